From an optimization exercise on the open Yosys and OpenROAD flow, aimed at small area, a short achievable clock period and few clock cycles per item; shortcuts taken in it are not production practice. Function was checked by simulation only, so behaviour that the tests miss may differ from the original. Runs are listed by start time; runs that overlapped did not see each other's results, and the first one shown may already differ from the original design. Not every run is shown, and edits may drop behaviour that the tests do not exercise.

File: design/flow/config.mk
export PLATFORM = sky130hd
export DESIGN_NAME = qr_cordic_top
export DESIGN_NICKNAME = qr_cordic_top
export VERILOG_FILES = /design/flow/design.v
export SDC_FILE = /design/flow/constraint.sdc
export NUM_CORES = 4
export LEC_CHECK = 0
export CAP_MARGIN = 20
export CORE_MARGIN = 2
export CORE_UTILIZATION = 40
export SLEW_MARGIN = 20
File: design/flow/constraint.sdc
create_clock -name core_clock -period 6.5 [get_ports {clk}]
set_input_delay 1.3000 -clock core_clock [delete_from_list [all_inputs] [get_ports {clk}]]
set_output_delay 1.3000 -clock core_clock [all_outputs]
set_load 0.01 [all_outputs]
File: design/flow/design.v
package qr_pkg;
	localparam int R_LEN    = 12;
	localparam int ROW_LEN  = 3;
	localparam int K_LEN    = 10;
	localparam int K_FRAC   = 9;
	localparam int ITER_LEN = 4;
	localparam logic signed [K_LEN-1:0] K_VALUE = 10'sd311;
	typedef logic signed [R_LEN-1:0] sample_t;
	typedef struct packed {
		logic [ROW_LEN-1:0] row;
		logic               col;
	} mat_addr_t;
	typedef struct packed {
		sample_t a1;
		sample_t a2;
	} a_row_t;
	typedef struct packed {
		logic                load;
		logic                step;
		logic                scale;
		logic [ITER_LEN-1:0] iter;
	} cordic_ctl_t;
	typedef enum logic [2:0] {
		IDLE,
		LOAD,
		ROT,
		MUL_K,
		DONE
	} qr_state_e;
	function automatic sample_t micro_rot_x(
		input sample_t             x,
		input sample_t             y,
		input logic                dir,
		input logic [ITER_LEN-1:0] sh
	);
		if (dir) begin
			micro_rot_x = x + (y >>> sh);
		end else begin
			micro_rot_x = x - (y >>> sh);
		end
	endfunction
	function automatic sample_t micro_rot_y(
		input sample_t             x,
		input sample_t             y,
		input logic                dir,
		input logic [ITER_LEN-1:0] sh
	);
		if (dir) begin
			micro_rot_y = y - (x >>> sh);
		end else begin
			micro_rot_y = y + (x >>> sh);
		end
	endfunction
	function automatic sample_t scale_k(input sample_t v);
		logic signed [R_LEN+K_LEN-1:0] prod;
		prod = v * K_VALUE;
		scale_k = prod[K_FRAC+R_LEN-1:K_FRAC];
	endfunction
endpackage
module a_reader
(
	input  logic               clk,
	input  logic               rst,
	input  logic               fetch,
	input  logic [qr_pkg::ROW_LEN-1:0] fetch_row,
	input  qr_pkg::sample_t            rd_a_data,
	output logic               rd_a,
	output qr_pkg::mat_addr_t          rd_a_addr,
	output qr_pkg::a_row_t             row_out
);
	logic               second;
	logic               cap_a2;
	logic [qr_pkg::ROW_LEN-1:0] row_q;
	assign rd_a = fetch | second;
	always_comb begin
		rd_a_addr.row = fetch ? fetch_row : row_q;
		rd_a_addr.col = second;
	end
	always_ff @(posedge clk or posedge rst) begin
		if (rst) begin
			second <= 1'b0;
			cap_a2 <= 1'b0;
		end else begin
			second <= fetch;
			cap_a2 <= second;
		end
	end
	always_ff @(posedge clk) begin
		if (fetch) begin
			row_q <= fetch_row;
		end
		if (second) begin
			row_out.a1 <= rd_a_data;
		end
		if (cap_a2) begin
			row_out.a2 <= rd_a_data;
		end
	end
endmodule
module givens_generate
#(
	parameter int ITER_NUM = 12
)
(
	input  logic        clk,
	input  logic        rst,
	input  qr_pkg::cordic_ctl_t ctl,
	input  qr_pkg::sample_t     y_in,
	output logic        dir,
	output qr_pkg::sample_t     x_out
);
	qr_pkg::sample_t x_q;
	qr_pkg::sample_t y_q;
	qr_pkg::sample_t y_src;
	qr_pkg::sample_t x_rot;
	qr_pkg::sample_t y_rot;
	always_comb begin
		y_src = ctl.load ? y_in : y_q;
		dir   = ~y_src[qr_pkg::R_LEN-1];
		x_rot = qr_pkg::micro_rot_x(x_q, y_src, dir, ctl.iter);
		y_rot = qr_pkg::micro_rot_y(x_q, y_src, dir, ctl.iter);
	end
	always_ff @(posedge clk or posedge rst) begin
		if (rst) begin
			x_q <= '0;
			y_q <= '0;
		end else if (ctl.step) begin
			x_q <= x_rot;
			y_q <= y_rot;
		end else if (ctl.scale) begin
			x_q <= qr_pkg::scale_k(x_q);
			y_q <= qr_pkg::scale_k(y_q);
		end else if (ctl.load) begin
			x_q <= '0;
			y_q <= y_in;
		end
	end
	assign x_out = x_q;
endmodule
module givens_rotate
(
	input  logic        clk,
	input  logic        rst,
	input  qr_pkg::cordic_ctl_t ctl,
	input  logic        dir,
	input  qr_pkg::sample_t     y_in,
	output qr_pkg::sample_t     x_out,
	output qr_pkg::sample_t     y_out
);
	qr_pkg::sample_t x_q;
	qr_pkg::sample_t y_q;
	qr_pkg::sample_t y_src;
	qr_pkg::sample_t x_rot;
	qr_pkg::sample_t y_rot;
	always_comb begin
		y_src = ctl.load ? y_in : y_q;
		x_rot = qr_pkg::micro_rot_x(x_q, y_src, dir, ctl.iter);
		y_rot = qr_pkg::micro_rot_y(x_q, y_src, dir, ctl.iter);
	end
	always_ff @(posedge clk or posedge rst) begin
		if (rst) begin
			x_q <= '0;
			y_q <= '0;
		end else if (ctl.step) begin
			x_q <= x_rot;
			y_q <= y_rot;
		end else if (ctl.scale) begin
			x_q <= qr_pkg::scale_k(x_q);
			y_q <= qr_pkg::scale_k(y_q);
		end else if (ctl.load) begin
			x_q <= '0;
			y_q <= y_in;
		end
	end
	assign x_out = x_q;
	assign y_out = y_q;
endmodule
module qr_sequencer
#(
	parameter int ROWS     = 8,
	parameter int ITER_NUM = 12
)
(
	input  logic               clk,
	input  logic               rst,
	input  logic               en,
	output qr_pkg::cordic_ctl_t        ctl_col1,
	output qr_pkg::cordic_ctl_t        ctl_r22,
	output logic               fetch,
	output logic [qr_pkg::ROW_LEN-1:0] fetch_row,
	output logic               col1_done,
	output logic               all_done
);
	localparam int LOAD_CYCLES = 3;
	localparam logic [qr_pkg::ROW_LEN:0] LAST_SLOT = (qr_pkg::ROW_LEN+1)'(ROWS);
	qr_pkg::qr_state_e           state;
	logic [qr_pkg::ITER_LEN-1:0] iter;
	logic [qr_pkg::ROW_LEN:0]    slot;
	logic                load_last;
	logic                slot_first;
	logic                col1_act;
	logic                r22_act;
	assign load_last  = (state == qr_pkg::LOAD) && (iter == qr_pkg::ITER_LEN'(LOAD_CYCLES - 1));
	assign slot_first = (state == qr_pkg::ROT) && (iter == '0);
	assign col1_act   = int'(slot) < ROWS;
	assign r22_act    = slot != '0;
	always_ff @(posedge clk or posedge rst) begin
		if (rst) begin
			state <= qr_pkg::IDLE;
			iter  <= '0;
			slot  <= '0;
		end else begin
			case (state)
				qr_pkg::IDLE: begin
					if (en) begin
						state <= qr_pkg::LOAD;
						iter  <= '0;
						slot  <= '0;
					end
				end
				qr_pkg::LOAD: begin
					if (load_last) begin
						state <= qr_pkg::ROT;
						iter  <= '0;
					end else begin
						iter <= iter + 1'b1;
					end
				end
				qr_pkg::ROT: begin
					if (iter == qr_pkg::ITER_LEN'(ITER_NUM - 1)) begin
						state <= qr_pkg::MUL_K;
						iter  <= '0;
					end else begin
						iter <= iter + 1'b1;
					end
				end
				qr_pkg::MUL_K: begin
					if (slot == LAST_SLOT) begin
						state <= qr_pkg::DONE;
					end else begin
						state <= qr_pkg::ROT;
						slot  <= slot + 1'b1;
					end
				end
				qr_pkg::DONE: state <= qr_pkg::IDLE;
				default: state <= qr_pkg::IDLE;
			endcase
		end
	end
	assign fetch     = ((state == qr_pkg::LOAD) && (iter == '0)) ||
	                   (slot_first && (int'(slot) + 1 < ROWS));
	assign fetch_row = (state == qr_pkg::LOAD) ? '0 : qr_pkg::ROW_LEN'(slot + 1'b1);
	always_comb begin
		ctl_col1.load  = load_last || (slot_first && col1_act);
		ctl_col1.step  = (state == qr_pkg::ROT) && col1_act;
		ctl_col1.scale = (state == qr_pkg::MUL_K) && col1_act;
		ctl_col1.iter  = iter;
		ctl_r22.load  = load_last || (slot_first && r22_act);
		ctl_r22.step  = (state == qr_pkg::ROT) && r22_act;
		ctl_r22.scale = (state == qr_pkg::MUL_K) && r22_act;
		ctl_r22.iter  = iter;
	end
	assign col1_done = slot_first && (slot == LAST_SLOT);
	assign all_done  = state == qr_pkg::DONE;
endmodule
module r_writer
(
	input  logic      clk,
	input  logic      rst,
	input  logic      en,
	input  logic      col1_done,
	input  logic      all_done,
	input  qr_pkg::sample_t   r11,
	input  qr_pkg::sample_t   r12,
	input  qr_pkg::sample_t   r22,
	output logic      wr_r,
	output qr_pkg::mat_addr_t wr_r_addr,
	output qr_pkg::sample_t   wr_r_data,
	output logic      valid
);
	qr_pkg::sample_t r12_q;
	logic    r12_pend;
	logic    r22_wr;
	always_ff @(posedge clk or posedge rst) begin
		if (rst) begin
			wr_r     <= 1'b0;
			r12_pend <= 1'b0;
			r22_wr   <= 1'b0;
			valid    <= 1'b0;
		end else begin
			wr_r     <= col1_done | r12_pend | all_done;
			r12_pend <= col1_done;
			r22_wr   <= all_done;
			if (en) begin
				valid <= 1'b0;
			end else if (r22_wr) begin
				valid <= 1'b1;
			end
		end
	end
	always_ff @(posedge clk) begin
		if (col1_done) begin
			wr_r_addr <= {qr_pkg::ROW_LEN'(0), 1'b0};
			wr_r_data <= r11;
			r12_q     <= r12;
		end else if (r12_pend) begin
			wr_r_addr <= {qr_pkg::ROW_LEN'(0), 1'b1};
			wr_r_data <= r12_q;
		end else if (all_done) begin
			wr_r_addr <= {qr_pkg::ROW_LEN'(1), 1'b1};
			wr_r_data <= r22;
		end
	end
endmodule
module qr_cordic_top
#(
	parameter int ROWS     = 8,
	parameter int ITER_NUM = 12
)
(
	input  logic         clk,
	input  logic         rst,
	input  logic         en,
	input  logic [11:0]  rd_a_data,
	output logic         rd_a,
	output logic [3:0]   rd_a_addr,
	output logic         wr_r,
	output logic [3:0]   wr_r_addr,
	output logic [11:0]  wr_r_data,
	output logic         valid
);
	qr_pkg::mat_addr_t          rd_a_addr_s;
	qr_pkg::mat_addr_t          wr_r_addr_s;
	assign rd_a_addr = rd_a_addr_s;
	assign wr_r_addr = wr_r_addr_s;
	qr_pkg::cordic_ctl_t        ctl_col1;
	qr_pkg::cordic_ctl_t        ctl_r22;
	logic               fetch;
	logic [qr_pkg::ROW_LEN-1:0] fetch_row;
	logic               col1_done;
	logic               all_done;
	qr_pkg::a_row_t             a_row;
	logic               dir;
	qr_pkg::sample_t            r11;
	qr_pkg::sample_t            r12;
	qr_pkg::sample_t            resid;
	qr_pkg::sample_t            r22;
	qr_sequencer #(
		.ROWS     (ROWS),
		.ITER_NUM (ITER_NUM)
	) qr_sequencer_inst (
		.clk       (clk),
		.rst       (rst),
		.en        (en),
		.ctl_col1  (ctl_col1),
		.ctl_r22   (ctl_r22),
		.fetch     (fetch),
		.fetch_row (fetch_row),
		.col1_done (col1_done),
		.all_done  (all_done)
	);
	a_reader a_reader_inst (
		.clk       (clk),
		.rst       (rst),
		.fetch     (fetch),
		.fetch_row (fetch_row),
		.rd_a_data (rd_a_data),
		.rd_a      (rd_a),
		.rd_a_addr (rd_a_addr_s),
		.row_out   (a_row)
	);
	givens_generate #(
		.ITER_NUM (ITER_NUM)
	) r11_inst (
		.clk   (clk),
		.rst   (rst),
		.ctl   (ctl_col1),
		.y_in  (a_row.a1),
		.dir   (dir),
		.x_out (r11)
	);
	givens_rotate r12_inst (
		.clk   (clk),
		.rst   (rst),
		.ctl   (ctl_col1),
		.dir   (dir),
		.y_in  (a_row.a2),
		.x_out (r12),
		.y_out (resid)
	);
	givens_generate #(
		.ITER_NUM (ITER_NUM)
	) r22_inst (
		.clk   (clk),
		.rst   (rst),
		.ctl   (ctl_r22),
		.y_in  (resid),
		.dir   (),
		.x_out (r22)
	);
	r_writer r_writer_inst (
		.clk       (clk),
		.rst       (rst),
		.en        (en),
		.col1_done (col1_done),
		.all_done  (all_done),
		.r11       (r11),
		.r12       (r12),
		.r22       (r22),
		.wr_r      (wr_r),
		.wr_r_addr (wr_r_addr_s),
		.wr_r_data (wr_r_data),
		.valid     (valid)
	);
endmodule
File: design/flow/run.sh
#!/bin/bash
# synth_recipe.tcl (not shown) runs the flow's synth.tcl, then flattens the netlist and writes it again
# the make line also repeats each setting of config.mk as NAME=value (left out here)
make -C /OpenROAD-flow-scripts/flow DESIGN_CONFIG=/design/flow/config.mk WORK_HOME=/design/flow/orfs CLKGATE_MAP_FILE= SYNTH_SCRIPT=/design/flow/synth_recipe.tcl finish
==> impl_metrics.prom, run 1 <==
# TYPE chip_impl_metric gauge
chip_impl_info{name="status",value="complete, no violations"} 1
chip_impl_info{name="setup.worst_path.start_class",value="flip-flop"} 1
chip_impl_metric{name="max_cap_viol_count",unit=""} 0
chip_impl_metric{name="final-hold-violation-count",unit=""} 0
chip_impl_metric{name="antenna_found_initial",unit=""} 0
chip_impl_metric{name="yosysTopAreaCellShare",unit="%"} 18.7
chip_impl_metric{name="finish.net_count",unit=""} 3690
chip_impl_metric{name="timing.clock.skew",unit="ns"} 0.0133
chip_impl_info{name="cp_slowest_cell",value="sky130_fd_sc_hd__fa_1"} 1
chip_impl_metric{name="period_share",unit="%"} 94.5
chip_impl_metric{name="crit_arrival",unit="ns"} 6.52
chip_impl_metric{name="crit_cells",unit=""} 24
chip_impl_metric{name="skew_pair_late_insertion_delay",unit="ns"} 0.50
chip_impl_metric{name="drt.antenna.violating_nets",unit=""} 0
chip_impl_info{name="yosysTopAreaCell",value="sky130_fd_sc_hd__fa_1"} 1
chip_impl_metric{name="async_flop_share",unit="%"} 62.7
chip_impl_metric{name="ioPinCount",unit=""} 38
chip_impl_metric{name="fmax",unit="MHz"} 163
chip_impl_metric{name="dpl-instance-area",unit="mm^2"} 0.0286
chip_impl_metric{name="areaGrowthSynthToFinish",unit="%"} 9.61
chip_impl_metric{name="place_inst",unit=""} 3910
chip_impl_metric{name="synth_compound_area_share",unit="%"} 14.5
chip_impl_metric{name="port_buffers",unit=""} 35
chip_impl_metric{name="post-route-cell-area",unit="mm^2"} 0.0292
chip_impl_metric{name="detail_route.first_pass.iterations",unit=""} 5
chip_impl_metric{name="worst_setup_hold_path_clk_slew",unit="ns"} 0.07
chip_impl_metric{name="path_buf_inv",unit=""} 4
chip_impl_metric{name="htree_levels",unit=""} 4
chip_impl_metric{name="route.detailed.wl_per_inst",unit="um"} 18.9
chip_impl_metric{name="routed-via-count",unit=""} 21408
chip_impl_info{name="hold-path-endpoint",value="r_writer_inst.wr_r_addr[0]$_SDFFE_PP0P_"} 1
chip_impl_metric{name="synth_xor_area_share",unit="%"} 6.36
chip_impl_info{name="ys_dominant_reg_cell",value="sky130_fd_sc_hd__dfrtp_1"} 1
chip_impl_metric{name="totalWireLength",unit="um"} 74500
chip_impl_metric{name="vias_per_instance",unit=""} 5.42
chip_impl_info{name="cts_tree",value="built"} 1
chip_impl_metric{name="final_layout_size_suffix_gt1_share",unit="%"} 9.57
chip_impl_metric{name="syn_inst",unit=""} 3008
chip_impl_metric{name="clock_sinks",unit=""} 142
chip_impl_metric{name="timing.critical_path.fanout_max",unit=""} 5
chip_impl_metric{name="grt_pass1_vias",unit=""} 21664
chip_impl_info{name="crit_path_max_delay_family",value="adder cells"} 1
chip_impl_metric{name="cts_buffers",unit=""} 17
chip_impl_metric{name="worst_slew_pin_slew",unit="ns"} 0.995
chip_impl_info{name="min_from",value="r_writer_inst.wr_r_addr[0]$_SDFFE_PP0P_"} 1
chip_impl_metric{name="post-dp-hpwl",unit="um"} 60600
chip_impl_metric{name="syn-mean-instance-area",unit="um^2"} 8.86
chip_impl_metric{name="min_tclk_post_route",unit="ns"} 6.14
chip_impl_info{name="critPathCaptureType",value="flip-flop"} 1
chip_impl_metric{name="globalRouteOverflowTotal",unit=""} 0
chip_impl_metric{name="groute.usage.overall",unit="%"} 22.7
chip_impl_metric{name="synth_simple_gate_area_share",unit="%"} 10.5
chip_impl_metric{name="cts-root-to-sink-buffers",unit=""} 2
chip_impl_metric{name="max_slew_violation_total_from_the_final_report",unit=""} 0
chip_impl_info{name="r2r_start",value="r11_inst.y_q[4]$_DFF_PP0_"} 1
chip_impl_metric{name="worst_path_largest_cell_delay",unit="ns"} 0.55
chip_impl_metric{name="synth_fa_ha_area_share",unit="%"} 36.0
chip_impl_metric{name="dieWidth",unit="um"} 262
chip_impl_info{name="combinational_family_with_the_most_area_after_synthesis",value="adder cells"} 1
chip_impl_metric{name="die-area",unit="mm^2"} 0.0687
chip_impl_metric{name="num_rows",unit=""} 94
chip_impl_metric{name="initial_utilization",unit="%"} 40.4
chip_impl_metric{name="fillerInstances",unit=""} 6593
chip_impl_info{name="synth_commonest_cells",value="sky130_fd_sc_hd__inv_1 (627), sky130_fd_sc_hd__ha_1 (356), sky130_fd_sc_hd__fa_1 (249)"} 1
chip_impl_metric{name="yosys_warnings",unit=""} 5
chip_impl_metric{name="dr.first_iter.drc_count",unit=""} 1435
chip_impl_metric{name="yosys_register_bits",unit=""} 142
chip_impl_metric{name="number_of_unique_standard_cell_types_used_by_synthesis",unit=""} 97
chip_impl_metric{name="synth.cell_area",unit="mm^2"} 0.0266
chip_impl_metric{name="worstHoldPathCells",unit=""} 2
chip_impl_info{name="netlist_top_cells_area",value="sky130_fd_sc_hd__fa_1 (19%), sky130_fd_sc_hd__ha_1 (17%), sky130_fd_sc_hd__inv_1 (8.8%)"} 1
chip_impl_metric{name="gpl.final_weighted_congestion",unit=""} 0.960
chip_impl_metric{name="grt_start_max_net_pins",unit=""} 62
chip_impl_metric{name="core_region_area",unit="mm^2"} 0.0659
chip_impl_metric{name="antennaDiodeCount",unit=""} 0
chip_impl_metric{name="worstPathRequired",unit="ns"} 6.88
chip_impl_metric{name="finalSetupViolCount",unit=""} 0
chip_impl_metric{name="grt_first_pass_wirelength",unit="um"} 121000
chip_impl_metric{name="number_of_standard_cells_in_the_final_layout_excluding_fillers",unit=""} 3947
chip_impl_metric{name="share_of_cell_area_taken_by_muxes_after_synthesis",unit="%"} 7.94
chip_impl_metric{name="chipHeight",unit="um"} 262
chip_impl_info{name="reg2reg_to",value="r11_inst.y_q[11]$_DFF_PP0_"} 1
chip_impl_metric{name="rrSetupSlack",unit="ns"} 0.36
chip_impl_info{name="cts-root-buf",value="sky130_fd_sc_hd__clkbuf_16"} 1
chip_impl_metric{name="synth-edff-count",unit=""} 48
chip_impl_metric{name="detail_route.drc_violations",unit=""} 0
chip_impl_info{name="post-synth-top-count-cell",value="sky130_fd_sc_hd__inv_1"} 1
chip_impl_metric{name="synth_seq_area_share",unit="%"} 14.1
chip_impl_info{name="hold_crit_class",value="flip-flop to flip-flop"} 1
chip_impl_metric{name="worst-r2r-cell-count",unit=""} 24
chip_impl_metric{name="worst_slew_margin_rel",unit="%"} 33.0
chip_impl_metric{name="fin_tns_setup",unit="ns"} 0
chip_impl_info{name="critPathMostFrequentCell",value="sky130_fd_sc_hd__inv_1"} 1
chip_impl_info{name="crit_path_cell_trace",value="ha_1, inv_1, fa_1, inv_1, ha_1, fa_1, inv_1, fa_1, inv_1, ha_1, a21o_1, a21oi_1, o21ai_0, o31ai_1, o21ai_1, or4_1, a31o_2, a21oi_1, nor2b_1, o21ai_0, o21ba_2, xor2_1, a21oi_1, a211o_1"} 1
chip_impl_info{name="critical_path_class",value="flip-flop to flip-flop"} 1
## worst max-delay path by stage
stage                                               start  slack [ns]                            to
finish                          r11_inst.y_q[4]$_DFF_PP0_        0.36    r11_inst.y_q[11]$_DFF_PP0_
global route        qr_sequencer_inst.iter[1]$_DFFE_PP0P_      -0.004    r12_inst.y_q[10]$_DFF_PP0_
CTS                 qr_sequencer_inst.iter[0]$_DFFE_PP0P_        0.17  r22_inst.x_q[11]$_DFFE_PP0P_
detailed placement  qr_sequencer_inst.iter[0]$_DFFE_PP0P_        0.22  r22_inst.x_q[11]$_DFFE_PP0P_
global placement    qr_sequencer_inst.iter[1]$_DFFE_PP0P_        0.29  r12_inst.x_q[11]$_DFFE_PP0P_
floorplan           qr_sequencer_inst.iter[1]$_DFFE_PP0P_       0.006  r22_inst.x_q[11]$_DFFE_PP0P_
## cells in the final DEF (no fill, tap or decap), types with 58 or more instances in the layout
cell                      instances
sky130_fd_sc_hd__fa_1           249
sky130_fd_sc_hd__xor2_1          58
sky130_fd_sc_hd__xnor2_1        125
sky130_fd_sc_hd__inv_1          624
sky130_fd_sc_hd__ha_1           355
sky130_fd_sc_hd__mux2i_1         78
sky130_fd_sc_hd__nand2_1        174
sky130_fd_sc_hd__o21ai_0        111
sky130_fd_sc_hd__dfrtp_1         84
sky130_fd_sc_hd__a21oi_1        151
sky130_fd_sc_hd__nor2_1         174
sky130_fd_sc_hd__buf_4          110
## state kept, by name (all words and copies together) (netlist names), 2 cells and up
name,count
r_writer_inst.wr_r_data,12
qr_sequencer_inst.iter,4
r_writer_inst.r12_q,12
r12_inst.x_q,12
a_reader_inst.row_q,3
a_reader_inst.row_out,24
qr_sequencer_inst.slot,4
r_writer_inst.wr_r_addr,2
r22_inst.y_q,12
r11_inst.x_q,12
r12_inst.y_q,12
r22_inst.x_q,12
r11_inst.y_q,12
qr_sequencer_inst.state,3
## routing by layer
layer  share of wire [%]  up-vias  GRT usage, %
li1                    -    10286             -
met1                  45    10477          30.6
met2                  48      540          38.2
met3                 5.0      105          3.07
met4                 2.4        0          6.09
met5                   0        -             0
## cell type report
type	instances	area, um^2	share of cell area [%]
clock buffer	17	425	1.46
clock inverter	15	126	0.433
inverter	629	2370	8.11
multi-input combinational	2131	20200	69.1
sequential	142	3770	12.9
tap	864	1080	3.70
timing repair buffer	149	1260	4.30
## stage by stage
step | hold slack [ns] | setup slack (ns) | utilization, %
detailed placement | 0.460 | 0.223 | 43.4
finish | 0.467 | 0.355 | 44.3
floorplan | 0.437 | 0.00628 | -
global route | 0.502 | -0.00350 | 44.3
global placement | 0.458 | 0.286 | 43.4
CTS | 0.471 | 0.174 | 44.2
## what timing repair did
action                     4_1_cts  5_1_grt
setup endpoints to repair        0        8
hold buffers                     0        0
setup buffers                    0        5
resized for setup                0       11
## kinds of logic after synthesis
kind of cell | count (synthesis)
buffers and inverters | 736
AOI/OAI and AO/OA | 585
other | 1
adders and majority gates | 619
DFF | 142
muxes | 151
and+or+nand+nor | 587
xor gates and xnor gates | 187
## tightest hold or removal path, stage by stage (launching register included)
cell and delay (ns):
sky130_fd_sc_hd__dfxtp_1 0.32, sky130_fd_sc_hd__inv_1 0.05, sky130_fd_sc_hd__a21oi_1 0.05
Testbench counts, summed over its fixed seeds: cycles 15,760, items 128.
Power of run 1 is left out: the tool's default activity adds up to more than one toggle a clock period on the data nets, which glitch-free logic cannot reach.
==> run 2: changes to the inputs <==
==> design/flow/design.v (replaced) <==
package qr_pkg;
	localparam int R_LEN = 12;
	typedef logic signed [R_LEN-1:0] sample_t;
	function automatic sample_t scale_k(input sample_t v);
		logic signed [21:0] w;
		logic signed [21:0] p;
		w = {{10{v[R_LEN-1]}}, v};
		p = (w <<< 8) + (w <<< 6) - (w <<< 3) - w;
		scale_k = p[20:9];
	endfunction
	function automatic sample_t add_sub(input sample_t x, input sample_t v, input logic d);
		logic [R_LEN:0] s;
		s = {x, 1'b1} + {(d ? v : ~v), ~d};
		add_sub = s[R_LEN:1];
	endfunction
	function automatic sample_t scale_k_inc(input sample_t v, input logic dneg, input logic dnz);
		logic signed [21:0] w;
		logic signed [21:0] c;
		logic signed [21:0] p;
		w = {{10{v[R_LEN-1]}}, v};
		c = dnz ? (dneg ? -22'sd309 : 22'sd313) : 22'sd2;
		p = (w <<< 8) + (w <<< 6) + ~(w <<< 3) + ~w + c;
		scale_k_inc = p[20:9];
	endfunction
endpackage
module qr_cordic_top
#(
	parameter int ROWS     = 8,
	parameter int ITER_NUM = 12
)
(
	input  logic         clk,
	input  logic         rst,
	input  logic         en,
	input  logic [11:0]  rd_a_data,
	output logic         rd_a,
	output logic [3:0]   rd_a_addr,
	output logic         wr_r,
	output logic [3:0]   wr_r_addr,
	output logic [11:0]  wr_r_data,
	output logic         valid
);
	typedef logic signed [11:0] smp_t;
	logic       busy;
	logic [3:0] slot;
	logic [3:0] ph;       
	logic [3:0] ph_d;     
	always_ff @(posedge clk or posedge rst) begin
		if (rst) begin
			busy  <= 1'b0;
			slot  <= '0;
			ph    <= '0;
			ph_d  <= '0;
			valid <= 1'b0;
		end else begin
			ph_d <= ph;
			if (en) begin
				busy  <= 1'b1;
				slot  <= '0;
				ph    <= 4'd11;
				valid <= 1'b0;
			end else if (busy) begin
				if (slot == 4'd10 && ph == 4'd1) begin
					busy  <= 1'b0;
					valid <= 1'b1;
					ph    <= '0;
				end else if (ph == 4'd11) begin
					ph   <= '0;
					slot <= slot + 4'd1;
				end else begin
					ph <= ph + 4'd1;
				end
			end
		end
	end
	logic rd_row;
	assign rd_row    = busy && (slot <= 4'd7) && (ph[3] & ph[1]);
	assign rd_a      = en | rd_row;
	assign rd_a_addr = en ? 4'b0000 : {slot[2:0], ph[0]};
	logic wr_r11;
	logic wr_r12;
	logic wr_r22;
	assign wr_r11 = busy && (slot == 4'd9) && (ph == 4'd0);
	assign wr_r12 = busy && (slot == 4'd9) && (ph == 4'd1);
	assign wr_r22 = busy && (slot == 4'd10) && (ph == 4'd1);
	assign wr_r      = wr_r11 | wr_r12 | wr_r22;
	assign wr_r_addr = {2'b00, wr_r22, ~wr_r11};
	smp_t x1, y1, x2, y2, x3, y3;
	logic d1;
	logic d1_q;
	logic d3;
	logic last1;
	logic last2;
	assign d1    = ~y1[11];
	assign d3    = ~y3[11];
	assign last1 = (ph == 4'd11);
	assign last2 = (ph_d == 4'd11);
	always_ff @(posedge clk) begin
		d1_q <= d1;
	end
	always_ff @(posedge clk) begin
		if (last1) begin
			x1 <= (slot == 4'd0) ? '0 : qr_pkg::scale_k_inc(x1, 1'b0, y1[11]);
			y1 <= rd_a_data;
		end else begin
			x1 <= qr_pkg::add_sub(x1, y1 >>> ph, d1);
			y1 <= qr_pkg::add_sub(y1, x1 >>> ph, ~d1);
		end
	end
	always_ff @(posedge clk) begin
		if (last2) begin
			x2 <= (slot == 4'd1) ? '0 : qr_pkg::scale_k_inc(x2, d1_q, y2[11]);
			y2 <= rd_a_data;
			x3 <= (slot == 4'd2) ? '0 : qr_pkg::scale_k_inc(x3, 1'b0, y3[11]);
			y3 <= qr_pkg::scale_k_inc(y2, ~d1_q, x2[11]);
		end else begin
			x2 <= qr_pkg::add_sub(x2, y2 >>> ph_d, d1_q);
			y2 <= qr_pkg::add_sub(y2, x2 >>> ph_d, ~d1_q);
			x3 <= qr_pkg::add_sub(x3, y3 >>> ph_d, d3);
			y3 <= qr_pkg::add_sub(y3, x3 >>> ph_d, ~d3);
		end
	end
	assign wr_r_data = ({12{wr_r11}} & x1) | ({12{wr_r12}} & x2) | ({12{wr_r22}} & x3);
endmodule
==> run 2 against run 1 <==
  * Critical path type unchanged
  * Cell count down 40%
  * Critical path depth down 4
  * Clock-buffer cell count fell by 7
  * Highest routed layer unchanged
  * Sequential share of layout area down 2.2 points
  * Setup slack improved by 0.85 ns
  * Design area fell by 42%
  * Flip-flop and latch count down 55
  * Still clean on timing, DRC and antenna
==> impl_metrics.prom, run 2 <==
# TYPE chip_impl_metric gauge
chip_impl_info{name="status",value="complete, no violations"} 1
chip_impl_metric{name="fillerInstances",unit=""} 3827
chip_impl_metric{name="synth_simple_gate_area_share",unit="%"} 11.9
chip_impl_info{name="post-synth-top-count-cell",value="sky130_fd_sc_hd__ha_1"} 1
chip_impl_info{name="cts-root-buf",value="sky130_fd_sc_hd__clkbuf_16"} 1
chip_impl_metric{name="crit_arrival",unit="ns"} 5.58
chip_impl_metric{name="finalSetupViolCount",unit=""} 0
chip_impl_info{name="netlist_top_cells_area",value="sky130_fd_sc_hd__ha_1 (20%), sky130_fd_sc_hd__fa_1 (13%), sky130_fd_sc_hd__dfxtp_1 (9.3%)"} 1
chip_impl_metric{name="grt_pass1_vias",unit=""} 13403
chip_impl_metric{name="worst-r2r-cell-count",unit=""} 20
chip_impl_metric{name="die-area",unit="mm^2"} 0.0411
chip_impl_metric{name="ctsHoldBuffers",unit=""} 0
chip_impl_metric{name="period_share",unit="%"} 81.5
chip_impl_metric{name="chipHeight",unit="um"} 203
chip_impl_metric{name="synth_fa_ha_area_share",unit="%"} 33.0
chip_impl_metric{name="sequential_cell_area",unit="mm^2"} 0.00181
chip_impl_metric{name="core_region_area",unit="mm^2"} 0.0388
chip_impl_info{name="combinational_family_with_the_most_area_after_synthesis",value="adder cells"} 1
chip_impl_metric{name="areaGrowthSynthToFinish",unit="%"} 7.30
chip_impl_metric{name="grt_start_max_net_pins",unit=""} 49
chip_impl_metric{name="globalRouteOverflowTotal",unit=""} 0
chip_impl_metric{name="post-place-ws",unit="ns"} 1.19
chip_impl_info{name="critical_path_class",value="flip-flop to flip-flop"} 1
chip_impl_info{name="mostFrequentLayoutCell",value="sky130_fd_sc_hd__ha_1"} 1
chip_impl_metric{name="timing.final.ws_setup",unit="ns"} 1.20
chip_impl_metric{name="groute.usage.overall",unit="%"} 21.3
chip_impl_info{name="synth_commonest_cells",value="sky130_fd_sc_hd__ha_1 (254), sky130_fd_sc_hd__inv_1 (197), sky130_fd_sc_hd__nor2_1 (143)"} 1
chip_impl_metric{name="dr.first_iter.drc_count",unit=""} 897
chip_impl_metric{name="drt.antenna.violating_nets",unit=""} 0
chip_impl_metric{name="worst_slew_margin_rel",unit="%"} 27.6
chip_impl_metric{name="async_flop_share",unit="%"} 16.1
chip_impl_metric{name="worst_hold_slack",unit="ns"} 0.541
chip_impl_info{name="yosysTopAreaCell",value="sky130_fd_sc_hd__ha_1"} 1
chip_impl_metric{name="grt_first_pass_wirelength",unit="um"} 70200
chip_impl_metric{name="worstPathRequired",unit="ns"} 6.79
chip_impl_metric{name="num_rows",unit=""} 72
chip_impl_metric{name="routed-via-count",unit=""} 13238
chip_impl_metric{name="initial_utilization",unit="%"} 40.6
chip_impl_metric{name="ctsResizeCount",unit=""} 0
chip_impl_metric{name="dieWidth",unit="um"} 203
chip_impl_metric{name="finish.net_count",unit=""} 2209
chip_impl_metric{name="min_tclk_post_route",unit="ns"} 5.30
chip_impl_metric{name="synth_compound_area_share",unit="%"} 18.4
chip_impl_metric{name="detail_route.drc_violations",unit=""} 0
chip_impl_metric{name="synth-edff-count",unit=""} 0
chip_impl_metric{name="timing.clock.skew",unit="ns"} 0.0156
chip_impl_metric{name="port_buffers",unit=""} 35
chip_impl_info{name="critPathCaptureType",value="flip-flop"} 1
chip_impl_info{name="setup.worst_path.start_class",value="flip-flop"} 1
chip_impl_info{name="hold_crit_class",value="flip-flop to flip-flop"} 1
chip_impl_metric{name="yosys_register_bits",unit=""} 87
chip_impl_metric{name="syn-mean-instance-area",unit="um^2"} 8.52
chip_impl_metric{name="totalWireLength",unit="um"} 42900
chip_impl_metric{name="final-hold-violation-count",unit=""} 0
chip_impl_metric{name="cts_buffers",unit=""} 9
chip_impl_metric{name="max_cap_viol_count",unit=""} 0
chip_impl_metric{name="detail_route.first_pass.iterations",unit=""} 5
chip_impl_metric{name="antennaDiodeCount",unit=""} 0
chip_impl_metric{name="ioPinCount",unit=""} 38
chip_impl_metric{name="htree_levels",unit=""} 3
chip_impl_metric{name="clock_sinks",unit=""} 87
chip_impl_metric{name="cts.repair_timing.setup_buffer_count",unit=""} 0
chip_impl_metric{name="timing.critical_path.fanout_max",unit=""} 14
chip_impl_metric{name="fmax",unit="MHz"} 189
chip_impl_metric{name="synth_seq_area_share",unit="%"} 11.5
chip_impl_info{name="ys_dominant_reg_cell",value="sky130_fd_sc_hd__dfxtp_1"} 1
chip_impl_info{name="cts_tree",value="built"} 1
chip_impl_metric{name="fin_tns_setup",unit="ns"} 0
chip_impl_metric{name="multiInputGateArea",unit="mm^2"} 0.0129
chip_impl_metric{name="skew_pair_late_insertion_delay",unit="ns"} 0.37
chip_impl_metric{name="final_layout_size_suffix_gt1_share",unit="%"} 5.97
chip_impl_metric{name="worst_slew_pin_slew",unit="ns"} 1.08
chip_impl_metric{name="cts-root-to-sink-buffers",unit=""} 2
chip_impl_metric{name="place_inst",unit=""} 2346
chip_impl_metric{name="max_slew_violation_total_from_the_final_report",unit=""} 0
chip_impl_metric{name="share_of_cell_area_taken_by_muxes_after_synthesis",unit="%"} 8.22
chip_impl_info{name="layout_common_cells",value="sky130_fd_sc_hd__ha_1 (254), sky130_fd_sc_hd__inv_1 (197), sky130_fd_sc_hd__nor2_1 (142), sky130_fd_sc_hd__a21oi_1 (129), sky130_fd_sc_hd__xnor2_1 (121)"} 1
chip_impl_metric{name="post-dp-hpwl",unit="um"} 34100
chip_impl_metric{name="yosysTopAreaCellShare",unit="%"} 20.1
chip_impl_metric{name="vias_per_instance",unit=""} 5.60
chip_impl_metric{name="yosys_warnings",unit=""} 1
chip_impl_metric{name="worst_setup_hold_path_clk_slew",unit="ns"} 0.08
chip_impl_metric{name="number_of_unique_standard_cell_types_used_by_synthesis",unit=""} 81
chip_impl_metric{name="gpl.final_weighted_congestion",unit=""} 0.875
chip_impl_metric{name="number_of_standard_cells_in_the_final_layout_excluding_fillers",unit=""} 2362
chip_impl_metric{name="antenna_found_initial",unit=""} 0
chip_impl_metric{name="route.detailed.wl_per_inst",unit="um"} 18.2
chip_impl_metric{name="worstHoldPathCells",unit=""} 2
chip_impl_metric{name="syn_inst",unit=""} 1853
chip_impl_metric{name="synth.cell_area",unit="mm^2"} 0.0158
chip_impl_info{name="rsz0062_at_grt",value="false"} 1
chip_impl_metric{name="synth_xor_area_share",unit="%"} 9.99
## run 2: cell types whose count changed after synthesis, moves of 19 or more
cell,before,now
sky130_fd_sc_hd__a221oi_1,19,0
sky130_fd_sc_hd__nand2_1,177,109
sky130_fd_sc_hd__nor2_1,179,143
sky130_fd_sc_hd__ha_1,356,254
sky130_fd_sc_hd__clkbuf_1,70,46
sky130_fd_sc_hd__edfxtp_1,48,0
sky130_fd_sc_hd__a21oi_1,154,129
sky130_fd_sc_hd__a211oi_1,29,10
sky130_fd_sc_hd__nand3_1,33,14
sky130_fd_sc_hd__dfxtp_1,5,73
sky130_fd_sc_hd__mux2i_1,82,46
sky130_fd_sc_hd__inv_1,627,197
sky130_fd_sc_hd__fa_1,249,101
sky130_fd_sc_hd__dfrtp_1,89,14
## run 2: cell families after synthesis
kind of cell             after synthesis
AO/OA/AOI/OAI                        454
XOR/XNOR                             180
adder cells (fa/ha/maj)              355
buffers and inverters                284
flip-flops                            87
multiplexers                          88
other                                  1
AND/OR/NAND/NOR                      404
## run 2: routing by layer
layer | vias up | wire length, um | global-route usage, %
li1 | 6443 | - | -
met1 | 6469 | 18300 | 26.5
met2 | 277 | 22000 | 38.9
met3 | 49 | 1810 | 2.92
met4 | 0 | 756 | 5.11
met5 | - | 0 | 0
## run 2: final cells by class
class,instances,area share (%)
flip-flops and latches,87,10.7
clock buffers,10,1.35
repair buffers,55,2.96
inverters,203,4.50
well taps,518,3.83
clock inverters,6,0.576
multi-input cells,1483,76.1
## run 2: through the flow
step / cell area (um^2) / utilization [%]
detailed placement: 16600 / 42.8
floorplan: 15800 / -
finish: 16900 / 43.6
CTS: 16900 / 43.6
global route: 16900 / 43.6
global placement: 16600 / 42.8
## run 2: final timing paths
| kind | start | end | slack [ns] |
|---|---|---|---|
| worst max register to register | d1_q$_DFF_P_ | y3[11]$_DFF_P_ | 1.20 |
| worst min register to register | valid$_DFFE_PP0P_ | valid$_DFFE_PP0P_ | 0.54 |
| worst max-delay path | d1_q$_DFF_P_ | y3[11]$_DFF_P_ | 1.20 |
| worst min-delay path | valid$_DFFE_PP0P_ | valid$_DFFE_PP0P_ | 0.54 |
| max in group asynchronous | rst | ph_d[0]$_DFF_PP0_ | 4.64 |
| min in group asynchronous | rst | ph[0]$_DFFE_PP0P_ | 1.36 |
## run 2: worst max-delay path: stages, from the launching register on
cell and delay, ns:
sky130_fd_sc_hd__dfxtp_1 0.32, sky130_fd_sc_hd__inv_1 0.05, sky130_fd_sc_hd__buf_4 0.22, sky130_fd_sc_hd__ha_1 0.32, sky130_fd_sc_hd__inv_1 0.28, sky130_fd_sc_hd__fa_1 0.55, sky130_fd_sc_hd__inv_1 0.05, sky130_fd_sc_hd__fa_1 0.49
sky130_fd_sc_hd__inv_1 0.05, sky130_fd_sc_hd__fa_1 0.49, sky130_fd_sc_hd__inv_1 0.04, sky130_fd_sc_hd__ha_1 0.22, sky130_fd_sc_hd__a211o_1 0.28, sky130_fd_sc_hd__or2_2 0.27, sky130_fd_sc_hd__o221a_2 0.28, sky130_fd_sc_hd__a311o_1 0.38
sky130_fd_sc_hd__a41o_1 0.26, sky130_fd_sc_hd__a21o_1 0.20, sky130_fd_sc_hd__a21oi_1 0.17, sky130_fd_sc_hd__xnor2_1 0.10, sky130_fd_sc_hd__a211oi_2 0.20
Testbench counts for the RTL of run 2, summed over its fixed seeds: cycles 14,352, items 128.
Power of run 2 is left out for the same reason.
==> run 3: changes to the inputs <==
==> design/flow/design.v (replaced) <==
package qr_pkg;
	localparam int R_LEN = 12;
	typedef logic signed [R_LEN-1:0] sample_t;
	function automatic sample_t add_sub(input sample_t x, input sample_t v, input logic d);
		logic [R_LEN:0] s;
		s = {x, 1'b1} + {(d ? v : ~v), ~d};
		add_sub = s[R_LEN:1];
	endfunction
	function automatic sample_t scale_k(input sample_t v);
		logic signed [21:0] w;
		logic signed [21:0] p;
		w = {{10{v[R_LEN-1]}}, v};
		p = (w <<< 8) + (w <<< 6) - (w <<< 3) - w;
		scale_k = p[20:9];
	endfunction
endpackage
module qr_cordic_top
#(
	parameter int ROWS     = 8,
	parameter int ITER_NUM = 12
)
(
	input  logic         clk,
	input  logic         rst,
	input  logic         en,
	input  logic [11:0]  rd_a_data,
	output logic         rd_a,
	output logic [3:0]   rd_a_addr,
	output logic         wr_r,
	output logic [3:0]   wr_r_addr,
	output logic [11:0]  wr_r_data,
	output logic         valid
);
	typedef logic signed [11:0] smp_t;
	localparam logic [3:0] PH_K = 4'd12;
	logic       busy;
	logic [3:0] slot;
	logic [3:0] ph;       
	logic [3:0] ph_d;     
	logic       wr_r11;
	logic       wr_r12;
	logic       wr_r22;
	always_ff @(posedge clk or posedge rst) begin
		if (rst) begin
			busy   <= 1'b0;
			valid  <= 1'b0;
			wr_r11 <= 1'b0;
			wr_r12 <= 1'b0;
			wr_r22 <= 1'b0;
		end else begin
			if (en) begin
				busy  <= 1'b1;
				valid <= 1'b0;
			end else if (wr_r22) begin
				busy  <= 1'b0;
				valid <= 1'b1;
			end
			wr_r11 <= busy && (slot == 4'd8) && (ph == PH_K);
			wr_r12 <= wr_r11;
			wr_r22 <= busy && (slot == 4'd10) && (ph == 4'd0);
		end
	end
	always_ff @(posedge clk) begin
		ph_d  <= ph;
		last1 <= en || (ph == 4'd11);
		last2 <= last1;
		if (en) begin
			slot <= '0;
			ph   <= PH_K;
		end else if (ph == PH_K) begin
			ph   <= '0;
			slot <= slot + 4'd1;
		end else begin
			ph <= ph + 4'd1;
		end
	end
	logic rd_row;
	assign rd_row    = busy && (slot <= 4'd7) && (ph == PH_K);
	assign rd_a      = en | rd_row | (busy && (slot <= 4'd7) && (ph == 4'd11));
	assign rd_a_addr = en ? 4'b0000 : {slot[2:0], rd_row};
	assign wr_r      = wr_r11 | wr_r12 | wr_r22;
	assign wr_r_addr = {2'b00, wr_r22, ~wr_r11};
	smp_t x1, y1, x2, y2, x3, y3;
	logic d1;
	logic d1_q;
	logic d3;
	logic last1;
	logic last2;
	assign d1    = ~y1[11];
	assign d3    = ~y3[11];
	always_ff @(posedge clk) begin
		d1_q <= d1;
	end
	smp_t k13;
	assign k13 = qr_pkg::scale_k(last1 ? x1 : x3);
	always_ff @(posedge clk) begin
		if (last1) begin
			x1 <= (slot == 4'd0) ? '0 : k13;
			y1 <= rd_a_data;
		end else begin
			x1 <= qr_pkg::add_sub(x1, y1 >>> ph, d1);
			y1 <= qr_pkg::add_sub(y1, x1 >>> ph, ~d1);
		end
	end
	always_ff @(posedge clk) begin
		if (last2) begin
			x2 <= (slot == 4'd1) ? '0 : qr_pkg::scale_k(x2);
			y2 <= rd_a_data;
			x3 <= (slot == 4'd2) ? '0 : k13;
			y3 <= qr_pkg::scale_k(y2);
		end else begin
			x2 <= qr_pkg::add_sub(x2, y2 >>> ph_d, d1_q);
			y2 <= qr_pkg::add_sub(y2, x2 >>> ph_d, ~d1_q);
			x3 <= qr_pkg::add_sub(x3, y3 >>> ph_d, d3);
			y3 <= qr_pkg::add_sub(y3, x3 >>> ph_d, ~d3);
		end
	end
	assign wr_r_data = ({12{wr_r11}} & x1) | ({12{wr_r12}} & x2) | ({12{wr_r22}} & x3);
endmodule
==> run 3 against run 2 <==
  * Setup slack improved by 0.39 ns
  * Non-clock buffer count down 7
  * Routed wire length down 16%
  * Fmax up 8.1%
  * Via count shrank 15%
  * Clock skew down 0.0050 ns
  * Still clean on timing, DRC and antenna
  * Cell count decreased by 14%
  * Critical path depth fell by 6
  * Register-to-register slack improved by 0.39 ns
  * Sequential share of layout area is 2.6 points higher
  * Synthesized cell count is 14% lower
  * Hold slack worse by 0.026 ns
==> impl_metrics.prom, run 3 <==
# TYPE chip_impl_metric gauge
chip_impl_info{name="status",value="complete, no violations"} 1
chip_impl_metric{name="synth_seq_area_share",unit="%"} 14.2
chip_impl_metric{name="max_slew_violation_total_from_the_final_report",unit=""} 0
chip_impl_metric{name="timing.clock.skew",unit="ns"} 0.0106
chip_impl_metric{name="gpl.final_weighted_congestion",unit=""} 0.906
chip_impl_metric{name="routed-via-count",unit=""} 11299
chip_impl_metric{name="globalRouteOverflowTotal",unit=""} 0
chip_impl_metric{name="syn_inst",unit=""} 1596
chip_impl_metric{name="crit_arrival",unit="ns"} 5.12
chip_impl_metric{name="totalWireLength",unit="um"} 35900
chip_impl_info{name="ys_dominant_reg_cell",value="sky130_fd_sc_hd__dfxtp_1"} 1
chip_impl_metric{name="post-dp-hpwl",unit="um"} 28500
chip_impl_metric{name="cts.repair_timing.setup_buffer_count",unit=""} 0
chip_impl_metric{name="min_tclk_post_route",unit="ns"} 4.90
chip_impl_metric{name="path_buf_inv",unit=""} 2
chip_impl_info{name="rsz0062_at_grt",value="false"} 1
chip_impl_metric{name="async_flop_share",unit="%"} 5.43
chip_impl_metric{name="core_region_area",unit="mm^2"} 0.0324
chip_impl_info{name="layout_common_cells",value="sky130_fd_sc_hd__ha_1 (156), sky130_fd_sc_hd__inv_1 (152), sky130_fd_sc_hd__nand2_1 (125), sky130_fd_sc_hd__nor2_1 (122), sky130_fd_sc_hd__a21oi_1 (108)"} 1
chip_impl_metric{name="die-area",unit="mm^2"} 0.0342
chip_impl_metric{name="num_rows",unit=""} 66
chip_impl_metric{name="ioPinCount",unit=""} 38
chip_impl_metric{name="skew_pair_late_insertion_delay",unit="ns"} 0.36
chip_impl_metric{name="port_buffers",unit=""} 35
chip_impl_metric{name="max_cap_viol_count",unit=""} 0
chip_impl_metric{name="finalSetupViolCount",unit=""} 0
chip_impl_info{name="synth_commonest_cells",value="sky130_fd_sc_hd__ha_1 (156), sky130_fd_sc_hd__inv_1 (152), sky130_fd_sc_hd__nand2_1 (125)"} 1
chip_impl_metric{name="worstPathRequired",unit="ns"} 6.72
chip_impl_metric{name="worst_setup_hold_path_clk_slew",unit="ns"} 0.07
chip_impl_metric{name="htree_levels",unit=""} 3
chip_impl_info{name="cts_tree",value="built"} 1
chip_impl_info{name="critical_path_class",value="flip-flop to flip-flop"} 1
chip_impl_info{name="setup.worst_path.start_class",value="flip-flop"} 1
chip_impl_info{name="mostFrequentLayoutCell",value="sky130_fd_sc_hd__ha_1"} 1
chip_impl_metric{name="yosys_warnings",unit=""} 1
chip_impl_metric{name="clock_sinks",unit=""} 92
chip_impl_metric{name="detail_route.drc_violations",unit=""} 0
chip_impl_metric{name="timing.critical_path.fanout_max",unit=""} 36
chip_impl_info{name="post-synth-top-count-cell",value="sky130_fd_sc_hd__ha_1"} 1
chip_impl_info{name="crit_path_max_delay_family",value="compound AO/OA/AOI/OAI gates"} 1
chip_impl_info{name="cts-root-buf",value="sky130_fd_sc_hd__clkbuf_16"} 1
chip_impl_metric{name="synth.cell_area",unit="mm^2"} 0.0131
chip_impl_metric{name="grt_start_max_net_pins",unit=""} 50
chip_impl_metric{name="final_layout_size_suffix_gt1_share",unit="%"} 6.68
chip_impl_metric{name="grt_pass1_vias",unit=""} 10874
chip_impl_metric{name="ctsHoldBuffers",unit=""} 0
chip_impl_metric{name="final-hold-violation-count",unit=""} 0
chip_impl_metric{name="initial_utilization",unit="%"} 40.5
chip_impl_metric{name="cts_buffers",unit=""} 9
chip_impl_metric{name="syn-mean-instance-area",unit="um^2"} 8.21
chip_impl_metric{name="finish.net_count",unit=""} 1803
chip_impl_metric{name="areaGrowthSynthToFinish",unit="%"} 7.29
chip_impl_metric{name="worst_hold_slack",unit="ns"} 0.515
chip_impl_metric{name="synth-edff-count",unit=""} 0
chip_impl_metric{name="fin_tns_setup",unit="ns"} 0
chip_impl_info{name="yosysTopAreaCell",value="sky130_fd_sc_hd__ha_1"} 1
chip_impl_metric{name="cts-root-to-sink-buffers",unit=""} 2
chip_impl_metric{name="worst_path_largest_cell_delay",unit="ns"} 0.59
chip_impl_metric{name="fmax",unit="MHz"} 204
chip_impl_metric{name="ctsResizeCount",unit=""} 0
chip_impl_info{name="netlist_top_cells_area",value="sky130_fd_sc_hd__ha_1 (15%), sky130_fd_sc_hd__dfxtp_1 (13%), sky130_fd_sc_hd__fa_1 (7.8%)"} 1
chip_impl_metric{name="chipHeight",unit="um"} 185
chip_impl_metric{name="antennaDiodeCount",unit=""} 0
chip_impl_metric{name="worst_slew_pin_slew",unit="ns"} 0.974
chip_impl_metric{name="worst_slew_margin_rel",unit="%"} 35.1
chip_impl_metric{name="period_share",unit="%"} 75.4
chip_impl_metric{name="route.detailed.wl_per_inst",unit="um"} 17.7
chip_impl_info{name="critPathCaptureType",value="flip-flop"} 1
chip_impl_info{name="hold_crit_class",value="flip-flop to flip-flop"} 1
chip_impl_metric{name="yosysTopAreaCellShare",unit="%"} 14.9
chip_impl_metric{name="groute.usage.overall",unit="%"} 21.6
chip_impl_metric{name="detail_route.first_pass.iterations",unit=""} 6
chip_impl_metric{name="dpl-instance-area",unit="mm^2"} 0.0138
chip_impl_metric{name="yosys_register_bits",unit=""} 92
chip_impl_metric{name="post-route-cell-area",unit="mm^2"} 0.0141
chip_impl_metric{name="drt.antenna.violating_nets",unit=""} 0
chip_impl_metric{name="dr.first_iter.drc_count",unit=""} 986
chip_impl_metric{name="vias_per_instance",unit=""} 5.57
chip_impl_metric{name="dieWidth",unit="um"} 185
chip_impl_info{name="cp_slowest_cell",value="sky130_fd_sc_hd__dfxtp_2"} 1
chip_impl_metric{name="number_of_unique_standard_cell_types_used_by_synthesis",unit=""} 79
chip_impl_metric{name="antenna_found_initial",unit=""} 0
chip_impl_metric{name="grt_first_pass_wirelength",unit="um"} 58800
chip_impl_info{name="crit_path_cell_trace",value="buf_4, mux2i_1, fa_1, fa_1, inv_1, ha_1, or3_1, o31ai_1, o221ai_1, a21oi_1, o2111ai_1, a21oi_1, xnor2_1, o22ai_1"} 1
## run 3: changes by cell type after synthesis, sizes merged, moves of 9 or more
cell / delta
mux2i: +17
fa: -50
a22oi: -11
nand2: +16
ha: -98
a21oi: -22
xnor2: -28
dfrtp: -9
a222oi: +13
mux2: +14
inv: -45
a21o: -13
dfxtp: +14
nor2: -21
## run 3: final timing paths
check,end,slack [ns],cells past startpoint,from
worst min-delay path,valid$_DFFE_PP0P_,0.52,2,valid$_DFFE_PP0P_
worst max-delay path,x1[10]$_DFF_P_,1.60,14,last1$_DFF_P_
max in group asynchronous,wr_r22$_DFF_PP0_,5.19,2,rst
worst min register to register,valid$_DFFE_PP0P_,0.52,2,valid$_DFFE_PP0P_
min in group asynchronous,valid$_DFFE_PP0P_,1.13,2,rst
worst max register to register,x1[10]$_DFF_P_,1.60,14,last1$_DFF_P_
## run 3: per-layer routing
layer	vias up	GRT usage (%)	routed length, um
li1	5614	-	-
met1	5302	32.0	17700
met2	324	33.1	15200
met3	59	1.99	1980
met4	0	6.89	992
met5	-	0	0
## run 3: area by class of cell
class | instances | area, um^2
tap | 442 | 553
inverter | 155 | 582
fill | 3294 | 18300
clock buffer | 10 | 229
sequential | 92 | 1870
clock inverter | 6 | 48.8
multi-input combinational | 1275 | 10300
timing repair buffer | 48 | 448
## run 3: per-stage QoR
step / setup slack [ns] / util [%] / std cells
after floorplan: 1.95 / - / 1597
after global placement: 1.73 / 42.6 / 2012
after detailed placement: 1.66 / 42.6 / 2012
after CTS: 1.59 / 43.4 / 2028
after global routing: 1.18 / 43.4 / 2028
final: 1.60 / 43.4 / 2028
## run 3: kinds of logic after synthesis
| group | synth area share [%] |
|---|---|
| AOI/OAI and AO/OA | 19.9 |
| xor gates and xnor gates | 10.7 |
| adders and majority gates | 22.7 |
| buffers and inverters | 6.98 |
| DFF | 14.2 |
| muxes | 12.0 |
| other | 0.0286 |
| and+or+nand+nor | 13.5 |
## run 3: worst reg2reg max path: cells and delay by family, from the launching register on
family | cells | cell delay (ns)
AO/OA/AOI/OAI | 6 | 1.46
XOR/XNOR | 1 | 0.17
adder cells (fa/ha/maj) | 3 | 1.26
buffers and inverters | 2 | 0.48
flip-flops | 1 | 0.59
multiplexers | 1 | 0.50
AND/OR/NAND/NOR | 1 | 0.32
Testbench counts for the RTL of run 3, summed over its fixed seeds: cycles 15,504, items 128.
Power of run 3 is left out for the same reason.
==> run 4: changes to the inputs <==
--- a/design/flow/config.mk
+++ b/design/flow/config.mk
@@ -5,6 +5,7 @@
 export SDC_FILE = /design/flow/constraint.sdc
 export NUM_CORES = 4
 export LEC_CHECK = 0
+export ABC_AREA = 1
 export CAP_MARGIN = 20
 export CORE_MARGIN = 2
 export CORE_UTILIZATION = 40
==> run 4 against run 3 <==
  * Still clean
  * Synthesized cell count up 39%
  * Sequential share of layout area down 0.87 points
  * Cell count up 31%
  * Fmax up 7.5%
  * Core utilization down 0.11 points
  * Via count up 31%
  * Global-route usage up 3.8 points
  * Routed wire length up 29%
  * Flip-flop and latch count unchanged
  * Register-to-register slack better by 0.48 ns
  * Area after synthesis up 7.8%
==> impl_metrics.prom, run 4 <==
# TYPE chip_impl_metric gauge
chip_impl_metric{name="timing.final.ws_setup",unit="ns"} 1.94
chip_impl_info{name="status",value="complete, no violations"} 1
chip_impl_info{name="cts-root-buf",value="sky130_fd_sc_hd__clkbuf_16"} 1
chip_impl_metric{name="post-place-ws",unit="ns"} 2.16
chip_impl_metric{name="fmax",unit="MHz"} 219
chip_impl_metric{name="final_layout_size_suffix_gt1_share",unit="%"} 4.26
chip_impl_info{name="post-synth-top-count-cell",value="sky130_fd_sc_hd__nand2_1"} 1
chip_impl_info{name="critical_path_class",value="flip-flop to output pin"} 1
chip_impl_metric{name="totalWireLength",unit="um"} 46200
chip_impl_metric{name="syn_inst",unit=""} 2218
chip_impl_metric{name="cts-root-to-sink-buffers",unit=""} 2
chip_impl_metric{name="synth_seq_area_share",unit="%"} 13.2
chip_impl_metric{name="vias_per_instance",unit=""} 5.57
chip_impl_metric{name="initial_utilization",unit="%"} 40.8
chip_impl_metric{name="clock_sinks",unit=""} 92
chip_impl_metric{name="final-hold-violation-count",unit=""} 0
chip_impl_metric{name="groute.usage.overall",unit="%"} 25.5
chip_impl_info{name="ys_dominant_reg_cell",value="sky130_fd_sc_hd__dfxtp_1"} 1
chip_impl_info{name="rsz0062_at_grt",value="false"} 1
chip_impl_metric{name="syn-mean-instance-area",unit="um^2"} 6.37
chip_impl_metric{name="synth.cell_area",unit="mm^2"} 0.0141
chip_impl_metric{name="grt_start_max_net_pins",unit=""} 45
chip_impl_metric{name="number_of_unique_standard_cell_types_used_by_synthesis",unit=""} 56
chip_impl_metric{name="dr.first_iter.drc_count",unit=""} 1355
chip_impl_metric{name="finish.net_count",unit=""} 2421
chip_impl_metric{name="finalSetupViolCount",unit=""} 0
chip_impl_metric{name="worst_slew_pin_slew",unit="ns"} 0.998
chip_impl_metric{name="chipHeight",unit="um"} 192
chip_impl_info{name="critPathMostFrequentCell",value="sky130_fd_sc_hd__inv_1"} 1
chip_impl_metric{name="worstPathRequired",unit="ns"} 5.20
chip_impl_info{name="netlist_top_cells_area",value="sky130_fd_sc_hd__nand2_1 (16%), sky130_fd_sc_hd__ha_1 (14%), sky130_fd_sc_hd__dfxtp_1 (12%)"} 1
chip_impl_info{name="hold_crit_class",value="flip-flop to flip-flop"} 1
chip_impl_info{name="crit_path_cell_trace",value="inv_1, ha_1, inv_1, nor3_1, nand3_1, o311ai_0, clkdlybuf4s50_1"} 1
chip_impl_metric{name="port_buffers",unit=""} 35
chip_impl_metric{name="drt.antenna.violating_nets",unit=""} 0
chip_impl_metric{name="timing.clock.skew",unit="ns"} 0.0151
chip_impl_metric{name="grt_first_pass_wirelength",unit="um"} 73900
chip_impl_metric{name="detail_route.first_pass.iterations",unit=""} 6
chip_impl_metric{name="yosysTopAreaCellShare",unit="%"} 15.6
chip_impl_metric{name="max_cap_viol_count",unit=""} 0
chip_impl_metric{name="ctsResizeCount",unit=""} 0
chip_impl_metric{name="areaGrowthSynthToFinish",unit="%"} 6.23
chip_impl_metric{name="core_region_area",unit="mm^2"} 0.0346
chip_impl_metric{name="dieWidth",unit="um"} 192
chip_impl_info{name="mostFrequentLayoutCell",value="sky130_fd_sc_hd__nand2_1"} 1
chip_impl_metric{name="globalRouteOverflowTotal",unit=""} 0
chip_impl_metric{name="htree_levels",unit=""} 3
chip_impl_metric{name="post-route-cell-area",unit="mm^2"} 0.0150
chip_impl_metric{name="worst_setup_hold_path_clk_slew",unit="ns"} 0.08
chip_impl_metric{name="fin_tns_setup",unit="ns"} 0
chip_impl_metric{name="ctsHoldBuffers",unit=""} 0
chip_impl_metric{name="gpl.final_weighted_congestion",unit=""} 0.995
chip_impl_metric{name="antenna_found_initial",unit=""} 0
chip_impl_metric{name="routed-via-count",unit=""} 14811
chip_impl_info{name="cp_slowest_cell",value="sky130_fd_sc_hd__inv_1"} 1
chip_impl_metric{name="die-area",unit="mm^2"} 0.0368
chip_impl_metric{name="skew_pair_late_insertion_delay",unit="ns"} 0.37
chip_impl_metric{name="async_flop_share",unit="%"} 5.43
chip_impl_info{name="layout_common_cells",value="sky130_fd_sc_hd__nand2_1 (587), sky130_fd_sc_hd__inv_1 (237), sky130_fd_sc_hd__nand3_1 (208), sky130_fd_sc_hd__o21ai_0 (179), sky130_fd_sc_hd__a21oi_1 (169)"} 1
chip_impl_metric{name="dpl-instance-area",unit="mm^2"} 0.0147
chip_impl_info{name="crit_path_max_delay_family",value="buffers and inverters"} 1
chip_impl_metric{name="post-dp-hpwl",unit="um"} 37200
chip_impl_info{name="cts_tree",value="built"} 1
chip_impl_metric{name="crit_arrival",unit="ns"} 3.26
chip_impl_metric{name="timing.critical_path.fanout_max",unit=""} 25
chip_impl_info{name="setup.worst_path.start_class",value="flip-flop"} 1
chip_impl_metric{name="cts_buffers",unit=""} 9
chip_impl_metric{name="path_buf_inv",unit=""} 3
chip_impl_metric{name="yosys_warnings",unit=""} 1
chip_impl_info{name="yosysTopAreaCell",value="sky130_fd_sc_hd__nand2_1"} 1
chip_impl_metric{name="num_rows",unit=""} 68
chip_impl_metric{name="worst_hold_slack",unit="ns"} 0.517
chip_impl_metric{name="period_share",unit="%"} 70.2
chip_impl_metric{name="antennaDiodeCount",unit=""} 0
chip_impl_metric{name="grt_pass1_vias",unit=""} 13698
chip_impl_metric{name="synth-edff-count",unit=""} 0
chip_impl_metric{name="worst_path_largest_cell_delay",unit="ns"} 0.64
chip_impl_metric{name="ioPinCount",unit=""} 38
chip_impl_metric{name="min_tclk_post_route",unit="ns"} 4.56
chip_impl_metric{name="route.detailed.wl_per_inst",unit="um"} 17.4
chip_impl_metric{name="yosys_register_bits",unit=""} 92
chip_impl_metric{name="max_slew_violation_total_from_the_final_report",unit=""} 0
chip_impl_metric{name="worst_slew_margin_rel",unit="%"} 33.4
chip_impl_metric{name="cts.repair_timing.setup_buffer_count",unit=""} 0
chip_impl_info{name="critPathCaptureType",value="output pin"} 1
chip_impl_info{name="synth_commonest_cells",value="sky130_fd_sc_hd__nand2_1 (587), sky130_fd_sc_hd__inv_1 (237), sky130_fd_sc_hd__nand3_1 (208)"} 1
chip_impl_metric{name="detail_route.drc_violations",unit=""} 0
## run 4: cell count changes after synthesis, sizes merged, moves of 24 or more
cell   before  now
mux4       29    0
nand3      18  220
a21oi     109  171
mux2i      64    4
inv       154  251
o21ai     108  200
mux2       24    0
xnor2      93    9
nand2     125  611
## run 4: cell type report
| cell class | count | area, um^2 |
|---|---|---|
| clock inverter | 5 | 85.1 |
| tap | 455 | 569 |
| timing repair buffer | 42 | 403 |
| inverter | 253 | 952 |
| sequential | 92 | 1870 |
| multi-input combinational | 1801 | 10900 |
| fill | 3702 | 19600 |
| clock buffer | 11 | 233 |
## run 4: cells by family (layout without fill, tap and decap cells)
kind of cell	count (synthesis)	count (layout)	synth area share, %
compound gates	496	496	19.8
xor+xnor	71	71	4.40
fa+ha+maj	207	207	21.0
buf+inv	326	311	9.71
flops	92	92	13.2
mux	4	4	0.283
other cells	1	2	0.0265
simple gates	1021	1021	31.5
## run 4: final timing paths
check,start,to,slack (ns),cells past startpoint
min,valid$_DFFE_PP0P_,valid$_DFFE_PP0P_,0.52,2
min reg2reg,valid$_DFFE_PP0P_,valid$_DFFE_PP0P_,0.52,2
max,ph[1]$_SDFF_PP0_,rd_a,1.94,7
max reg2reg,last1$_DFF_P_,x3[6]$_DFF_P_,2.08,17
max in group asynchronous,rst,wr_r22$_DFF_PP0_,5.22,2
min in group asynchronous,rst,wr_r12$_DFF_PP0_,1.11,2
## run 4: metal layers
| metal | part of all wire [%] | track usage (%) |
|---|---|---|
| met5 | 0 | 0 |
| met4 | 2.9 | 7.96 |
| met3 | 5.4 | 2.85 |
| met2 | 46 | 42.2 |
| met1 | 46 | 34.6 |
## run 4: stage by stage
stage | instances | util [%]
2_1_floorplan | 2219 | -
3_3_place_gp | 2643 | 42.4
4_1_cts | 2659 | 43.3
5_1_grt | 2659 | 43.3
3_5_place_dp | 2643 | 42.4
6_report | 2659 | 43.3
## run 4: worst min-delay path, delay by kind of cell (launching register included)
family,cells,cell delay (ns)
AND/OR/NAND/NOR,2,0.12
flip-flops,1,0.36
Power of run 4 is left out for the same reason.
==> run 5: changes to the inputs <==
--- a/design/flow/design.v
+++ b/design/flow/design.v
@@ -62,22 +62,20 @@
 	end
 	always_ff @(posedge clk) begin
 		ph_d  <= ph;
-		last1 <= en || (ph == 4'd11);
+		last1 <= (ph == 4'd11);
 		last2 <= last1;
 		if (en) begin
 			slot <= '0;
-			ph   <= PH_K;
+			ph   <= 4'd11;
 		end else if (ph == PH_K) begin
-			ph   <= '0;
+			ph   <= (slot == 4'd0) ? 4'd1 : 4'd0;
 			slot <= slot + 4'd1;
 		end else begin
 			ph <= ph + 4'd1;
 		end
 	end
-	logic rd_row;
-	assign rd_row    = busy && (slot <= 4'd7) && (ph == PH_K);
-	assign rd_a      = en | rd_row | (busy && (slot <= 4'd7) && (ph == 4'd11));
-	assign rd_a_addr = en ? 4'b0000 : {slot[2:0], rd_row};
+	assign rd_a      = busy && (slot <= 4'd7) && (ph == 4'd11 || ph == PH_K);
+	assign rd_a_addr = {slot[2:0], ph[2]};
 	assign wr_r      = wr_r11 | wr_r12 | wr_r22;
 	assign wr_r_addr = {2'b00, wr_r22, ~wr_r11};
 	smp_t x1, y1, x2, y2, x3, y3;
@@ -95,7 +93,7 @@
 	assign k13 = qr_pkg::scale_k(last1 ? x1 : x3);
 	always_ff @(posedge clk) begin
 		if (last1) begin
-			x1 <= (slot == 4'd0) ? '0 : k13;
+			x1 <= (slot == 4'd0) ? (rd_a_data[11] ? -rd_a_data : rd_a_data) : k13;
 			y1 <= rd_a_data;
 		end else begin
 			x1 <= qr_pkg::add_sub(x1, y1 >>> ph, d1);
@@ -104,7 +102,7 @@
 	end
 	always_ff @(posedge clk) begin
 		if (last2) begin
-			x2 <= (slot == 4'd1) ? '0 : qr_pkg::scale_k(x2);
+			x2 <= (slot == 4'd1) ? (d1 ? rd_a_data : -rd_a_data) : qr_pkg::scale_k(x2);
 			y2 <= rd_a_data;
 			x3 <= (slot == 4'd2) ? '0 : k13;
 			y3 <= qr_pkg::scale_k(y2);
--- a/design/flow/config.mk
+++ b/design/flow/config.mk
@@ -5,7 +5,6 @@
 export SDC_FILE = /design/flow/constraint.sdc
 export NUM_CORES = 4
 export LEC_CHECK = 0
-export ABC_AREA = 1
 export CAP_MARGIN = 20
 export CORE_MARGIN = 2
 export CORE_UTILIZATION = 40
==> run 5 against run 4 <==
  * Core utilization is 0.13 points higher
  * First-iteration DRC count shrank 18%
  * Area after synthesis fell by 3.9%
  * Critical endpoint is now x2[10]$_DFF_P_
==> impl_metrics.prom, run 5 <==
# TYPE chip_impl_metric gauge
chip_impl_metric{name="syn-mean-instance-area",unit="um^2"} 7.83
chip_impl_metric{name="clock_sinks",unit=""} 92
chip_impl_metric{name="max_cap_viol_count",unit=""} 0
chip_impl_metric{name="ctsHoldBuffers",unit=""} 0
chip_impl_metric{name="yosys_register_bits",unit=""} 92
chip_impl_metric{name="worstPathRequired",unit="ns"} 6.75
chip_impl_metric{name="yosysTopAreaCellShare",unit="%"} 14.2
chip_impl_metric{name="fin_tns_setup",unit="ns"} 0
chip_impl_metric{name="antenna_found_initial",unit=""} 0
chip_impl_metric{name="crit_arrival",unit="ns"} 4.87
chip_impl_metric{name="multiInputGateArea",unit="mm^2"} 0.0108
chip_impl_metric{name="areaGrowthSynthToFinish",unit="%"} 7.08
chip_impl_metric{name="yosys_warnings",unit=""} 1
chip_impl_info{name="layout_common_cells",value="sky130_fd_sc_hd__nand2_1 (164), sky130_fd_sc_hd__ha_1 (154), sky130_fd_sc_hd__inv_1 (149), sky130_fd_sc_hd__o21ai_0 (126), sky130_fd_sc_hd__nor2_1 (126)"} 1
chip_impl_metric{name="finish.net_count",unit=""} 1925
chip_impl_metric{name="die-area",unit="mm^2"} 0.0354
chip_impl_metric{name="detail_route.first_pass.iterations",unit=""} 7
chip_impl_metric{name="initial_utilization",unit="%"} 40.6
chip_impl_metric{name="ctsResizeCount",unit=""} 0
chip_impl_metric{name="groute.usage.overall",unit="%"} 23.9
chip_impl_metric{name="antennaDiodeCount",unit=""} 0
chip_impl_info{name="cts_tree",value="built"} 1
chip_impl_metric{name="cts-root-to-sink-buffers",unit=""} 2
chip_impl_info{name="status",value="complete, no violations"} 1
chip_impl_metric{name="place_inst",unit=""} 2142
chip_impl_metric{name="grt_first_pass_wirelength",unit="um"} 66900
chip_impl_info{name="reg2reg_to",value="x2[10]$_DFF_P_"} 1
chip_impl_info{name="hold_crit_class",value="flip-flop to flip-flop"} 1
chip_impl_metric{name="port_buffers",unit=""} 35
chip_impl_metric{name="number_of_standard_cells_in_the_final_layout_excluding_fillers",unit=""} 2158
chip_impl_metric{name="worst_slew_margin_rel",unit="%"} 28.2
chip_impl_info{name="netlist_top_cells_area",value="sky130_fd_sc_hd__ha_1 (14%), sky130_fd_sc_hd__dfxtp_1 (13%), sky130_fd_sc_hd__xnor2_1 (7.6%)"} 1
chip_impl_info{name="yosysTopAreaCell",value="sky130_fd_sc_hd__ha_1"} 1
chip_impl_metric{name="worst_slew_pin_slew",unit="ns"} 1.08
chip_impl_metric{name="post-route-cell-area",unit="mm^2"} 0.0145
chip_impl_info{name="critical_path_class",value="flip-flop to flip-flop"} 1
chip_impl_metric{name="dpl-instance-area",unit="mm^2"} 0.0142
chip_impl_info{name="cts-root-buf",value="sky130_fd_sc_hd__clkbuf_16"} 1
chip_impl_info{name="worst_setup_path_endpoint",value="x2[10]$_DFF_P_"} 1
chip_impl_metric{name="worst-r2r-cell-count",unit=""} 14
chip_impl_metric{name="totalWireLength",unit="um"} 41800
chip_impl_metric{name="post-dp-hpwl",unit="um"} 32700
chip_impl_metric{name="final-hold-violation-count",unit=""} 0
chip_impl_metric{name="globalRouteOverflowTotal",unit=""} 0
chip_impl_metric{name="vias_per_instance",unit=""} 5.73
chip_impl_metric{name="dieWidth",unit="um"} 188
chip_impl_metric{name="core_region_area",unit="mm^2"} 0.0334
chip_impl_metric{name="cts_buffers",unit=""} 9
chip_impl_metric{name="grt_start_max_net_pins",unit=""} 76
chip_impl_metric{name="syn_inst",unit=""} 1733
chip_impl_metric{name="htree_levels",unit=""} 3
chip_impl_metric{name="max_slew_violation_total_from_the_final_report",unit=""} 0
chip_impl_metric{name="fmax",unit="MHz"} 217
chip_impl_info{name="rsz0062_at_grt",value="false"} 1
chip_impl_metric{name="synth_seq_area_share",unit="%"} 13.7
chip_impl_metric{name="number_of_unique_standard_cell_types_used_by_synthesis",unit=""} 79
chip_impl_metric{name="ioPinCount",unit=""} 38
chip_impl_metric{name="cts.repair_timing.setup_buffer_count",unit=""} 0
chip_impl_metric{name="final_layout_size_suffix_gt1_share",unit="%"} 4.97
chip_impl_metric{name="timing.critical_path.fanout_max",unit=""} 10
chip_impl_metric{name="skew_pair_late_insertion_delay",unit="ns"} 0.37
chip_impl_metric{name="routed-via-count",unit=""} 12371
chip_impl_metric{name="detail_route.drc_violations",unit=""} 0
chip_impl_metric{name="synth.cell_area",unit="mm^2"} 0.0136
chip_impl_metric{name="period_share",unit="%"} 71.1
chip_impl_metric{name="timing.clock.skew",unit="ns"} 0.0125
chip_impl_info{name="post-synth-top-count-cell",value="sky130_fd_sc_hd__nand2_1"} 1
chip_impl_metric{name="worst_setup_hold_path_clk_slew",unit="ns"} 0.08
chip_impl_info{name="synth_commonest_cells",value="sky130_fd_sc_hd__nand2_1 (164), sky130_fd_sc_hd__ha_1 (154), sky130_fd_sc_hd__inv_1 (149)"} 1
chip_impl_metric{name="fillerInstances",unit=""} 3400
chip_impl_metric{name="dr.first_iter.drc_count",unit=""} 1115
chip_impl_metric{name="drt.antenna.violating_nets",unit=""} 0
chip_impl_metric{name="gpl.final_weighted_congestion",unit=""} 0.937
chip_impl_info{name="r2r_start",value="x2[2]$_DFF_P_"} 1
chip_impl_info{name="ys_dominant_reg_cell",value="sky130_fd_sc_hd__dfxtp_1"} 1
chip_impl_info{name="mostFrequentLayoutCell",value="sky130_fd_sc_hd__nand2_1"} 1
chip_impl_info{name="worstSetupStartpoint",value="x2[2]$_DFF_P_"} 1
chip_impl_metric{name="synth-edff-count",unit=""} 0
chip_impl_metric{name="finalSetupViolCount",unit=""} 0
chip_impl_info{name="critPathCaptureType",value="flip-flop"} 1
chip_impl_metric{name="num_rows",unit=""} 67
chip_impl_info{name="setup.worst_path.start_class",value="flip-flop"} 1
chip_impl_metric{name="rrSetupSlack",unit="ns"} 1.88
chip_impl_metric{name="async_flop_share",unit="%"} 5.43
chip_impl_metric{name="grt_pass1_vias",unit=""} 11802
chip_impl_metric{name="min_tclk_post_route",unit="ns"} 4.62
chip_impl_metric{name="route.detailed.wl_per_inst",unit="um"} 19.4
chip_impl_metric{name="chipHeight",unit="um"} 188
chip_impl_metric{name="sequential_cell_area",unit="mm^2"} 0.00187
run 5: cell types whose count changed after synthesis, sizes merged, moves of 17 or more:
cell | before | now
nand2 | 611 | 164
nand3 | 220 | 22
xnor2 | 9 | 118
inv | 251 | 152
o21ai | 200 | 143
a21oi | 171 | 116
mux2i | 4 | 58
clkbuf | 25 | 56
nand4 | 24 | 5
nor2b | 0 | 19
mux4 | 0 | 18
buf | 48 | 31
run 5: logic make-up after synthesis:
kind of cell    count (synthesis)  share of synthesized area, %
compound gates                472                          22.1
buf+inv                       241                          6.98
simple gates                  453                          15.5
fa+ha+maj                     205                          21.7
mux                            91                          8.51
other cells                     1                        0.0276
xor+xnor                      178                          11.5
flops                          92                          13.7
run 5: final cells by class:
| type | instances | share of cell area (%) |
|---|---|---|
| clock buffers | 10 | 1.64 |
| inverters | 154 | 3.98 |
| flip-flops and latches | 92 | 12.9 |
| multi-input cells | 1401 | 74.1 |
| clock inverters | 6 | 0.559 |
| repair buffers | 47 | 3.03 |
| well taps | 448 | 3.86 |
run 5: how the worst min path moves through the flow:
| stage | start | end | slack (ns) | cells after the start |
|---|---|---|---|---|
| after global routing | valid$_DFFE_PP0P_ | valid$_DFFE_PP0P_ | 0.56 | 2 |
| after floorplan | last1$_DFF_P_ | last2$_DFF_P_ | 0.33 | 0 |
| final | valid$_DFFE_PP0P_ | valid$_DFFE_PP0P_ | 0.52 | 2 |
| after CTS | valid$_DFFE_PP0P_ | valid$_DFFE_PP0P_ | 0.53 | 2 |
| after global placement | valid$_DFFE_PP0P_ | valid$_DFFE_PP0P_ | 0.49 | 2 |
| after detailed placement | valid$_DFFE_PP0P_ | valid$_DFFE_PP0P_ | 0.50 | 2 |
run 5: stage by stage:
stage,util (%),setup slack [ns],hold slack (ns)
after floorplan,-,2.02,0.329
after global placement,42.5,1.91,0.486
after detailed placement,42.5,1.91,0.504
after CTS,43.5,1.90,0.526
after global routing,43.5,1.46,0.560
final,43.5,1.88,0.518
run 5: routing by layer:
layer	track usage, %	vias to the layer above	wire length (um)
li1	-	6059	-
met1	33.5	5832	19400
met2	37.1	395	18500
met3	3.69	85	2510
met4	8.45	0	1420
met5	0	-	0
run 5: critical path, stage by stage (launching register included):
cell and delay (ns):
sky130_fd_sc_hd__dfxtp_1 0.66, sky130_fd_sc_hd__inv_1 0.24, sky130_fd_sc_hd__ha_1 0.35, sky130_fd_sc_hd__ha_1 0.31, sky130_fd_sc_hd__ha_1 0.34, sky130_fd_sc_hd__a21o_1 0.18
sky130_fd_sc_hd__a211oi_1 0.34, sky130_fd_sc_hd__a21boi_1 0.15, sky130_fd_sc_hd__a311oi_1 0.46, sky130_fd_sc_hd__a21oi_1 0.23, sky130_fd_sc_hd__a41o_1 0.31, sky130_fd_sc_hd__a31oi_1 0.22
sky130_fd_sc_hd__xor2_1 0.23, sky130_fd_sc_hd__a211oi_1 0.11, sky130_fd_sc_hd__nor3b_1 0.37
Testbench counts for the RTL of run 5, summed over its fixed seeds: cycles 15,504, items 128.
Power of run 5 is left out for the same reason.
==> run 6: changes to the inputs <==
--- a/design/flow/config.mk
+++ b/design/flow/config.mk
@@ -8,4 +8,5 @@
 export CAP_MARGIN = 20
 export CORE_MARGIN = 2
 export CORE_UTILIZATION = 40
+export SETUP_SLACK_MARGIN = 2.5
 export SLEW_MARGIN = 20
==> run 6 against run 5 <==
  * Register-to-register slack better by 0.73 ns
  * Flip-flop and latch count unchanged
  * Sequential share of layout area down 0.34 points
  * Cell count up 2.0%
  * Non-clock buffer count up 42
  * Via count up 2.5%
  * Clock-buffer cell count up 1
  * Highest routed layer is now met5
==> impl_metrics.prom, run 6 <==
# TYPE chip_impl_metric gauge
chip_impl_info{name="status",value="complete, no violations"} 1
chip_impl_metric{name="yosys_register_bits",unit=""} 92
chip_impl_metric{name="ioPinCount",unit=""} 38
chip_impl_info{name="setup.worst_path.start_class",value="flip-flop"} 1
chip_impl_metric{name="use_met2",unit="%"} 36.8
chip_impl_metric{name="worst_setup_hold_path_clk_slew",unit="ns"} 0.08
chip_impl_metric{name="worst_slew_pin_slew",unit="ns"} 0.798
chip_impl_metric{name="num_rows",unit=""} 67
chip_impl_metric{name="crit_arrival",unit="ns"} 4.16
chip_impl_info{name="netlist_top_cells_area",value="sky130_fd_sc_hd__ha_1 (14%), sky130_fd_sc_hd__dfxtp_1 (13%), sky130_fd_sc_hd__xnor2_1 (7.6%)"} 1
chip_impl_metric{name="grt_first_pass_wirelength",unit="um"} 67400
chip_impl_metric{name="port_buffers",unit=""} 35
chip_impl_metric{name="gpl.final_weighted_congestion",unit=""} 0.949
chip_impl_metric{name="antenna_found_initial",unit=""} 2
chip_impl_metric{name="period_share",unit="%"} 59.9
chip_impl_metric{name="dieWidth",unit="um"} 188
chip_impl_info{name="cts-root-buf",value="sky130_fd_sc_hd__clkbuf_16"} 1
chip_impl_info{name="critPathCaptureType",value="flip-flop"} 1
chip_impl_metric{name="async_flop_share",unit="%"} 5.43
chip_impl_metric{name="number_of_standard_cells_in_the_final_layout_excluding_fillers",unit=""} 2201
chip_impl_metric{name="post-dp-hpwl",unit="um"} 32700
chip_impl_metric{name="max_cap_viol_count",unit=""} 0
chip_impl_metric{name="grt_pass1_vias",unit=""} 12083
chip_impl_metric{name="vias_per_instance",unit=""} 5.76
chip_impl_metric{name="timing.clock.skew",unit="ns"} 0.00892
chip_impl_metric{name="post-route-cell-area",unit="mm^2"} 0.0154
chip_impl_metric{name="detail_route.drc_violations",unit=""} 0
chip_impl_info{name="cts_tree",value="built"} 1
chip_impl_metric{name="yosys_warnings",unit=""} 1
chip_impl_metric{name="route.detailed.wl_per_inst",unit="um"} 19.7
chip_impl_metric{name="min_tclk_post_route",unit="ns"} 3.89
chip_impl_metric{name="synth-edff-count",unit=""} 0
chip_impl_metric{name="htree_levels",unit=""} 3
chip_impl_metric{name="timing.critical_path.fanout_max",unit=""} 6
chip_impl_info{name="r2r_start",value="last1$_DFF_P_"} 1
chip_impl_info{name="critical_path_class",value="flip-flop to flip-flop"} 1
chip_impl_metric{name="rrSetupSlack",unit="ns"} 2.61
chip_impl_metric{name="cts-root-to-sink-buffers",unit=""} 2
chip_impl_metric{name="areaGrowthSynthToFinish",unit="%"} 13.7
chip_impl_metric{name="fmax",unit="MHz"} 257
chip_impl_metric{name="drt.antenna.violating_nets",unit=""} 0
chip_impl_info{name="hold_crit_class",value="flip-flop to flip-flop"} 1
chip_impl_metric{name="totalWireLength",unit="um"} 43400
chip_impl_info{name="layout_common_cells",value="sky130_fd_sc_hd__nand2_1 (164), sky130_fd_sc_hd__ha_1 (148), sky130_fd_sc_hd__inv_1 (136), sky130_fd_sc_hd__nor2_1 (125)"} 1
chip_impl_info{name="yosysTopAreaCell",value="sky130_fd_sc_hd__ha_1"} 1
chip_impl_metric{name="worstHoldPathCells",unit=""} 0
chip_impl_metric{name="synth.cell_area",unit="mm^2"} 0.0136
chip_impl_metric{name="sequential_cell_area",unit="mm^2"} 0.00194
chip_impl_metric{name="worst-r2r-cell-count",unit=""} 17
chip_impl_info{name="post-synth-top-count-cell",value="sky130_fd_sc_hd__nand2_1"} 1
chip_impl_metric{name="groute.usage.overall",unit="%"} 24.2
chip_impl_metric{name="dpl-instance-area",unit="mm^2"} 0.0142
chip_impl_metric{name="place_inst",unit=""} 2140
chip_impl_metric{name="detail_route.first_pass.iterations",unit=""} 8
chip_impl_metric{name="finish.net_count",unit=""} 1968
chip_impl_metric{name="syn_inst",unit=""} 1733
chip_impl_metric{name="dr.first_iter.drc_count",unit=""} 1288
chip_impl_info{name="grt-busiest-layer",value="met2"} 1
chip_impl_metric{name="syn-mean-instance-area",unit="um^2"} 7.83
chip_impl_metric{name="yosysTopAreaCellShare",unit="%"} 14.2
chip_impl_metric{name="finalSetupViolCount",unit=""} 0
chip_impl_metric{name="initial_utilization",unit="%"} 40.6
chip_impl_metric{name="synth_seq_area_share",unit="%"} 13.7
chip_impl_metric{name="worst_slew_margin_rel",unit="%"} 46.8
chip_impl_metric{name="globalRouteMet1Util",unit="%"} 33.7
chip_impl_metric{name="chipHeight",unit="um"} 188
chip_impl_metric{name="grt_start_max_net_pins",unit=""} 76
chip_impl_info{name="reg2reg_to",value="x1[8]$_DFF_P_"} 1
chip_impl_metric{name="multiInputGateArea",unit="mm^2"} 0.0112
chip_impl_metric{name="skew_pair_late_insertion_delay",unit="ns"} 0.37
chip_impl_info{name="mostFrequentLayoutCell",value="sky130_fd_sc_hd__nand2_1"} 1
chip_impl_metric{name="final-hold-violation-count",unit=""} 0
chip_impl_info{name="hold-path-endpoint",value="ph_d[2]$_DFF_P_"} 1
chip_impl_metric{name="die-area",unit="mm^2"} 0.0354
chip_impl_metric{name="clock_sinks",unit=""} 92
chip_impl_metric{name="max_slew_violation_total_from_the_final_report",unit=""} 0
chip_impl_metric{name="worstPathRequired",unit="ns"} 6.77
chip_impl_info{name="rsz0062_at_grt",value="true"} 1
chip_impl_metric{name="final_layout_size_suffix_gt1_share",unit="%"} 13.1
chip_impl_metric{name="fin_tns_setup",unit="ns"} 0
chip_impl_metric{name="worst_hold_slack",unit="ns"} 0.522
chip_impl_metric{name="fillerInstances",unit=""} 3340
chip_impl_metric{name="cts_buffers",unit=""} 9
chip_impl_metric{name="globalRouteOverflowTotal",unit=""} 0
chip_impl_metric{name="core_region_area",unit="mm^2"} 0.0334
chip_impl_metric{name="routed-via-count",unit=""} 12683
chip_impl_metric{name="use_met3",unit="%"} 4.13
chip_impl_info{name="ys_dominant_reg_cell",value="sky130_fd_sc_hd__dfxtp_1"} 1
chip_impl_info{name="synth_commonest_cells",value="sky130_fd_sc_hd__nand2_1 (164), sky130_fd_sc_hd__ha_1 (154), sky130_fd_sc_hd__inv_1 (149)"} 1
chip_impl_info{name="min_from",value="ph[2]$_SDFF_PP0_"} 1
chip_impl_metric{name="number_of_unique_standard_cell_types_used_by_synthesis",unit=""} 79
chip_impl_metric{name="antennaDiodeCount",unit=""} 0
run 6: cell counts after synthesis:
No cell type changed its count.
run 6: timing repair:
action	4_1_cts	5_1_grt
pin swaps	6	25
cloned	1	0
hold buffers	0	0
hold endpoints to repair	0	0
setup buffers	16	28
endpoints found under the setup margin	43	38
resized for setup	77	86
run 6: worst max-delay path: stages, from the launching register on:
cell and delay [ns]:
sky130_fd_sc_hd__dfxtp_4 0.43, sky130_fd_sc_hd__buf_6 0.13, sky130_fd_sc_hd__mux2i_4 0.24, sky130_fd_sc_hd__inv_2 0.06
sky130_fd_sc_hd__fa_1 0.51, sky130_fd_sc_hd__inv_1 0.05, sky130_fd_sc_hd__fa_1 0.50, sky130_fd_sc_hd__ha_4 0.19
sky130_fd_sc_hd__nor4_4 0.13, sky130_fd_sc_hd__o21ai_2 0.09, sky130_fd_sc_hd__a2bb2oi_2 0.15, sky130_fd_sc_hd__a41o_1 0.23
sky130_fd_sc_hd__o41ai_4 0.28, sky130_fd_sc_hd__o21ba_4 0.25, sky130_fd_sc_hd__o21ai_4 0.07, sky130_fd_sc_hd__xnor2_2 0.21
sky130_fd_sc_hd__a21oi_1 0.09, sky130_fd_sc_hd__a21o_1 0.16
run 6: metrics by stage:
stage                     worst slack [ns]  util (%)
after global placement                1.90      42.6
final                                 2.61      46.2
after detailed placement              1.88      42.6
after global routing                  2.37      46.2
after CTS                             2.48      44.6
after floorplan                       2.50         -
run 6: area by class of cell:
| cell class | count | area share [%] |
|---|---|---|
| Multi-Input combinational cell | 1401 | 72.8 |
| Sequential cell | 92 | 12.5 |
| Timing Repair Buffer | 89 | 5.39 |
| Inverter | 154 | 3.82 |
| Tap cell | 448 | 3.63 |
| Clock buffer | 11 | 1.57 |
| Clock inverter | 5 | 0.235 |
| Timing Repair inverter | 1 | 0.0486 |
run 6: logic make-up (layout without fill, tap and decap cells):
family          count (synthesis)  after routing  synth area share, %
compound gates                472            472                 22.1
simple gates                  453            453                 15.5
buf+inv                       241            260                 6.98
fa+ha+maj                     205            205                 21.7
xor+xnor                      178            178                 11.5
flops                          92             92                 13.7
mux                            91             91                 8.51
other cells                     1              2               0.0276
run 6: metal layers:
metal | share of wire (%) | vias to the layer above
li1 | - | 6131
met1 | 46 | 5978
met2 | 43 | 468
met3 | 7.0 | 102
met4 | 4.4 | 4
met5 | 0.055 | -
run 6: how the worst max path moves through the flow:
stage / start / endpoint / cells past startpoint
detailed placement: last1$_DFF_P_ / x1[11]$_DFF_P_ / 14
global route: x2[1]$_DFF_P_ / x2[10]$_DFF_P_ / 14
finish: last1$_DFF_P_ / x1[8]$_DFF_P_ / 17
floorplan: last1$_DFF_P_ / x1[10]$_DFF_P_ / 18
CTS: last1$_DFF_P_ / x1[11]$_DFF_P_ / 15
global placement: last1$_DFF_P_ / x1[11]$_DFF_P_ / 14
Power of run 6 is left out for the same reason.
==> run 7: changes to the inputs <==
--- a/design/flow/design.v
+++ b/design/flow/design.v
@@ -68,7 +68,7 @@
 			slot <= '0;
 			ph   <= 4'd11;
 		end else if (ph == PH_K) begin
-			ph   <= (slot == 4'd0) ? 4'd1 : 4'd0;
+			ph   <= '0;
 			slot <= slot + 4'd1;
 		end else begin
 			ph <= ph + 4'd1;
@@ -93,7 +93,7 @@
 	assign k13 = qr_pkg::scale_k(last1 ? x1 : x3);
 	always_ff @(posedge clk) begin
 		if (last1) begin
-			x1 <= (slot == 4'd0) ? (rd_a_data[11] ? -rd_a_data : rd_a_data) : k13;
+			x1 <= (slot == 4'd0) ? '0 : k13;
 			y1 <= rd_a_data;
 		end else begin
 			x1 <= qr_pkg::add_sub(x1, y1 >>> ph, d1);
@@ -102,7 +102,7 @@
 	end
 	always_ff @(posedge clk) begin
 		if (last2) begin
-			x2 <= (slot == 4'd1) ? (d1 ? rd_a_data : -rd_a_data) : qr_pkg::scale_k(x2);
+			x2 <= (slot == 4'd1) ? '0 : qr_pkg::scale_k(x2);
 			y2 <= rd_a_data;
 			x3 <= (slot == 4'd2) ? '0 : k13;
 			y3 <= qr_pkg::scale_k(y2);
--- a/design/flow/config.mk
+++ b/design/flow/config.mk
@@ -8,5 +8,4 @@
 export CAP_MARGIN = 20
 export CORE_MARGIN = 2
 export CORE_UTILIZATION = 40
-export SETUP_SLACK_MARGIN = 2.5
 export SLEW_MARGIN = 20
==> run 7 against run 6 <==
  * Still clean on timing, DRC and antenna
  * Setup slack got worse by 0.74 ns
  * Routed wire length is 9.9% lower
  * Die area rose by 0.25%
  * Non-clock buffer count decreased by 40
  * Hold slack better by 0.014 ns
  * First-iteration DRC count fell by 32%
  * Clock skew is 0.0039 ns higher
  * Highest routed layer is now met4
==> impl_metrics.prom, run 7 <==
# TYPE chip_impl_metric gauge
chip_impl_metric{name="gpl.final_weighted_congestion",unit=""} 0.931
chip_impl_info{name="critPathCaptureType",value="flip-flop"} 1
chip_impl_info{name="cp_slowest_cell",value="sky130_fd_sc_hd__dfxtp_2"} 1
chip_impl_metric{name="yosys_warnings",unit=""} 1
chip_impl_metric{name="chipHeight",unit="um"} 188
chip_impl_metric{name="syn_inst",unit=""} 1662
chip_impl_metric{name="final_layout_size_suffix_gt1_share",unit="%"} 6.45
chip_impl_info{name="min_from",value="busy$_DFFE_PP0P_"} 1
chip_impl_info{name="setup.worst_path.start_class",value="flip-flop"} 1
chip_impl_info{name="post-synth-top-count-cell",value="sky130_fd_sc_hd__ha_1"} 1
chip_impl_metric{name="ioPinCount",unit=""} 38
chip_impl_info{name="status",value="complete, no violations"} 1
chip_impl_metric{name="fin_tns_setup",unit="ns"} 0
chip_impl_metric{name="worst_slew_pin_slew",unit="ns"} 1.05
chip_impl_metric{name="htree_levels",unit=""} 3
chip_impl_metric{name="grt_pass1_vias",unit=""} 11750
chip_impl_metric{name="max_cap_viol_count",unit=""} 0
chip_impl_metric{name="initial_utilization",unit="%"} 40.6
chip_impl_metric{name="final-hold-violation-count",unit=""} 0
chip_impl_metric{name="yosys_register_bits",unit=""} 92
chip_impl_metric{name="totalWireLength",unit="um"} 39100
chip_impl_metric{name="worst_path_largest_cell_delay",unit="ns"} 0.60
chip_impl_info{name="cts_tree",value="built"} 1
chip_impl_info{name="yosysTopAreaCell",value="sky130_fd_sc_hd__ha_1"} 1
chip_impl_info{name="rsz0062_at_grt",value="false"} 1
chip_impl_metric{name="ctsHoldBuffers",unit=""} 0
chip_impl_metric{name="route.detailed.wl_per_inst",unit="um"} 18.7
chip_impl_metric{name="finish.net_count",unit=""} 1859
chip_impl_info{name="mostFrequentLayoutCell",value="sky130_fd_sc_hd__ha_1"} 1
chip_impl_metric{name="cts-root-to-sink-buffers",unit=""} 2
chip_impl_metric{name="min_tclk_post_route",unit="ns"} 4.64
chip_impl_metric{name="detail_route.drc_violations",unit=""} 0
chip_impl_metric{name="period_share",unit="%"} 71.3
chip_impl_info{name="cts-root-buf",value="sky130_fd_sc_hd__clkbuf_16"} 1
chip_impl_info{name="crit_path_max_delay_family",value="adder cells"} 1
chip_impl_metric{name="detail_route.first_pass.iterations",unit=""} 6
chip_impl_info{name="r2r_start",value="last1$_DFF_P_"} 1
chip_impl_metric{name="groute.usage.overall",unit="%"} 22.4
chip_impl_metric{name="areaGrowthSynthToFinish",unit="%"} 7.04
chip_impl_info{name="crit_path_cell_trace",value="mux2i_1, inv_1, fa_1, fa_1, inv_1, ha_1, nand2_1, or3b_2, o21ai_0, a31oi_1, a21o_1, a21o_1, a21oi_1, xor2_1, o22ai_1"} 1
chip_impl_metric{name="synth_seq_area_share",unit="%"} 13.7
chip_impl_info{name="critical_path_class",value="flip-flop to flip-flop"} 1
chip_impl_info{name="worstSetupStartpoint",value="last1$_DFF_P_"} 1
chip_impl_metric{name="vias_per_instance",unit=""} 5.75
chip_impl_metric{name="cts_buffers",unit=""} 9
chip_impl_metric{name="worst_setup_hold_path_clk_slew",unit="ns"} 0.08
chip_impl_metric{name="synth-edff-count",unit=""} 0
chip_impl_metric{name="async_flop_share",unit="%"} 5.43
chip_impl_metric{name="clock_sinks",unit=""} 92
chip_impl_info{name="synth_commonest_cells",value="sky130_fd_sc_hd__ha_1 (154), sky130_fd_sc_hd__inv_1 (144), sky130_fd_sc_hd__nand2_1 (126)"} 1
chip_impl_metric{name="timing.critical_path.fanout_max",unit=""} 14
chip_impl_metric{name="dieWidth",unit="um"} 188
chip_impl_metric{name="core_region_area",unit="mm^2"} 0.0335
chip_impl_metric{name="timing.clock.skew",unit="ns"} 0.0128
chip_impl_metric{name="fmax",unit="MHz"} 216
chip_impl_metric{name="antennaDiodeCount",unit=""} 0
chip_impl_info{name="ys_dominant_reg_cell",value="sky130_fd_sc_hd__dfxtp_1"} 1
chip_impl_metric{name="post-dp-hpwl",unit="um"} 30400
chip_impl_metric{name="grt_start_max_net_pins",unit=""} 75
chip_impl_metric{name="antenna_found_initial",unit=""} 0
chip_impl_metric{name="crit_arrival",unit="ns"} 4.85
chip_impl_metric{name="worstPathRequired",unit="ns"} 6.72
chip_impl_metric{name="yosysTopAreaCellShare",unit="%"} 14.2
chip_impl_metric{name="number_of_unique_standard_cell_types_used_by_synthesis",unit=""} 82
chip_impl_metric{name="syn-mean-instance-area",unit="um^2"} 8.19
chip_impl_metric{name="ctsResizeCount",unit=""} 0
chip_impl_metric{name="finalSetupViolCount",unit=""} 0
chip_impl_metric{name="drt.antenna.violating_nets",unit=""} 0
chip_impl_metric{name="dr.first_iter.drc_count",unit=""} 870
chip_impl_metric{name="port_buffers",unit=""} 35
chip_impl_metric{name="synth.cell_area",unit="mm^2"} 0.0136
chip_impl_metric{name="cts.repair_timing.setup_buffer_count",unit=""} 0
chip_impl_info{name="netlist_top_cells_area",value="sky130_fd_sc_hd__ha_1 (14%), sky130_fd_sc_hd__dfxtp_1 (13%), sky130_fd_sc_hd__fa_1 (7.5%)"} 1
chip_impl_metric{name="max_slew_violation_total_from_the_final_report",unit=""} 0
chip_impl_metric{name="routed-via-count",unit=""} 12030
chip_impl_info{name="hold_crit_class",value="flip-flop to flip-flop"} 1
chip_impl_metric{name="worst_slew_margin_rel",unit="%"} 29.9
chip_impl_metric{name="grt_first_pass_wirelength",unit="um"} 63600
chip_impl_metric{name="path_buf_inv",unit=""} 2
chip_impl_metric{name="num_rows",unit=""} 67
chip_impl_metric{name="globalRouteOverflowTotal",unit=""} 0
chip_impl_metric{name="die-area",unit="mm^2"} 0.0355
chip_impl_metric{name="skew_pair_late_insertion_delay",unit="ns"} 0.37
chip_impl_info{name="layout_common_cells",value="sky130_fd_sc_hd__ha_1 (154), sky130_fd_sc_hd__inv_1 (144), sky130_fd_sc_hd__nand2_1 (126), sky130_fd_sc_hd__o21ai_0 (123), sky130_fd_sc_hd__nor2_1 (119)"} 1
## run 7: logic make-up (layout without fill, tap and decap cells)
group,count (synthesis),after routing,share of synthesized area (%)
AO/OA/AOI/OAI,433,433,20.0
XOR/XNOR,157,157,10.1
adder cells (fa/ha/maj),205,205,21.7
buffers and inverters,231,212,6.71
flip-flops,92,92,13.7
multiplexers,118,118,12.8
other,1,2,0.0275
AND/OR/NAND/NOR,425,425,15.0
## run 7: path summary, 6_finish.rpt
path	cells after the start	to	slack, ns
max in group asynchronous	2	wr_r12$_DFF_PP0_	5.11
worst max register to register	15	x3[8]$_DFF_P_	1.86
worst min-delay path	1	busy$_DFFE_PP0P_	0.54
worst max-delay path	15	x3[8]$_DFF_P_	1.86
worst min register to register	1	busy$_DFFE_PP0P_	0.54
min in group asynchronous	2	busy$_DFFE_PP0P_	1.17
## run 7: routing by layer
metal	global-route usage (%)	wire length (um)
met2	36.8	17800
met4	7.69	1210
met5	0	0
met1	29.5	17800
met3	4.30	2280
## run 7: per-stage QoR
stage	util, %	setup WS (ns)	instance area (um^2)	hold slack (ns)	instances
2_1_floorplan	-	1.68	13600	0.329	1663
3_3_place_gp	42.6	1.95	14300	0.524	2076
3_5_place_dp	42.6	1.94	14300	0.533	2076
4_1_cts	43.5	1.91	14600	0.552	2092
5_1_grt	43.5	1.50	14600	0.561	2092
6_report	43.5	1.86	14600	0.536	2092
## run 7: final cells by class
| cell class | instances | area [um^2] |
|---|---|---|
| inverters | 147 | 552 |
| clock inverters | 7 | 68.8 |
| multi-input cells | 1340 | 10800 |
| clock buffers | 9 | 225 |
| repair buffers | 49 | 455 |
| fillers | 3445 | 19000 |
| well taps | 448 | 561 |
| flip-flops and latches | 92 | 1870 |
Testbench counts for the RTL of run 7, summed over its fixed seeds: cycles 15,632, items 128.
Power of run 7 is left out for the same reason.
==> run 8: changes to the inputs <==
--- a/design/flow/design.v
+++ b/design/flow/design.v
@@ -68,7 +68,7 @@
 			slot <= '0;
 			ph   <= 4'd11;
 		end else if (ph == PH_K) begin
-			ph   <= '0;
+			ph   <= (slot == 4'd0) ? 4'd1 : 4'd0;
 			slot <= slot + 4'd1;
 		end else begin
 			ph <= ph + 4'd1;
@@ -93,7 +93,7 @@
 	assign k13 = qr_pkg::scale_k(last1 ? x1 : x3);
 	always_ff @(posedge clk) begin
 		if (last1) begin
-			x1 <= (slot == 4'd0) ? '0 : k13;
+			x1 <= (slot == 4'd0) ? (rd_a_data[11] ? -rd_a_data : rd_a_data) : k13;
 			y1 <= rd_a_data;
 		end else begin
 			x1 <= qr_pkg::add_sub(x1, y1 >>> ph, d1);
@@ -102,7 +102,7 @@
 	end
 	always_ff @(posedge clk) begin
 		if (last2) begin
-			x2 <= (slot == 4'd1) ? '0 : qr_pkg::scale_k(x2);
+			x2 <= (slot == 4'd1) ? (d1 ? rd_a_data : -rd_a_data) : qr_pkg::scale_k(x2);
 			y2 <= rd_a_data;
 			x3 <= (slot == 4'd2) ? '0 : k13;
 			y3 <= qr_pkg::scale_k(y2);
--- a/design/flow/config.mk
+++ b/design/flow/config.mk
@@ -8,4 +8,5 @@
 export CAP_MARGIN = 20
 export CORE_MARGIN = 2
 export CORE_UTILIZATION = 40
+export SETUP_SLACK_MARGIN = 3.2
 export SLEW_MARGIN = 20
==> run 8 against run 7 <==
  * Still clean on timing, DRC and antenna
  * Clock skew is 0.0020 ns higher
  * Routed wire length is 23% higher
  * Hold slack worse by 0.032 ns
  * Flip-flop and latch count stayed put
  * Non-clock buffer count is 187 higher
  * Setup slack better by 0.62 ns
  * Via count is 14% higher
  * Clock-buffer cell count stayed put
  * Register-to-register slack better by 0.62 ns
  * Design area is 22% higher
  * Critical path depth stayed put
  * Critical path type unchanged
==> impl_metrics.prom, run 8 <==
# TYPE chip_impl_metric gauge
chip_impl_info{name="hold_crit_class",value="flip-flop to flip-flop"} 1
chip_impl_info{name="cts-root-buf",value="sky130_fd_sc_hd__clkbuf_16"} 1
chip_impl_info{name="critPathCaptureType",value="flip-flop"} 1
chip_impl_metric{name="route.detailed.wl_per_inst",unit="um"} 20.5
chip_impl_metric{name="antenna_found_initial",unit=""} 1
chip_impl_metric{name="fillerInstances",unit=""} 3054
chip_impl_metric{name="fmax",unit="MHz"} 249
chip_impl_info{name="mostFrequentLayoutCell",value="sky130_fd_sc_hd__nand2_1"} 1
chip_impl_metric{name="detail_route.first_pass.iterations",unit=""} 7
chip_impl_metric{name="number_of_unique_standard_cell_types_used_by_synthesis",unit=""} 79
chip_impl_metric{name="syn-mean-instance-area",unit="um^2"} 7.83
chip_impl_metric{name="ioPinCount",unit=""} 38
chip_impl_info{name="rsz0062_at_grt",value="true"} 1
chip_impl_metric{name="worst_setup_hold_path_clk_slew",unit="ns"} 0.09
chip_impl_info{name="crit_path_max_delay_family",value="adder cells"} 1
chip_impl_metric{name="initial_utilization",unit="%"} 40.6
chip_impl_metric{name="rrSetupSlack",unit="ns"} 2.48
chip_impl_info{name="r2r_start",value="x1[2]$_DFF_P_"} 1
chip_impl_metric{name="final_layout_size_suffix_gt1_share",unit="%"} 28.1
chip_impl_metric{name="dieWidth",unit="um"} 188
chip_impl_metric{name="yosys_register_bits",unit=""} 92
chip_impl_metric{name="grt_first_pass_wirelength",unit="um"} 73900
chip_impl_metric{name="finish.net_count",unit=""} 2115
chip_impl_metric{name="worst_slew_pin_slew",unit="ns"} 0.879
chip_impl_metric{name="clock_sinks",unit=""} 92
chip_impl_info{name="crit_path_cell_trace",value="mux2_4, inv_2, fa_1, fa_1, inv_1, ha_1, nand2_1, nand2_1, a41o_1, o41ai_4, o211ai_1, or3_1, a21oi_1, o21ai_1, o21ai_0"} 1
chip_impl_metric{name="crit_arrival",unit="ns"} 4.32
chip_impl_metric{name="cts_buffers",unit=""} 9
chip_impl_metric{name="totalWireLength",unit="um"} 48100
chip_impl_metric{name="synth_seq_area_share",unit="%"} 13.7
chip_impl_metric{name="gpl.final_weighted_congestion",unit=""} 0.924
chip_impl_metric{name="timing.clock.skew",unit="ns"} 0.0148
chip_impl_metric{name="areaGrowthSynthToFinish",unit="%"} 31.1
chip_impl_info{name="synth_commonest_cells",value="sky130_fd_sc_hd__nand2_1 (164), sky130_fd_sc_hd__ha_1 (154), sky130_fd_sc_hd__inv_1 (149)"} 1
chip_impl_metric{name="min_tclk_post_route",unit="ns"} 4.02
chip_impl_metric{name="globalRouteOverflowTotal",unit=""} 0
chip_impl_info{name="critical_path_class",value="flip-flop to flip-flop"} 1
chip_impl_metric{name="routed-via-count",unit=""} 13769
chip_impl_metric{name="num_rows",unit=""} 67
chip_impl_metric{name="path_buf_inv",unit=""} 2
chip_impl_info{name="ys_dominant_reg_cell",value="sky130_fd_sc_hd__dfxtp_1"} 1
chip_impl_metric{name="worst_slew_margin_rel",unit="%"} 41.4
chip_impl_info{name="status",value="complete, no violations"} 1
chip_impl_info{name="post-synth-top-count-cell",value="sky130_fd_sc_hd__nand2_1"} 1
chip_impl_metric{name="cts-root-to-sink-buffers",unit=""} 2
chip_impl_metric{name="htree_levels",unit=""} 3
chip_impl_metric{name="period_share",unit="%"} 61.9
chip_impl_info{name="min_from",value="ph[2]$_SDFF_PP0_"} 1
chip_impl_info{name="worstSetupStartpoint",value="x1[2]$_DFF_P_"} 1
chip_impl_metric{name="max_slew_violation_total_from_the_final_report",unit=""} 0
chip_impl_metric{name="worst_path_largest_cell_delay",unit="ns"} 0.61
chip_impl_metric{name="detail_route.drc_violations",unit=""} 0
chip_impl_metric{name="finalSetupViolCount",unit=""} 0
chip_impl_metric{name="worstPathRequired",unit="ns"} 6.80
chip_impl_metric{name="chipHeight",unit="um"} 188
chip_impl_metric{name="yosys_warnings",unit=""} 1
chip_impl_metric{name="synth-edff-count",unit=""} 0
chip_impl_metric{name="post-dp-hpwl",unit="um"} 32700
chip_impl_metric{name="grt_start_max_net_pins",unit=""} 76
chip_impl_metric{name="groute.usage.overall",unit="%"} 26.4
chip_impl_metric{name="syn_inst",unit=""} 1733
chip_impl_metric{name="fin_tns_setup",unit="ns"} 0
chip_impl_metric{name="final-hold-violation-count",unit=""} 0
chip_impl_metric{name="skew_pair_late_insertion_delay",unit="ns"} 0.38
chip_impl_metric{name="port_buffers",unit=""} 35
chip_impl_metric{name="yosysTopAreaCellShare",unit="%"} 14.2
chip_impl_info{name="setup.worst_path.start_class",value="flip-flop"} 1
chip_impl_metric{name="async_flop_share",unit="%"} 5.43
chip_impl_metric{name="max_cap_viol_count",unit=""} 0
chip_impl_info{name="cts_tree",value="built"} 1
chip_impl_metric{name="die-area",unit="mm^2"} 0.0354
chip_impl_metric{name="grt_pass1_vias",unit=""} 13144
chip_impl_metric{name="core_region_area",unit="mm^2"} 0.0334
chip_impl_metric{name="timing.critical_path.fanout_max",unit=""} 6
chip_impl_metric{name="antennaDiodeCount",unit=""} 0
chip_impl_metric{name="dr.first_iter.drc_count",unit=""} 1304
chip_impl_metric{name="drt.antenna.violating_nets",unit=""} 0
chip_impl_info{name="netlist_top_cells_area",value="sky130_fd_sc_hd__ha_1 (14%), sky130_fd_sc_hd__dfxtp_1 (13%), sky130_fd_sc_hd__xnor2_1 (7.6%)"} 1
chip_impl_info{name="yosysTopAreaCell",value="sky130_fd_sc_hd__ha_1"} 1
chip_impl_metric{name="synth.cell_area",unit="mm^2"} 0.0136
chip_impl_info{name="cp_slowest_cell",value="sky130_fd_sc_hd__dfxtp_1"} 1
chip_impl_info{name="layout_common_cells",value="sky130_fd_sc_hd__nand2_1 (161), sky130_fd_sc_hd__buf_4 (160), sky130_fd_sc_hd__ha_1 (136), sky130_fd_sc_hd__inv_1 (122), sky130_fd_sc_hd__nor2_1 (119)"} 1
chip_impl_metric{name="vias_per_instance",unit=""} 5.86
run 8: cells by family (layout without fill, tap and decap cells):
kind of cell	after synthesis	after routing	share of synthesized area, %
xor gates and xnor gates	178	178	11.5
buffers and inverters	241	407	6.98
DFF	92	92	13.7
AOI/OAI and AO/OA	472	472	22.1
muxes	91	91	8.51
and+or+nand+nor	453	453	15.5
adders and majority gates	205	205	21.7
other	1	2	0.0276
run 8: area by class of cell:
cell class                      instances  area, um^2  share of cell area, %
Multi-Input combinational cell       1401       12000                   67.5
Tap cell                              448         561                   3.15
Inverter                              154         623                   3.50
Clock inverter                          7        78.8                  0.443
Timing Repair Buffer                  236        2280                   12.8
Sequential cell                        92        2000                   11.2
Timing Repair inverter                  1        7.51                 0.0422
Clock buffer                            9         225                   1.27
run 8: what timing repair did:
action	in CTS	in global routing
pin swaps	140	97
hold buffers	0	0
setup buffers	133	48
gates resized for setup	279	127
gates cloned	11	0
endpoints found under the setup margin	77	63
run 8: worst register-to-register path, delay by kind of cell (launching register included):
kind	cells	cell delay (ns)
adders and majority gates	3	1.36
AOI/OAI and AO/OA	6	1.07
DFF	1	0.61
and+or+nand+nor	3	0.51
muxes	1	0.29
buffers and inverters	2	0.11
run 8: path summary, 6_finish.rpt:
check                                    to  cells past startpoint
setup reg to reg             x1[10]$_DFF_P_                     15
min in group asynchronous  wr_r12$_DFF_PP0_                      2
hold / removal              ph_d[2]$_DFF_P_                      0
setup / recovery             x1[10]$_DFF_P_                     15
max in group asynchronous  wr_r22$_DFF_PP0_                      2
hold reg to reg             ph_d[2]$_DFF_P_                      0
run 8: stage by stage:
stage               std cells  util (%)  setup WS [ns]  hold slack (ns)  cell area, um^2
floorplan                1734         -           2.71            0.337            14000
global placement         2140      43.2           1.67            0.485            14500
detailed placement       2140      43.2           1.59            0.507            14500
CTS                      2300      50.6           2.63            0.498            16900
global route             2348      53.2           2.31            0.514            17800
finish                   2348      53.2           2.48            0.504            17800
run 8: metal layers:
layer  GRT usage [%]  routed length, um  vias to the layer above
li1                -                  -                     6443
met1            36.3              20700                     6597
met2            43.5              22500                      635
met3            3.28               3620                       94
met4            7.57               1310                        0
met5               0                  0                        -
Testbench counts for the RTL of run 8, summed over its fixed seeds: cycles 15,504, items 128.
Power of run 8 is left out for the same reason.
==> run 9: changes to the inputs <==
==> design/flow/design.v (replaced) <==
package qr_pkg;
	localparam int R_LEN = 12;
	typedef logic signed [R_LEN-1:0] sample_t;
	function automatic sample_t add_sub(input sample_t x, input sample_t v, input logic d);
		logic [R_LEN:0] s;
		s = {x, 1'b1} + {(d ? v : ~v), ~d};
		add_sub = s[R_LEN:1];
	endfunction
	function automatic sample_t scale_k(input sample_t v);
		logic signed [21:0] w;
		logic signed [21:0] p;
		w = {{10{v[R_LEN-1]}}, v};
		p = (w <<< 8) + (w <<< 6) - (w <<< 3) - w;
		scale_k = p[20:9];
	endfunction
endpackage
module qr_cordic_top
#(
	parameter int ROWS     = 8,
	parameter int ITER_NUM = 12
)
(
	input  logic         clk,
	input  logic         rst,
	input  logic         en,
	input  logic [11:0]  rd_a_data,
	output logic         rd_a,
	output logic [3:0]   rd_a_addr,
	output logic         wr_r,
	output logic [3:0]   wr_r_addr,
	output logic [11:0]  wr_r_data,
	output logic         valid
);
	typedef logic signed [11:0] smp_t;
	logic        busy;
	logic [3:0]  slot;
	logic [12:0] ph;      
	logic [12:0] ph_d;    
	logic       wr_r11;
	logic       wr_r12;
	logic       wr_r22;
	always_ff @(posedge clk or posedge rst) begin
		if (rst) begin
			busy   <= 1'b0;
			valid  <= 1'b0;
			wr_r11 <= 1'b0;
			wr_r12 <= 1'b0;
			wr_r22 <= 1'b0;
		end else begin
			if (en) begin
				busy  <= 1'b1;
				valid <= 1'b0;
			end else if (wr_r22) begin
				busy  <= 1'b0;
				valid <= 1'b1;
			end
			wr_r11 <= busy && (slot == 4'd8) && ph[12];
			wr_r12 <= wr_r11;
			wr_r22 <= busy && (slot == 4'd10) && ph[0];
		end
	end
	always_ff @(posedge clk) begin
		ph_d <= ph;
		if (en) begin
			slot <= '0;
			ph   <= 13'd1 << 11;
		end else begin
			ph <= {ph[11:0], ph[12]};
			if (ph[12]) begin
				slot <= slot + 4'd1;
			end
		end
	end
	assign rd_a      = busy && (slot <= 4'd7) && (ph[11] || ph[12]);
	assign rd_a_addr = {slot[2:0], ph[12]};
	assign wr_r      = wr_r11 | wr_r12 | wr_r22;
	assign wr_r_addr = {2'b00, wr_r22, ~wr_r11};
	smp_t x1, y1, x2, y2, x3, y3;
	logic d1;
	logic d1_q;
	logic d3;
	logic last1;
	logic last2;
	assign last1 = ph[12];
	assign last2 = ph_d[12];
	function automatic smp_t shr(input smp_t v, input logic [12:0] p);
		smp_t t;
		shr = '0;
		for (int i = 0; i < 12; i++) begin
			t   = v >>> i;
			shr = shr | ({12{p[i]}} & t);
		end
	endfunction
	assign d1    = ~y1[11];
	assign d3    = ~y3[11];
	always_ff @(posedge clk) begin
		d1_q <= d1;
	end
	smp_t k13;
	assign k13 = qr_pkg::scale_k(last1 ? x1 : x3);
	always_ff @(posedge clk) begin
		if (last1) begin
			x1 <= (slot == 4'd0) ? '0 : k13;
			y1 <= rd_a_data;
		end else begin
			x1 <= qr_pkg::add_sub(x1, shr(y1, ph), d1);
			y1 <= qr_pkg::add_sub(y1, shr(x1, ph), ~d1);
		end
	end
	always_ff @(posedge clk) begin
		if (last2) begin
			x2 <= (slot == 4'd1) ? '0 : qr_pkg::scale_k(x2);
			y2 <= rd_a_data;
			x3 <= (slot == 4'd2) ? '0 : k13;
			y3 <= qr_pkg::scale_k(y2);
		end else begin
			x2 <= qr_pkg::add_sub(x2, shr(y2, ph_d), d1_q);
			y2 <= qr_pkg::add_sub(y2, shr(x2, ph_d), ~d1_q);
			x3 <= qr_pkg::add_sub(x3, shr(y3, ph_d), d3);
			y3 <= qr_pkg::add_sub(y3, shr(x3, ph_d), ~d3);
		end
	end
	assign wr_r_data = ({12{wr_r11}} & x1) | ({12{wr_r12}} & x2) | ({12{wr_r22}} & x3);
endmodule
--- a/design/flow/config.mk
+++ b/design/flow/config.mk
@@ -8,5 +8,5 @@
 export CAP_MARGIN = 20
 export CORE_MARGIN = 2
 export CORE_UTILIZATION = 40
-export SETUP_SLACK_MARGIN = 3.2
+export SETUP_SLACK_MARGIN = 2.5
 export SLEW_MARGIN = 20
==> run 9 against run 8 <==
  * Flip-flop and latch count increased by 16
  * Critical endpoint is now y2[11]$_DFF_P_
  * Largest cell class unchanged
  * Routed wire length decreased by 12%
  * Still clean
  * Core utilization decreased by 8.3 points
==> impl_metrics.prom, run 9 <==
# TYPE chip_impl_metric gauge
chip_impl_metric{name="finish.net_count",unit=""} 1809
chip_impl_info{name="rsz0062_at_grt",value="true"} 1
chip_impl_metric{name="worst_slew_margin_rel",unit="%"} 36.6
chip_impl_info{name="post-synth-top-count-cell",value="sky130_fd_sc_hd__ha_1"} 1
chip_impl_metric{name="num_rows",unit=""} 66
chip_impl_metric{name="ctsHoldBuffers",unit=""} 0
chip_impl_metric{name="fillerInstances",unit=""} 3328
chip_impl_metric{name="detail_route.drc_violations",unit=""} 0
chip_impl_metric{name="route.detailed.wl_per_inst",unit="um"} 20.9
chip_impl_metric{name="grt_first_pass_wirelength",unit="um"} 67500
chip_impl_metric{name="yosys_warnings",unit=""} 1
chip_impl_metric{name="timing.critical_path.fanout_max",unit=""} 21
chip_impl_metric{name="cts-root-to-sink-buffers",unit=""} 2
chip_impl_metric{name="gpl.final_weighted_congestion",unit=""} 0.928
chip_impl_metric{name="die-area",unit="mm^2"} 0.0348
chip_impl_metric{name="drt.antenna.violating_nets",unit=""} 0
chip_impl_metric{name="final-hold-violation-count",unit=""} 0
chip_impl_metric{name="fin_tns_setup",unit="ns"} 0
chip_impl_metric{name="chipHeight",unit="um"} 187
chip_impl_info{name="mostFrequentLayoutCell",value="sky130_fd_sc_hd__ha_1"} 1
chip_impl_info{name="layout_common_cells",value="sky130_fd_sc_hd__ha_1 (152), sky130_fd_sc_hd__a22oi_1 (104), sky130_fd_sc_hd__inv_1 (99), sky130_fd_sc_hd__nand2_1 (95)"} 1
chip_impl_info{name="cp_slowest_cell",value="sky130_fd_sc_hd__a222oi_1"} 1
chip_impl_metric{name="synth.cell_area",unit="mm^2"} 0.0133
chip_impl_metric{name="worst_slew_pin_slew",unit="ns"} 0.947
chip_impl_metric{name="areaGrowthSynthToFinish",unit="%"} 10.1
chip_impl_info{name="reg_top3",value="ph: 13 flops, ph_d: 13 flops"} 1
chip_impl_metric{name="antennaDiodeCount",unit=""} 0
chip_impl_metric{name="number_of_unique_standard_cell_types_used_by_synthesis",unit=""} 72
chip_impl_metric{name="syn-mean-instance-area",unit="um^2"} 8.20
chip_impl_info{name="status",value="complete, no violations"} 1
chip_impl_metric{name="max_cap_viol_count",unit=""} 0
chip_impl_metric{name="vias_per_instance",unit=""} 6.21
chip_impl_info{name="crit_path_max_delay_family",value="simple AND/OR/NAND/NOR gates"} 1
chip_impl_metric{name="syn_inst",unit=""} 1627
chip_impl_metric{name="async_flop_share",unit="%"} 4.63
chip_impl_metric{name="crit_arrival",unit="ns"} 4.12
chip_impl_metric{name="sequential_cell_area",unit="mm^2"} 0.00224
chip_impl_info{name="cts-root-buf",value="sky130_fd_sc_hd__clkbuf_16"} 1
chip_impl_metric{name="min_tclk_post_route",unit="ns"} 3.89
chip_impl_info{name="synth_commonest_cells",value="sky130_fd_sc_hd__ha_1 (156), sky130_fd_sc_hd__inv_1 (107), sky130_fd_sc_hd__a22oi_1 (104)"} 1
chip_impl_metric{name="globalRouteOverflowTotal",unit=""} 0
chip_impl_metric{name="grt_start_max_net_pins",unit=""} 63
chip_impl_metric{name="totalWireLength",unit="um"} 42500
chip_impl_metric{name="worst_setup_hold_path_clk_slew",unit="ns"} 0.08
chip_impl_metric{name="worst_path_largest_cell_delay",unit="ns"} 0.67
chip_impl_metric{name="skew_pair_late_insertion_delay",unit="ns"} 0.37
chip_impl_metric{name="max_slew_violation_total_from_the_final_report",unit=""} 0
chip_impl_info{name="critPathCaptureType",value="flip-flop"} 1
chip_impl_info{name="ys_dominant_reg_cell",value="sky130_fd_sc_hd__dfxtp_1"} 1
chip_impl_info{name="hold_crit_class",value="flip-flop to flip-flop"} 1
chip_impl_metric{name="yosysTopAreaCellShare",unit="%"} 15.5
chip_impl_info{name="crit_path_cell_trace",value="or3_1, or3_4, nand2b_1, a222oi_1, xnor2_1, ha_1, or3_1, a311o_1, a31oi_1, xnor2_1, o21ai_0"} 1
chip_impl_metric{name="worstPathRequired",unit="ns"} 6.73
chip_impl_info{name="setup.worst_path.start_class",value="flip-flop"} 1
chip_impl_metric{name="clock_sinks",unit=""} 108
chip_impl_metric{name="yosys_register_bits",unit=""} 108
chip_impl_metric{name="grt_pass1_vias",unit=""} 12002
chip_impl_info{name="yosysTopAreaCell",value="sky130_fd_sc_hd__dfxtp_1"} 1
chip_impl_metric{name="htree_levels",unit=""} 3
chip_impl_metric{name="dr.first_iter.drc_count",unit=""} 1760
chip_impl_metric{name="antenna_found_initial",unit=""} 0
chip_impl_metric{name="routed-via-count",unit=""} 12627
chip_impl_metric{name="finalSetupViolCount",unit=""} 0
chip_impl_metric{name="final_layout_size_suffix_gt1_share",unit="%"} 10.1
chip_impl_metric{name="port_buffers",unit=""} 35
chip_impl_metric{name="synth-edff-count",unit=""} 0
chip_impl_metric{name="initial_utilization",unit="%"} 40.8
chip_impl_metric{name="detail_route.first_pass.iterations",unit=""} 10
chip_impl_metric{name="core_region_area",unit="mm^2"} 0.0327
chip_impl_info{name="cts_tree",value="built"} 1
chip_impl_metric{name="period_share",unit="%"} 59.8
chip_impl_info{name="critical_path_class",value="flip-flop to flip-flop"} 1
chip_impl_metric{name="cts_buffers",unit=""} 9
chip_impl_metric{name="final_util",unit="%"} 44.9
chip_impl_metric{name="multiInputGateArea",unit="mm^2"} 0.0105
chip_impl_metric{name="timing.clock.skew",unit="ns"} 0.0123
chip_impl_metric{name="dieWidth",unit="um"} 187
chip_impl_metric{name="ioPinCount",unit=""} 38
chip_impl_metric{name="synth_seq_area_share",unit="%"} 16.4
chip_impl_info{name="netlist_top_cells_area",value="sky130_fd_sc_hd__dfxtp_1 (15%), sky130_fd_sc_hd__ha_1 (15%), sky130_fd_sc_hd__fa_1 (7.7%)"} 1
chip_impl_metric{name="groute.usage.overall",unit="%"} 23.9
chip_impl_metric{name="post-dp-hpwl",unit="um"} 31000
chip_impl_metric{name="fmax",unit="MHz"} 257
chip_impl_metric{name="path_buf_inv",unit=""} 0
run 9: cell families (layout without fill, tap and decap cells):
group / Yosys count / after routing / synth area share, %
other cells: 1 / 2 / 0.0281
compound gates: 533 / 533 / 28.5
buf+inv: 235 / 197 / 6.89
flops: 108 / 108 / 16.4
simple gates: 365 / 365 / 13.7
fa+ha+maj: 207 / 207 / 22.3
mux: 33 / 33 / 2.57
xor+xnor: 145 / 145 / 9.58
run 9: path summary, 6_finish.rpt:
path	from	slack, ns	end	cells after the start
min	ph[9]$_SDFF_PP0_	0.45	ph_d[9]$_DFF_P_	0
max	ph_d[6]$_DFF_P_	2.61	y2[11]$_DFF_P_	11
max in group asynchronous	rst	5.19	wr_r22$_DFF_PP0_	2
min reg2reg	ph[9]$_SDFF_PP0_	0.45	ph_d[9]$_DFF_P_	0
max reg2reg	ph_d[6]$_DFF_P_	2.61	y2[11]$_DFF_P_	11
min in group asynchronous	rst	1.13	wr_r11$_DFF_PP0_	2
run 9: layout make-up:
class / count / area share (%)
clock buffers: 11 / 1.72
clock inverters: 3 / 0.315
inverters: 107 / 2.79
multi-input cells: 1285 / 71.5
flip-flops and latches: 108 / 15.2
well taps: 442 / 3.77
repair buffers: 76 / 4.64
run 9: repair_timing:
item | CTS | global route
resized for setup | 27 | 56
cloned | 0 | 0
endpoints found under the setup margin | 31 | 26
pin swaps | 0 | 10
setup buffers | 10 | 10
run 9: stage by stage:
stage          hold slack (ns)  setup slack (ns)  instance area, um^2  std cells
2_1_floorplan            0.326              2.51                13400       1628
3_3_place_gp             0.444              2.20                14000       1998
3_5_place_dp             0.443              2.06                14000       1998
4_1_cts                  0.459              2.50                14400       2022
5_1_grt                  0.470              2.42                14700       2032
6_report                 0.446              2.61                14700       2032
run 9: per-layer routing:
layer | wire, um | vias to the layer above | share of wire (%) | GRT usage [%]
met5 | 0 | - | 0 | 0
met4 | 1580 | 0 | 3.7 | 9.62
met3 | 2920 | 105 | 6.9 | 3.22
met2 | 19100 | 560 | 45 | 37.7
met1 | 19000 | 6009 | 45 | 33.0
li1 | - | 5953 | - | -
Testbench counts for the RTL of run 9, summed over its fixed seeds: cycles 15,632, items 128.
Power of run 9 is left out for the same reason.
==> run 10: changes to the inputs <==
--- a/design/flow/design.v
+++ b/design/flow/design.v
@@ -36,6 +36,7 @@
 	logic [3:0]  slot;
 	logic [12:0] ph;      
 	logic [12:0] ph_d;    
+	logic [12:0] ph_d3;   
 	logic       wr_r11;
 	logic       wr_r12;
 	logic       wr_r22;
@@ -56,11 +57,12 @@
 			end
 			wr_r11 <= busy && (slot == 4'd8) && ph[12];
 			wr_r12 <= wr_r11;
-			wr_r22 <= busy && (slot == 4'd10) && ph[0];
+			wr_r22 <= busy && (slot == 4'd10) && ph[2];
 		end
 	end
+	assign ph_d  = {ph[0], ph[12:1]};
+	assign ph_d3 = {ph[2:0], ph[12:3]};
 	always_ff @(posedge clk) begin
-		ph_d <= ph;
 		if (en) begin
 			slot <= '0;
 			ph   <= 13'd1 << 11;
@@ -76,13 +78,18 @@
 	assign wr_r      = wr_r11 | wr_r12 | wr_r22;
 	assign wr_r_addr = {2'b00, wr_r22, ~wr_r11};
 	smp_t x1, y1, x2, y2, x3, y3;
+	smp_t resid;
 	logic d1;
 	logic d1_q;
 	logic d3;
-	logic last1;
-	logic last2;
+	logic last1;    
+	logic last2;    
+	logic last3;    
+	logic last4;    
 	assign last1 = ph[12];
-	assign last2 = ph_d[12];
+	assign last2 = ph[0];
+	assign last3 = ph[1];
+	assign last4 = ph[2];
 	function automatic smp_t shr(input smp_t v, input logic [12:0] p);
 		smp_t t;
 		shr = '0;
@@ -91,16 +98,18 @@
 			shr = shr | ({12{p[i]}} & t);
 		end
 	endfunction
-	assign d1    = ~y1[11];
-	assign d3    = ~y3[11];
+	assign d1 = ~y1[11];
+	assign d3 = ~y3[11];
 	always_ff @(posedge clk) begin
 		d1_q <= d1;
 	end
-	smp_t k13;
-	assign k13 = qr_pkg::scale_k(last1 ? x1 : x3);
+	smp_t k_in;
+	smp_t k_out;
+	assign k_in  = ({12{last1}} & x1) | ({12{last2}} & x2) | ({12{last3}} & resid) | ({12{last4}} & x3);
+	assign k_out = qr_pkg::scale_k(k_in);
 	always_ff @(posedge clk) begin
 		if (last1) begin
-			x1 <= (slot == 4'd0) ? '0 : k13;
+			x1 <= (slot == 4'd0) ? '0 : k_out;
 			y1 <= rd_a_data;
 		end else begin
 			x1 <= qr_pkg::add_sub(x1, shr(y1, ph), d1);
@@ -108,16 +117,25 @@
 		end
 	end
 	always_ff @(posedge clk) begin
+		resid <= y2;
 		if (last2) begin
-			x2 <= (slot == 4'd1) ? '0 : qr_pkg::scale_k(x2);
+			x2 <= (slot == 4'd1) ? '0 : k_out;
 			y2 <= rd_a_data;
-			x3 <= (slot == 4'd2) ? '0 : k13;
-			y3 <= qr_pkg::scale_k(y2);
 		end else begin
 			x2 <= qr_pkg::add_sub(x2, shr(y2, ph_d), d1_q);
 			y2 <= qr_pkg::add_sub(y2, shr(x2, ph_d), ~d1_q);
-			x3 <= qr_pkg::add_sub(x3, shr(y3, ph_d), d3);
-			y3 <= qr_pkg::add_sub(y3, shr(x3, ph_d), ~d3);
+		end
+	end
+	always_ff @(posedge clk) begin
+		if (last4) begin
+			x3 <= (slot == 4'd2) ? '0 : k_out;
+		end else begin
+			x3 <= qr_pkg::add_sub(x3, shr(y3, ph_d3), d3);
+		end
+		if (last3) begin
+			y3 <= k_out;
+		end else begin
+			y3 <= qr_pkg::add_sub(y3, shr(x3, ph_d3), ~d3);
 		end
 	end
 	assign wr_r_data = ({12{wr_r11}} & x1) | ({12{wr_r12}} & x2) | ({12{wr_r22}} & x3);
==> run 10 against run 9 <==
  * Non-clock buffer count increased by 35
  * Register-to-register slack got worse by 0.17 ns
  * Core utilization increased by 2.0 points
  * Design area decreased by 8.6%
  * Clock-buffer cell count decreased by 1
  * Setup slack got worse by 0.17 ns
  * Synthesized cell count decreased by 9.6%
  * Global-route usage increased by 4.1 points
==> impl_metrics.prom, run 10 <==
# TYPE chip_impl_metric gauge
chip_impl_info{name="status",value="complete, no violations"} 1
chip_impl_info{name="cp_slowest_cell",value="sky130_fd_sc_hd__fa_1"} 1
chip_impl_metric{name="worst_slew_pin_slew",unit="ns"} 1.17
chip_impl_info{name="post-synth-top-count-cell",value="sky130_fd_sc_hd__a22oi_1"} 1
chip_impl_info{name="min_from",value="y2[0]$_DFF_P_"} 1
chip_impl_metric{name="timing.clock.skew",unit="ns"} 0.0132
chip_impl_metric{name="worstHoldPathCells",unit=""} 0
chip_impl_metric{name="synth.cell_area",unit="mm^2"} 0.0116
chip_impl_metric{name="fmax",unit="MHz"} 247
chip_impl_metric{name="routed-via-count",unit=""} 12310
chip_impl_metric{name="worst_path_largest_cell_delay",unit="ns"} 0.57
chip_impl_metric{name="grt_pass1_vias",unit=""} 11513
chip_impl_metric{name="finalSetupViolCount",unit=""} 0
chip_impl_info{name="worstSetupStartpoint",value="ph[12]$_SDFF_PP0_"} 1
chip_impl_metric{name="sequential_cell_area",unit="mm^2"} 0.00224
chip_impl_metric{name="route.detailed.wl_per_inst",unit="um"} 24.0
chip_impl_metric{name="groute.usage.overall",unit="%"} 28.1
chip_impl_info{name="crit_path_cell_trace",value="a22o_1, a221oi_4, buf_4, inv_2, fa_1, ha_4, ha_4, nand4_1, nor2_1, and4_1, o22ai_2, buf_6, buf_6, o31ai_4, a31o_4, o22ai_2, a211o_1"} 1
chip_impl_metric{name="globalRouteOverflowTotal",unit=""} 0
chip_impl_metric{name="max_cap_viol_count",unit=""} 0
chip_impl_metric{name="vias_per_instance",unit=""} 6.65
chip_impl_info{name="r2r_start",value="ph[12]$_SDFF_PP0_"} 1
chip_impl_metric{name="worst_setup_hold_path_clk_slew",unit="ns"} 0.08
chip_impl_metric{name="post-dp-hpwl",unit="um"} 30300
chip_impl_metric{name="syn_inst",unit=""} 1471
chip_impl_metric{name="synth-edff-count",unit=""} 0
chip_impl_metric{name="core_region_area",unit="mm^2"} 0.0286
chip_impl_metric{name="synth_seq_area_share",unit="%"} 18.7
chip_impl_metric{name="fin_tns_setup",unit="ns"} 0
chip_impl_metric{name="antennaDiodeCount",unit=""} 0
chip_impl_metric{name="yosysTopAreaCellShare",unit="%"} 17.6
chip_impl_metric{name="crit_arrival",unit="ns"} 4.33
chip_impl_metric{name="detail_route.drc_violations",unit=""} 0
chip_impl_metric{name="htree_levels",unit=""} 3
chip_impl_metric{name="multiInputGateArea",unit="mm^2"} 0.00906
chip_impl_metric{name="clock_sinks",unit=""} 107
chip_impl_metric{name="gpl.final_weighted_congestion",unit=""} 0.929
chip_impl_metric{name="detail_route.first_pass.iterations",unit=""} 9
chip_impl_info{name="synth_commonest_cells",value="sky130_fd_sc_hd__a22oi_1 (133), sky130_fd_sc_hd__nand2_1 (117), sky130_fd_sc_hd__ha_1 (105)"} 1
chip_impl_metric{name="skew_pair_late_insertion_delay",unit="ns"} 0.38
chip_impl_metric{name="dr.first_iter.drc_count",unit=""} 2077
chip_impl_info{name="mostFrequentLayoutCell",value="sky130_fd_sc_hd__a22oi_1"} 1
chip_impl_metric{name="worstPathRequired",unit="ns"} 6.77
chip_impl_metric{name="number_of_unique_standard_cell_types_used_by_synthesis",unit=""} 79
chip_impl_metric{name="cts_buffers",unit=""} 9
chip_impl_metric{name="finish.net_count",unit=""} 1600
chip_impl_metric{name="grt_first_pass_wirelength",unit="um"} 67100
chip_impl_metric{name="period_share",unit="%"} 62.4
chip_impl_metric{name="areaGrowthSynthToFinish",unit="%"} 15.8
chip_impl_metric{name="largest_register_ffs",unit=""} 13
chip_impl_info{name="setup.worst_path.start_class",value="flip-flop"} 1
chip_impl_info{name="critical_path_class",value="flip-flop to flip-flop"} 1
chip_impl_info{name="top_register",value="ph"} 1
chip_impl_metric{name="worst-r2r-cell-count",unit=""} 17
chip_impl_metric{name="yosys_warnings",unit=""} 1
chip_impl_info{name="cts-root-buf",value="sky130_fd_sc_hd__clkbuf_16"} 1
chip_impl_metric{name="chipHeight",unit="um"} 174
chip_impl_metric{name="totalWireLength",unit="um"} 44400
chip_impl_metric{name="max_slew_violation_total_from_the_final_report",unit=""} 0
chip_impl_metric{name="grt_start_max_net_pins",unit=""} 61
chip_impl_info{name="layout_common_cells",value="sky130_fd_sc_hd__a22oi_1 (123), sky130_fd_sc_hd__nand2_1 (109), sky130_fd_sc_hd__xnor2_1 (97), sky130_fd_sc_hd__ha_1 (97), sky130_fd_sc_hd__o21ai_0 (74)"} 1
chip_impl_metric{name="syn-mean-instance-area",unit="um^2"} 7.88
chip_impl_metric{name="drt.antenna.violating_nets",unit=""} 0
chip_impl_metric{name="die-area",unit="mm^2"} 0.0303
chip_impl_metric{name="yosys_register_bits",unit=""} 107
chip_impl_metric{name="dieWidth",unit="um"} 174
chip_impl_metric{name="initial_utilization",unit="%"} 40.5
chip_impl_info{name="netlist_top_cells_area",value="sky130_fd_sc_hd__dfxtp_1 (18%), sky130_fd_sc_hd__ha_1 (11%), sky130_fd_sc_hd__a22oi_1 (8.6%)"} 1
chip_impl_info{name="critPathCaptureType",value="flip-flop"} 1
chip_impl_info{name="yosysTopAreaCell",value="sky130_fd_sc_hd__dfxtp_1"} 1
chip_impl_metric{name="min_tclk_post_route",unit="ns"} 4.06
chip_impl_metric{name="cts-root-to-sink-buffers",unit=""} 2
chip_impl_metric{name="num_rows",unit=""} 62
chip_impl_metric{name="async_flop_share",unit="%"} 4.67
chip_impl_metric{name="worst_slew_margin_rel",unit="%"} 21.3
chip_impl_metric{name="fillerInstances",unit=""} 2781
chip_impl_info{name="ys_dominant_reg_cell",value="sky130_fd_sc_hd__dfxtp_1"} 1
chip_impl_metric{name="final_layout_size_suffix_gt1_share",unit="%"} 16.4
chip_impl_metric{name="timing.critical_path.fanout_max",unit=""} 6
chip_impl_info{name="cts_tree",value="built"} 1
chip_impl_metric{name="ioPinCount",unit=""} 38
chip_impl_metric{name="antenna_found_initial",unit=""} 0
chip_impl_metric{name="port_buffers",unit=""} 35
chip_impl_info{name="rsz0062_at_grt",value="true"} 1
chip_impl_metric{name="final-hold-violation-count",unit=""} 0
chip_impl_info{name="hold_crit_class",value="flip-flop to flip-flop"} 1
## run 10: metal layers
layer,global-route usage [%],wire length [um],part of all wire (%),vias to the layer above
met2,41.9,19400,44,712
li1,-,-,-,5561
met4,12.4,1750,3.9,0
met5,0,0,0,-
met3,5.07,4570,10,122
met1,39.3,18700,42,5915
## run 10: area by class of cell
cell class,count,share of cell area [%]
clock buffer,10,1.78
clock inverter,6,0.438
inverter,71,2.10
multi-input combinational,1163,67.5
sequential,107,16.7
tap,384,3.58
timing repair buffer,111,7.91
## run 10: cell families after synthesis
logic type	Yosys count	synth area share, %
simple gates	367	15.8
mux	15	1.32
compound gates	536	33.7
xor+xnor	121	9.15
buf+inv	202	7.04
fa+ha+maj	122	14.3
flops	107	18.7
other cells	1	0.0324
## run 10: final timing paths
check / to / slack, ns
min: resid[0]$_DFF_P_ / 0.42
max reg2reg: x2[11]$_DFF_P_ / 2.44
max in group asynchronous: wr_r11$_DFF_PP0_ / 5.19
max: x2[11]$_DFF_P_ / 2.44
min reg2reg: resid[0]$_DFF_P_ / 0.42
min in group asynchronous: valid$_DFFE_PP0P_ / 1.14
## run 10: timing repair
action,4_1_cts,5_1_grt
cloned,0,1
setup endpoints to repair,49,51
pin swaps,10,30
hold buffers,0,0
setup buffers,21,34
resized for setup,72,89
## run 10: metrics by stage
step | setup slack, ns | instances | cell area, um^2 | utilization (%) | hold slack, ns
global placement | 1.79 | 1780 | 12100 | 42.2 | 0.415
finish | 2.44 | 1852 | 13400 | 46.9 | 0.424
floorplan | 2.51 | 1472 | 11700 | - | 0.352
CTS | 2.50 | 1817 | 12800 | 44.7 | 0.422
global route | 2.38 | 1852 | 13400 | 46.9 | 0.433
detailed placement | 1.69 | 1780 | 12100 | 42.2 | 0.412
## run 10: worst max-delay path: cells and delay by family (launching register included)
| family | cells | cell delay [ns] |
|---|---|---|
| compound gates | 7 | 1.52 |
| fa+ha+maj | 3 | 1.07 |
| buf+inv | 4 | 0.47 |
| flops | 1 | 0.38 |
| simple gates | 3 | 0.53 |
Testbench counts for the RTL of run 10, summed over its fixed seeds: cycles 15,888, items 128.
Power of run 10 is left out for the same reason.
==> run 11: changes to the inputs <==
--- a/design/flow/design.v
+++ b/design/flow/design.v
@@ -36,7 +36,6 @@
 	logic [3:0]  slot;
 	logic [12:0] ph;      
 	logic [12:0] ph_d;    
-	logic [12:0] ph_d3;   
 	logic       wr_r11;
 	logic       wr_r12;
 	logic       wr_r22;
@@ -57,11 +56,10 @@
 			end
 			wr_r11 <= busy && (slot == 4'd8) && ph[12];
 			wr_r12 <= wr_r11;
-			wr_r22 <= busy && (slot == 4'd10) && ph[2];
+			wr_r22 <= busy && (slot == 4'd10) && ph[0];
 		end
 	end
-	assign ph_d  = {ph[0], ph[12:1]};
-	assign ph_d3 = {ph[2:0], ph[12:3]};
+	assign ph_d = {ph[0], ph[12:1]};
 	always_ff @(posedge clk) begin
 		if (en) begin
 			slot <= '0;
@@ -78,18 +76,13 @@
 	assign wr_r      = wr_r11 | wr_r12 | wr_r22;
 	assign wr_r_addr = {2'b00, wr_r22, ~wr_r11};
 	smp_t x1, y1, x2, y2, x3, y3;
-	smp_t resid;
 	logic d1;
 	logic d1_q;
 	logic d3;
-	logic last1;    
-	logic last2;    
-	logic last3;    
-	logic last4;    
+	logic last1;
+	logic last2;
 	assign last1 = ph[12];
-	assign last2 = ph[0];
-	assign last3 = ph[1];
-	assign last4 = ph[2];
+	assign last2 = ph_d[12];
 	function automatic smp_t shr(input smp_t v, input logic [12:0] p);
 		smp_t t;
 		shr = '0;
@@ -98,18 +91,16 @@
 			shr = shr | ({12{p[i]}} & t);
 		end
 	endfunction
-	assign d1 = ~y1[11];
-	assign d3 = ~y3[11];
+	assign d1    = ~y1[11];
+	assign d3    = ~y3[11];
 	always_ff @(posedge clk) begin
 		d1_q <= d1;
 	end
-	smp_t k_in;
-	smp_t k_out;
-	assign k_in  = ({12{last1}} & x1) | ({12{last2}} & x2) | ({12{last3}} & resid) | ({12{last4}} & x3);
-	assign k_out = qr_pkg::scale_k(k_in);
+	smp_t k13;
+	assign k13 = qr_pkg::scale_k(last1 ? x1 : x3);
 	always_ff @(posedge clk) begin
 		if (last1) begin
-			x1 <= (slot == 4'd0) ? '0 : k_out;
+			x1 <= (slot == 4'd0) ? '0 : k13;
 			y1 <= rd_a_data;
 		end else begin
 			x1 <= qr_pkg::add_sub(x1, shr(y1, ph), d1);
@@ -117,25 +108,16 @@
 		end
 	end
 	always_ff @(posedge clk) begin
-		resid <= y2;
 		if (last2) begin
-			x2 <= (slot == 4'd1) ? '0 : k_out;
+			x2 <= (slot == 4'd1) ? '0 : qr_pkg::scale_k(x2);
 			y2 <= rd_a_data;
+			x3 <= (slot == 4'd2) ? '0 : k13;
+			y3 <= qr_pkg::scale_k(y2);
 		end else begin
 			x2 <= qr_pkg::add_sub(x2, shr(y2, ph_d), d1_q);
 			y2 <= qr_pkg::add_sub(y2, shr(x2, ph_d), ~d1_q);
-		end
-	end
-	always_ff @(posedge clk) begin
-		if (last4) begin
-			x3 <= (slot == 4'd2) ? '0 : k_out;
-		end else begin
-			x3 <= qr_pkg::add_sub(x3, shr(y3, ph_d3), d3);
-		end
-		if (last3) begin
-			y3 <= k_out;
-		end else begin
-			y3 <= qr_pkg::add_sub(y3, shr(x3, ph_d3), ~d3);
+			x3 <= qr_pkg::add_sub(x3, shr(y3, ph_d), d3);
+			y3 <= qr_pkg::add_sub(y3, shr(x3, ph_d), ~d3);
 		end
 	end
 	assign wr_r_data = ({12{wr_r11}} & x1) | ({12{wr_r12}} & x2) | ({12{wr_r22}} & x3);
==> run 11 against run 10 <==
  * Still clean
  * First-iteration DRC count is 18% lower
  * Design area is 7.7% higher
  * Synthesized cell count is 10% higher
  * Clock skew is 0.00057 ns lower
  * Global-route usage is 3.4 points lower
  * Largest cell class unchanged
==> impl_metrics.prom, run 11 <==
# TYPE chip_impl_metric gauge
chip_impl_info{name="status",value="complete, no violations"} 1
chip_impl_metric{name="yosys_warnings",unit=""} 1
chip_impl_metric{name="drt.antenna.violating_nets",unit=""} 0
chip_impl_metric{name="worst-r2r-cell-count",unit=""} 16
chip_impl_info{name="ys_dominant_reg_cell",value="sky130_fd_sc_hd__dfxtp_1"} 1
chip_impl_metric{name="largest_register_ffs",unit=""} 13
chip_impl_metric{name="routed-via-count",unit=""} 12481
chip_impl_metric{name="route.detailed.wl_per_inst",unit="um"} 20.8
chip_impl_metric{name="vias_per_instance",unit=""} 6.12
chip_impl_info{name="layout_common_cells",value="sky130_fd_sc_hd__ha_1 (154), sky130_fd_sc_hd__a22oi_1 (116), sky130_fd_sc_hd__nand2_1 (114), sky130_fd_sc_hd__inv_1 (101), sky130_fd_sc_hd__xnor2_1 (100)"} 1
chip_impl_metric{name="groute.usage.overall",unit="%"} 24.7
chip_impl_info{name="cts_tree",value="built"} 1
chip_impl_metric{name="max_slew_violation_total_from_the_final_report",unit=""} 0
chip_impl_metric{name="worst_path_largest_cell_delay",unit="ns"} 0.57
chip_impl_metric{name="cts-root-to-sink-buffers",unit=""} 2
chip_impl_info{name="post-synth-top-count-cell",value="sky130_fd_sc_hd__ha_1"} 1
chip_impl_info{name="critPathCaptureType",value="flip-flop"} 1
chip_impl_info{name="r2r_start",value="ph[12]$_SDFF_PP0_"} 1
chip_impl_metric{name="number_of_standard_cells_in_the_final_layout_excluding_fillers",unit=""} 2041
chip_impl_info{name="reg2reg_to",value="x3[9]$_DFF_P_"} 1
chip_impl_metric{name="crit_arrival",unit="ns"} 4.13
chip_impl_info{name="cts-root-buf",value="sky130_fd_sc_hd__clkbuf_16"} 1
chip_impl_metric{name="cts_buffers",unit=""} 9
chip_impl_metric{name="finalSetupViolCount",unit=""} 0
chip_impl_metric{name="antenna_found_initial",unit=""} 1
chip_impl_metric{name="totalWireLength",unit="um"} 42400
chip_impl_metric{name="gpl.final_weighted_congestion",unit=""} 0.911
chip_impl_metric{name="areaGrowthSynthToFinish",unit="%"} 10.4
chip_impl_info{name="rsz0062_at_grt",value="true"} 1
chip_impl_metric{name="fmax",unit="MHz"} 257
chip_impl_metric{name="syn_inst",unit=""} 1621
chip_impl_metric{name="timing.clock.skew",unit="ns"} 0.0126
chip_impl_metric{name="initial_utilization",unit="%"} 40.4
chip_impl_metric{name="core_region_area",unit="mm^2"} 0.0324
chip_impl_info{name="worstSetupStartpoint",value="ph[12]$_SDFF_PP0_"} 1
chip_impl_metric{name="dieWidth",unit="um"} 185
chip_impl_metric{name="worstPathRequired",unit="ns"} 6.73
chip_impl_metric{name="timing.final.ws_setup",unit="ns"} 2.60
chip_impl_metric{name="die-area",unit="mm^2"} 0.0342
chip_impl_info{name="yosysTopAreaCell",value="sky130_fd_sc_hd__ha_1"} 1
chip_impl_info{name="top_register",value="ph"} 1
chip_impl_metric{name="worstHoldPathCells",unit=""} 2
chip_impl_info{name="cp_slowest_cell",value="sky130_fd_sc_hd__fa_1"} 1
chip_impl_metric{name="detail_route.first_pass.iterations",unit=""} 10
chip_impl_metric{name="synth-edff-count",unit=""} 0
chip_impl_metric{name="syn-mean-instance-area",unit="um^2"} 8.08
chip_impl_metric{name="synth_seq_area_share",unit="%"} 14.7
chip_impl_metric{name="max_cap_viol_count",unit=""} 0
chip_impl_metric{name="rrSetupSlack",unit="ns"} 2.60
chip_impl_metric{name="htree_levels",unit=""} 3
chip_impl_metric{name="finish.net_count",unit=""} 1815
chip_impl_metric{name="period_share",unit="%"} 60.0
chip_impl_metric{name="port_buffers",unit=""} 35
chip_impl_metric{name="yosys_register_bits",unit=""} 95
chip_impl_info{name="hold_crit_class",value="flip-flop to flip-flop"} 1
chip_impl_metric{name="place_inst",unit=""} 1992
chip_impl_metric{name="post-place-ws",unit="ns"} 2.02
chip_impl_info{name="critical_path_class",value="flip-flop to flip-flop"} 1
chip_impl_metric{name="final_layout_size_suffix_gt1_share",unit="%"} 10.3
chip_impl_info{name="synth_commonest_cells",value="sky130_fd_sc_hd__ha_1 (156), sky130_fd_sc_hd__a22oi_1 (116), sky130_fd_sc_hd__nand2_1 (114)"} 1
chip_impl_metric{name="ctsHoldBuffers",unit=""} 0
chip_impl_info{name="netlist_top_cells_area",value="sky130_fd_sc_hd__ha_1 (15%), sky130_fd_sc_hd__dfxtp_1 (14%), sky130_fd_sc_hd__fa_1 (7.8%)"} 1
chip_impl_metric{name="skew_pair_late_insertion_delay",unit="ns"} 0.37
chip_impl_metric{name="number_of_unique_standard_cell_types_used_by_synthesis",unit=""} 86
chip_impl_metric{name="yosysTopAreaCellShare",unit="%"} 14.9
chip_impl_metric{name="num_rows",unit=""} 66
chip_impl_metric{name="dr.first_iter.drc_count",unit=""} 1707
chip_impl_metric{name="synth.cell_area",unit="mm^2"} 0.0131
chip_impl_metric{name="chipHeight",unit="um"} 185
chip_impl_metric{name="globalRouteOverflowTotal",unit=""} 0
chip_impl_metric{name="async_flop_share",unit="%"} 5.26
chip_impl_metric{name="grt_first_pass_wirelength",unit="um"} 66500
chip_impl_metric{name="final-hold-violation-count",unit=""} 0
chip_impl_metric{name="fin_tns_setup",unit="ns"} 0
chip_impl_info{name="crit_path_cell_trace",value="buf_6, mux2i_4, fa_1, inv_2, fa_1, inv_2, ha_4, a211o_1, nor2_1, o311a_1, o21ai_1, nand2b_1, a21oi_2, o41ai_2, xnor2_1, o22ai_1"} 1
chip_impl_info{name="mostFrequentLayoutCell",value="sky130_fd_sc_hd__ha_1"} 1
chip_impl_metric{name="grt_start_max_net_pins",unit=""} 50
chip_impl_info{name="worst_setup_path_endpoint",value="x3[9]$_DFF_P_"} 1
chip_impl_metric{name="ioPinCount",unit=""} 38
chip_impl_info{name="setup.worst_path.start_class",value="flip-flop"} 1
chip_impl_metric{name="clock_sinks",unit=""} 95
chip_impl_metric{name="worst_slew_margin_rel",unit="%"} 43.5
chip_impl_metric{name="grt_pass1_vias",unit=""} 11902
chip_impl_metric{name="worst_setup_hold_path_clk_slew",unit="ns"} 0.09
chip_impl_metric{name="worst_slew_pin_slew",unit="ns"} 0.844
chip_impl_metric{name="post-dp-hpwl",unit="um"} 30900
chip_impl_metric{name="detail_route.drc_violations",unit=""} 0
chip_impl_metric{name="min_tclk_post_route",unit="ns"} 3.90
chip_impl_metric{name="timing.critical_path.fanout_max",unit=""} 7
## run 11: worst max-delay path: cells and delay by family, from the launching register on
| kind | cells | cell delay, ns |
|---|---|---|
| adder cells (fa/ha/maj) | 3 | 1.36 |
| AO/OA/AOI/OAI | 6 | 1.13 |
| flip-flops | 1 | 0.36 |
| AND/OR/NAND/NOR | 2 | 0.25 |
| buffers and inverters | 3 | 0.24 |
| multiplexers | 1 | 0.21 |
| XOR/XNOR | 1 | 0.19 |
## run 11: kinds of logic after synthesis
| logic type | synth area share [%] |
|---|---|
| DFF | 14.7 |
| adders and majority gates | 22.7 |
| xor gates and xnor gates | 9.83 |
| muxes | 1.83 |
| other | 0.0286 |
| AOI/OAI and AO/OA | 29.7 |
| and+or+nand+nor | 14.0 |
| buffers and inverters | 7.20 |
## run 11: area by class of cell
type / count / area [um^2]
flip-flops and latches: 95 / 2010
well taps: 442 / 553
inverters: 111 / 432
clock buffers: 9 / 225
fillers: 3225 / 17900
diodes: 1 / 2.50
repair buffers: 86 / 756
clock inverters: 7 / 75.1
multi-input cells: 1290 / 10400
## run 11: what timing repair did
item                                    in CTS  in global routing
pin swaps                                    1                 14
endpoints found under the setup margin      38                 27
setup buffers                                5                 27
gates resized for setup                     32                 52
## run 11: worst min-delay path by stage
stage	start	end	slack, ns
5_1_grt	busy$_DFFE_PP0P_	busy$_DFFE_PP0P_	0.54
3_5_place_dp	valid$_DFFE_PP0P_	valid$_DFFE_PP0P_	0.50
6_report	valid$_DFFE_PP0P_	valid$_DFFE_PP0P_	0.51
4_1_cts	valid$_DFFE_PP0P_	valid$_DFFE_PP0P_	0.52
2_1_floorplan	wr_r11$_DFF_PP0_	wr_r12$_DFF_PP0_	0.42
3_3_place_gp	busy$_DFFE_PP0P_	busy$_DFFE_PP0P_	0.49
## run 11: stage by stage
step / hold WS [ns] / utilization [%] / area [um^2]
after floorplan: 0.423 / - / 13100
after global placement: 0.489 / 42.2 / 13700
after detailed placement: 0.497 / 42.2 / 13700
after CTS: 0.517 / 43.5 / 14100
after global routing: 0.541 / 44.6 / 14500
final: 0.508 / 44.7 / 14500
## run 11: routing by layer
metal	wire, um	part of all wire [%]	vias to the layer above	track usage (%)
li1	-	-	5973	-
met1	18500	44	5937	33.3
met2	20000	47	506	40.7
met3	2920	6.9	65	3.48
met4	1050	2.5	0	7.81
met5	0	0	-	0
Testbench counts for the RTL of run 11, summed over its fixed seeds: cycles 15,632, items 128.
Power of run 11 is left out for the same reason.
==> run 12: changes to the inputs <==
==> design/flow/design.v: back to that of run 10 <==
--- a/design/flow/config.mk
+++ b/design/flow/config.mk
@@ -8,5 +8,5 @@
 export CAP_MARGIN = 20
 export CORE_MARGIN = 2
 export CORE_UTILIZATION = 40
-export SETUP_SLACK_MARGIN = 2.5
+export SETUP_SLACK_MARGIN = 2.7
 export SLEW_MARGIN = 20
==> run 12 against run 11 <==
  * Setup slack worse by 0.049 ns
  * Clock skew down 0.0043 ns
  * Critical path type unchanged
  * Highest routed layer unchanged
  * Global-route usage up 3.4 points
  * Routed wire length up 4.7%
==> impl_metrics.prom, run 12 <==
# TYPE chip_impl_metric gauge
chip_impl_info{name="critical_path_class",value="flip-flop to flip-flop"} 1
chip_impl_metric{name="vias_per_instance",unit=""} 6.64
chip_impl_metric{name="groute.usage.overall",unit="%"} 28.1
chip_impl_metric{name="gpl.final_weighted_congestion",unit=""} 0.908
chip_impl_metric{name="skew_pair_late_insertion_delay",unit="ns"} 0.38
chip_impl_metric{name="fin_tns_setup",unit="ns"} 0
chip_impl_metric{name="min_tclk_post_route",unit="ns"} 3.95
chip_impl_metric{name="worst_slew_margin_rel",unit="%"} 25.1
chip_impl_metric{name="syn_inst",unit=""} 1471
chip_impl_metric{name="clock_sinks",unit=""} 107
chip_impl_metric{name="grt_first_pass_wirelength",unit="um"} 67000
chip_impl_metric{name="drt.antenna.violating_nets",unit=""} 0
chip_impl_metric{name="fillerInstances",unit=""} 2762
chip_impl_metric{name="grt_start_max_net_pins",unit=""} 54
chip_impl_metric{name="rrSetupSlack",unit="ns"} 2.55
chip_impl_metric{name="core_region_area",unit="mm^2"} 0.0286
chip_impl_metric{name="totalWireLength",unit="um"} 44400
chip_impl_metric{name="worst_setup_hold_path_clk_slew",unit="ns"} 0.08
chip_impl_info{name="rsz0062_at_grt",value="true"} 1
chip_impl_metric{name="routed-via-count",unit=""} 12299
chip_impl_info{name="netlist_top_cells_area",value="sky130_fd_sc_hd__dfxtp_1 (18%), sky130_fd_sc_hd__ha_1 (11%), sky130_fd_sc_hd__a22oi_1 (8.6%)"} 1
chip_impl_metric{name="yosys_register_bits",unit=""} 107
chip_impl_info{name="post-synth-top-count-cell",value="sky130_fd_sc_hd__a22oi_1"} 1
chip_impl_info{name="setup.worst_path.start_class",value="flip-flop"} 1
chip_impl_metric{name="finalSetupViolCount",unit=""} 0
chip_impl_metric{name="met3_wirelength",unit="um"} 4430
chip_impl_info{name="layout_common_cells",value="sky130_fd_sc_hd__a22oi_1 (122), sky130_fd_sc_hd__nand2_1 (109), sky130_fd_sc_hd__xnor2_1 (96), sky130_fd_sc_hd__ha_1 (96), sky130_fd_sc_hd__o21ai_0 (74)"} 1
chip_impl_metric{name="route.detailed.wl_per_inst",unit="um"} 24.0
chip_impl_metric{name="synth_seq_area_share",unit="%"} 18.7
chip_impl_metric{name="largest_register_ffs",unit=""} 13
chip_impl_metric{name="cts_buffers",unit=""} 9
chip_impl_metric{name="detail_route.first_pass.iterations",unit=""} 9
chip_impl_metric{name="timing.critical_path.fanout_max",unit=""} 8
chip_impl_metric{name="dieWidth",unit="um"} 174
chip_impl_metric{name="ioPinCount",unit=""} 38
chip_impl_metric{name="final_layout_size_suffix_gt1_share",unit="%"} 17.2
chip_impl_metric{name="yosys_warnings",unit=""} 1
chip_impl_info{name="dr.max_layer_used",value="met4"} 1
chip_impl_metric{name="final-hold-violation-count",unit=""} 0
chip_impl_metric{name="route.met2.wl",unit="um"} 19500
chip_impl_metric{name="crit_arrival",unit="ns"} 4.18
chip_impl_info{name="critPathCaptureType",value="flip-flop"} 1
chip_impl_metric{name="max_slew_violation_total_from_the_final_report",unit=""} 0
chip_impl_metric{name="timing.clock.skew",unit="ns"} 0.00832
chip_impl_metric{name="worst_slew_pin_slew",unit="ns"} 1.12
chip_impl_metric{name="yosysTopAreaCellShare",unit="%"} 17.6
chip_impl_metric{name="port_buffers",unit=""} 35
chip_impl_info{name="synth_commonest_cells",value="sky130_fd_sc_hd__a22oi_1 (133), sky130_fd_sc_hd__nand2_1 (117), sky130_fd_sc_hd__ha_1 (105)"} 1
chip_impl_metric{name="post-dp-hpwl",unit="um"} 29500
chip_impl_info{name="yosysTopAreaCell",value="sky130_fd_sc_hd__dfxtp_1"} 1
chip_impl_info{name="cts-root-buf",value="sky130_fd_sc_hd__clkbuf_16"} 1
chip_impl_metric{name="initial_utilization",unit="%"} 40.5
chip_impl_metric{name="wirelength_met1",unit="um"} 18300
chip_impl_metric{name="htree_levels",unit=""} 3
chip_impl_info{name="hold_crit_class",value="flip-flop to flip-flop"} 1
chip_impl_metric{name="num_rows",unit=""} 62
chip_impl_metric{name="dr.first_iter.drc_count",unit=""} 2170
chip_impl_metric{name="worstPathRequired",unit="ns"} 6.74
chip_impl_metric{name="max_cap_viol_count",unit=""} 0
chip_impl_metric{name="number_of_unique_standard_cell_types_used_by_synthesis",unit=""} 79
chip_impl_metric{name="grt_pass1_vias",unit=""} 11370
chip_impl_metric{name="fmax",unit="MHz"} 253
chip_impl_info{name="top_register",value="ph"} 1
chip_impl_metric{name="multiInputGateArea",unit="mm^2"} 0.00923
chip_impl_metric{name="antenna_found_initial",unit=""} 0
chip_impl_info{name="ys_dominant_reg_cell",value="sky130_fd_sc_hd__dfxtp_1"} 1
chip_impl_info{name="status",value="complete, no violations"} 1
chip_impl_metric{name="ctsHoldBuffers",unit=""} 0
chip_impl_metric{name="synth-edff-count",unit=""} 0
chip_impl_metric{name="async_flop_share",unit="%"} 4.67
chip_impl_metric{name="areaGrowthSynthToFinish",unit="%"} 17.5
chip_impl_metric{name="finish.net_count",unit=""} 1599
chip_impl_metric{name="globalRouteOverflowTotal",unit=""} 0
chip_impl_metric{name="antennaDiodeCount",unit=""} 0
chip_impl_metric{name="chipHeight",unit="um"} 174
chip_impl_metric{name="die-area",unit="mm^2"} 0.0303
chip_impl_info{name="mostFrequentLayoutCell",value="sky130_fd_sc_hd__a22oi_1"} 1
chip_impl_metric{name="syn-mean-instance-area",unit="um^2"} 7.88
chip_impl_info{name="cts_tree",value="built"} 1
chip_impl_metric{name="synth.cell_area",unit="mm^2"} 0.0116
chip_impl_metric{name="cts-root-to-sink-buffers",unit=""} 2
chip_impl_metric{name="detail_route.drc_violations",unit=""} 0
chip_impl_metric{name="sequential_cell_area",unit="mm^2"} 0.00223
chip_impl_metric{name="period_share",unit="%"} 60.7
run 12: cell types whose count changed after synthesis, sizes merged, moves of 9 or more:
cell,previous run,this run
fa,51,17
nand4,16,25
buf,32,43
ha,156,105
a21oi,88,62
dfxtp,90,102
a22oi,116,133
xor2,47,21
inv,110,70
a221oi,27,36
run 12: worst paths after layout:
| path | from | endpoint | cells past startpoint |
|---|---|---|---|
| worst max-delay path | x1[4]$_DFF_P_ | x2[10]$_DFF_P_ | 15 |
| worst min-delay path | y2[1]$_DFF_P_ | resid[1]$_DFF_P_ | 0 |
| worst max register to register | x1[4]$_DFF_P_ | x2[10]$_DFF_P_ | 15 |
| worst min register to register | y2[1]$_DFF_P_ | resid[1]$_DFF_P_ | 0 |
| max in group asynchronous | rst | wr_r12$_DFF_PP0_ | 2 |
| min in group asynchronous | rst | valid$_DFFE_PP0P_ | 2 |
run 12: area by class of cell:
| type | instances | share of cell area [%] |
|---|---|---|
| clock buffers | 12 | 1.81 |
| flip-flops and latches | 107 | 16.4 |
| multi-input cells | 1163 | 67.8 |
| inverters | 71 | 2.06 |
| repair buffers | 110 | 8.00 |
| clock inverters | 4 | 0.404 |
| well taps | 384 | 3.53 |
run 12: kinds of logic (layout without fill, tap and decap cells):
kind of cell / after synthesis / count (layout) / synth area share [%]
buffers and inverters: 202 / 197 / 7.04
flip-flops: 107 / 107 / 18.7
AO/OA/AOI/OAI: 536 / 536 / 33.7
adder cells (fa/ha/maj): 122 / 122 / 14.3
multiplexers: 15 / 15 / 1.32
other: 1 / 2 / 0.0324
AND/OR/NAND/NOR: 367 / 367 / 15.8
XOR/XNOR: 121 / 121 / 9.15
run 12: repair_timing:
item / 4_1_cts / 5_1_grt
gates cloned: 3 / 0
endpoints found under the setup margin: 52 / 52
setup buffers: 34 / 19
gates resized for setup: 107 / 58
pin swaps: 27 / 37
run 12: worst max-delay path, cell delays in order (launching register included):
cell and delay, ns:
sky130_fd_sc_hd__dfxtp_1 0.63, sky130_fd_sc_hd__a22oi_1 0.19, sky130_fd_sc_hd__nand2_2 0.17, sky130_fd_sc_hd__inv_1 0.09, sky130_fd_sc_hd__ha_1 0.28, sky130_fd_sc_hd__ha_1 0.28, sky130_fd_sc_hd__ha_1 0.30, sky130_fd_sc_hd__o21a_1 0.18
sky130_fd_sc_hd__o21ai_1 0.12, sky130_fd_sc_hd__nand2b_1 0.09, sky130_fd_sc_hd__and4_1 0.20, sky130_fd_sc_hd__a221o_2 0.46, sky130_fd_sc_hd__a31o_4 0.27, sky130_fd_sc_hd__a221oi_4 0.28, sky130_fd_sc_hd__buf_6 0.18, sky130_fd_sc_hd__o22ai_1 0.07
run 12: through the flow:
stage               instance area, um^2  std cells  worst slack, ns  hold slack [ns]  utilization (%)
floorplan                         11800       1472             2.51            0.352                -
global placement                  12100       1779             1.85            0.448             42.3
detailed placement                12100       1779             1.79            0.454             42.3
CTS                               13200       1832             2.59            0.470             46.1
global route                      13600       1851             2.44            0.483             47.6
finish                            13600       1851             2.55            0.470             47.6
run 12: metal layers:
metal	vias up	GRT usage [%]
met4	0	13.9
li1	5565	-
met1	5802	37.6
met5	-	0
met2	774	43.2
met3	158	5.27
Testbench counts for the RTL of run 12, summed over its fixed seeds: cycles 15,888, items 128.
Power of run 12 is left out for the same reason.
==> run 13: changes to the inputs <==
--- a/design/flow/design.v
+++ b/design/flow/design.v
@@ -6,12 +6,41 @@
 		s = {x, 1'b1} + {(d ? v : ~v), ~d};
 		add_sub = s[R_LEN:1];
 	endfunction
-	function automatic sample_t scale_k(input sample_t v);
-		logic signed [21:0] w;
-		logic signed [21:0] p;
+	typedef logic [2*R_LEN+2:0] kpart_t;
+	function automatic kpart_t scale_k_p1(input sample_t v, input logic dneg, input logic dnz);
+		logic [21:0] w;
+		logic [21:0] k;
+		logic [21:0] a, b, f, g;
+		logic [21:0] s1, c1, s2, c2, s3, c3;
+		logic [9:0]  lo;
 		w = {{10{v[R_LEN-1]}}, v};
-		p = (w <<< 8) + (w <<< 6) - (w <<< 3) - w;
-		scale_k = p[20:9];
+		k = dnz ? (dneg ? -22'sd309 : 22'sd313) : 22'sd2;
+		a = w << 8;
+		b = w << 6;
+		f = ~(w << 3);
+		g = ~w;
+		s1 = a ^ b ^ f;
+		c1 = ((a & b) | (a & f) | (b & f)) << 1;
+		s2 = s1 ^ c1 ^ g;
+		c2 = ((s1 & c1) | (s1 & g) | (c1 & g)) << 1;
+		s3 = s2 ^ c2 ^ k;
+		c3 = ((s2 & c2) | (s2 & k) | (c2 & k)) << 1;
+		lo = {1'b0, s3[8:0]} + {1'b0, c3[8:0]};
+		scale_k_p1 = {s3[20:9], c3[20:9], lo[9],
+		              dnz & ~dneg & (v == 12'sh7ff), dnz & dneg & (v == 12'sh800)};
+	endfunction
+	function automatic sample_t scale_k_p2(input kpart_t p);
+		logic [R_LEN:0] t;
+		sample_t r;
+		t = {p[26:15], 1'b1} + {p[14:3], p[2]};
+		r = t[R_LEN:1];
+		if (p[1]) begin
+			scale_k_p2 = {11'h592, r[0]};
+		end else if (p[0]) begin
+			scale_k_p2 = {11'h26d, r[0]};
+		end else begin
+			scale_k_p2 = r;
+		end
 	endfunction
 endpackage
 module qr_cordic_top
@@ -78,7 +107,6 @@
 	assign wr_r      = wr_r11 | wr_r12 | wr_r22;
 	assign wr_r_addr = {2'b00, wr_r22, ~wr_r11};
 	smp_t x1, y1, x2, y2, x3, y3;
-	smp_t resid;
 	logic d1;
 	logic d1_q;
 	logic d3;
@@ -103,10 +131,18 @@
 	always_ff @(posedge clk) begin
 		d1_q <= d1;
 	end
-	smp_t k_in;
-	smp_t k_out;
-	assign k_in  = ({12{last1}} & x1) | ({12{last2}} & x2) | ({12{last3}} & resid) | ({12{last4}} & x3);
-	assign k_out = qr_pkg::scale_k(k_in);
+	smp_t            k_in;
+	logic            k_nz;
+	logic            k_neg;
+	qr_pkg::kpart_t  k_part;
+	smp_t            k_out;
+	assign k_in  = ({12{ph[11]}} & x1) | ({12{ph[12]}} & x2) | ({12{ph[0]}} & y2) | ({12{ph[1]}} & x3);
+	assign k_nz  = (ph[11] & y1[11]) | (ph[12] & y2[11]) | (ph[1] & y3[11]);
+	assign k_neg = ph[12] & d1_q;
+	always_ff @(posedge clk) begin
+		k_part <= qr_pkg::scale_k_p1(k_in, k_neg, k_nz);
+	end
+	assign k_out = qr_pkg::scale_k_p2(k_part);
 	always_ff @(posedge clk) begin
 		if (last1) begin
 			x1 <= (slot == 4'd0) ? '0 : k_out;
@@ -117,7 +153,6 @@
 		end
 	end
 	always_ff @(posedge clk) begin
-		resid <= y2;
 		if (last2) begin
 			x2 <= (slot == 4'd1) ? '0 : k_out;
 			y2 <= rd_a_data;
--- a/design/flow/config.mk
+++ b/design/flow/config.mk
@@ -8,5 +8,5 @@
 export CAP_MARGIN = 20
 export CORE_MARGIN = 2
 export CORE_UTILIZATION = 40
-export SETUP_SLACK_MARGIN = 2.7
+export SETUP_SLACK_MARGIN = 2.5
 export SLEW_MARGIN = 20
==> run 13 against run 12 <==
  * Clock-buffer cell count up 11
  * Highest routed layer unchanged
  * Critical path type unchanged
  * Clock skew up 0.0053 ns
  * Area after synthesis up 7.4%
  * Setup slack better by 0.082 ns
  * Critical endpoint is now k_part[2]$_DFF_P_
  * Still clean
==> impl_metrics.prom, run 13 <==
# TYPE chip_impl_metric gauge
chip_impl_metric{name="worst_slew_margin_rel",unit="%"} 26.7
chip_impl_info{name="worstSetupStartpoint",value="ph[11]$_SDFF_PP1_"} 1
chip_impl_metric{name="synth.cell_area",unit="mm^2"} 0.0124
chip_impl_metric{name="fin_tns_setup",unit="ns"} 0
chip_impl_metric{name="drt.antenna.violating_nets",unit=""} 0
chip_impl_metric{name="number_of_unique_standard_cell_types_used_by_synthesis",unit=""} 83
chip_impl_info{name="mostFrequentLayoutCell",value="sky130_fd_sc_hd__nand2_1"} 1
chip_impl_metric{name="largest_register_ffs",unit=""} 27
chip_impl_info{name="reg_top3",value="k_part: 27 flops, ph: 13 flops"} 1
chip_impl_metric{name="vias_per_instance",unit=""} 6.53
chip_impl_metric{name="worstPathRequired",unit="ns"} 6.83
chip_impl_metric{name="min_tclk_post_route",unit="ns"} 3.86
chip_impl_metric{name="yosysTopAreaCellShare",unit="%"} 18.8
chip_impl_info{name="synth_commonest_cells",value="sky130_fd_sc_hd__nand2_1 (140), sky130_fd_sc_hd__a22oi_1 (124), sky130_fd_sc_hd__dfxtp_1 (117)"} 1
chip_impl_metric{name="clock_sinks",unit=""} 122
chip_impl_metric{name="grt_start_max_net_pins",unit=""} 57
chip_impl_metric{name="worst-r2r-cell-count",unit=""} 12
chip_impl_info{name="netlist_top_cells_area",value="sky130_fd_sc_hd__dfxtp_1 (19%), sky130_fd_sc_hd__ha_1 (11%), sky130_fd_sc_hd__a22oi_1 (7.5%)"} 1
chip_impl_metric{name="antenna_found_initial",unit=""} 0
chip_impl_metric{name="timing.clock.skew",unit="ns"} 0.0137
chip_impl_metric{name="worst_slew_pin_slew",unit="ns"} 1.10
chip_impl_metric{name="post-route-cell-area",unit="mm^2"} 0.0137
chip_impl_metric{name="chipHeight",unit="um"} 180
chip_impl_metric{name="multiInputGateArea",unit="mm^2"} 0.00922
chip_impl_metric{name="rrSetupSlack",unit="ns"} 2.64
chip_impl_metric{name="grt_first_pass_wirelength",unit="um"} 70300
chip_impl_metric{name="syn-mean-instance-area",unit="um^2"} 8.02
chip_impl_metric{name="fmax",unit="MHz"} 259
chip_impl_metric{name="syn_inst",unit=""} 1550
chip_impl_metric{name="port_buffers",unit=""} 35
chip_impl_metric{name="num_rows",unit=""} 64
chip_impl_metric{name="globalRouteOverflowTotal",unit=""} 0
chip_impl_info{name="status",value="complete, no violations"} 1
chip_impl_info{name="hold_crit_class",value="flip-flop to flip-flop"} 1
chip_impl_metric{name="cts_buffers",unit=""} 17
chip_impl_metric{name="initial_utilization",unit="%"} 40.7
chip_impl_info{name="cts_tree",value="built"} 1
chip_impl_info{name="reg2reg_to",value="k_part[2]$_DFF_P_"} 1
chip_impl_info{name="layout_common_cells",value="sky130_fd_sc_hd__nand2_1 (139), sky130_fd_sc_hd__a22oi_1 (124), sky130_fd_sc_hd__ha_1 (111), sky130_fd_sc_hd__dfxtp_1 (105)"} 1
chip_impl_metric{name="yosys_register_bits",unit=""} 122
chip_impl_metric{name="crit_arrival",unit="ns"} 4.19
chip_impl_metric{name="route.detailed.wl_per_inst",unit="um"} 23.3
chip_impl_metric{name="ioPinCount",unit=""} 38
chip_impl_info{name="r2r_start",value="ph[11]$_SDFF_PP1_"} 1
chip_impl_metric{name="period_share",unit="%"} 59.5
chip_impl_metric{name="final_layout_size_suffix_gt1_share",unit="%"} 7.35
chip_impl_info{name="yosysTopAreaCell",value="sky130_fd_sc_hd__dfxtp_1"} 1
chip_impl_metric{name="async_flop_share",unit="%"} 4.10
chip_impl_metric{name="finalSetupViolCount",unit=""} 0
chip_impl_info{name="post-synth-top-count-cell",value="sky130_fd_sc_hd__nand2_1"} 1
chip_impl_metric{name="final_util",unit="%"} 44.7
chip_impl_metric{name="skew_pair_late_insertion_delay",unit="ns"} 0.44
chip_impl_info{name="critical_path_class",value="flip-flop to flip-flop"} 1
chip_impl_info{name="ys_dominant_reg_cell",value="sky130_fd_sc_hd__dfxtp_1"} 1
chip_impl_metric{name="ctsHoldBuffers",unit=""} 0
chip_impl_metric{name="routed-via-count",unit=""} 12451
chip_impl_metric{name="groute.usage.overall",unit="%"} 27.1
chip_impl_metric{name="sequential_cell_area",unit="mm^2"} 0.00249
chip_impl_metric{name="antennaDiodeCount",unit=""} 0
chip_impl_metric{name="grt_pass1_vias",unit=""} 12015
chip_impl_info{name="top_register",value="k_part"} 1
chip_impl_metric{name="fillerInstances",unit=""} 3097
chip_impl_metric{name="detail_route.drc_violations",unit=""} 0
chip_impl_info{name="rsz0062_at_grt",value="true"} 1
chip_impl_metric{name="synth_seq_area_share",unit="%"} 19.8
chip_impl_info{name="worst_setup_path_endpoint",value="k_part[2]$_DFF_P_"} 1
chip_impl_metric{name="worst_setup_hold_path_clk_slew",unit="ns"} 0.06
chip_impl_metric{name="htree_levels",unit=""} 4
chip_impl_metric{name="areaGrowthSynthToFinish",unit="%"} 10.0
chip_impl_metric{name="core_region_area",unit="mm^2"} 0.0306
chip_impl_metric{name="timing.critical_path.fanout_max",unit=""} 18
chip_impl_info{name="setup.worst_path.start_class",value="flip-flop"} 1
chip_impl_metric{name="synth-edff-count",unit=""} 0
chip_impl_metric{name="max_cap_viol_count",unit=""} 0
chip_impl_metric{name="die-area",unit="mm^2"} 0.0325
chip_impl_metric{name="dpl-instance-area",unit="mm^2"} 0.0130
chip_impl_metric{name="worst_hold_slack",unit="ns"} 0.512
chip_impl_metric{name="dieWidth",unit="um"} 180
chip_impl_metric{name="cts-root-to-sink-buffers",unit=""} 2
chip_impl_metric{name="post-dp-hpwl",unit="um"} 32100
chip_impl_metric{name="gpl.final_weighted_congestion",unit=""} 0.947
chip_impl_info{name="critPathCaptureType",value="flip-flop"} 1
chip_impl_metric{name="yosys_warnings",unit=""} 1
chip_impl_metric{name="detail_route.first_pass.iterations",unit=""} 11
chip_impl_metric{name="finish.net_count",unit=""} 1659
chip_impl_metric{name="totalWireLength",unit="um"} 44400
chip_impl_metric{name="final-hold-violation-count",unit=""} 0
chip_impl_info{name="min_from",value="valid$_DFFE_PP0P_"} 1
chip_impl_metric{name="max_slew_violation_total_from_the_final_report",unit=""} 0
chip_impl_info{name="cts-root-buf",value="sky130_fd_sc_hd__clkbuf_16"} 1
chip_impl_metric{name="dr.first_iter.drc_count",unit=""} 1922
[run 13: area by class of cell]
class	instances	share of cell area [%]
well taps	396	3.62
multi-input cells	1214	67.4
clock inverters	9	0.823
inverters	84	2.34
repair buffers	59	4.01
clock buffers	23	3.57
flip-flops and latches	122	18.2
[run 13: worst min path at each step]
stage,end,slack (ns),depth (start not counted)
final,valid$_DFFE_PP0P_,0.51,2
after global routing,busy$_DFFE_PP0P_,0.53,1
after CTS,valid$_DFFE_PP0P_,0.51,2
after detailed placement,valid$_DFFE_PP0P_,0.50,2
after global placement,busy$_DFFE_PP0P_,0.48,1
after floorplan,wr_r12$_DFF_PP0_,0.42,0
[run 13: kinds of logic after synthesis]
group	synth area share, %
other	0.0302
XOR/XNOR	8.51
multiplexers	1.64
flip-flops	19.8
adder cells (fa/ha/maj)	16.8
AO/OA/AOI/OAI	30.3
buffers and inverters	6.82
AND/OR/NAND/NOR	16.0
[run 13: repair_timing]
item / 4_1_cts / 5_1_grt
setup buffers: 0 / 2
pin swaps: 0 / 2
endpoints found under the setup margin: 4 / 20
resized for setup: 6 / 27
[run 13: critical path, cell delays in order (launching register included)]
cell	delay (ns)
sky130_fd_sc_hd__dfxtp_2	0.41
sky130_fd_sc_hd__buf_4	0.23
sky130_fd_sc_hd__a22o_1	0.22
sky130_fd_sc_hd__a221oi_1	0.85
sky130_fd_sc_hd__ha_1	0.41
sky130_fd_sc_hd__ha_1	0.28
sky130_fd_sc_hd__inv_1	0.05
sky130_fd_sc_hd__fa_1	0.49
sky130_fd_sc_hd__inv_1	0.04
sky130_fd_sc_hd__ha_1	0.30
sky130_fd_sc_hd__a21oi_1	0.13
sky130_fd_sc_hd__a21oi_1	0.08
sky130_fd_sc_hd__a211o_1	0.26
[run 13: stage by stage]
stage / cells / worst slack (ns)
global placement: 1872 / 2.53
detailed placement: 1873 / 2.39
floorplan: 1551 / 2.68
finish: 1907 / 2.64
global route: 1907 / 2.47
CTS: 1905 / 2.49
[run 13: metal layers]
layer,global-route usage (%),wire (um),up-vias
met5,0,0,-
met4,12.7,2300,0
met3,5.64,4210,141
met2,42.5,19700,696
met1,35.6,18200,5910
li1,-,-,5704
Testbench counts for the RTL of run 13, summed over its fixed seeds: cycles 15,888, items 128.
Power of run 13 is not shown: the default activity estimate is doubtful for this run.
==> run 14: changes to the inputs <==
--- a/design/flow/config.mk
+++ b/design/flow/config.mk
@@ -7,6 +7,6 @@
 export LEC_CHECK = 0
 export CAP_MARGIN = 20
 export CORE_MARGIN = 2
-export CORE_UTILIZATION = 40
-export SETUP_SLACK_MARGIN = 2.5
+export CORE_UTILIZATION = 60
+export SETUP_SLACK_MARGIN = 2.7
 export SLEW_MARGIN = 20
==> run 14 against run 13 <==
  * Routed wire length fell by 0.89%
  * Non-clock buffer count rose by 19
  * Critical path type unchanged
  * Highest routed layer unchanged
  * Still clean
  * Clock skew fell by 0.0023 ns
  * Critical endpoint is now y2[11]$_DFF_P_
==> impl_metrics.prom, run 14 <==
# TYPE chip_impl_metric gauge
chip_impl_info{name="status",value="complete, no violations"} 1
chip_impl_metric{name="largest_register_ffs",unit=""} 27
chip_impl_metric{name="number_of_unique_standard_cell_types_used_by_synthesis",unit=""} 83
chip_impl_info{name="synth_commonest_cells",value="sky130_fd_sc_hd__nand2_1 (140), sky130_fd_sc_hd__a22oi_1 (124), sky130_fd_sc_hd__dfxtp_1 (117)"} 1
chip_impl_metric{name="synth-edff-count",unit=""} 0
chip_impl_info{name="setup.worst_path.start_class",value="flip-flop"} 1
chip_impl_info{name="rsz0062_at_grt",value="true"} 1
chip_impl_info{name="netlist_top_cells_area",value="sky130_fd_sc_hd__dfxtp_1 (19%), sky130_fd_sc_hd__ha_1 (11%), sky130_fd_sc_hd__a22oi_1 (7.5%)"} 1
chip_impl_metric{name="detail_route.drc_violations",unit=""} 0
chip_impl_metric{name="timing.critical_path.fanout_max",unit=""} 5
chip_impl_metric{name="route.detailed.wl_per_inst",unit="um"} 24.4
chip_impl_metric{name="synth_seq_area_share",unit="%"} 19.8
chip_impl_metric{name="totalWireLength",unit="um"} 44000
chip_impl_metric{name="detail_route.first_pass.iterations",unit=""} 10
chip_impl_info{name="yosysTopAreaCell",value="sky130_fd_sc_hd__dfxtp_1"} 1
chip_impl_metric{name="initial_utilization",unit="%"} 61.3
chip_impl_metric{name="yosys_register_bits",unit=""} 122
chip_impl_info{name="reg_top3",value="k_part: 27 flops, ph: 13 flops"} 1
chip_impl_metric{name="number_of_standard_cells_in_the_final_layout_excluding_fillers",unit=""} 1800
chip_impl_metric{name="yosysTopAreaCellShare",unit="%"} 18.8
chip_impl_info{name="mostFrequentLayoutCell",value="sky130_fd_sc_hd__nand2_1"} 1
chip_impl_metric{name="post-dp-hpwl",unit="um"} 30200
chip_impl_metric{name="synth.cell_area",unit="mm^2"} 0.0124
chip_impl_metric{name="max_cap_viol_count",unit=""} 0
chip_impl_metric{name="skew_pair_late_insertion_delay",unit="ns"} 0.44
chip_impl_info{name="layout_common_cells",value="sky130_fd_sc_hd__nand2_1 (138), sky130_fd_sc_hd__a22oi_1 (124), sky130_fd_sc_hd__ha_1 (110), sky130_fd_sc_hd__dfxtp_1 (106), sky130_fd_sc_hd__a21oi_1 (82)"} 1
chip_impl_metric{name="finalSetupViolCount",unit=""} 0
chip_impl_metric{name="num_rows",unit=""} 52
chip_impl_metric{name="worst_slew_pin_slew",unit="ns"} 1.17
chip_impl_metric{name="antennaDiodeCount",unit=""} 0
chip_impl_metric{name="grt_start_max_net_pins",unit=""} 52
chip_impl_metric{name="clock_sinks",unit=""} 122
chip_impl_metric{name="syn-mean-instance-area",unit="um^2"} 8.02
chip_impl_metric{name="fmax",unit="MHz"} 269
chip_impl_metric{name="grt_pass1_vias",unit=""} 11856
chip_impl_info{name="hold_crit_class",value="flip-flop to flip-flop"} 1
chip_impl_info{name="r2r_start",value="ph[9]$_SDFF_PP0_"} 1
chip_impl_metric{name="vias_per_instance",unit=""} 7.13
chip_impl_metric{name="globalRouteOverflowTotal",unit=""} 0
chip_impl_info{name="cts_tree",value="built"} 1
chip_impl_metric{name="worstPathRequired",unit="ns"} 6.82
chip_impl_metric{name="areaGrowthSynthToFinish",unit="%"} 11.1
chip_impl_metric{name="cts_buffers",unit=""} 17
chip_impl_metric{name="cts-root-to-sink-buffers",unit=""} 2
chip_impl_info{name="ys_dominant_reg_cell",value="sky130_fd_sc_hd__dfxtp_1"} 1
chip_impl_info{name="worstSetupStartpoint",value="ph[9]$_SDFF_PP0_"} 1
chip_impl_metric{name="dieWidth",unit="um"} 148
chip_impl_metric{name="ioPinCount",unit=""} 38
chip_impl_metric{name="place_inst",unit=""} 1746
chip_impl_metric{name="syn_inst",unit=""} 1550
chip_impl_metric{name="die-area",unit="mm^2"} 0.0219
chip_impl_info{name="critPathCaptureType",value="flip-flop"} 1
chip_impl_metric{name="antenna_found_initial",unit=""} 0
chip_impl_info{name="post-synth-top-count-cell",value="sky130_fd_sc_hd__nand2_1"} 1
chip_impl_metric{name="yosys_warnings",unit=""} 1
chip_impl_metric{name="htree_levels",unit=""} 4
chip_impl_info{name="cts-root-buf",value="sky130_fd_sc_hd__clkbuf_16"} 1
chip_impl_metric{name="final_layout_size_suffix_gt1_share",unit="%"} 8.82
chip_impl_metric{name="drt.antenna.violating_nets",unit=""} 0
chip_impl_metric{name="grt_first_pass_wirelength",unit="um"} 67600
chip_impl_metric{name="max_slew_violation_total_from_the_final_report",unit=""} 0
chip_impl_metric{name="gpl.final_weighted_congestion",unit=""} 0.968
chip_impl_metric{name="final-hold-violation-count",unit=""} 0
chip_impl_metric{name="routed-via-count",unit=""} 12834
chip_impl_metric{name="port_buffers",unit=""} 35
chip_impl_info{name="min_from",value="busy$_DFFE_PP0P_"} 1
chip_impl_metric{name="crit_arrival",unit="ns"} 4.04
chip_impl_metric{name="min_tclk_post_route",unit="ns"} 3.72
chip_impl_metric{name="groute.usage.overall",unit="%"} 39.4
chip_impl_metric{name="core_region_area",unit="mm^2"} 0.0203
chip_impl_info{name="critical_path_class",value="flip-flop to flip-flop"} 1
chip_impl_metric{name="timing.clock.skew",unit="ns"} 0.0114
chip_impl_metric{name="worst_slew_margin_rel",unit="%"} 21.3
chip_impl_metric{name="dr.first_iter.drc_count",unit=""} 2127
chip_impl_metric{name="chipHeight",unit="um"} 148
chip_impl_metric{name="async_flop_share",unit="%"} 4.10
chip_impl_metric{name="period_share",unit="%"} 57.2
chip_impl_info{name="top_register",value="k_part"} 1
chip_impl_metric{name="fin_tns_setup",unit="ns"} 0
chip_impl_metric{name="finish.net_count",unit=""} 1678
chip_impl_metric{name="worst_setup_hold_path_clk_slew",unit="ns"} 0.06
==> run 14: cell counts after synthesis <==
Identical to the previous run, type by type.
==> run 14: path summary, 6_finish.rpt <==
kind	to	slack (ns)	depth (start not counted)
worst max-delay path	y2[11]$_DFF_P_	2.78	13
worst min-delay path	busy$_DFFE_PP0P_	0.49	1
worst max register to register	y2[11]$_DFF_P_	2.78	13
worst min register to register	busy$_DFFE_PP0P_	0.49	1
max in group asynchronous	wr_r11$_DFF_PP0_	5.27	2
min in group asynchronous	wr_r12$_DFF_PP0_	1.06	2
==> run 14: per-stage QoR <==
| stage | setup WS (ns) | util, % | cell area, um^2 | hold slack [ns] |
|---|---|---|---|---|
| 6_report | 2.78 | 68.1 | 13800 | 0.492 |
| 3_5_place_dp | 2.32 | 63.0 | 12800 | 0.484 |
| 2_1_floorplan | 2.79 | - | 12400 | 0.423 |
| 3_3_place_gp | 2.51 | 63.0 | 12800 | 0.481 |
| 4_1_cts | 2.64 | 66.4 | 13500 | 0.499 |
| 5_1_grt | 2.56 | 68.1 | 13800 | 0.525 |
==> run 14: cell type report <==
| type | instances | area, um^2 |
|---|---|---|
| Timing Repair Buffer | 78 | 802 |
| Sequential cell | 122 | 2500 |
| Inverter | 84 | 319 |
| Clock buffer | 20 | 457 |
| Fill cell | 1720 | 6480 |
| Clock inverter | 12 | 139 |
| Tap cell | 270 | 338 |
| Multi-Input combinational cell | 1214 | 9260 |
==> run 14: timing repair <==
action,CTS,global route
setup buffers,3,17
hold endpoints to repair,0,0
gates resized for setup,20,41
endpoints found under the setup margin,17,25
pin swaps,4,13
hold buffers,0,0
cloned,0,2
==> run 14: layer usage <==
metal | vias up | track usage, % | wire length, um
met3 | 213 | 8.98 | 5540
met4 | 0 | 19.1 | 2650
met2 | 941 | 58.8 | 18400
li1 | 5738 | - | -
met5 | - | 0 | 0
met1 | 5942 | 53.7 | 17300
==> run 14: cell families (layout without fill, tap and decap cells) <==
family,Yosys count,after routing,synth area share (%)
DFF,122,122,19.8
xor gates and xnor gates,120,120,8.51
other,1,2,0.0302
AOI/OAI and AO/OA,529,529,30.3
muxes,20,20,1.64
and+or+nand+nor,397,397,16.0
adders and majority gates,146,146,16.8
buffers and inverters,215,194,6.82
==> run 14: critical path, cell delays in order, from the launching register on <==
cell,delay (ns)
sky130_fd_sc_hd__dfxtp_4,0.37
sky130_fd_sc_hd__buf_12,0.13
sky130_fd_sc_hd__or4_4,0.54
sky130_fd_sc_hd__or3_4,0.38
sky130_fd_sc_hd__o21ai_1,0.13
sky130_fd_sc_hd__nand3_1,0.11
sky130_fd_sc_hd__xor2_1,0.18
sky130_fd_sc_hd__ha_1,0.36
sky130_fd_sc_hd__a21oi_2,0.16
sky130_fd_sc_hd__or3b_2,0.45
sky130_fd_sc_hd__o21a_2,0.25
sky130_fd_sc_hd__a211oi_2,0.23
sky130_fd_sc_hd__mux2i_1,0.21
sky130_fd_sc_hd__nand4_1,0.10
Power of run 14 is not shown: the default activity estimate is doubtful for this run.
==> run 15: changes to the inputs <==
--- a/design/flow/config.mk
+++ b/design/flow/config.mk
@@ -7,6 +7,6 @@
 export LEC_CHECK = 0
 export CAP_MARGIN = 20
 export CORE_MARGIN = 2
-export CORE_UTILIZATION = 60
+export CORE_UTILIZATION = 40
 export SETUP_SLACK_MARGIN = 2.7
 export SLEW_MARGIN = 20
==> run 15 against run 14 <==
  * Clock skew up 0.0020 ns
  * Largest cell class unchanged
  * Flip-flop and latch count is the same
  * Hold slack better by 0.0034 ns
  * Synthesized cell count is the same
  * Setup slack improved by 0.055 ns
  * Routed wire length is 1.6% higher
  * Via count fell by 2.8%
  * Design area is essentially flat
  * Clock-buffer cell count up 2
  * Die area up 49%
  * Highest routed layer unchanged
  * Fmax rose by 1.5%
==> impl_metrics.prom, run 15 <==
# TYPE chip_impl_metric gauge
chip_impl_metric{name="period_share",unit="%"} 56.4
chip_impl_metric{name="syn_inst",unit=""} 1550
chip_impl_info{name="critPathCaptureType",value="output pin"} 1
chip_impl_metric{name="clock_sinks",unit=""} 122
chip_impl_metric{name="yosys_warnings",unit=""} 1
chip_impl_metric{name="finish.net_count",unit=""} 1661
chip_impl_info{name="mostFrequentLayoutCell",value="sky130_fd_sc_hd__nand2_1"} 1
chip_impl_metric{name="globalRouteOverflowTotal",unit=""} 0
chip_impl_metric{name="num_rows",unit=""} 64
chip_impl_metric{name="synth_seq_area_share",unit="%"} 19.8
chip_impl_info{name="crit_path_max_delay_family",value="compound AO/OA/AOI/OAI gates"} 1
chip_impl_metric{name="final_layout_size_suffix_gt1_share",unit="%"} 7.60
chip_impl_metric{name="worst_slew_pin_slew",unit="ns"} 1.13
chip_impl_metric{name="cts-root-to-sink-buffers",unit=""} 2
chip_impl_metric{name="max_cap_viol_count",unit=""} 0
chip_impl_metric{name="final-hold-violation-count",unit=""} 0
chip_impl_metric{name="post-dp-hpwl",unit="um"} 31100
chip_impl_metric{name="path_buf_inv",unit=""} 2
chip_impl_info{name="cts-root-buf",value="sky130_fd_sc_hd__clkbuf_16"} 1
chip_impl_metric{name="async_flop_share",unit="%"} 4.10
chip_impl_metric{name="yosysTopAreaCellShare",unit="%"} 18.8
chip_impl_metric{name="vias_per_instance",unit=""} 6.53
chip_impl_info{name="critical_path_class",value="flip-flop to output pin"} 1
chip_impl_info{name="yosysTopAreaCell",value="sky130_fd_sc_hd__dfxtp_1"} 1
chip_impl_info{name="ys_dominant_reg_cell",value="sky130_fd_sc_hd__dfxtp_1"} 1
chip_impl_metric{name="grt_first_pass_wirelength",unit="um"} 69000
chip_impl_metric{name="dieWidth",unit="um"} 180
chip_impl_metric{name="areaGrowthSynthToFinish",unit="%"} 11.0
chip_impl_metric{name="yosys_register_bits",unit=""} 122
chip_impl_metric{name="groute.usage.overall",unit="%"} 26.7
chip_impl_info{name="post-synth-top-count-cell",value="sky130_fd_sc_hd__nand2_1"} 1
chip_impl_info{name="hold_crit_class",value="flip-flop to flip-flop"} 1
chip_impl_info{name="cts_tree",value="built"} 1
chip_impl_metric{name="worst_slew_margin_rel",unit="%"} 24.7
chip_impl_metric{name="htree_levels",unit=""} 4
chip_impl_metric{name="synth_simple_gate_area_share",unit="%"} 16.0
chip_impl_metric{name="dr.first_iter.drc_count",unit=""} 2077
chip_impl_info{name="layout_common_cells",value="sky130_fd_sc_hd__nand2_1 (138), sky130_fd_sc_hd__a22oi_1 (123), sky130_fd_sc_hd__ha_1 (110), sky130_fd_sc_hd__dfxtp_1 (106), sky130_fd_sc_hd__a21oi_1 (82)"} 1
chip_impl_info{name="combinational_family_with_the_most_area_after_synthesis",value="compound AO/OA/AOI/OAI gates"} 1
chip_impl_info{name="cp_slowest_cell",value="sky130_fd_sc_hd__a222oi_1"} 1
chip_impl_metric{name="routed-via-count",unit=""} 12475
chip_impl_metric{name="chipHeight",unit="um"} 180
chip_impl_metric{name="syn-mean-instance-area",unit="um^2"} 8.02
chip_impl_info{name="setup.worst_path.start_class",value="flip-flop"} 1
chip_impl_metric{name="ioPinCount",unit=""} 38
chip_impl_metric{name="synth.cell_area",unit="mm^2"} 0.0124
chip_impl_metric{name="detail_route.first_pass.iterations",unit=""} 13
chip_impl_metric{name="fmax",unit="MHz"} 273
chip_impl_metric{name="antenna_found_initial",unit=""} 1
chip_impl_metric{name="min_tclk_post_route",unit="ns"} 3.66
chip_impl_metric{name="synth_compound_area_share",unit="%"} 30.3
chip_impl_info{name="reg_top3",value="k_part: 27 flops, ph: 13 flops"} 1
chip_impl_metric{name="skew_pair_late_insertion_delay",unit="ns"} 0.43
chip_impl_metric{name="share_of_cell_area_taken_by_muxes_after_synthesis",unit="%"} 1.64
chip_impl_metric{name="route.detailed.wl_per_inst",unit="um"} 23.4
chip_impl_metric{name="worst_setup_hold_path_clk_slew",unit="ns"} 0.06
chip_impl_metric{name="drt.antenna.violating_nets",unit=""} 0
chip_impl_metric{name="cts_buffers",unit=""} 17
chip_impl_metric{name="synth-edff-count",unit=""} 0
chip_impl_metric{name="synth_xor_area_share",unit="%"} 8.51
chip_impl_info{name="crit_path_cell_trace",value="a222oi_1, inv_1, clkdlybuf4s50_1"} 1
chip_impl_metric{name="finalSetupViolCount",unit=""} 0
chip_impl_metric{name="timing.critical_path.fanout_max",unit=""} 16
chip_impl_metric{name="largest_register_ffs",unit=""} 27
chip_impl_metric{name="worst_path_largest_cell_delay",unit="ns"} 0.71
chip_impl_metric{name="crit_arrival",unit="ns"} 2.36
chip_impl_metric{name="grt_start_max_net_pins",unit=""} 76
chip_impl_metric{name="number_of_unique_standard_cell_types_used_by_synthesis",unit=""} 83
chip_impl_info{name="rsz0062_at_grt",value="true"} 1
chip_impl_metric{name="core_region_area",unit="mm^2"} 0.0306
chip_impl_info{name="synth_commonest_cells",value="sky130_fd_sc_hd__nand2_1 (140), sky130_fd_sc_hd__a22oi_1 (124), sky130_fd_sc_hd__dfxtp_1 (117)"} 1
chip_impl_info{name="netlist_top_cells_area",value="sky130_fd_sc_hd__dfxtp_1 (19%), sky130_fd_sc_hd__ha_1 (11%), sky130_fd_sc_hd__a22oi_1 (7.5%)"} 1
chip_impl_metric{name="totalWireLength",unit="um"} 44700
chip_impl_metric{name="max_slew_violation_total_from_the_final_report",unit=""} 0
chip_impl_metric{name="fin_tns_setup",unit="ns"} 0
chip_impl_metric{name="antennaDiodeCount",unit=""} 0
chip_impl_metric{name="grt_pass1_vias",unit=""} 11881
chip_impl_metric{name="die-area",unit="mm^2"} 0.0325
chip_impl_metric{name="gpl.final_weighted_congestion",unit=""} 0.921
chip_impl_metric{name="timing.clock.skew",unit="ns"} 0.0133
chip_impl_metric{name="detail_route.drc_violations",unit=""} 0
chip_impl_metric{name="initial_utilization",unit="%"} 40.7
chip_impl_info{name="top_register",value="k_part"} 1
chip_impl_info{name="status",value="complete, no violations"} 1
chip_impl_metric{name="worstPathRequired",unit="ns"} 5.20
chip_impl_metric{name="synth_fa_ha_area_share",unit="%"} 16.8
chip_impl_metric{name="port_buffers",unit=""} 35
==> run 15: cell counts after synthesis <==
No cell type changed its count.
==> run 15: area by class of cell <==
class                      count  area, um^2
clock buffer                  22         454
clock inverter                10         166
sequential                   122        2490
multi-input combinational   1214        9280
timing repair buffer          61         601
fill                        3003       16800
inverter                      84         317
tap                          396         495
==> run 15: repair_timing <==
| item | 4_1_cts | 5_1_grt |
|---|---|---|
| resized for setup | 14 | 24 |
| setup endpoints to repair | 14 | 17 |
| setup buffers | 3 | 3 |
| pin swaps | 2 | 2 |
| hold buffers | 0 | 0 |
| cloned | 0 | 0 |
==> run 15: path summary, 6_finish.rpt <==
check | from | end | slack (ns) | depth (start not counted)
max in group asynchronous | rst | wr_r11$_DFF_PP0_ | 5.25 | 2
worst max-delay path | wr_r22$_DFF_PP0_ | wr_r_data[0] | 2.84 | 3
worst min-delay path | busy$_DFFE_PP0P_ | busy$_DFFE_PP0P_ | 0.50 | 1
worst min register to register | busy$_DFFE_PP0P_ | busy$_DFFE_PP0P_ | 0.50 | 1
min in group asynchronous | rst | valid$_DFFE_PP0P_ | 1.06 | 2
worst max register to register | ph[6]$_SDFF_PP0_ | x2[10]$_DFF_P_ | 2.84 | 12
==> run 15: cell families (layout without fill, tap and decap cells) <==
kind of cell,Yosys count,after routing
AO/OA/AOI/OAI,529,529
other,1,2
multiplexers,20,20
adder cells (fa/ha/maj),146,146
buffers and inverters,215,177
XOR/XNOR,120,120
flip-flops,122,122
AND/OR/NAND/NOR,397,397
==> run 15: metal layers <==
metal,vias to the layer above,share of wire [%],track usage (%)
li1,5705,-,-
met1,5884,41,34.7
met2,718,43,41.1
met3,168,10,6.16
met4,0,5.8,14.0
met5,-,0,0
==> run 15: through the flow <==
step / cells / util (%) / area (um^2) / hold WS (ns) / setup slack [ns]
after floorplan: 1551 / - / 12400 / 0.423 / 2.79
after global placement: 1871 / 42.3 / 12900 / 0.487 / 2.42
after detailed placement: 1871 / 42.3 / 12900 / 0.489 / 2.26
after CTS: 1906 / 44.6 / 13700 / 0.502 / 2.66
after global routing: 1909 / 45.1 / 13800 / 0.527 / 2.65
final: 1909 / 45.1 / 13800 / 0.495 / 2.84
Power of run 15 is not shown: the default activity estimate is doubtful for this run.
==> run 16: changes to the inputs <==
--- a/design/flow/config.mk
+++ b/design/flow/config.mk
@@ -8,5 +8,5 @@
 export CAP_MARGIN = 20
 export CORE_MARGIN = 2
 export CORE_UTILIZATION = 40
-export SETUP_SLACK_MARGIN = 2.7
+export SETUP_SLACK_MARGIN = 2.9
 export SLEW_MARGIN = 20
==> run 16 against run 15 <==
  * Still clean on timing, DRC and antenna
  * Via count up 2.0%
  * Critical path depth unchanged
  * Non-clock buffer count up 24
  * Cell count up 1.3%
  * Critical path type unchanged
  * Critical endpoint is now wr_r_data[9]
  * Largest cell class unchanged
==> impl_metrics.prom, run 16 <==
# TYPE chip_impl_metric gauge
chip_impl_metric{name="worst_slew_pin_slew",unit="ns"} 1.13
chip_impl_metric{name="detail_route.drc_violations",unit=""} 0
chip_impl_metric{name="clock_sinks",unit=""} 122
chip_impl_metric{name="path_buf_inv",unit=""} 2
chip_impl_metric{name="synth-edff-count",unit=""} 0
chip_impl_metric{name="worst-r2r-cell-count",unit=""} 13
chip_impl_metric{name="htree_levels",unit=""} 4
chip_impl_info{name="cts_tree",value="built"} 1
chip_impl_metric{name="vias_per_instance",unit=""} 6.58
chip_impl_metric{name="worst_path_largest_cell_delay",unit="ns"} 0.76
chip_impl_metric{name="fmax",unit="MHz"} 276
chip_impl_info{name="top_register",value="k_part"} 1
chip_impl_metric{name="max_cap_viol_count",unit=""} 0
chip_impl_metric{name="min_tclk_post_route",unit="ns"} 3.63
chip_impl_info{name="netlist_top_cells_area",value="sky130_fd_sc_hd__dfxtp_1 (19%), sky130_fd_sc_hd__ha_1 (11%), sky130_fd_sc_hd__a22oi_1 (7.5%)"} 1
chip_impl_metric{name="finalSetupViolCount",unit=""} 0
chip_impl_metric{name="syn_inst",unit=""} 1550
chip_impl_metric{name="worstPathRequired",unit="ns"} 5.20
chip_impl_metric{name="chipHeight",unit="um"} 180
chip_impl_metric{name="globalRouteOverflowTotal",unit=""} 0
chip_impl_metric{name="dieWidth",unit="um"} 180
chip_impl_metric{name="crit_cells",unit=""} 3
chip_impl_metric{name="antennaDiodeCount",unit=""} 0
chip_impl_metric{name="totalWireLength",unit="um"} 45500
chip_impl_info{name="layout_common_cells",value="sky130_fd_sc_hd__nand2_1 (137), sky130_fd_sc_hd__a22oi_1 (120), sky130_fd_sc_hd__ha_1 (108), sky130_fd_sc_hd__dfxtp_1 (94)"} 1
chip_impl_metric{name="post-dp-hpwl",unit="um"} 31600
chip_impl_metric{name="synth.cell_area",unit="mm^2"} 0.0124
chip_impl_metric{name="gpl.final_weighted_congestion",unit=""} 0.921
chip_impl_metric{name="rrSetupSlack",unit="ns"} 2.95
chip_impl_info{name="critPathCaptureType",value="output pin"} 1
chip_impl_metric{name="worst_setup_hold_path_clk_slew",unit="ns"} 0.06
chip_impl_info{name="post-synth-top-count-cell",value="sky130_fd_sc_hd__nand2_1"} 1
chip_impl_metric{name="fin_tns_setup",unit="ns"} 0
chip_impl_metric{name="sequential_cell_area",unit="mm^2"} 0.00253
chip_impl_info{name="cts-root-buf",value="sky130_fd_sc_hd__clkbuf_16"} 1
chip_impl_info{name="crit_path_max_delay_family",value="compound AO/OA/AOI/OAI gates"} 1
chip_impl_metric{name="die-area",unit="mm^2"} 0.0325
chip_impl_metric{name="async_flop_share",unit="%"} 4.10
chip_impl_metric{name="areaGrowthSynthToFinish",unit="%"} 14.6
chip_impl_info{name="reg_top3",value="k_part: 27 flops, ph: 13 flops"} 1
chip_impl_metric{name="syn-mean-instance-area",unit="um^2"} 8.02
chip_impl_metric{name="grt_pass1_vias",unit=""} 11864
chip_impl_metric{name="max_slew_violation_total_from_the_final_report",unit=""} 0
chip_impl_info{name="crit_path_cell_trace",value="a222oi_1, inv_1, clkdlybuf4s50_1"} 1
chip_impl_metric{name="crit_arrival",unit="ns"} 2.33
chip_impl_metric{name="worst_slew_margin_rel",unit="%"} 24.0
chip_impl_info{name="setup.worst_path.start_class",value="flip-flop"} 1
chip_impl_info{name="ys_dominant_reg_cell",value="sky130_fd_sc_hd__dfxtp_1"} 1
chip_impl_metric{name="core_region_area",unit="mm^2"} 0.0306
chip_impl_info{name="cp_slowest_cell",value="sky130_fd_sc_hd__a222oi_1"} 1
chip_impl_metric{name="final_util",unit="%"} 46.6
chip_impl_metric{name="groute.usage.overall",unit="%"} 27.1
chip_impl_metric{name="final-hold-violation-count",unit=""} 0
chip_impl_info{name="r2r_start",value="ph[11]$_SDFF_PP1_"} 1
chip_impl_info{name="worstSetupStartpoint",value="wr_r11$_DFF_PP0_"} 1
chip_impl_metric{name="skew_pair_late_insertion_delay",unit="ns"} 0.44
chip_impl_info{name="critical_path_class",value="flip-flop to output pin"} 1
chip_impl_info{name="hold_crit_class",value="flip-flop to flip-flop"} 1
chip_impl_metric{name="yosysTopAreaCellShare",unit="%"} 18.8
chip_impl_metric{name="route.detailed.wl_per_inst",unit="um"} 23.5
chip_impl_metric{name="synth_seq_area_share",unit="%"} 19.8
chip_impl_metric{name="antenna_found_initial",unit=""} 0
chip_impl_metric{name="yosys_warnings",unit=""} 1
chip_impl_info{name="synth_commonest_cells",value="sky130_fd_sc_hd__nand2_1 (140), sky130_fd_sc_hd__a22oi_1 (124), sky130_fd_sc_hd__dfxtp_1 (117)"} 1
chip_impl_metric{name="cts_buffers",unit=""} 17
chip_impl_metric{name="timing.critical_path.fanout_max",unit=""} 12
chip_impl_info{name="yosysTopAreaCell",value="sky130_fd_sc_hd__dfxtp_1"} 1
chip_impl_metric{name="final_layout_size_suffix_gt1_share",unit="%"} 11.7
chip_impl_metric{name="period_share",unit="%"} 55.8
chip_impl_metric{name="timing.clock.skew",unit="ns"} 0.0136
chip_impl_metric{name="ioPinCount",unit=""} 38
chip_impl_metric{name="finish.net_count",unit=""} 1685
chip_impl_info{name="reg2reg_to",value="x2[9]$_DFF_P_"} 1
chip_impl_metric{name="yosys_register_bits",unit=""} 122
chip_impl_metric{name="grt_first_pass_wirelength",unit="um"} 69900
chip_impl_metric{name="cts-root-to-sink-buffers",unit=""} 2
chip_impl_metric{name="fillerInstances",unit=""} 3030
chip_impl_metric{name="routed-via-count",unit=""} 12724
chip_impl_metric{name="detail_route.first_pass.iterations",unit=""} 8
chip_impl_metric{name="multiInputGateArea",unit="mm^2"} 0.00947
chip_impl_info{name="status",value="complete, no violations"} 1
chip_impl_metric{name="grt_start_max_net_pins",unit=""} 58
chip_impl_metric{name="number_of_unique_standard_cell_types_used_by_synthesis",unit=""} 83
chip_impl_metric{name="initial_utilization",unit="%"} 40.7
chip_impl_info{name="mostFrequentLayoutCell",value="sky130_fd_sc_hd__nand2_1"} 1
chip_impl_metric{name="dr.first_iter.drc_count",unit=""} 1989
chip_impl_info{name="rsz0062_at_grt",value="true"} 1
chip_impl_info{name="worst_setup_path_endpoint",value="wr_r_data[9]"} 1
chip_impl_metric{name="num_rows",unit=""} 64
chip_impl_metric{name="port_buffers",unit=""} 35
chip_impl_metric{name="largest_register_ffs",unit=""} 27
chip_impl_metric{name="drt.antenna.violating_nets",unit=""} 0
## run 16: logic make-up after synthesis
kind of cell             Yosys count  synth area share (%)
AO/OA/AOI/OAI                    529                  30.3
AND/OR/NAND/NOR                  397                  16.0
buffers and inverters            215                  6.82
adder cells (fa/ha/maj)          146                  16.8
flip-flops                       122                  19.8
XOR/XNOR                         120                  8.51
multiplexers                      20                  1.64
other                              1                0.0302
## run 16: per-layer routing
metal  track usage (%)  routed length (um)
met5                 0                   0
met4              11.0                1990
met3              5.96                4560
met2              42.5               20200
met1              36.1               18700
## run 16: final cells by class
cell class | count | share of cell area (%)
Clock inverter | 5 | 0.404
Timing Repair Buffer | 85 | 6.06
Sequential cell | 122 | 17.7
Multi-Input combinational cell | 1214 | 66.4
Clock buffer | 27 | 3.61
Inverter | 84 | 2.28
Tap cell | 396 | 3.48
## run 16: how the worst min path moves through the flow
stage	from	end	cells past startpoint
after floorplan	wr_r11$_DFF_PP0_	wr_r12$_DFF_PP0_	0
after global placement	busy$_DFFE_PP0P_	busy$_DFFE_PP0P_	1
after detailed placement	busy$_DFFE_PP0P_	busy$_DFFE_PP0P_	1
after CTS	busy$_DFFE_PP0P_	busy$_DFFE_PP0P_	1
after global routing	busy$_DFFE_PP0P_	busy$_DFFE_PP0P_	1
final	busy$_DFFE_PP0P_	busy$_DFFE_PP0P_	1
## run 16: per-stage QoR
| step | setup WS (ns) | instances | instance area [um^2] | hold slack [ns] |
|---|---|---|---|---|
| 2_1_floorplan | 2.93 | 1551 | 12500 | 0.423 |
| 3_3_place_gp | 2.41 | 1869 | 12900 | 0.487 |
| 3_5_place_dp | 2.37 | 1869 | 12900 | 0.494 |
| 4_1_cts | 2.88 | 1914 | 13800 | 0.504 |
| 5_1_grt | 2.81 | 1933 | 14300 | 0.531 |
| 6_report | 2.87 | 1933 | 14300 | 0.499 |
## run 16: what timing repair did
item / CTS / global route
hold endpoints to repair: 0 / 0
pin swaps: 13 / 24
setup buffers: 12 / 18
endpoints found under the setup margin: 39 / 26
gates cloned: 1 / 1
gates resized for setup: 52 / 66
hold buffers: 0 / 0
Power of run 16 is not shown: the default activity estimate is doubtful for this run.

static timing again, ports no longer ideal:
In the flow no input, the clock included, has a driving cell. The finished layouts below were timed again as built, in two steps. Step 1 sets driving cells, clkbuf_16 on the clock port and buf_2 on the other inputs (assumed; they add their load-dependent delay and slew). Step 2 moves the port delays by t, midway between the first and last clock arrival at a register: inputs arrive t later, outputs are due t later. That takes back most of the time a late clock gives input paths. Slacks: ideal ports / drivers / drivers and shift; pairs: ideal ports / drivers.
run | shift t [ns] | slack for setup (ns) | hold WS [ns] | worst register clock-pin slew, ns | cell pins on the clock port's net
run 1 | 0.546 | 0.355 / 0.355 / 0.355 | 0.467 / 0.467 / 0.467 | 0.08 / 0.08 | 1
run 2 | 0.411 | 1.205 / 1.205 / 1.205 | 0.541 / 0.541 / 0.541 | 0.08 / 0.08 | 1
run 3 | 0.403 | 1.599 / 1.599 / 1.599 | 0.515 / 0.515 / 0.515 | 0.08 / 0.08 | 1
run 4 | 0.420 | 1.940 / 1.887 / 2.081 | 0.517 / 0.517 / 0.517 | 0.08 / 0.08 | 1
run 5 | 0.417 | 1.881 / 1.881 / 1.850 | 0.518 / 0.518 / 0.518 | 0.08 / 0.08 | 1
run 6 | 0.409 | 2.606 / 2.606 / 2.312 | 0.522 / 0.522 / 0.522 | 0.08 / 0.08 | 1
run 7 | 0.411 | 1.863 / 1.863 / 1.863 | 0.536 / 0.536 / 0.536 | 0.08 / 0.08 | 1
run 8 | 0.413 | 2.478 / 2.478 / 2.478 | 0.504 / 0.504 / 0.504 | 0.09 / 0.09 | 1
run 9 | 0.416 | 2.613 / 2.613 / 2.613 | 0.446 / 0.446 / 0.446 | 0.08 / 0.08 | 1
run 10 | 0.424 | 2.444 / 2.444 / 2.444 | 0.424 / 0.424 / 0.424 | 0.08 / 0.08 | 1
run 11 | 0.414 | 2.602 / 2.602 / 2.602 | 0.508 / 0.508 / 0.508 | 0.09 / 0.09 | 1
run 12 | 0.422 | 2.553 / 2.553 / 2.553 | 0.470 / 0.470 / 0.470 | 0.08 / 0.08 | 1
run 13 | 0.482 | 2.635 / 2.635 / 2.635 | 0.512 / 0.512 / 0.512 | 0.07 / 0.07 | 1
run 14 | 0.478 | 2.780 / 2.780 / 2.780 | 0.492 / 0.492 / 0.492 | 0.07 / 0.07 | 1
run 15 | 0.478 | 2.835 / 2.785 / 2.837 | 0.495 / 0.495 / 0.495 | 0.07 / 0.07 | 1
run 16 | 0.481 | 2.871 / 2.820 / 2.953 | 0.499 / 0.499 / 0.499 | 0.07 / 0.07 | 1
After both steps setup and hold are still met in every run listed. The setup slack of run 6, which loses most, moves by 0.000 ns with the drivers and by -0.294 ns with both steps.
